From an optimization exercise on the open Yosys and OpenROAD flow, aimed at small area, a short achievable clock period and few clock cycles per item; shortcuts taken in it are not production practice.
Where RTL was checked, it was by simulation tests only, not by an equivalence proof against the original.
The runs stand in the order in which they began. Some may have run side by side, so a run need not build on the results above it, and the first need not be the original design.
Some runs may be left out. An edit can pass the tests and still lose a function that they never use.
The RTL of runs 5 to 7 and 12 was laid out without a check of its function.
Power figures rest on the tool's default switching activity, not on a simulated workload.

==> flow/design.v <==
package muldiv_pkg;
    localparam int XLEN_DEFAULT = 32;
    typedef enum logic [2:0] {
        OP_MUL    = 3'b000,
        OP_MULH   = 3'b001,
        OP_MULHSU = 3'b010,
        OP_MULHU  = 3'b011,
        OP_DIV    = 3'b100,
        OP_DIVU   = 3'b101,
        OP_REM    = 3'b110,
        OP_REMU   = 3'b111
    } op_e;
    typedef enum logic [4:0] {
        S_IDLE = 5'b100_00,
        S_MUL  = 5'b010_00,
        S_DIV  = 5'b010_01,
        S_FIX  = 5'b010_10,
        S_DONE = 5'b101_00
    } state_e;
    function automatic logic is_div(input logic [2:0] op);
        is_div = op[2];
    endfunction
    function automatic logic is_rem(input logic [2:0] op);
        is_rem = (op == 3'b110) || (op == 3'b111);
    endfunction
    function automatic logic is_signed_a(input logic [2:0] op);
        is_signed_a = (op == 3'b000) || (op == 3'b001) || (op == 3'b010) ||
                      (op == 3'b100) || (op == 3'b110);
    endfunction
    function automatic logic is_signed_b(input logic [2:0] op);
        is_signed_b = (op == 3'b000) || (op == 3'b001) || (op == 3'b100) || (op == 3'b110);
    endfunction
endpackage
module muldiv_div_step #(
    parameter int XLEN = 32
) (
    input  logic [XLEN-1:0] rem,
    input  logic [XLEN-1:0] quo,
    input  logic [XLEN-1:0] divisor,
    output logic [XLEN-1:0] rem_next,
    output logic [XLEN-1:0] quo_next
);
    logic [XLEN:0]   shifted;
    logic [XLEN+1:0] trial;
    logic            borrow;
    assign shifted = {rem, quo[XLEN-1]};
    assign trial   = {1'b0, shifted} - {2'b00, divisor};
    assign borrow  = trial[XLEN+1];
    assign rem_next = borrow ? XLEN'(shifted) : XLEN'(trial);
    assign quo_next = {quo[XLEN-2:0], ~borrow};
endmodule
module muldiv_seq #(
    parameter int XLEN        = muldiv_pkg::XLEN_DEFAULT,
    parameter int MUL_LATENCY = 1
) (
    input  logic            clk,
    input  logic            rst,
    input  logic            start,
    input  logic [2:0]      op,
    input  logic [XLEN-1:0] rs1,
    input  logic [XLEN-1:0] rs2,
    input  logic            flush,
    output logic            ready,
    output logic            busy,
    output logic            done,
    output logic [XLEN-1:0] result
);
    localparam int CNT_MAX = (XLEN > MUL_LATENCY) ? XLEN : MUL_LATENCY;
    localparam int CNT_W   = $clog2(CNT_MAX + 1);
    localparam logic [CNT_W-1:0] CNT_ONE = CNT_W'(1);
    muldiv_pkg::state_e            state;
    logic [CNT_W-1:0]  cnt;
    muldiv_pkg::op_e               op_q;
    logic [XLEN-1:0]   a_q, b_q, rem_q;
    logic              a_neg, b_neg;
    muldiv_pkg::op_e               op_in;
    logic              a_neg_in, b_neg_in, div_zero, div_ovf;
    logic [XLEN-1:0]   special_res, mul_res, div_res, rem_n, quo_n;
    logic [2*XLEN-1:0] prod_comb, prod_tail;
    assign op_in    = muldiv_pkg::op_e'(op);
    assign a_neg_in = muldiv_pkg::is_signed_a(op_in) & rs1[XLEN-1];
    assign b_neg_in = muldiv_pkg::is_signed_b(op_in) & rs2[XLEN-1];
    assign div_zero = (rs2 == '0);
    assign div_ovf  = muldiv_pkg::is_signed_a(op_in) & (rs1 == {1'b1, {(XLEN-1){1'b0}}}) & (&rs2);
    always_comb begin
        if (div_zero) special_res = muldiv_pkg::is_rem(op_in) ? rs1 : '1;
        else          special_res = muldiv_pkg::is_rem(op_in) ? '0  : rs1;
    end
    assign prod_comb = {{XLEN{a_neg}}, a_q} * {{XLEN{b_neg}}, b_q};
    generate
        if (MUL_LATENCY == 1) begin : g_no_pipe
            assign prod_tail = prod_comb;
        end else begin : g_pipe
            logic [2*XLEN-1:0] pipe_q [MUL_LATENCY-1];
            always_ff @(posedge clk) begin
                pipe_q[0] <= prod_comb;
                for (int i = 1; i < MUL_LATENCY - 1; i++) pipe_q[i] <= pipe_q[i-1];
            end
            assign prod_tail = pipe_q[MUL_LATENCY-2];
        end
    endgenerate
    assign mul_res = (op_q == muldiv_pkg::OP_MUL) ? prod_tail[XLEN-1:0] : prod_tail[2*XLEN-1:XLEN];
    assign div_res = muldiv_pkg::is_rem(op_q) ? (a_neg ? -rem_q : rem_q)
                                  : ((a_neg ^ b_neg) ? -a_q : a_q);
    muldiv_div_step #(.XLEN(XLEN)) u_step (
        .rem      (rem_q),
        .quo      (a_q),
        .divisor  (b_q),
        .rem_next (rem_n),
        .quo_next (quo_n)
    );
    always_ff @(posedge clk) begin
        if (rst) begin
            state  <= muldiv_pkg::S_IDLE;
            cnt    <= '0;
            result <= '0;
        end else if (flush) begin
            state <= muldiv_pkg::S_IDLE;
            cnt   <= '0;
        end else begin
            unique case (state)
                muldiv_pkg::S_IDLE, muldiv_pkg::S_DONE: begin
                    if (start) begin
                        op_q  <= op_in;
                        a_neg <= a_neg_in;
                        b_neg <= b_neg_in;
                        rem_q <= '0;
                        if (!muldiv_pkg::is_div(op_in)) begin
                            state <= muldiv_pkg::S_MUL;
                            cnt   <= CNT_W'(MUL_LATENCY);
                            a_q   <= rs1;
                            b_q   <= rs2;
                        end else if (div_zero || div_ovf) begin
                            state  <= muldiv_pkg::S_DONE;
                            result <= special_res;
                        end else begin
                            state <= muldiv_pkg::S_DIV;
                            cnt   <= CNT_W'(XLEN);
                            a_q   <= a_neg_in ? -rs1 : rs1;
                            b_q   <= b_neg_in ? -rs2 : rs2;
                        end
                    end else begin
                        state <= muldiv_pkg::S_IDLE;
                    end
                end
                muldiv_pkg::S_MUL: begin
                    cnt <= cnt - CNT_ONE;
                    if (cnt == CNT_ONE) begin
                        state  <= muldiv_pkg::S_DONE;
                        result <= mul_res;
                    end
                end
                muldiv_pkg::S_DIV: begin
                    a_q   <= quo_n;
                    rem_q <= rem_n;
                    cnt   <= cnt - CNT_ONE;
                    if (cnt == CNT_ONE) state <= muldiv_pkg::S_FIX;
                end
                muldiv_pkg::S_FIX: begin
                    state  <= muldiv_pkg::S_DONE;
                    result <= div_res;
                end
                default: state <= muldiv_pkg::S_IDLE;
            endcase
        end
    end
    assign ready = state[4];
    assign busy  = state[3];
    assign done  = state[2];
endmodule
==> flow/run.sh <==
#!/bin/bash
# synth_recipe.tcl (not shown) runs the flow's synth.tcl, then flattens the netlist and writes it again
# the make line also repeats each setting of config.mk as NAME=value (left out here)
make -C /OpenROAD-flow-scripts/flow DESIGN_CONFIG=/design/flow/config.mk WORK_HOME=/design/flow/orfs CLKGATE_MAP_FILE= SYNTH_SCRIPT=/design/flow/synth_recipe.tcl finish
==> flow/config.mk <==
export PLATFORM = sky130hd
export DESIGN_NAME = muldiv_seq
export DESIGN_NICKNAME = muldiv_seq
export VERILOG_FILES = /design/flow/design.v
export SDC_FILE = /design/flow/constraint.sdc
export NUM_CORES = 4
export LEC_CHECK = 0
export CAP_MARGIN = 20
export CORE_MARGIN = 2
export CORE_UTILIZATION = 40
export SLEW_MARGIN = 20
==> flow/constraint.sdc <==
create_clock -name core_clock -period 12.0 [get_ports {clk}]
set_input_delay 2.4000 -clock core_clock [delete_from_list [all_inputs] [get_ports {clk}]]
set_output_delay 2.4000 -clock core_clock [all_outputs]
set_load 0.01 [all_outputs]
==> results of run 1 <==
state kept, by name, summed over array words and instances, names as in the netlist:
name	count
cnt	6
a_neg	1
b_neg	1
op_q	3
b_q	32
state	5
a_q	32
rem_q	32
result	32
kinds of logic (layout without fill, tap and decap cells):
logic type / after synthesis / in the layout / synth area share (%)
AND/OR/NAND/NOR: 1667 / 1667 / 16.4
buffers and inverters: 1510 / 1426 / 11.6
adder cells (fa/ha/maj): 1378 / 1378 / 52.3
AO/OA/AOI/OAI: 596 / 596 / 7.55
XOR/XNOR: 213 / 213 / 3.80
flip-flops: 144 / 144 / 7.93
multiplexers: 23 / 23 / 0.469
other: 0 / 1 / 0
metal layers:
layer	vias up	part of all wire [%]	track usage, %	wire [µm]
li1	16500	-	-	-
met1	19700	41	36.4	67400
met2	1679	46	42.3	74000
met3	275	8.0	3.78	12900
met4	4	5.0	11.3	8170
met5	-	0.0086	0	14
how the worst max path moves through the flow:
stage | endpoint | cells after the start
floorplan | result[31] | 31
global placement | result[31] | 24
detailed placement | result[29] | 23
CTS | result[29] | 23
global route | result[29] | 27
finish | result[29] | 23
worst min-delay path: stages, from the launching register on:
cell	delay [ns]
dfxtp_1	0.33
nand2_1	0.06
a21oi_1	0.06
layout by cell type (no fill, tap or decap), drive strengths merged, types with 62 or more instances in the layout:
master and instances:
buf 97, nor3 62, and2 462, fa 1126, xnor2 124, nor2 241, xor2 89, clkdlybuf4s50 105
a21oi 176, o21ai 151, inv 1199, nand2 700, edfxtp 101, ha 252
final cells by class:
cell class,count,area share (%)
clock buffer,18,0.859
antenna,1,0.00477
tap,1625,3.88
sequential,144,7.43
timing repair buffer,202,3.42
inverter,1192,8.54
multi-input combinational,3877,75.5
clock inverter,14,0.353
through the flow:
step | instance area [µm²] | hold slack, ns | setup WS (ns) | std cells | utilization (%)
3_5_place_dp | 51700 | 0.477 | 2.25 | 7038 | 42.5
2_1_floorplan | 49100 | 0.450 | 3.59 | 5531 | -
3_3_place_gp | 51700 | 0.475 | 2.24 | 7038 | 42.5
5_1_grt | 52400 | 0.522 | 1.86 | 7072 | 43.0
4_1_cts | 52400 | 0.494 | 2.19 | 7070 | 43.0
6_report | 52400 | 0.497 | 2.20 | 7073 | 43.0
==> flow_metrics.env, run 1 <==
export IMPL_worstPathCellList="and2_1, fa_1, fa_1, fa_1, fa_1, inv_1, fa_1, inv_1, fa_1, fa_1, inv_1, fa_1, inv_1, ha_1, nand2_1, o221a_2, o21ai_0, nor2_1, a21oi_1, o221ai_1, o21ai_0, o221ai_1, a211oi_1"
export IMPL_yosysSeqAreaShare_pct=7.93
export IMPL_rr_startpoint="b_q[2]"
export IMPL_wirelength_um=163000
export IMPL_hpwl_um=133000
export IMPL_tns_ns=0
export IMPL_n_fill_cell=12000
export IMPL_drtPass1Iterations=6
export IMPL_area_growth_pct=6.72
export IMPL_slew_violations=0
export IMPL_netlist_area_um2=49100
export IMPL_netlist_top_cells_count="1190 x inv_1, 1126 x fa_1, 700 x nand2_1"
export IMPL_startpoint="b_q[2]"
export IMPL_drtAntennaViolNets=0
export IMPL_drc=0
export IMPL_synth_top_area_cell="fa_1"
export IMPL_die_y_um=354
export IMPL_gp_congestion=0.994
export IMPL_synth_top_area_share_pct=45.9
export IMPL_cp_slowest_cell="edfxtp_1"
export IMPL_whs_path_depth=2
export IMPL_yosys_top_cells_area="fa_1 46%, inv_1 9.1%, ha_1 6.4%"
export IMPL_outcome="complete, no violations"
export IMPL_rsz0062_at_grt="false"
export IMPL_antenna_found_initial=4
export IMPL_path_max_fanout=31
export IMPL_rows=128
export IMPL_grt_usage_pct=26.6
export IMPL_rr_endpoint="result[29]"
export IMPL_path_class="reg2reg"
export IMPL_root_buffer="clkbuf_16"
export IMPL_yosys_register_bits=144
export IMPL_synth_most_common_cell="inv_1"
export IMPL_ff_latch_area_um2=3890
export IMPL_reg2reg_depth=23
export IMPL_timing_critical_path_arrival_ns=10.16
export IMPL_portBuffers=105
export IMPL_cts_htree_levels=4
export IMPL_syn_nets=6980
export IMPL_start_kind="flop"
export IMPL_min_from="result[0]"
export IMPL_synth_distinct_cells=71
export IMPL_period_minus_slack_ns=9.80
export IMPL_num_vias=38200
export IMPL_cp_top_family="adder cells"
export IMPL_drt_iter0_markers=3494
export IMPL_grt_max_degree=64
export IMPL_multiInputGateArea_um2=39600
export IMPL_initial_core_util_pct=40.3
export IMPL_viasPerCell=5.40
export IMPL_cts_tree="built"
export IMPL_hold_path_end="result[0]"
export IMPL_yosysWarnings=1
export IMPL_drv_cap=0
export IMPL_required_ns=12.36
export IMPL_skew_ns=0.0390
export IMPL_die_area_um2=126000
export IMPL_path_clk_slew_ns=0.08
export IMPL_cts_hold_buf=0
export IMPL_io_pins=106
export IMPL_wl_per_cell_um=23.0
export IMPL_clkLatencyLatePin_ns=0.48
export IMPL_fp_dieW_um=354
export IMPL_critPathCaptureType="flop"
export IMPL_core_area_um2=122000
export IMPL_grt_pass1_vias=40400
export IMPL_finalHoldViolCount=0
export IMPL_hold_class="reg2reg"
export IMPL_avgSynthCellArea_um2=8.88
export IMPL_synthArstFlopShare_pct=0
export IMPL_cp_num_buf_inv=4
export IMPL_cts_post_setup_buffers_inserted=0
export IMPL_fin_crit_sh_pct=81.7
export IMPL_worst_slew_pin_slew_ns=1.20
export IMPL_drive_gt1_share_pct=2.83
export IMPL_clock_path_buffers=2
export IMPL_grt_overflow_total=0
export IMPL_relSlewSlack_pct=20.0
export IMPL_cts_repair_resized=0
export IMPL_synth_edff_count=101
export IMPL_cts_buffers=17
export IMPL_cts_sinks=144
export IMPL_slowest_delay_ns=1.05
export IMPL_grt_pass1_wl_um=251000
export IMPL_netlist_instances=5531
export IMPL_setup_violations=0
export IMPL_synth_main_ff_cell="edfxtp_1"
export IMPL_nets=6883
export IMPL_rrSetupSlack_ns=2.20
export IMPL_cp_common_cell="fa_1"
export IMPL_fmax_mhz=102
Testbench counts, summed over its fixed seeds: cycles 64,020, ops 4,000.
Power of run 1 is left out: the tool's default activity adds up to more than one toggle a clock period on the data nets, which glitch-free logic cannot reach.
==> run 2, diff against run 1 <==
==> flow/design.v (replaced) <==
package muldiv_pkg;
    localparam int XLEN_DEFAULT = 32;
    typedef enum logic [2:0] {
        OP_MUL    = 3'b000,
        OP_MULH   = 3'b001,
        OP_MULHSU = 3'b010,
        OP_MULHU  = 3'b011,
        OP_DIV    = 3'b100,
        OP_DIVU   = 3'b101,
        OP_REM    = 3'b110,
        OP_REMU   = 3'b111
    } op_e;
    function automatic logic is_div(input logic [2:0] op);
        is_div = op[2];
    endfunction
    function automatic logic is_rem(input logic [2:0] op);
        is_rem = op[2] & op[1];
    endfunction
    function automatic logic is_signed_a(input logic [2:0] op);
        is_signed_a = (op == 3'b000) || (op == 3'b001) || (op == 3'b010) ||
                      (op == 3'b100) || (op == 3'b110);
    endfunction
    function automatic logic is_signed_b(input logic [2:0] op);
        is_signed_b = (op == 3'b000) || (op == 3'b001) || (op == 3'b100) || (op == 3'b110);
    endfunction
endpackage
module muldiv_bitlen (
    input  logic [31:0] v,
    output logic [5:0]  len
);
    logic [3:0] l4 [8];
    logic [4:0] l8 [4];
    logic [5:0] l16 [2];
    always_comb begin
        for (int i = 0; i < 8; i++) begin
            if (v[4*i+3])      l4[i] = 4'd4;
            else if (v[4*i+2]) l4[i] = 4'd3;
            else if (v[4*i+1]) l4[i] = 4'd2;
            else               l4[i] = {3'd0, v[4*i]};
        end
        for (int i = 0; i < 4; i++)
            l8[i] = (v[8*i+4 +: 4] != 4'd0) ? {1'b0, l4[2*i+1]} + 5'd4 : {1'b0, l4[2*i]};
        for (int i = 0; i < 2; i++)
            l16[i] = (v[16*i+8 +: 8] != 8'd0) ? {1'b0, l8[2*i+1]} + 6'd8 : {1'b0, l8[2*i]};
        len = (v[31:16] != 16'd0) ? l16[1] + 6'd16 : l16[0];
    end
endmodule
module muldiv_seq #(
    parameter int XLEN        = muldiv_pkg::XLEN_DEFAULT,
    parameter int MUL_LATENCY = 1
) (
    input  logic            clk,
    input  logic            rst,
    input  logic            start,
    input  logic [2:0]      op,
    input  logic [XLEN-1:0] rs1,
    input  logic [XLEN-1:0] rs2,
    input  logic            flush,
    output logic            ready,
    output logic            busy,
    output logic            done,
    output logic [XLEN-1:0] result
);
    logic        busy_q, done_q;
    logic        st_setup, st_mull, st_mulh, st_div, st_fin, st_fix;
    logic [2:0]  op_q;
    logic [4:0]  cnt;
    logic        negres;
    logic [33:0] X;
    logic [31:0] Y;
    logic        yfill, yprev;
    logic [32:0] Z;
    logic        accept;
    logic        op_rem, op_div, op_mull;
    assign accept  = ~busy_q & start & ~flush;
    assign op_rem  = muldiv_pkg::is_rem(op_q);
    assign op_div  = muldiv_pkg::is_div(op_q);
    assign op_mull = (op_q == 3'b000);
    logic [5:0] m_a, m_b;
    muldiv_bitlen u_len_a (.v(Z[31:0] ^ {32{Z[32]}}), .len(m_a));
    muldiv_bitlen u_len_b (.v(Y ^ {32{yfill}}),       .len(m_b));
    logic       swap, b_zero, k_neg;
    logic [6:0] k;
    assign swap   = (m_a < m_b);
    assign b_zero = (Y == 32'd0);
    assign k      = {1'b0, m_a} + {6'd0, Z[32]} - {1'b0, m_b[5:1], m_b[0] | (m_b == 6'd0)};
    assign k_neg  = k[6];
    logic [32:0] shifted;
    logic [4:0]  shamt;
    assign shamt   = op_div ? k[4:0] : 5'd0;
    assign shifted = {yfill, Y} << shamt;
    logic d_neg, d_one, d_two;
    assign d_neg = Y[1] & ~(Y[0] & yprev);
    assign d_one = Y[0] ^ yprev;
    assign d_two = (Y[1] & ~Y[0] & ~yprev) | (~Y[1] & Y[0] & yprev);
    logic mul_rest_zero;    
    assign mul_rest_zero = (Y == {32{yfill}}) & (yprev == yfill);
    logic [33:0] zx, opb, sum;
    logic        inv;
    assign zx = {Z[32], Z};
    always_comb begin
        opb = zx;
        inv = 1'b0;
        if (st_mull | st_mulh) begin
            opb = d_two ? {Z, 1'b0} : (d_one ? zx : 34'd0);
            inv = d_neg;
        end else if (st_div) begin
            inv = ~Z[32];
        end else if (st_setup) begin
            inv = Z[32];
        end else if (st_fix) begin
            inv = 1'b1;
        end else begin   
            opb = (~yfill & yprev) ? zx : 34'd0;
        end
    end
    assign sum = X + (opb ^ {34{inv}}) + {33'd0, inv};
    logic        q;
    logic [33:0] r_next;
    logic [31:0] q_next, dv;
    assign q      = ~sum[33];
    assign r_next = q ? sum : X;
    assign q_next = {Y[30:0], q};
    assign dv     = op_rem ? r_next[31:0] : q_next;
    always_ff @(posedge clk) begin
        if (rst) begin
            busy_q   <= 1'b0;
            done_q   <= 1'b0;
            st_setup <= 1'b0;
            st_mull  <= 1'b0;
            st_mulh  <= 1'b0;
            st_div   <= 1'b0;
            st_fin   <= 1'b0;
            st_fix   <= 1'b0;
        end else if (flush) begin
            busy_q   <= 1'b0;
            done_q   <= 1'b0;
            st_setup <= 1'b0;
            st_mull  <= 1'b0;
            st_mulh  <= 1'b0;
            st_div   <= 1'b0;
            st_fin   <= 1'b0;
            st_fix   <= 1'b0;
        end else begin
            done_q   <= 1'b0;
            st_setup <= 1'b0;
            st_mull  <= 1'b0;
            st_mulh  <= 1'b0;
            st_div   <= 1'b0;
            st_fin   <= 1'b0;
            st_fix   <= 1'b0;
            if (!busy_q) begin
                if (start) begin
                    busy_q   <= 1'b1;
                    st_setup <= 1'b1;
                end
            end else if (st_setup) begin
                if (!op_div) begin
                    st_mull <= op_mull;
                    st_mulh <= ~op_mull;
                end else if (b_zero | k_neg) begin
                    busy_q <= 1'b0;
                    done_q <= 1'b1;
                end else begin
                    st_div <= 1'b1;
                end
            end else if (st_mull) begin
                if (Y[31:1] == {31{yfill}}) begin
                    busy_q <= 1'b0;
                    done_q <= 1'b1;
                end else begin
                    st_mull <= 1'b1;
                end
            end else if (st_mulh) begin
                if ((mul_rest_zero && cnt[4:2] != 3'd0) ? (cnt == 5'd4) : (cnt == 5'd1)) st_fin <= 1'b1;
                else st_mulh <= 1'b1;
            end else if (st_div) begin
                if (cnt == 5'd0) begin
                    if (negres) st_fix <= 1'b1;
                    else begin
                        busy_q <= 1'b0;
                        done_q <= 1'b1;
                    end
                end else begin
                    st_div <= 1'b1;
                end
            end else begin   
                busy_q <= 1'b0;
                done_q <= 1'b1;
            end
        end
    end
    always_ff @(posedge clk) begin
        if (!busy_q) begin
            op_q  <= op;
            X     <= 34'd0;
            Y     <= rs2;
            yfill <= muldiv_pkg::is_signed_b(op) & rs2[XLEN-1];
            Z     <= {muldiv_pkg::is_signed_a(op) & rs1[XLEN-1], rs1};
        end else if (st_setup) begin
            yprev  <= 1'b0;
            cnt    <= op_div ? k[4:0] : 5'd16;
            negres <= op_rem ? Z[32] : (Z[32] ^ yfill);
            if (!op_div) begin
                if (swap) begin
                    Y     <= Z[31:0];
                    yfill <= Z[32];
                    Z     <= shifted;
                end
            end else if (b_zero | k_neg) begin
                Y <= op_rem ? Z[31:0] : {32{b_zero}};
            end else begin
                X <= sum;
                Y <= 32'd0;
                Z <= shifted;
            end
        end else if (st_mull) begin
            X     <= sum;
            Z     <= {Z[30:0], 2'b00};
            yprev <= Y[1];
            if (Y[31:1] == {31{yfill}}) Y <= sum[31:0];
            else                        Y <= {yfill, yfill, Y[31:2]};
        end else if (st_mulh) begin
            if (mul_rest_zero && cnt[4:2] != 3'd0) begin
                X   <= {{8{X[33]}}, X[33:8]};
                cnt <= cnt - 5'd4;
            end else begin
                X     <= {{2{sum[33]}}, sum[33:2]};
                Y     <= {yfill, yfill, Y[31:2]};
                yprev <= Y[1];
                cnt   <= cnt - 5'd1;
            end
        end else if (st_div) begin
            X   <= r_next;
            Z   <= {Z[32], Z[32:1]};
            cnt <= cnt - 5'd1;
            if (cnt == 5'd0) begin
                if (negres) begin
                    X <= 34'd0;
                    Z <= {1'b0, dv};
                end else begin
                    Y <= dv;
                end
            end else begin
                Y <= q_next;
            end
        end else begin   
            Y <= sum[31:0];
        end
    end
    assign busy   = busy_q;
    assign ready  = ~busy_q;
    assign done   = done_q;
    assign result = Y;
endmodule
==> run 2 against run 1 <==
  * Still clean
  * Core utilization is 2.7 points higher
  * Wire length is 50% lower
  * Hold slack better by 0.038 ns
  * Sequential cell count is 27 lower
  * Worst setup slack better by 2.6 ns
  * Critical endpoint is now X[30]
  * Die area is 70% lower
  * Final cell count is 65% lower
==> flow_metrics.env, run 2 <==
export IMPL_slew_violations=0
export IMPL_regMostFlops="X"
export IMPL_n_fill_cell=3709
export IMPL_wl_per_cell_um=33.3
export IMPL_hpwl_um=59600
export IMPL_path_clk_slew_ns=0.07
export IMPL_cp_top_family="compound AO/OA/AOI/OAI gates"
export IMPL_place_area_um2=16000
export IMPL_drc=0
export IMPL_synth_adder_area_share_pct=4.99
export IMPL_die_area_um2=38100
export IMPL_worstPathCellList="buf_4, inv_1, ha_1, or4_4, a32o_1, buf_4, a22oi_1, xnor2_1, ha_1, a21oi_1, o21ai_0, a21oi_1, o31ai_1, a31o_4, a22o_1, o21ai_0, nand2_1, o21ai_1, a2111oi_0, a21oi_1"
export IMPL_postLayoutCoreUtil_pct=45.7
export IMPL_layout_commonest_cell="nand2_1"
export IMPL_worst_slew_pin_slew_ns=1.10
export IMPL_p_leak_nw=6.45
export IMPL_core_area_um2=36300
export IMPL_fmax_mhz=140
export IMPL_viasPerCell=7.23
export IMPL_drive_gt1_share_pct=7.09
export IMPL_drtPass1Iterations=7
export IMPL_setup_violations=0
export IMPL_cts_htree_levels=4
export IMPL_synth_top_area_cell="edfxtp_1"
export IMPL_synth_main_ff_cell="edfxtp_1"
export IMPL_required_ns=12.38
export IMPL_timing_critical_path_arrival_ns=7.53
export IMPL_cts_post_setup_buffers_inserted=0
export IMPL_fp_dieW_um=195
export IMPL_synth_distinct_cells=91
export IMPL_synth_compound_area_share_pct=31.3
export IMPL_pre_cts_ws_ns=5.09
export IMPL_path_class="reg2reg"
export IMPL_cp_slowest_cell="o21ai_1"
export IMPL_drtAntennaViolNets=0
export IMPL_rr_endpoint="X[30]"
export IMPL_start_kind="flop"
export IMPL_cts_sinks=117
export IMPL_root_buffer="clkbuf_16"
export IMPL_period_minus_slack_ns=7.15
export IMPL_clkLatencyLatePin_ns=0.45
export IMPL_largest_register_ffs=34
export IMPL_grt_overflow_total=0
export IMPL_area_growth_pct=13.5
export IMPL_cts_buffers=17
export IMPL_hold_path_end="X[5]"
export IMPL_reg2reg_depth=20
export IMPL_avgSynthCellArea_um2=7.37
export IMPL_yosysSeqAreaShare_pct=21.2
export IMPL_tns_ns=0
export IMPL_synth_comb_area_leader="compound AO/OA/AOI/OAI gates"
export IMPL_synth_edff_count=76
export IMPL_cts_repair_resized=0
export IMPL_critPathCaptureType="flop"
export IMPL_rows=70
export IMPL_yosys_register_bits=117
export IMPL_nets=2102
export IMPL_grt_usage_pct=41.9
export IMPL_synthSimpleGateAreaFrac_pct=21.8
export IMPL_whs_path_depth=2
export IMPL_portBuffers=105
export IMPL_clock_path_buffers=2
export IMPL_antenna_found_initial=2
export IMPL_finalHoldViolCount=0
export IMPL_cts_hold_buf=0
export IMPL_fin_ws_ns=4.85
export IMPL_syn_nets=2113
export IMPL_drv_cap=0
export IMPL_netlist_area_um2=14600
export IMPL_cp_num_buf_inv=3
export IMPL_min_from="X[5]"
export IMPL_outcome="complete, no violations"
export IMPL_top_regs="X (34), Z (33), Y (32)"
export IMPL_relSlewSlack_pct=26.0
export IMPL_yosysWarnings=5
export IMPL_rr_startpoint="yfill"
export IMPL_skew_ns=0.0162
export IMPL_cp_common_cell="a21oi_1"
export IMPL_cts_tree="built"
export IMPL_slowest_delay_ns=0.94
export IMPL_grt_pass1_vias=16300
export IMPL_drt_iter0_markers=2965
export IMPL_rrSetupSlack_ns=4.85
export IMPL_ir_drop_v=0.0000923
export IMPL_path_max_fanout=46
export IMPL_synth_most_common_cell="nand2_1"
export IMPL_p_per_area_nw_per_um2=133
export IMPL_wirelength_um=81900
export IMPL_synthArstFlopShare_pct=0
export IMPL_grt_pass1_wl_um=116000
export IMPL_hold_class="reg2reg"
export IMPL_io_pins=106
export IMPL_initial_core_util_pct=40.3
export IMPL_finalInstanceArea_um2=16600
export IMPL_synth_top_area_share_pct=15.6
export IMPL_netlist_top_cells_count="251 x nand2_1, 182 x a21oi_1, 176 x nor2_1"
export IMPL_gp_congestion=1.05
export IMPL_yosys_top_cells_area="edfxtp_1 16%, mux2i_1 7.7%, nand2_1 6.4%"
export IMPL_rsz0062_at_grt="false"
export IMPL_grt_max_degree=83
export IMPL_synth_xor_area_share_pct=4.73
export IMPL_post_synth_mux_area_share_pct=9.52
export IMPL_die_y_um=195
export IMPL_fin_crit_sh_pct=59.6
export IMPL_netlist_instances=1986
export IMPL_mostFrequentLayoutCells="250 x nand2_1, 179 x a21oi_1, 173 x nor2_1"
export IMPL_num_vias=17800
run 2: cell count changes after synthesis, sizes merged, moves of 29 or more:
cell	before	now
o21ai	151	115
nor2	241	179
fa	1126	4
ha	252	52
inv	1190	51
xnor2	124	62
nand2	700	251
a22oi	2	38
clkbuf	287	159
and2	462	11
a221oi	4	33
xor2	89	17
mux2i	23	113
run 2: worst max path at each step:
| stage | start | end | slack [ns] | cells past startpoint |
|---|---|---|---|---|
| floorplan | Y[12] | Z[0] | 5.79 | 22 |
| CTS | yfill | X[30] | 5.05 | 20 |
| detailed placement | yfill | X[30] | 5.09 | 20 |
| global placement | yfill | X[30] | 5.01 | 20 |
| global route | yfill | X[30] | 4.64 | 20 |
| finish | yfill | X[30] | 4.85 | 20 |
run 2: metrics by stage:
| stage | power [mW] | instances | hold slack (ns) |
|---|---|---|---|
| 6_report | 2.22 | 2459 | 0.535 |
| 5_1_grt | 2.27 | 2456 | 0.553 |
| 4_1_cts | 2.15 | 2456 | 0.537 |
| 3_5_place_dp | 1.60 | 2424 | 0.529 |
| 3_3_place_gp | 1.60 | 2424 | 0.530 |
| 2_1_floorplan | 1.21 | 1986 | 0.479 |
run 2: cell families after synthesis:
kind of cell / Yosys count
compound gates: 669
xor+xnor: 79
flops: 117
buf+inv: 237
mux: 134
simple gates: 694
fa+ha+maj: 56
run 2: final cells by class:
cell class                      count  area [µm²]  share of cell area, %
Antenna cell                        3        7.51                 0.0452
Clock buffer                       23         532                   3.20
Clock inverter                      9        82.6                  0.497
Inverter                           52         195                   1.18
Multi-Input combinational cell   1632       10700                   64.3
Sequential cell                   117        3110                   18.7
Tap cell                          468         586                   3.53
Timing Repair Buffer              155        1430                   8.59
run 2: worst min-delay path: stages, from the launching register on:
cell,delay [ns]
dfxtp_1,0.33
nor2_1,0.10
nor4b_1,0.05
run 2: report_power, final:
part           leakage [nW]  internal (mW)  total [mW]  switching, mW
sequential             1.12          0.459       0.565          0.106
combinational          5.02          0.373        1.09          0.716
clock                 0.310          0.334       0.562          0.228
total                  6.45           1.17        2.22           1.05
run 2: routing by layer:
layer  wire, µm  track usage (%)  vias to the layer above
li1           -                -                     7453
met2      34300             62.0                     1464
met1      31200             53.6                     8538
met3      10000             11.2                      320
met4       6380             27.7                        2
met5         18                0                        -
Testbench counts for the RTL of run 2, summed over its fixed seeds: cycles 40,746, ops 4,000.
==> run 3, diff against run 2 <==
--- a/flow/config.mk
+++ b/flow/config.mk
@@ -5,6 +5,7 @@
 export SDC_FILE = /design/flow/constraint.sdc
 export NUM_CORES = 4
 export LEC_CHECK = 0
+export ABC_CLOCK_PERIOD_IN_PS = 3000
 export CAP_MARGIN = 20
 export CORE_MARGIN = 2
 export CORE_UTILIZATION = 40
==> run 3 against run 2 <==
  * First-iteration DRC count stayed put
  * Largest cell class unchanged
  * Total power stayed put
  * Non-clock buffer count is the same
  * Design area unchanged
  * Clock power about the same
==> flow_metrics.env, run 3 <==
export IMPL_outcome="complete, no violations"
export IMPL_grt_pass1_wl_um=116000
export IMPL_finalHoldViolCount=0
export IMPL_whs_path_depth=2
export IMPL_fp_dieW_um=195
export IMPL_p_int_mw=1.17
export IMPL_ir_drop_v=0.0000923
export IMPL_multiInputGateArea_um2=10700
export IMPL_period_minus_slack_ns=7.15
export IMPL_drtAntennaViolNets=0
export IMPL_synth_main_ff_cell="edfxtp_1"
export IMPL_skew_ns=0.0162
export IMPL_use_met1_pct=53.6
export IMPL_clkLatencyLatePin_ns=0.45
export IMPL_reg2reg_depth=20
export IMPL_p_leak_nw=6.45
export IMPL_setup_violations=0
export IMPL_seq_power_share_pct=25.5
export IMPL_portBuffers=105
export IMPL_slew_violations=0
export IMPL_cts_htree_levels=4
export IMPL_netlist_area_um2=14600
export IMPL_grt_met2_usage_pct=62.0
export IMPL_top_regs="X (34), Z (33), Y (32)"
export IMPL_cts_hold_buf=0
export IMPL_synth_top_area_cell="edfxtp_1"
export IMPL_grt_usage_pct=41.9
export IMPL_power_mw=2.22
export IMPL_start_kind="flop"
export IMPL_avgSynthCellArea_um2=7.37
export IMPL_yosysWarnings=5
export IMPL_rsz0062_at_grt="false"
export IMPL_layout_commonest_cell="nand2_1"
export IMPL_hpwl_um=59600
export IMPL_path_class="reg2reg"
export IMPL_io_pins=106
export IMPL_hold_class="reg2reg"
export IMPL_critPathCaptureType="flop"
export IMPL_core_area_um2=36300
export IMPL_ff_latch_area_um2=3110
export IMPL_gr_max_usage_layer="met2"
export IMPL_cts_post_setup_buffers_inserted=0
export IMPL_timing_critical_path_arrival_ns=7.53
export IMPL_largest_register_ffs=34
export IMPL_cts_sinks=117
export IMPL_required_ns=12.38
export IMPL_drc=0
export IMPL_initial_core_util_pct=40.3
export IMPL_regMostFlops="X"
export IMPL_netlist_top_cells_count="251 x nand2_1, 182 x a21oi_1, 176 x nor2_1"
export IMPL_mostFrequentLayoutCells="250 x nand2_1, 179 x a21oi_1, 173 x nor2_1"
export IMPL_fin_ws_ns=4.85
export IMPL_relSlewSlack_pct=26.0
export IMPL_cts_tree="built"
export IMPL_root_buffer="clkbuf_16"
export IMPL_drtPass1Iterations=7
export IMPL_fmax_mhz=140
export IMPL_rows=70
export IMPL_yosys_register_bits=117
export IMPL_num_vias=17800
export IMPL_cts_buffers=17
export IMPL_fin_crit_sh_pct=59.6
export IMPL_drive_gt1_share_pct=7.09
export IMPL_drt_iter0_markers=2965
export IMPL_viasPerCell=7.23
export IMPL_cts_repair_resized=0
export IMPL_yosys_top_cells_area="edfxtp_1 16%, mux2i_1 7.7%, nand2_1 6.4%"
export IMPL_p_per_area_nw_per_um2=133
export IMPL_gp_congestion=1.05
export IMPL_synthArstFlopShare_pct=0
export IMPL_grt_overflow_total=0
export IMPL_synth_edff_count=76
export IMPL_use_met3_pct=11.2
export IMPL_grt_max_degree=83
export IMPL_clock_path_buffers=2
export IMPL_power_frac_clock_pct=25.4
export IMPL_grt_pass1_vias=16300
export IMPL_die_y_um=195
export IMPL_netlist_instances=1986
export IMPL_tns_ns=0
export IMPL_drv_cap=0
export IMPL_path_clk_slew_ns=0.07
export IMPL_synth_most_common_cell="nand2_1"
export IMPL_wirelength_um=81900
export IMPL_syn_nets=2113
export IMPL_n_fill_cell=3709
export IMPL_path_max_fanout=46
export IMPL_synth_top_area_share_pct=15.6
export IMPL_p_sw_mw=1.05
export IMPL_worst_slew_pin_slew_ns=1.10
export IMPL_yosysSeqAreaShare_pct=21.2
export IMPL_wl_per_cell_um=33.3
export IMPL_pwr_share_comb_pct=49.2
export IMPL_pre_cts_ws_ns=5.09
export IMPL_p_sw_share_pct=47.4
export IMPL_synth_distinct_cells=91
export IMPL_area_growth_pct=13.5
export IMPL_nets=2102
export IMPL_die_area_um2=38100
export IMPL_antenna_found_initial=2
-- run 3: cell counts after synthesis --
No cell type changed its count.
-- run 3: final cells by class --
cell class / instances / area share, %
diodes: 3 / 0.0452
inverters: 52 / 1.18
flip-flops and latches: 117 / 18.7
multi-input cells: 1632 / 64.3
clock inverters: 9 / 0.497
repair buffers: 155 / 8.59
well taps: 468 / 3.53
clock buffers: 23 / 3.20
-- run 3: power groups by stage --
stage | combinational, mW | clock (mW) | sequential [mW]
after floorplan | 0.726 | 0 | 0.485
after global placement | 1.04 | 0 | 0.563
after detailed placement | 1.04 | 0 | 0.563
after CTS | 1.04 | 0.554 | 0.555
after global routing | 1.15 | 0.568 | 0.562
final | 1.09 | 0.562 | 0.565
-- run 3: final timing paths --
path,start,endpoint,slack [ns]
setup / recovery,yfill,X[30],4.85
hold reg to reg,X[5],X[5],0.54
hold / removal,X[5],X[5],0.54
setup reg to reg,yfill,X[30],4.85
-- run 3: kinds of logic (layout without fill, tap and decap cells) --
logic type                 after synthesis  after routing  synth area share, %
buffers and inverters                  237            239                 6.39
and+or+nand+nor                        694            694                 21.8
other                                    0              3                    0
muxes                                  134            134                 9.52
AOI/OAI and AO/OA                      669            669                 31.3
adders and majority gates               56             56                 4.99
DFF                                    117            117                 21.2
xor gates and xnor gates                79             79                 4.73
-- run 3: routing by layer --
layer	part of all wire (%)	wire (µm)
met5	0.022	18
met4	7.8	6380
met3	12	10000
met2	42	34300
met1	38	31200
-- run 3: per-stage QoR --
| stage | hold WS [ns] | util (%) | std cells | cell area (µm²) |
|---|---|---|---|---|
| after global routing | 0.553 | 45.7 | 2456 | 16600 |
| after detailed placement | 0.529 | 44.0 | 2424 | 16000 |
| after global placement | 0.530 | 44.0 | 2424 | 16000 |
| final | 0.535 | 45.7 | 2459 | 16600 |
| after floorplan | 0.479 | - | 1986 | 14600 |
| after CTS | 0.537 | 45.7 | 2456 | 16600 |
-- run 3: worst max-delay path, stage by stage (launching register included) --
cell and delay [ns]:
edfxtp_1 0.32, buf_4 0.41, inv_1 0.24, ha_1 0.26
or4_4 0.46, a32o_1 0.23, buf_4 0.25, a22oi_1 0.44
xnor2_1 0.18, ha_1 0.40, a21oi_1 0.27, o21ai_0 0.13
a21oi_1 0.19, o31ai_1 0.10, a31o_4 0.26, a22o_1 0.23
o21ai_0 0.58, nand2_1 0.68, o21ai_1 0.94, a2111oi_0 0.25
a21oi_1 0.18
==> run 4, diff against run 3 <==
==> flow/flow/run.sh (new file) <==
#!/bin/bash
set -euo pipefail
bash standard.sh SETUP_SLACK_MARGIN=8 finish > flow_standard.log 2>&1
==> flow/standard.sh (new file) <==
#!/bin/bash
# synth_recipe.tcl (not shown) runs the flow's synth.tcl, then flattens the netlist and writes it again
# the make line also repeats each setting of config.mk as NAME=value (left out here)
make -C /OpenROAD-flow-scripts/flow DESIGN_CONFIG=/design/flow/config.mk WORK_HOME=/design/flow/orfs CLKGATE_MAP_FILE= SYNTH_SCRIPT=/design/flow/synth_recipe.tcl "${@:-finish}"
--- a/flow/config.mk
+++ b/flow/config.mk
@@ -5,7 +5,6 @@
 export SDC_FILE = /design/flow/constraint.sdc
 export NUM_CORES = 4
 export LEC_CHECK = 0
-export ABC_CLOCK_PERIOD_IN_PS = 3000
 export CAP_MARGIN = 20
 export CORE_MARGIN = 2
 export CORE_UTILIZATION = 40
removed: flow/run.sh
==> run 4 against run 3 <==
  * Largest power group unchanged
  * Largest cell class unchanged
  * Still clean on timing, DRC and antenna
  * Sequential cell count is the same
  * Wire length rose by 15%
  * Sequential share of layout area shrank 4.9 points
==> flow_metrics.env, run 4 <==
export IMPL_path_clk_slew_ns=0.06
export IMPL_cts_htree_levels=4
export IMPL_yosys_register_bits=117
export IMPL_fin_ws_ns=6.65
export IMPL_skew_ns=0.0111
export IMPL_regMostFlops="X"
export IMPL_die_y_um=195
export IMPL_viasPerCell=7.26
export IMPL_outcome="complete, no violations"
export IMPL_clock_path_buffers=2
export IMPL_tns_ns=0
export IMPL_core_area_um2=36300
export IMPL_required_ns=12.14
export IMPL_grt_max_degree=81
export IMPL_synth_distinct_cells=91
export IMPL_finalHoldViolCount=0
export IMPL_p_per_area_nw_per_um2=132
export IMPL_yosysWarnings=5
export IMPL_path_max_fanout=6
export IMPL_avgSynthCellArea_um2=7.37
export IMPL_drt_iter0_markers=3605
export IMPL_antenna_found_initial=8
export IMPL_synth_most_common_cell="nand2_1"
export IMPL_hold_class="reg2reg"
export IMPL_cts_sinks=117
export IMPL_portBuffers=105
export IMPL_grt_pass1_wl_um=131000
export IMPL_top_regs="X (34), Z (33), Y (32)"
export IMPL_mostFrequentLayoutCells="269 x buf_4, 221 x nand2_1, 147 x nor2_1"
export IMPL_syn_nets=2113
export IMPL_die_area_um2=38100
export IMPL_drv_cap=0
export IMPL_postLayoutCoreUtil_pct=62.1
export IMPL_grt_usage_pct=47.7
export IMPL_wl_per_cell_um=33.8
export IMPL_clkLatencyLatePin_ns=0.45
export IMPL_netlist_area_um2=14600
export IMPL_root_buffer="clkbuf_16"
export IMPL_period_minus_slack_ns=5.35
export IMPL_drc=0
export IMPL_hold_slack_ns=0.574
export IMPL_start_kind="flop"
export IMPL_rows=70
export IMPL_synthArstFlopShare_pct=0
export IMPL_n_fill_cell=3067
export IMPL_drive_gt1_share_pct=36.6
export IMPL_netlist_top_cells_count="251 x nand2_1, 182 x a21oi_1, 176 x nor2_1"
export IMPL_largest_register_ffs=34
export IMPL_fp_dieW_um=195
export IMPL_grt_overflow_total=0
export IMPL_rsz0062_at_grt="true"
export IMPL_timing_critical_path_arrival_ns=5.50
export IMPL_cts_tree="built"
export IMPL_yosys_top_cells_area="edfxtp_1 16%, mux2i_1 7.7%, nand2_1 6.4%"
export IMPL_hpwl_um=58100
export IMPL_pre_cts_ws_ns=5.54
export IMPL_critPathCaptureType="flop"
export IMPL_synth_top_area_cell="edfxtp_1"
export IMPL_dp_cells=2418
export IMPL_final_instance_count_excl_fill=2787
export IMPL_layout_commonest_cell="buf_4"
export IMPL_fmax_mhz=187
export IMPL_synth_edff_count=76
export IMPL_relSlewSlack_pct=21.1
export IMPL_fin_crit_sh_pct=44.6
export IMPL_ir_drop_v=0.0000991
export IMPL_cts_buffers=17
export IMPL_wirelength_um=94100
export IMPL_netlist_instances=1986
export IMPL_worst_slew_pin_slew_ns=1.18
export IMPL_slew_violations=0
export IMPL_initial_core_util_pct=40.3
export IMPL_io_pins=106
export IMPL_setup_violations=0
export IMPL_drtPass1Iterations=10
export IMPL_drtAntennaViolNets=0
export IMPL_cts_hold_buf=0
export IMPL_num_vias=20200
export IMPL_synth_top_area_share_pct=15.6
export IMPL_p_leak_nw=8.87
export IMPL_gp_congestion=1.05
export IMPL_nets=2429
export IMPL_area_growth_pct=54.1
export IMPL_grt_pass1_vias=18700
export IMPL_synth_main_ff_cell="edfxtp_1"
export IMPL_path_class="reg2reg"
export IMPL_yosysSeqAreaShare_pct=21.2
-- run 4: cell count changes in the layout (fill, tap and decap cells not counted), sizes merged, moves of 3 or more --
cell,previous run,this run
buf,50,370
clkdlybuf4s50,105,77
dlygate4sd2,0,17
clkbuf,23,30
dlymetal6s2s,0,5
a32o,3,6
clkdlybuf4s15,0,3
-- run 4: cells by family (layout without fill, tap and decap cells) --
logic type / Yosys count / after routing / synth area share (%)
multiplexers: 134 / 134 / 9.52
AND/OR/NAND/NOR: 694 / 694 / 21.8
adder cells (fa/ha/maj): 56 / 56 / 4.99
XOR/XNOR: 79 / 79 / 4.73
flip-flops: 117 / 117 / 21.2
buffers and inverters: 237 / 561 / 6.39
AO/OA/AOI/OAI: 669 / 674 / 31.3
other: 0 / 4 / 0
-- run 4: through the flow --
| stage | area [µm²] | power, mW |
|---|---|---|
| 2_1_floorplan | 15300 | 1.28 |
| 3_3_place_gp | 16300 | 1.62 |
| 3_5_place_dp | 16300 | 1.63 |
| 4_1_cts | 21100 | 2.65 |
| 5_1_grt | 22600 | 3.03 |
| 6_report | 22600 | 2.99 |
-- run 4: cell type report --
class	count	area (µm²)	area share, %
multi-input cells	1637	13400	59.6
repair buffers	477	4610	20.4
flip-flops and latches	117	3110	13.8
well taps	468	586	2.60
clock buffers	26	574	2.55
inverters	52	200	0.887
clock inverters	6	31.3	0.139
diodes	4	10.0	0.0444
-- run 4: path summary, 6_finish.rpt --
check | from | to | slack [ns] | cells past startpoint
worst min-delay path | X[17] | X[17] | 0.57 | 2
worst max-delay path | yfill | Z[1] | 6.65 | 19
worst min register to register | X[17] | X[17] | 0.57 | 2
worst max register to register | yfill | Z[1] | 6.65 | 19
-- run 4: worst max-delay path, stage by stage (launching register included) --
cell       delay (ns)
edfxtp_1         0.48
inv_6            0.06
ha_4             0.16
or4_4            0.64
a32o_4           0.39
a22oi_2          0.22
xnor2_2          0.12
ha_1             0.32
o21a_1           0.20
o21ai_2          0.15
o2bb2ai_2        0.14
a21oi_4          0.07
a31o_4           0.29
a22oi_2          0.31
a21oi_4          0.12
nor2_4           0.21
buf_12           0.16
mux2_4           0.33
o211ai_1         0.47
a41oi_1          0.18
-- run 4: what timing repair did --
action | in CTS | in global routing
setup buffers | 234 | 82
endpoints found under the setup margin | 206 | 185
pin swaps | 126 | 84
gates cloned | 15 | 1
resized for setup | 458 | 160
-- run 4: layer usage --
metal / GRT usage [%] / share of wire, %
met1: 57.2 / 35
met3: 18.6 / 15
met2: 68.8 / 40
met4: 36.1 / 11
met5: 0 / 0.13
-- run 4: report_power, final --
part | internal, mW | switching, mW
sequential | 0.459 | 0.0525
clock | 0.329 | 0.217
combinational | 0.825 | 1.10
total | 1.61 | 1.37
==> run 5, diff against run 4 <==
--- a/flow/design.v
+++ b/flow/design.v
@@ -63,6 +63,7 @@
 );
     logic        busy_q, done_q;
     logic        st_setup, st_mull, st_mulh, st_div, st_fin, st_fix;
+    logic        swap;
     logic [2:0]  op_q;
     logic [4:0]  cnt;
     logic        negres;
@@ -76,10 +77,13 @@
     assign op_rem  = muldiv_pkg::is_rem(op_q);
     assign op_div  = muldiv_pkg::is_div(op_q);
     assign op_mull = (op_q == 3'b000);
-    logic [5:0] m_a, m_b;
-    muldiv_bitlen u_len_a (.v(Z[31:0] ^ {32{Z[32]}}), .len(m_a));
-    muldiv_bitlen u_len_b (.v(Y ^ {32{yfill}}),       .len(m_b));
-    logic       swap, b_zero, k_neg;
+    logic       sa_in, sb_in;
+    logic [5:0] m_a_in, m_b_in, m_a, m_b;
+    assign sa_in = muldiv_pkg::is_signed_a(op) & rs1[XLEN-1];
+    assign sb_in = muldiv_pkg::is_signed_b(op) & rs2[XLEN-1];
+    muldiv_bitlen u_len_a (.v(rs1 ^ {32{sa_in}}), .len(m_a_in));
+    muldiv_bitlen u_len_b (.v(rs2 ^ {32{sb_in}}), .len(m_b_in));
+    logic       b_zero, k_neg;
     logic [6:0] k;
     assign swap   = (m_a < m_b);
     assign b_zero = (Y == 32'd0);
@@ -89,32 +93,22 @@
     logic [4:0]  shamt;
     assign shamt   = op_div ? k[4:0] : 5'd0;
     assign shifted = {yfill, Y} << shamt;
-    logic d_neg, d_one, d_two;
-    assign d_neg = Y[1] & ~(Y[0] & yprev);
-    assign d_one = Y[0] ^ yprev;
-    assign d_two = (Y[1] & ~Y[0] & ~yprev) | (~Y[1] & Y[0] & yprev);
+    logic c_one, c_two, c_inv;
+    logic [2:0] bsrc;
+    logic nb_neg, nb_one, nb_two;
+    always_comb begin
+        if (st_setup) bsrc = {swap ? Z[1:0] : Y[1:0], 1'b0};
+        else          bsrc = Y[3:1];
+    end
+    assign nb_neg = bsrc[2] & ~(bsrc[1] & bsrc[0]);
+    assign nb_one = bsrc[1] ^ bsrc[0];
+    assign nb_two = (bsrc[2] & ~bsrc[1] & ~bsrc[0]) | (~bsrc[2] & bsrc[1] & bsrc[0]);
     logic mul_rest_zero;    
     assign mul_rest_zero = (Y == {32{yfill}}) & (yprev == yfill);
     logic [33:0] zx, opb, sum;
-    logic        inv;
-    assign zx = {Z[32], Z};
-    always_comb begin
-        opb = zx;
-        inv = 1'b0;
-        if (st_mull | st_mulh) begin
-            opb = d_two ? {Z, 1'b0} : (d_one ? zx : 34'd0);
-            inv = d_neg;
-        end else if (st_div) begin
-            inv = ~Z[32];
-        end else if (st_setup) begin
-            inv = Z[32];
-        end else if (st_fix) begin
-            inv = 1'b1;
-        end else begin   
-            opb = (~yfill & yprev) ? zx : 34'd0;
-        end
-    end
-    assign sum = X + (opb ^ {34{inv}}) + {33'd0, inv};
+    assign zx  = {Z[32], Z};
+    assign opb = ({34{c_one}} & zx) | ({34{c_two}} & {Z, 1'b0});
+    assign sum = X + (opb ^ {34{c_inv}}) + {33'd0, c_inv};
     logic        q;
     logic [33:0] r_next;
     logic [31:0] q_next, dv;
@@ -192,15 +186,23 @@
     end
     always_ff @(posedge clk) begin
         if (!busy_q) begin
+            c_one <= 1'b1;
+            c_two <= 1'b0;
+            c_inv <= sa_in;
+            m_a   <= m_a_in;
+            m_b   <= m_b_in;
             op_q  <= op;
             X     <= 34'd0;
             Y     <= rs2;
-            yfill <= muldiv_pkg::is_signed_b(op) & rs2[XLEN-1];
-            Z     <= {muldiv_pkg::is_signed_a(op) & rs1[XLEN-1], rs1};
+            yfill <= sb_in;
+            Z     <= {sa_in, rs1};
         end else if (st_setup) begin
             yprev  <= 1'b0;
             cnt    <= op_div ? k[4:0] : 5'd16;
             negres <= op_rem ? Z[32] : (Z[32] ^ yfill);
+            c_one <= op_div | nb_one;
+            c_two <= ~op_div & nb_two;
+            c_inv <= op_div ? ~yfill : nb_neg;
             if (!op_div) begin
                 if (swap) begin
                     Y     <= Z[31:0];
@@ -215,6 +217,9 @@
                 Z <= shifted;
             end
         end else if (st_mull) begin
+            c_one <= nb_one;
+            c_two <= nb_two;
+            c_inv <= nb_neg;
             X     <= sum;
             Z     <= {Z[30:0], 2'b00};
             yprev <= Y[1];
@@ -225,6 +230,9 @@
                 X   <= {{8{X[33]}}, X[33:8]};
                 cnt <= cnt - 5'd4;
             end else begin
+                c_one <= nb_one;
+                c_two <= nb_two;
+                c_inv <= nb_neg;
                 X     <= {{2{sum[33]}}, sum[33:2]};
                 Y     <= {yfill, yfill, Y[31:2]};
                 yprev <= Y[1];
@@ -236,6 +244,7 @@
             cnt <= cnt - 5'd1;
             if (cnt == 5'd0) begin
                 if (negres) begin
+                    c_inv <= 1'b1;
                     X <= 34'd0;
                     Z <= {1'b0, dv};
                 end else begin
==> flow/run.sh (new file) <==
#!/bin/bash
# synth_recipe.tcl (not shown) runs the flow's synth.tcl, then flattens the netlist and writes it again
# the make line also repeats each setting of config.mk as NAME=value (left out here)
make -C /OpenROAD-flow-scripts/flow DESIGN_CONFIG=/design/flow/config.mk WORK_HOME=/design/flow/orfs CLKGATE_MAP_FILE= SYNTH_SCRIPT=/design/flow/synth_recipe.tcl finish
removed: flow/flow/run.sh
removed: flow/standard.sh
==> run 5 against run 4 <==
  * Largest cell class unchanged
  * Still clean on timing, DRC and antenna
  * Highest routed layer unchanged
  * Hold slack worse by 0.056 ns
  * Total power down 28%
  * Die area up 1.6%
==> flow_metrics.env, run 5 <==
export IMPL_cts_buffers=17
export IMPL_worst_slew_pin_slew_ns=1.01
export IMPL_area_growth_pct=13.3
export IMPL_cts_post_setup_buffers_inserted=0
export IMPL_grt_overflow_total=0
export IMPL_synth_most_common_cell="nand2_1"
export IMPL_drtAntennaViolNets=0
export IMPL_yosys_register_bits=131
export IMPL_initial_core_util_pct=40.6
export IMPL_rows=70
export IMPL_mostFrequentLayoutCells="224 x nand2_1, 197 x a21oi_1, 162 x nor2_1"
export IMPL_synth_edff_count=89
export IMPL_fp_dieW_um=197
export IMPL_synth_distinct_cells=87
export IMPL_p_leak_nw=6.62
export IMPL_largest_register_ffs=34
export IMPL_hpwl_um=53500
export IMPL_io_pins=106
export IMPL_drv_cap=0
export IMPL_tns_ns=0
export IMPL_drive_gt1_share_pct=5.57
export IMPL_clock_path_buffers=2
export IMPL_nets=2105
export IMPL_cts_sinks=131
export IMPL_drc=0
export IMPL_clkLatencyLatePin_ns=0.45
export IMPL_num_vias=17100
export IMPL_grt_max_degree=82
export IMPL_skew_ns=0.0144
export IMPL_synth_main_ff_cell="edfxtp_1"
export IMPL_slew_violations=0
export IMPL_die_area_um2=38800
export IMPL_wirelength_um=71300
export IMPL_regMostFlops="X"
export IMPL_setup_violations=0
export IMPL_ir_drop_v=0.0000695
export IMPL_period_minus_slack_ns=5.29
export IMPL_viasPerCell=6.94
export IMPL_portBuffers=105
export IMPL_fin_ws_ns=6.71
export IMPL_pre_cts_ws_ns=6.40
export IMPL_required_ns=12.15
export IMPL_outcome="complete, no violations"
export IMPL_cts_repair_resized=0
export IMPL_netlist_top_cells_count="225 x nand2_1, 200 x a21oi_1, 164 x nor2_1"
export IMPL_yosysWarnings=5
export IMPL_cts_htree_levels=4
export IMPL_drt_iter0_markers=2452
export IMPL_postLayoutCoreUtil_pct=46.0
export IMPL_path_max_fanout=37
export IMPL_antenna_cells=0
export IMPL_hold_class="reg2reg"
export IMPL_synth_top_area_share_pct=18.0
export IMPL_syn_nets=2102
export IMPL_synth_top_area_cell="edfxtp_1"
export IMPL_gp_congestion=0.999
export IMPL_fin_crit_sh_pct=44.1
export IMPL_power_mw=2.14
export IMPL_root_buffer="clkbuf_16"
export IMPL_netlist_area_um2=14900
export IMPL_avgSynthCellArea_um2=7.53
export IMPL_core_area_um2=36600
export IMPL_wl_per_cell_um=29.0
export IMPL_timing_critical_path_arrival_ns=5.44
export IMPL_p_per_area_nw_per_um2=127
export IMPL_yosysSeqAreaShare_pct=23.6
export IMPL_grt_pass1_vias=15500
export IMPL_critPathCaptureType="flop"
export IMPL_path_class="reg2reg"
export IMPL_antenna_found_initial=1
export IMPL_path_clk_slew_ns=0.07
export IMPL_start_kind="flop"
export IMPL_fmax_mhz=189
export IMPL_relSlewSlack_pct=32.1
export IMPL_finalHoldViolCount=0
export IMPL_cts_hold_buf=0
export IMPL_die_y_um=197
export IMPL_cts_tree="built"
export IMPL_synthArstFlopShare_pct=0
export IMPL_drtPass1Iterations=7
export IMPL_grt_usage_pct=36.0
export IMPL_yosys_top_cells_area="edfxtp_1 18%, mux2i_1 8.3%, a21oi_1 6.7%"
export IMPL_rsz0062_at_grt="false"
export IMPL_netlist_instances=1976
export IMPL_top_regs="X (34), Z (33), Y (32)"
export IMPL_layout_commonest_cell="nand2_1"
export IMPL_grt_pass1_wl_um=104000
run 5: layout make-up:
class                           count  area [µm²]
Fill cell                        3691       19800
Multi-Input combinational cell   1644       10600
Sequential cell                   131        3510
Timing Repair Buffer              141        1340
Tap cell                          468         586
Clock buffer                       24         559
Inverter                           44         166
Clock inverter                      8        78.8
run 5: cell families (layout without fill, tap and decap cells):
kind of cell    Yosys count  in the layout  synth area share, %
buf+inv                 201            217                 5.37
flops                   131            131                 23.6
xor+xnor                 76             76                 4.47
simple gates            671            671                 21.0
fa+ha+maj                55             55                 4.83
compound gates          707            707                 31.5
mux                     135            135                 9.23
run 5: through the flow:
step | std cells | area, µm² | hold WS [ns]
floorplan | 1976 | 14900 | 0.460
global placement | 2427 | 16200 | 0.502
detailed placement | 2428 | 16200 | 0.510
CTS | 2460 | 16900 | 0.519
global route | 2460 | 16900 | 0.540
finish | 2460 | 16900 | 0.519
run 5: worst paths after layout:
check | start | end | slack [ns] | cells after the start
min | X[7] | X[7] | 0.52 | 1
min reg2reg | X[7] | X[7] | 0.52 | 1
max | c_one | Z[0] | 6.71 | 13
max reg2reg | c_one | Z[0] | 6.71 | 13
run 5: critical path: stages, from the launching register on:
cell and delay [ns]:
dfxtp_1 0.31, buf_4 0.35, a22oi_1 0.18, xnor2_1 0.37
ha_1 0.38, a21oi_1 0.23, o21ai_1 0.13, a21o_1 0.23
a221oi_2 0.40, o221a_1 0.54, and2_1 0.81, nor2_1 0.10
o311ai_0 0.77, a31oi_1 0.17
run 5: power breakdown:
| part | switching, mW | leakage, nW | internal, mW |
|---|---|---|---|
| combinational | 0.608 | 5.05 | 0.334 |
| sequential | 0.0948 | 1.26 | 0.518 |
| clock | 0.231 | 0.316 | 0.349 |
| total | 0.934 | 6.62 | 1.20 |
run 5: routing by layer:
layer / GRT usage [%] / part of all wire (%) / vias to the layer above
li1: - / - / 7511
met1: 50.3 / 41 / 8078
met2: 51.2 / 41 / 1287
met3: 8.49 / 12 / 188
met4: 19.2 / 5.8 / 2
met5: 0 / 0.018 / -
==> run 6, diff against run 5 <==
--- a/flow/design.v
+++ b/flow/design.v
@@ -24,25 +24,34 @@
         is_signed_b = (op == 3'b000) || (op == 3'b001) || (op == 3'b100) || (op == 3'b110);
     endfunction
 endpackage
-module muldiv_bitlen (
+module muldiv_clz (
     input  logic [31:0] v,
-    output logic [5:0]  len
+    output logic [5:0]  clz
 );
-    logic [3:0] l4 [8];
-    logic [4:0] l8 [4];
-    logic [5:0] l16 [2];
+    logic [15:0] a1;  logic [15:0] z1;         
+    logic [7:0]  a2;  logic [1:0]  z2 [8];     
+    logic [3:0]  a3;  logic [2:0]  z3 [4];     
+    logic [1:0]  a4;  logic [3:0]  z4 [2];     
+    logic [4:0]  z5;
     always_comb begin
+        for (int i = 0; i < 16; i++) begin
+            a1[i] = v[2*i+1] | v[2*i];
+            z1[i] = ~v[2*i+1];
+        end
         for (int i = 0; i < 8; i++) begin
-            if (v[4*i+3])      l4[i] = 4'd4;
-            else if (v[4*i+2]) l4[i] = 4'd3;
-            else if (v[4*i+1]) l4[i] = 4'd2;
-            else               l4[i] = {3'd0, v[4*i]};
-        end
-        for (int i = 0; i < 4; i++)
-            l8[i] = (v[8*i+4 +: 4] != 4'd0) ? {1'b0, l4[2*i+1]} + 5'd4 : {1'b0, l4[2*i]};
-        for (int i = 0; i < 2; i++)
-            l16[i] = (v[16*i+8 +: 8] != 8'd0) ? {1'b0, l8[2*i+1]} + 6'd8 : {1'b0, l8[2*i]};
-        len = (v[31:16] != 16'd0) ? l16[1] + 6'd16 : l16[0];
+            a2[i] = a1[2*i+1] | a1[2*i];
+            z2[i] = a1[2*i+1] ? {1'b0, z1[2*i+1]} : {1'b1, z1[2*i]};
+        end
+        for (int i = 0; i < 4; i++) begin
+            a3[i] = a2[2*i+1] | a2[2*i];
+            z3[i] = a2[2*i+1] ? {1'b0, z2[2*i+1]} : {1'b1, z2[2*i]};
+        end
+        for (int i = 0; i < 2; i++) begin
+            a4[i] = a3[2*i+1] | a3[2*i];
+            z4[i] = a3[2*i+1] ? {1'b0, z3[2*i+1]} : {1'b1, z3[2*i]};
+        end
+        z5  = a4[1] ? {1'b0, z4[1]} : {1'b1, z4[0]};
+        clz = (a4[1] | a4[0]) ? {1'b0, z5} : 6'd32;
     end
 endmodule
 module muldiv_seq #(
@@ -66,7 +75,7 @@
     logic        swap;
     logic [2:0]  op_q;
     logic [4:0]  cnt;
-    logic        negres;
+    logic        negres, fix2;
     logic [33:0] X;
     logic [31:0] Y;
     logic        yfill, yprev;
@@ -81,19 +90,19 @@
     logic [5:0] m_a_in, m_b_in, m_a, m_b;
     assign sa_in = muldiv_pkg::is_signed_a(op) & rs1[XLEN-1];
     assign sb_in = muldiv_pkg::is_signed_b(op) & rs2[XLEN-1];
-    muldiv_bitlen u_len_a (.v(rs1 ^ {32{sa_in}}), .len(m_a_in));
-    muldiv_bitlen u_len_b (.v(rs2 ^ {32{sb_in}}), .len(m_b_in));
+    muldiv_clz u_clz_a (.v(rs1 ^ {32{sa_in}}), .clz(m_a_in));
+    muldiv_clz u_clz_b (.v(rs2 ^ {32{sb_in}}), .clz(m_b_in));
     logic       b_zero, k_neg;
     logic [6:0] k;
-    assign swap   = (m_a < m_b);
+    assign swap   = (m_a > m_b);
     assign b_zero = (Y == 32'd0);
-    assign k      = {1'b0, m_a} + {6'd0, Z[32]} - {1'b0, m_b[5:1], m_b[0] | (m_b == 6'd0)};
+    assign k      = {1'b0, m_b[5] ? 6'd31 : m_b} + {6'd0, Z[32]} - {1'b0, m_a};
     assign k_neg  = k[6];
     logic [32:0] shifted;
     logic [4:0]  shamt;
     assign shamt   = op_div ? k[4:0] : 5'd0;
     assign shifted = {yfill, Y} << shamt;
-    logic c_one, c_two, c_inv;
+    logic c_one, c_two, c_inv, c_y;
     logic [2:0] bsrc;
     logic nb_neg, nb_one, nb_two;
     always_comb begin
@@ -107,15 +116,14 @@
     assign mul_rest_zero = (Y == {32{yfill}}) & (yprev == yfill);
     logic [33:0] zx, opb, sum;
     assign zx  = {Z[32], Z};
-    assign opb = ({34{c_one}} & zx) | ({34{c_two}} & {Z, 1'b0});
+    assign opb = ({34{c_one}} & zx) | ({34{c_two}} & {Z, 1'b0}) | ({34{c_y}} & {2'b00, Y});
     assign sum = X + (opb ^ {34{c_inv}}) + {33'd0, c_inv};
     logic        q;
     logic [33:0] r_next;
-    logic [31:0] q_next, dv;
+    logic [31:0] q_next;
     assign q      = ~sum[33];
     assign r_next = q ? sum : X;
     assign q_next = {Y[30:0], q};
-    assign dv     = op_rem ? r_next[31:0] : q_next;
     always_ff @(posedge clk) begin
         if (rst) begin
             busy_q   <= 1'b0;
@@ -170,7 +178,7 @@
                 else st_mulh <= 1'b1;
             end else if (st_div) begin
                 if (cnt == 5'd0) begin
-                    if (negres) st_fix <= 1'b1;
+                    if (op_rem | negres) st_fix <= 1'b1;
                     else begin
                         busy_q <= 1'b0;
                         done_q <= 1'b1;
@@ -178,6 +186,8 @@
                 end else begin
                     st_div <= 1'b1;
                 end
+            end else if (st_fix & op_rem & negres & ~fix2) begin
+                st_fix <= 1'b1;
             end else begin   
                 busy_q <= 1'b0;
                 done_q <= 1'b1;
@@ -189,6 +199,7 @@
             c_one <= 1'b1;
             c_two <= 1'b0;
             c_inv <= sa_in;
+            c_y   <= 1'b0;
             m_a   <= m_a_in;
             m_b   <= m_b_in;
             op_q  <= op;
@@ -199,6 +210,7 @@
         end else if (st_setup) begin
             yprev  <= 1'b0;
             cnt    <= op_div ? k[4:0] : 5'd16;
+            fix2   <= 1'b0;
             negres <= op_rem ? Z[32] : (Z[32] ^ yfill);
             c_one <= op_div | nb_one;
             c_two <= ~op_div & nb_two;
@@ -240,19 +252,21 @@
             end
         end else if (st_div) begin
             X   <= r_next;
+            Y   <= q_next;
             Z   <= {Z[32], Z[32:1]};
             cnt <= cnt - 5'd1;
             if (cnt == 5'd0) begin
-                if (negres) begin
-                    c_inv <= 1'b1;
-                    X <= 34'd0;
-                    Z <= {1'b0, dv};
-                end else begin
-                    Y <= dv;
-                end
-            end else begin
-                Y <= q_next;
-            end
+                c_one <= 1'b0;
+                c_y   <= ~op_rem;
+                c_inv <= ~op_rem;
+                if (!op_rem) X <= 34'd0;
+            end
+        end else if (st_fix) begin
+            Y     <= sum[31:0];
+            X     <= 34'd0;
+            fix2  <= 1'b1;
+            c_y   <= 1'b1;
+            c_inv <= 1'b1;
         end else begin   
             Y <= sum[31:0];
         end
==> run 6 against run 5 <==
  * Synthesized cell count is 3.8% lower
  * Wire length shrank 13%
  * Core utilization decreased by 0.14 points
  * Global-route usage fell by 4.6 points
  * First-iteration DRC count is 9.6% lower
  * Area after synthesis is 0.85% lower
  * Critical path type is now in2reg
  * Critical endpoint is now m_b[1]
  * Largest power group unchanged
==> flow_metrics.env, run 6 <==
export IMPL_netlist_area_um2=14800
export IMPL_p_leak_nw=6.39
export IMPL_timing_critical_path_arrival_ns=5.38
export IMPL_cts_post_setup_buffers_inserted=0
export IMPL_grt_overflow_total=0
export IMPL_hold_slack_ns=0.473
export IMPL_yosysWarnings=5
export IMPL_area_growth_pct=13.4
export IMPL_die_y_um=196
export IMPL_cts_repair_resized=0
export IMPL_drive_gt1_share_pct=6.81
export IMPL_wl_per_cell_um=25.7
export IMPL_netlist_top_cells_count="192 x a21oi_1, 173 x nor2_1, 164 x nand2_1"
export IMPL_portBuffers=105
export IMPL_yosys_register_bits=134
export IMPL_reg2reg_depth=14
export IMPL_cp_num_buf_inv=1
export IMPL_num_vias=16100
export IMPL_synth_main_ff_cell="edfxtp_1"
export IMPL_yosysSeqAreaShare_pct=24.3
export IMPL_tns_ns=0
export IMPL_whs_path_depth=1
export IMPL_place_area_um2=16200
export IMPL_synth_top_area_share_pct=18.3
export IMPL_clock_path_buffers=2
export IMPL_path_max_fanout=22
export IMPL_grt_pass1_vias=14800
export IMPL_antenna_cells=0
export IMPL_fin_crit_sh_pct=43.3
export IMPL_highest_layer="met5"
export IMPL_ir_drop_v=0.000108
export IMPL_synth_adder_area_share_pct=5.02
export IMPL_synth_distinct_cells=88
export IMPL_worstPathCellList="clkdlybuf4s50_1, mux2i_1, and2_1, o31ai_1, o221ai_1, nor3_1, nand2_1, nor2_1, nor3_1"
export IMPL_start_kind="input pin"
export IMPL_wl_met1_um=26100
export IMPL_post_synth_mux_area_share_pct=10.3
export IMPL_grt_usage_pct=31.4
export IMPL_cp_top_family="simple AND/OR/NAND/NOR gates"
export IMPL_path_depth=9
export IMPL_path_clk_slew_ns=0.07
export IMPL_drtAntennaViolNets=0
export IMPL_clkLatencyLatePin_ns=0.45
export IMPL_netlist_instances=1901
export IMPL_root_buffer="clkbuf_16"
export IMPL_cts_tree="built"
export IMPL_regMostFlops="X"
export IMPL_cts_sinks=134
export IMPL_avgSynthCellArea_um2=7.76
export IMPL_synth_xor_area_share_pct=4.20
export IMPL_finalInstanceArea_um2=16700
export IMPL_drc=0
export IMPL_dp_cells=2374
export IMPL_rsz0062_at_grt="false"
export IMPL_grt_pass1_wl_um=91900
export IMPL_wl_met3_um=5300
export IMPL_fmax_mhz=193
export IMPL_routed_wl_met2_um=27200
export IMPL_top_regs="X (34), Z (33), Y (32)"
export IMPL_rows=70
export IMPL_nets=2054
export IMPL_relSlewSlack_pct=26.4
export IMPL_hold_class="reg2reg"
export IMPL_initial_core_util_pct=40.5
export IMPL_power_mw=1.99
export IMPL_path_class="in2reg"
export IMPL_slew_violations=0
export IMPL_cp_slowest_cell="o31ai_1"
export IMPL_cp_common_cell="nor3_1"
export IMPL_yosys_top_cells_area="edfxtp_1 18%, mux2i_1 8.5%, a21oi_1 6.5%"
export IMPL_mostFrequentLayoutCells="192 x a21oi_1, 170 x nor2_1, 163 x nand2_1"
export IMPL_critPathCaptureType="flop"
export IMPL_fp_dieW_um=196
export IMPL_finalHoldViolCount=0
export IMPL_largest_register_ffs=34
export IMPL_layout_commonest_cell="a21oi_1"
export IMPL_worst_slew_pin_slew_ns=1.10
export IMPL_synthSimpleGateAreaFrac_pct=19.0
export IMPL_synth_most_common_cell="a21oi_1"
export IMPL_period_minus_slack_ns=5.19
export IMPL_slowest_delay_ns=0.59
export IMPL_cts_hold_buf=0
export IMPL_p_per_area_nw_per_um2=119
export IMPL_cts_htree_levels=4
export IMPL_syn_nets=2030
export IMPL_required_ns=12.19
export IMPL_synth_comb_area_leader="compound AO/OA/AOI/OAI gates"
export IMPL_viasPerCell=6.70
export IMPL_synth_edff_count=90
export IMPL_drv_cap=0
export IMPL_wirelength_um=61900
export IMPL_drtPass1Iterations=8
export IMPL_skew_ns=0.0178
export IMPL_synth_compound_area_share_pct=31.8
export IMPL_hpwl_um=46900
export IMPL_core_area_um2=36400
export IMPL_cts_buffers=17
export IMPL_setup_violations=0
export IMPL_grt_max_degree=99
export IMPL_drt_iter0_markers=2217
export IMPL_synthArstFlopShare_pct=0
export IMPL_final_instance_count_excl_fill=2406
export IMPL_io_pins=106
export IMPL_gp_congestion=1.02
export IMPL_synth_top_area_cell="edfxtp_1"
export IMPL_outcome="complete, no violations"
export IMPL_antenna_found_initial=1
export IMPL_die_area_um2=38400
-- run 6: cell types whose count changed in the layout (fill, tap and decap cells not counted), sizes merged, moves of 14 or more --
cell and change:
a21o +17, a22oi -33, and2 +14, inv +16
a222oi +33, o221ai -14, mux2 +15, nand2 -61
a2111oi +14, nor3 -27
-- run 6: kinds of logic after synthesis --
kind of cell | after synthesis
simple gates | 596
flops | 134
compound gates | 694
fa+ha+maj | 58
buf+inv | 201
xor+xnor | 69
mux | 149
-- run 6: final cells by class --
type	count	area, µm²
clock buffer	26	541
tap	468	586
multi-input combinational	1566	10400
clock inverter	6	35.0
fill	3731	19700
timing repair buffer	145	1350
sequential	134	3590
inverter	61	229
-- run 6: through the flow --
stage,worst slack (ns),utilization [%]
after global placement,6.48,44.3
after CTS,6.86,45.9
after floorplan,7.36,-
after detailed placement,6.40,44.3
after global routing,6.59,45.9
final,6.81,45.9
-- run 6: report_power, final --
group | total [mW] | switching [mW] | leakage, nW | internal [mW]
Combinational | 0.866 | 0.542 | 4.80 | 0.323
Sequential | 0.590 | 0.0648 | 1.30 | 0.525
Clock | 0.533 | 0.223 | 0.291 | 0.311
-- run 6: worst paths after layout --
| check | startpoint | end | slack, ns |
|---|---|---|---|
| hold / removal | X[6] | X[6] | 0.47 |
| setup / recovery | op[2] | m_b[1] | 6.81 |
| hold reg to reg | X[6] | X[6] | 0.47 |
| setup reg to reg | c_one | Y[0] | 6.98 |
-- run 6: per-layer routing --
layer  GRT usage (%)  vias up
met3            5.45      157
met2            48.3      936
met5               0        -
met4            16.3        2
met1            42.3     7708
li1                -     7321
==> run 7, diff against run 6 <==
==> flow/flow/run.sh (new file) <==
#!/bin/bash
set -euo pipefail
bash standard.sh SETUP_SLACK_MARGIN=7 finish > flow_standard.log 2>&1
==> flow/standard.sh (new file) <==
#!/bin/bash
# synth_recipe.tcl (not shown) runs the flow's synth.tcl, then flattens the netlist and writes it again
# the make line also repeats each setting of config.mk as NAME=value (left out here)
make -C /OpenROAD-flow-scripts/flow DESIGN_CONFIG=/design/flow/config.mk WORK_HOME=/design/flow/orfs CLKGATE_MAP_FILE= SYNTH_SCRIPT=/design/flow/synth_recipe.tcl "${@:-finish}"
removed: flow/run.sh
==> run 7 against run 6 <==
  * Final cell count rose by 0.12%
  * Sequential share of layout area fell by 0.15 points
  * Fmax rose by 3.9%
  * Critical path depth rose by 1
  * Synthesized cell count did not move
  * Still clean on timing, DRC and antenna
  * Sequential cell count did not move
  * Wire length rose by 0.18%
==> flow_metrics.env, run 7 <==
export IMPL_drtPass1Iterations=8
export IMPL_die_y_um=196
export IMPL_path_class="in2reg"
export IMPL_ir_drop_v=0.000108
export IMPL_die_area_um2=38400
export IMPL_p_leak_nw=6.41
export IMPL_wl_met3_um=5630
export IMPL_cp_endpoint="m_b[1]"
export IMPL_power_mw=1.99
export IMPL_tns_ns=0
export IMPL_setup_violations=0
export IMPL_core_area_um2=36400
export IMPL_avgSynthCellArea_um2=7.76
export IMPL_hold_class="reg2reg"
export IMPL_relSlewSlack_pct=25.6
export IMPL_drc=0
export IMPL_synth_comb_area_leader="compound AO/OA/AOI/OAI gates"
export IMPL_fmax_mhz=200
export IMPL_layout_commonest_cell="a21oi_1"
export IMPL_portBuffers=105
export IMPL_mostFrequentLayoutCells="191 x a21oi_1, 170 x nor2_1, 162 x nand2_1"
export IMPL_reg2reg_depth=13
export IMPL_startpoint="op[2]"
export IMPL_cts_sinks=134
export IMPL_cts_tree="built"
export IMPL_grt_overflow_total=0
export IMPL_wl_met1_um=25700
export IMPL_rsz0062_at_grt="true"
export IMPL_timing_critical_path_arrival_ns=5.26
export IMPL_start_kind="input pin"
export IMPL_synth_top_area_cell="edfxtp_1"
export IMPL_synth_xor_area_share_pct=4.20
export IMPL_synth_compound_area_share_pct=31.8
export IMPL_largest_register_ffs=34
export IMPL_p_per_area_nw_per_um2=118
export IMPL_synthSimpleGateAreaFrac_pct=19.0
export IMPL_path_clk_slew_ns=0.07
export IMPL_cts_htree_levels=4
export IMPL_synth_most_common_cell="a21oi_1"
export IMPL_rrSetupSlack_ns=7.21
export IMPL_rows=70
export IMPL_area_growth_pct=14.2
export IMPL_nets=2057
export IMPL_outcome="complete, no violations"
export IMPL_root_buffer="clkbuf_16"
export IMPL_cts_buffers=17
export IMPL_rr_endpoint="Y[0]"
export IMPL_drt_iter0_markers=2138
export IMPL_synth_edff_count=90
export IMPL_drv_cap=0
export IMPL_antenna_found_initial=1
export IMPL_clock_path_buffers=2
export IMPL_finalHoldViolCount=0
export IMPL_required_ns=12.27
export IMPL_hpwl_um=46900
export IMPL_n_fill_cell=3726
export IMPL_synth_top_area_share_pct=18.3
export IMPL_yosysWarnings=5
export IMPL_grt_usage_pct=31.5
export IMPL_grt_pass1_wl_um=92000
export IMPL_postLayoutCoreUtil_pct=46.2
export IMPL_rr_startpoint="Z[1]"
export IMPL_antenna_cells=0
export IMPL_post_synth_mux_area_share_pct=10.3
export IMPL_initial_core_util_pct=40.5
export IMPL_yosys_register_bits=134
export IMPL_wirelength_um=62000
export IMPL_synthArstFlopShare_pct=0
export IMPL_netlist_area_um2=14800
export IMPL_critPathCaptureType="flop"
export IMPL_drtAntennaViolNets=0
export IMPL_regMostFlops="X"
export IMPL_fp_dieW_um=196
export IMPL_clkLatencyLatePin_ns=0.46
export IMPL_synth_adder_area_share_pct=5.02
export IMPL_routed_wl_met2_um=26900
export IMPL_synth_main_ff_cell="edfxtp_1"
export IMPL_wl_per_cell_um=25.7
export IMPL_gp_congestion=1.02
export IMPL_io_pins=106
export IMPL_synth_distinct_cells=88
export IMPL_worst_slew_pin_slew_ns=1.11
export IMPL_syn_nets=2030
export IMPL_highest_layer="met5"
export IMPL_top_regs="X (34), Z (33), Y (32)"
export IMPL_grt_max_degree=99
export IMPL_yosys_top_cells_area="edfxtp_1 18%, mux2i_1 8.5%, a21oi_1 6.5%"
export IMPL_num_vias=16200
export IMPL_slew_violations=0
export IMPL_viasPerCell=6.74
export IMPL_grt_pass1_vias=14800
export IMPL_netlist_top_cells_count="192 x a21oi_1, 173 x nor2_1, 164 x nand2_1"
export IMPL_path_max_fanout=22
export IMPL_drive_gt1_share_pct=7.68
export IMPL_fin_crit_sh_pct=41.6
export IMPL_yosysSeqAreaShare_pct=24.3
export IMPL_netlist_instances=1901
export IMPL_skew_ns=0.0210
export IMPL_period_minus_slack_ns=5.00
[run 7: cell types whose count changed in the layout (fill, tap and decap cells not counted), sizes merged]
cell / delta
buf: +3
[run 7: worst min-delay path by stage]
stage	start	end	slack, ns	depth (start not counted)
after global placement	X[6]	X[6]	0.46	1
after detailed placement	X[5]	X[5]	0.46	1
after CTS	c_two	c_two	0.47	2
after global routing	X[7]	X[7]	0.49	1
after floorplan	X[3]	X[3]	0.44	1
final	X[6]	X[6]	0.47	1
[run 7: kinds of logic (layout without fill, tap and decap cells)]
family | count (synthesis) | in the layout
compound gates | 694 | 694
simple gates | 596 | 596
xor+xnor | 69 | 69
mux | 149 | 149
buf+inv | 201 | 241
fa+ha+maj | 58 | 58
flops | 134 | 134
[run 7: worst max-delay path, stage by stage]
cell and delay (ns):
clkdlybuf4s50_1 0.53, mux2i_1 0.42, and2_2 0.50, nand2_1 0.13, a311oi_1 0.26, a211oi_1 0.09
o22a_1 0.18, o32ai_1 0.35, a32oi_1 0.17, nor3_1 0.24
[run 7: power by group]
part	internal, mW	switching [mW]
clock	0.311	0.223
sequential	0.525	0.0648
combinational	0.325	0.544
[run 7: stage by stage]
| step | setup WS, ns | cell area [µm²] | cells | hold WS (ns) |
|---|---|---|---|---|
| final | 7.00 | 16800 | 2409 | 0.473 |
| after global routing | 6.88 | 16800 | 2409 | 0.492 |
| after CTS | 7.01 | 16700 | 2406 | 0.474 |
| after detailed placement | 6.40 | 16200 | 2374 | 0.461 |
| after global placement | 6.48 | 16200 | 2374 | 0.457 |
| after floorplan | 7.36 | 14800 | 1901 | 0.439 |
[run 7: area by class of cell]
class / count / area, µm² / share of cell area [%]
multi-input cells: 1566 / 10500 / 62.2
flip-flops and latches: 134 / 3590 / 21.3
repair buffers: 148 / 1390 / 8.23
well taps: 468 / 586 / 3.48
clock buffers: 26 / 541 / 3.21
inverters: 61 / 229 / 1.36
clock inverters: 6 / 35.0 / 0.208
[run 7: routing by layer]
layer	GRT usage [%]	vias to the layer above
li1	-	7316
met1	42.4	7739
met2	48.2	986
met3	5.55	193
met4	16.4	2
met5	0	-
[run 7: what timing repair did]
item | CTS | global route
hold buffers | 0 | 0
pin swaps | 0 | 3
endpoints found under the setup margin | 8 | 14
setup buffers | 0 | 3
gates cloned | 0 | 0
gates resized for setup | 5 | 15
==> run 8, diff against run 7 <==
--- a/flow/design.v
+++ b/flow/design.v
@@ -72,7 +72,6 @@
 );
     logic        busy_q, done_q;
     logic        st_setup, st_mull, st_mulh, st_div, st_fin, st_fix;
-    logic        swap;
     logic [2:0]  op_q;
     logic [4:0]  cnt;
     logic        negres, fix2;
@@ -80,9 +79,7 @@
     logic [31:0] Y;
     logic        yfill, yprev;
     logic [32:0] Z;
-    logic        accept;
     logic        op_rem, op_div, op_mull;
-    assign accept  = ~busy_q & start & ~flush;
     assign op_rem  = muldiv_pkg::is_rem(op_q);
     assign op_div  = muldiv_pkg::is_div(op_q);
     assign op_mull = (op_q == 3'b000);
@@ -92,7 +89,7 @@
     assign sb_in = muldiv_pkg::is_signed_b(op) & rs2[XLEN-1];
     muldiv_clz u_clz_a (.v(rs1 ^ {32{sa_in}}), .clz(m_a_in));
     muldiv_clz u_clz_b (.v(rs2 ^ {32{sb_in}}), .clz(m_b_in));
-    logic       b_zero, k_neg;
+    logic       swap, b_zero, k_neg;
     logic [6:0] k;
     assign swap   = (m_a > m_b);
     assign b_zero = (Y == 32'd0);
@@ -102,18 +99,27 @@
     logic [4:0]  shamt;
     assign shamt   = op_div ? k[4:0] : 5'd0;
     assign shifted = {yfill, Y} << shamt;
+    logic s_swap, s_mull, s_mulh;
+    assign s_swap = st_setup & ~op_div & swap;
+    assign s_mull = st_mull | (st_setup & op_mull & ~swap);
+    assign s_mulh = st_mulh | (st_setup & ~op_div & ~op_mull & ~swap);
     logic c_one, c_two, c_inv, c_y;
     logic [2:0] bsrc;
     logic nb_neg, nb_one, nb_two;
-    always_comb begin
-        if (st_setup) bsrc = {swap ? Z[1:0] : Y[1:0], 1'b0};
-        else          bsrc = Y[3:1];
-    end
+    logic in_neg, in_one, in_two;
+    assign bsrc   = s_swap ? {Z[1:0], 1'b0} : Y[3:1];
     assign nb_neg = bsrc[2] & ~(bsrc[1] & bsrc[0]);
     assign nb_one = bsrc[1] ^ bsrc[0];
     assign nb_two = (bsrc[2] & ~bsrc[1] & ~bsrc[0]) | (~bsrc[2] & bsrc[1] & bsrc[0]);
+    assign in_neg = rs2[1];
+    assign in_one = rs2[0];
+    assign in_two = rs2[1] & ~rs2[0];
     logic mul_rest_zero;    
+    logic mull_last;        
+    logic mulh_skip;        
     assign mul_rest_zero = (Y == {32{yfill}}) & (yprev == yfill);
+    assign mull_last     = (Y[31:1] == {31{yfill}});
+    assign mulh_skip     = mul_rest_zero & (cnt[4:2] != 3'd0);
     logic [33:0] zx, opb, sum;
     assign zx  = {Z[32], Z};
     assign opb = ({34{c_one}} & zx) | ({34{c_two}} & {Z, 1'b0}) | ({34{c_y}} & {2'b00, Y});
@@ -125,16 +131,7 @@
     assign r_next = q ? sum : X;
     assign q_next = {Y[30:0], q};
     always_ff @(posedge clk) begin
-        if (rst) begin
-            busy_q   <= 1'b0;
-            done_q   <= 1'b0;
-            st_setup <= 1'b0;
-            st_mull  <= 1'b0;
-            st_mulh  <= 1'b0;
-            st_div   <= 1'b0;
-            st_fin   <= 1'b0;
-            st_fix   <= 1'b0;
-        end else if (flush) begin
+        if (rst | flush) begin
             busy_q   <= 1'b0;
             done_q   <= 1'b0;
             st_setup <= 1'b0;
@@ -156,25 +153,25 @@
                     busy_q   <= 1'b1;
                     st_setup <= 1'b1;
                 end
-            end else if (st_setup) begin
-                if (!op_div) begin
-                    st_mull <= op_mull;
-                    st_mulh <= ~op_mull;
-                end else if (b_zero | k_neg) begin
+            end else if (st_setup & op_div) begin
+                if (b_zero | k_neg) begin
                     busy_q <= 1'b0;
                     done_q <= 1'b1;
                 end else begin
                     st_div <= 1'b1;
                 end
-            end else if (st_mull) begin
-                if (Y[31:1] == {31{yfill}}) begin
+            end else if (s_swap) begin
+                st_mull <= op_mull;
+                st_mulh <= ~op_mull;
+            end else if (s_mull) begin
+                if (mull_last) begin
                     busy_q <= 1'b0;
                     done_q <= 1'b1;
                 end else begin
                     st_mull <= 1'b1;
                 end
-            end else if (st_mulh) begin
-                if ((mul_rest_zero && cnt[4:2] != 3'd0) ? (cnt == 5'd4) : (cnt == 5'd1)) st_fin <= 1'b1;
+            end else if (s_mulh) begin
+                if (mulh_skip ? (cnt == 5'd4) : (cnt == 5'd1)) st_fin <= 1'b1;
                 else st_mulh <= 1'b1;
             end else if (st_div) begin
                 if (cnt == 5'd0) begin
@@ -196,49 +193,49 @@
     end
     always_ff @(posedge clk) begin
         if (!busy_q) begin
-            c_one <= 1'b1;
-            c_two <= 1'b0;
-            c_inv <= sa_in;
+            c_one <= op[2] | in_one;
+            c_two <= ~op[2] & in_two;
+            c_inv <= op[2] ? sa_in : in_neg;
             c_y   <= 1'b0;
             m_a   <= m_a_in;
             m_b   <= m_b_in;
             op_q  <= op;
+            cnt   <= 5'd16;
+            yprev <= 1'b0;
             X     <= 34'd0;
             Y     <= rs2;
             yfill <= sb_in;
             Z     <= {sa_in, rs1};
-        end else if (st_setup) begin
-            yprev  <= 1'b0;
-            cnt    <= op_div ? k[4:0] : 5'd16;
+        end else if (st_setup & op_div) begin
+            cnt    <= k[4:0];
             fix2   <= 1'b0;
             negres <= op_rem ? Z[32] : (Z[32] ^ yfill);
-            c_one <= op_div | nb_one;
-            c_two <= ~op_div & nb_two;
-            c_inv <= op_div ? ~yfill : nb_neg;
-            if (!op_div) begin
-                if (swap) begin
-                    Y     <= Z[31:0];
-                    yfill <= Z[32];
-                    Z     <= shifted;
-                end
-            end else if (b_zero | k_neg) begin
+            c_inv  <= ~yfill;
+            if (b_zero | k_neg) begin
                 Y <= op_rem ? Z[31:0] : {32{b_zero}};
             end else begin
                 X <= sum;
                 Y <= 32'd0;
                 Z <= shifted;
             end
-        end else if (st_mull) begin
+        end else if (s_swap) begin
+            c_one <= nb_one;
+            c_two <= nb_two;
+            c_inv <= nb_neg;
+            Y     <= Z[31:0];
+            yfill <= Z[32];
+            Z     <= shifted;
+        end else if (s_mull) begin
             c_one <= nb_one;
             c_two <= nb_two;
             c_inv <= nb_neg;
             X     <= sum;
             Z     <= {Z[30:0], 2'b00};
             yprev <= Y[1];
-            if (Y[31:1] == {31{yfill}}) Y <= sum[31:0];
-            else                        Y <= {yfill, yfill, Y[31:2]};
-        end else if (st_mulh) begin
-            if (mul_rest_zero && cnt[4:2] != 3'd0) begin
+            if (mull_last) Y <= sum[31:0];
+            else           Y <= {yfill, yfill, Y[31:2]};
+        end else if (s_mulh) begin
+            if (mulh_skip) begin
                 X   <= {{8{X[33]}}, X[33:8]};
                 cnt <= cnt - 5'd4;
             end else begin
==> flow/run.sh (new file) <==
#!/bin/bash
# synth_recipe.tcl (not shown) runs the flow's synth.tcl, then flattens the netlist and writes it again
# the make line also repeats each setting of config.mk as NAME=value (left out here)
make -C /OpenROAD-flow-scripts/flow DESIGN_CONFIG=/design/flow/config.mk WORK_HOME=/design/flow/orfs CLKGATE_MAP_FILE= SYNTH_SCRIPT=/design/flow/synth_recipe.tcl finish
removed: flow/flow/run.sh
removed: flow/standard.sh
==> run 8 against run 7 <==
  * Global-route usage down 0.58 points
  * Clock skew down 0.0077 ns
  * Non-clock buffer count down 13
  * Die area down 3.4%
  * Total power up 5.2%
  * Fmax down 11%
  * First-iteration DRC count up 6.9%
  * Highest routed layer is now met4
==> flow_metrics.env, run 8 <==
export IMPL_outcome="complete, no violations"
export IMPL_drtAntennaViolNets=0
export IMPL_die_area_um2=37100
export IMPL_die_y_um=193
export IMPL_period_minus_slack_ns=5.59
export IMPL_wirelength_um=57900
export IMPL_hold_class="reg2reg"
export IMPL_path_depth=10
export IMPL_largest_register_ffs=34
export IMPL_cp_common_cell="nand3_1"
export IMPL_viasPerCell=6.67
export IMPL_worstPathCellList="clkdlybuf4s50_1, o21ai_1, and2_1, nand3_1, o22ai_1, nand2b_1, nor2_1, nand3_1, nor3_1, a2111oi_0"
export IMPL_slowest_delay_ns=0.88
export IMPL_area_growth_pct=13.8
export IMPL_io_pins=106
export IMPL_grt_max_degree=87
export IMPL_initial_core_util_pct=40.3
export IMPL_nets=1962
export IMPL_whs_path_depth=1
export IMPL_grt_pass1_wl_um=86700
export IMPL_place_area_um2=15600
export IMPL_reg2reg_depth=13
export IMPL_syn_nets=1939
export IMPL_path_max_fanout=26
export IMPL_timing_critical_path_arrival_ns=5.77
export IMPL_synth_edff_count=86
export IMPL_use_met1_pct=41.4
export IMPL_yosys_top_cells_area="edfxtp_1 18%, mux2i_1 7.4%, dfxtp_1 6.7%"
export IMPL_startpoint="op[2]"
export IMPL_hold_path_end="X[7]"
export IMPL_grt_pass1_vias=14200
export IMPL_top_regs="X (34), Z (33), Y (32)"
export IMPL_gr_max_usage_layer="met2"
export IMPL_cts_hold_buf=0
export IMPL_cp_slowest_cell="and2_1"
export IMPL_n_fill_cell=3498
export IMPL_mostFrequentLayoutCells="201 x nand2_1, 151 x o21ai_0, 135 x nor2_1"
export IMPL_tns_ns=0
export IMPL_min_from="X[7]"
export IMPL_netlist_instances=1810
export IMPL_synth_most_common_cell="nand2_1"
export IMPL_p_per_area_nw_per_um2=129
export IMPL_cts_sinks=134
export IMPL_grt_usage_pct=30.9
export IMPL_worst_slew_pin_slew_ns=1.17
export IMPL_netlist_area_um2=14200
export IMPL_use_met3_pct=5.00
export IMPL_yosys_register_bits=134
export IMPL_p_sw_mw=0.877
export IMPL_path_class="in2reg"
export IMPL_rsz0062_at_grt="false"
export IMPL_setup_violations=0
export IMPL_cp_top_family="simple AND/OR/NAND/NOR gates"
export IMPL_p_leak_nw=6.20
export IMPL_cts_buffers=17
export IMPL_layout_commonest_cell="nand2_1"
export IMPL_finalInstanceArea_um2=16200
export IMPL_slew_violations=0
export IMPL_fp_dieW_um=193
export IMPL_ff_latch_area_um2=3550
export IMPL_drt_iter0_markers=2285
export IMPL_power_mw=2.10
export IMPL_gp_congestion=0.985
export IMPL_num_vias=15400
export IMPL_path_clk_slew_ns=0.07
export IMPL_cts_htree_levels=4
export IMPL_finalHoldViolCount=0
export IMPL_portBuffers=105
export IMPL_required_ns=12.18
export IMPL_netlist_top_cells_count="202 x nand2_1, 151 x o21ai_0, 137 x nor2_1"
export IMPL_fmax_mhz=179
export IMPL_rrSetupSlack_ns=7.26
export IMPL_synth_distinct_cells=89
export IMPL_antenna_found_initial=0
export IMPL_antenna_cells=0
export IMPL_cts_repair_resized=0
export IMPL_drive_gt1_share_pct=6.83
export IMPL_avgSynthCellArea_um2=7.87
export IMPL_grt_met2_usage_pct=48.5
export IMPL_cp_num_buf_inv=1
export IMPL_hpwl_um=44000
export IMPL_multiInputGateArea_um2=9980
export IMPL_yosysSeqAreaShare_pct=24.9
export IMPL_drv_cap=0
export IMPL_synth_main_ff_cell="edfxtp_1"
export IMPL_rr_endpoint="Y[28]"
export IMPL_p_int_mw=1.22
export IMPL_synth_top_area_share_pct=18.1
export IMPL_skew_ns=0.0133
export IMPL_root_buffer="clkbuf_16"
export IMPL_cts_tree="built"
export IMPL_p_sw_share_pct=41.8
export IMPL_wl_per_cell_um=25.1
export IMPL_cts_post_setup_buffers_inserted=0
export IMPL_drtPass1Iterations=15
export IMPL_clkLatencyLatePin_ns=0.45
export IMPL_core_area_um2=35300
export IMPL_critPathCaptureType="flop"
export IMPL_fin_crit_sh_pct=46.6
export IMPL_yosysWarnings=5
export IMPL_power_frac_clock_pct=26.8
export IMPL_grt_overflow_total=0
export IMPL_start_kind="input pin"
export IMPL_relSlewSlack_pct=22.3
export IMPL_pwr_share_comb_pct=44.5
export IMPL_rr_startpoint="c_one"
export IMPL_rows=69
export IMPL_synthArstFlopShare_pct=0
export IMPL_seq_power_share_pct=28.8
export IMPL_synth_top_area_cell="edfxtp_1"
export IMPL_ir_drop_v=0.0000939
export IMPL_clock_path_buffers=2
export IMPL_drc=0
export IMPL_regMostFlops="X"
run 8: cell types whose count changed in the layout (fill, tap and decap cells not counted), moves of 18 or more:
cell	delta
a21oi_1	-61
a221o_1	+18
nor2_1	-35
mux2i_1	-19
nand2_1	+39
a21o_1	-23
o21ai_0	+27
run 8: cell type report:
class                      count  area share [%]
sequential                   134            21.9
clock buffer                  18            2.65
inverter                      61            1.41
clock inverter                14            1.06
tap                          461            3.56
timing repair buffer         135            7.92
multi-input combinational   1484            61.5
run 8: power by group through the flow:
stage | clock (mW) | sequential (mW) | combinational [mW]
after global placement | 0 | 0.609 | 0.896
after CTS | 0.564 | 0.598 | 0.906
after detailed placement | 0 | 0.608 | 0.901
after floorplan | 0 | 0.568 | 0.635
after global routing | 0.581 | 0.602 | 1.00
final | 0.561 | 0.603 | 0.932
run 8: per-layer routing:
layer / up-vias / routed length, µm
met5: - / 0
li1: 7022 / -
met1: 7354 / 24400
met4: 0 / 2850
met2: 837 / 25800
met3: 165 / 4840
run 8: worst max-delay path by stage:
stage,end,slack (ns)
2_1_floorplan,m_b[4],7.69
3_3_place_gp,m_a[1],6.04
3_5_place_dp,m_a[1],5.89
4_1_cts,m_a[1],6.39
5_1_grt,m_a[1],6.03
6_report,m_a[1],6.41
run 8: cell families after synthesis:
family | synth area share, %
fa+ha+maj | 5.20
compound gates | 31.3
mux | 10.4
flops | 24.9
buf+inv | 5.39
simple gates | 18.6
xor+xnor | 4.18
run 8: per-stage QoR:
stage	hold WS [ns]	worst slack [ns]	utilization, %	std cells
6_report	0.503	6.41	45.9	2307
5_1_grt	0.508	6.03	45.9	2307
4_1_cts	0.501	6.39	45.9	2306
3_5_place_dp	0.478	5.89	44.2	2274
3_3_place_gp	0.482	6.04	44.2	2274
2_1_floorplan	0.449	7.69	-	1810
Testbench counts for the RTL of run 8, summed over its fixed seeds: cycles 40,027, ops 4,000.
==> run 9, diff against run 8 <==
==> flow/flow/run.sh (new file) <==
#!/bin/bash
set -euo pipefail
bash standard.sh SETUP_SLACK_MARGIN=7.5 finish > flow_standard.log 2>&1
==> flow/standard.sh (new file) <==
#!/bin/bash
# synth_recipe.tcl (not shown) runs the flow's synth.tcl, then flattens the netlist and writes it again
# the make line also repeats each setting of config.mk as NAME=value (left out here)
make -C /OpenROAD-flow-scripts/flow DESIGN_CONFIG=/design/flow/config.mk WORK_HOME=/design/flow/orfs CLKGATE_MAP_FILE= SYNTH_SCRIPT=/design/flow/synth_recipe.tcl "${@:-finish}"
removed: flow/run.sh
==> run 9 against run 8 <==
  * Via count increased by 0.24%
  * Clock-buffer cell count stayed put
  * Highest routed layer unchanged
  * Die area unchanged
  * Worst setup slack gained 1.1 ns
  * Synthesized cell count stayed put
==> flow_metrics.env, run 9 <==
export IMPL_core_area_um2=35300
export IMPL_pre_cts_ws_ns=5.89
export IMPL_netlist_area_um2=14200
export IMPL_place_area_um2=15600
export IMPL_synth_top_area_share_pct=18.1
export IMPL_fin_crit_sh_pct=37.2
export IMPL_fmax_mhz=224
export IMPL_wirelength_um=58400
export IMPL_startpoint="c_two"
export IMPL_period_minus_slack_ns=4.47
export IMPL_cp_top_family="compound AO/OA/AOI/OAI gates"
export IMPL_cp_slowest_cell="a222oi_1"
export IMPL_worst_slew_pin_slew_ns=1.14
export IMPL_fp_dieW_um=193
export IMPL_synth_edff_count=86
export IMPL_cp_num_buf_inv=1
export IMPL_required_ns=12.17
export IMPL_start_kind="flop"
export IMPL_viasPerCell=6.65
export IMPL_rsz0062_at_grt="true"
export IMPL_wl_per_cell_um=25.2
export IMPL_hpwl_um=44000
export IMPL_skew_ns=0.0116
export IMPL_worstPathCellList="buf_4, a222oi_1, xnor2_1, ha_1, o21ai_0, a211oi_2, o2111ai_2, nand3_2, a31o_2, a311oi_2, xnor2_1, a222oi_1, o221ai_1"
export IMPL_grt_max_degree=64
export IMPL_p_per_area_nw_per_um2=128
export IMPL_drive_gt1_share_pct=8.56
export IMPL_grt_overflow_total=0
export IMPL_root_buffer="clkbuf_16"
export IMPL_synth_top_area_cell="edfxtp_1"
export IMPL_synth_main_ff_cell="edfxtp_1"
export IMPL_layout_commonest_cell="nand2_1"
export IMPL_ir_drop_v=0.0000929
export IMPL_p_leak_nw=6.34
export IMPL_path_clk_slew_ns=0.06
export IMPL_path_max_fanout=31
export IMPL_synth_distinct_cells=89
export IMPL_tns_ns=0
export IMPL_path_class="reg2reg"
export IMPL_mostFrequentLayoutCells="199 x nand2_1, 148 x o21ai_0, 133 x nor2_1"
export IMPL_initial_core_util_pct=40.3
export IMPL_synthArstFlopShare_pct=0
export IMPL_power_mw=2.11
export IMPL_timing_critical_path_arrival_ns=4.63
export IMPL_yosysWarnings=5
export IMPL_regMostFlops="X"
export IMPL_syn_nets=1939
export IMPL_clkLatencyLatePin_ns=0.45
export IMPL_drtAntennaViolNets=0
export IMPL_rr_startpoint="c_two"
export IMPL_yosys_register_bits=134
export IMPL_drtPass1Iterations=9
export IMPL_yosysSeqAreaShare_pct=24.9
export IMPL_cts_htree_levels=4
export IMPL_yosys_top_cells_area="edfxtp_1 18%, mux2i_1 7.4%, dfxtp_1 6.7%"
export IMPL_final_instance_count_excl_fill=2319
export IMPL_clock_path_buffers=2
export IMPL_grt_pass1_wl_um=87500
export IMPL_top_regs="X (34), Z (33), Y (32)"
export IMPL_antenna_found_initial=0
export IMPL_drt_iter0_markers=2450
export IMPL_finalInstanceArea_um2=16500
export IMPL_drv_cap=0
export IMPL_postLayoutCoreUtil_pct=46.6
export IMPL_largest_register_ffs=34
export IMPL_cts_sinks=134
export IMPL_synth_most_common_cell="nand2_1"
export IMPL_ff_latch_area_um2=3550
export IMPL_relSlewSlack_pct=24.1
export IMPL_min_from="X[4]"
export IMPL_slew_violations=0
export IMPL_rows=69
export IMPL_slowest_delay_ns=0.52
export IMPL_netlist_top_cells_count="202 x nand2_1, 151 x o21ai_0, 137 x nor2_1"
export IMPL_gp_congestion=0.985
export IMPL_die_area_um2=37100
export IMPL_grt_pass1_vias=14300
export IMPL_cts_tree="built"
export IMPL_n_fill_cell=3482
export IMPL_avgSynthCellArea_um2=7.87
export IMPL_outcome="complete, no violations"
export IMPL_setup_violations=0
export IMPL_grt_usage_pct=31.2
export IMPL_nets=1973
export IMPL_hold_class="reg2reg"
export IMPL_critPathCaptureType="flop"
export IMPL_drc=0
export IMPL_dp_cells=2274
export IMPL_finalHoldViolCount=0
export IMPL_io_pins=106
export IMPL_die_y_um=193
export IMPL_multiInputGateArea_um2=10100
export IMPL_num_vias=15400
export IMPL_hold_slack_ns=0.503
export IMPL_cts_buffers=17
export IMPL_netlist_instances=1810
export IMPL_fin_ws_ns=7.53
export IMPL_area_growth_pct=15.6
export IMPL_portBuffers=105
==> run 9: cell counts after synthesis <==
No cell type changed its count.
==> run 9: worst register-to-register path, stage by stage, from the launching register on <==
cell	delay, ns
edfxtp_1	0.41
buf_4	0.26
a222oi_1	0.43
xnor2_1	0.11
ha_1	0.35
o21ai_0	0.43
a211oi_2	0.14
o2111ai_2	0.36
nand3_2	0.19
a31o_2	0.26
a311oi_2	0.30
xnor2_1	0.24
a222oi_1	0.52
o221ai_1	0.17
==> run 9: final timing paths <==
kind,endpoint,slack [ns],cells after the start
max reg2reg,Y[28],7.53,13
max,Y[28],7.53,13
min,X[4],0.50,1
min reg2reg,X[4],0.50,1
==> run 9: cells by family after synthesis <==
logic type	count (synthesis)	share of synthesized area, %
multiplexers	137	10.4
XOR/XNOR	68	4.18
AND/OR/NAND/NOR	572	18.6
AO/OA/AOI/OAI	649	31.3
buffers and inverters	192	5.39
flip-flops	134	24.9
adder cells (fa/ha/maj)	58	5.20
==> run 9: repair_timing <==
action                     4_1_cts  5_1_grt
setup endpoints to repair       54       44
setup buffers                    4        7
hold buffers                     0        0
resized for setup               18       25
pin swaps                        2        8
gates cloned                     1        0
==> run 9: where the power goes <==
part	switching [mW]	leakage, nW	internal, mW
clock	0.232	0.288	0.328
sequential	0.0752	1.30	0.525
combinational	0.576	4.75	0.377
==> run 9: routing by layer <==
layer / vias to the layer above / global-route usage [%] / share of wire [%]
met4: 0 / 15.2 / 5.2
li1: 7040 / - / -
met2: 880 / 49.0 / 45
met3: 161 / 4.86 / 9.4
met1: 7334 / 41.7 / 41
met5: - / 0 / 0
==> run 9: layout make-up <==
class	count	area share [%]
multi-input cells	1485	61.3
flip-flops and latches	134	21.5
repair buffers	145	8.59
well taps	461	3.50
clock buffers	18	2.61
inverters	61	1.39
clock inverters	14	1.05
diodes	1	0.0152
==> run 10, diff against run 9 <==
--- a/flow/design.v
+++ b/flow/design.v
@@ -84,15 +84,17 @@
     assign op_div  = muldiv_pkg::is_div(op_q);
     assign op_mull = (op_q == 3'b000);
     logic       sa_in, sb_in;
-    logic [5:0] m_a_in, m_b_in, m_a, m_b;
+    logic [5:0] ls_a_in, ls_b_in, ls_a, ls_b, m_a, m_b;
     assign sa_in = muldiv_pkg::is_signed_a(op) & rs1[XLEN-1];
     assign sb_in = muldiv_pkg::is_signed_b(op) & rs2[XLEN-1];
-    muldiv_clz u_clz_a (.v(rs1 ^ {32{sa_in}}), .clz(m_a_in));
-    muldiv_clz u_clz_b (.v(rs2 ^ {32{sb_in}}), .clz(m_b_in));
+    muldiv_clz u_clz_a (.v({rs1[XLEN-2:0] ^ {(XLEN-1){rs1[XLEN-1]}}, 1'b1}), .clz(ls_a_in));
+    muldiv_clz u_clz_b (.v({rs2[XLEN-2:0] ^ {(XLEN-1){rs2[XLEN-1]}}, 1'b1}), .clz(ls_b_in));
+    assign m_a = (Z[31] & ~Z[32]) ? 6'd0 : ls_a + 6'd1;
+    assign m_b = (Y[31] & ~yfill) ? 6'd0 : ls_b + 6'd1;
     logic       swap, b_zero, k_neg;
     logic [6:0] k;
     assign swap   = (m_a > m_b);
-    assign b_zero = (Y == 32'd0);
+    assign b_zero = (ls_b == 6'd31) & ~Y[31];    
     assign k      = {1'b0, m_b[5] ? 6'd31 : m_b} + {6'd0, Z[32]} - {1'b0, m_a};
     assign k_neg  = k[6];
     logic [32:0] shifted;
@@ -197,8 +199,8 @@
             c_two <= ~op[2] & in_two;
             c_inv <= op[2] ? sa_in : in_neg;
             c_y   <= 1'b0;
-            m_a   <= m_a_in;
-            m_b   <= m_b_in;
+            ls_a  <= ls_a_in;
+            ls_b  <= ls_b_in;
             op_q  <= op;
             cnt   <= 5'd16;
             yprev <= 1'b0;
==> flow/flow/run.sh (replaced) <==
#!/bin/bash
set -euo pipefail
bash standard.sh SETUP_SLACK_MARGIN=7.5 "BUFFER_PORTS_ARGS=-buffer_cell sky130_fd_sc_hd__buf_2" finish > flow_standard.log 2>&1
==> run 10 against run 9 <==
  * Sequential power down 1%
  * Clock skew up 0.0014 ns
  * Core utilization down 0.71 points
  * Global-route usage down 0.12 points
  * Final cell count up 1.6%
  * Total power up 4.5%
  * Register-to-register slack better by 0.07 ns
  * Critical path depth up 1
  * Largest power group unchanged
==> flow_metrics.env, run 10 <==
export IMPL_syn_nets=1973
export IMPL_netlist_top_cells_count="256 x nand2_1, 168 x nor2_1, 156 x a21oi_1"
export IMPL_skew_ns=0.0130
export IMPL_synth_main_ff_cell="edfxtp_1"
export IMPL_rr_startpoint="Y[1]"
export IMPL_rr_endpoint="Y[20]"
export IMPL_cts_sinks=132
export IMPL_path_clk_slew_ns=0.07
export IMPL_outcome="complete, no violations"
export IMPL_dp_cells=2302
export IMPL_whs_path_depth=2
export IMPL_synth_top_area_cell="edfxtp_1"
export IMPL_grt_max_degree=66
export IMPL_drtAntennaViolNets=0
export IMPL_cts_buffers=17
export IMPL_critPathCaptureType="flop"
export IMPL_core_area_um2=34600
export IMPL_synth_most_common_cell="nand2_1"
export IMPL_portBuffers=105
export IMPL_drive_gt1_share_pct=14.7
export IMPL_nets=2022
export IMPL_hpwl_um=44300
export IMPL_finalHoldViolCount=0
export IMPL_drc=0
export IMPL_p_leak_nw=6.36
export IMPL_cts_htree_levels=4
export IMPL_fmax_mhz=227
export IMPL_grt_usage_pct=31.1
export IMPL_grt_pass1_vias=14200
export IMPL_synthArstFlopShare_pct=0
export IMPL_drtPass1Iterations=9
export IMPL_largest_register_ffs=34
export IMPL_clock_path_buffers=2
export IMPL_antenna_cells=0
export IMPL_synth_edff_count=84
export IMPL_hold_slack_ns=0.506
export IMPL_hold_class="reg2reg"
export IMPL_pre_cts_ws_ns=6.86
export IMPL_fp_dieW_um=192
export IMPL_wl_per_cell_um=24.7
export IMPL_viasPerCell=6.65
export IMPL_fin_crit_sh_pct=36.6
export IMPL_clkLatencyLatePin_ns=0.46
export IMPL_top_regs="X (34), Z (33), Y (32)"
export IMPL_yosysSeqAreaShare_pct=24.7
export IMPL_yosysWarnings=5
export IMPL_slew_violations=0
export IMPL_reg2reg_depth=14
export IMPL_mostFrequentLayoutCells="252 x nand2_1, 164 x nor2_1, 151 x a21oi_1"
export IMPL_path_class="reg2reg"
export IMPL_netlist_instances=1840
export IMPL_relSlewSlack_pct=24.1
export IMPL_gp_congestion=0.999
export IMPL_rows=68
export IMPL_netlist_area_um2=14100
export IMPL_cts_hold_buf=0
export IMPL_path_max_fanout=12
export IMPL_n_fill_cell=3444
export IMPL_worst_slew_pin_slew_ns=1.12
export IMPL_ir_drop_v=0.000114
export IMPL_avgSynthCellArea_um2=7.65
export IMPL_rrSetupSlack_ns=7.60
export IMPL_synth_distinct_cells=84
export IMPL_root_buffer="clkbuf_16"
export IMPL_setup_violations=0
export IMPL_grt_pass1_wl_um=86200
export IMPL_p_per_area_nw_per_um2=139
export IMPL_grt_overflow_total=0
export IMPL_yosys_register_bits=132
export IMPL_antenna_found_initial=0
export IMPL_tns_ns=0
export IMPL_io_pins=106
export IMPL_regMostFlops="X"
export IMPL_die_y_um=192
export IMPL_power_mw=2.21
export IMPL_yosys_top_cells_area="edfxtp_1 18%, mux2i_1 7.0%, dfxtp_1 6.8%"
export IMPL_num_vias=15700
export IMPL_area_growth_pct=13.0
export IMPL_final_instance_count_excl_fill=2357
export IMPL_timing_critical_path_arrival_ns=4.72
export IMPL_layout_commonest_cell="nand2_1"
export IMPL_drv_cap=0
export IMPL_die_area_um2=36700
export IMPL_drt_iter0_markers=2545
export IMPL_min_from="c_y"
export IMPL_synth_top_area_share_pct=17.9
export IMPL_hold_path_end="c_y"
export IMPL_required_ns=12.32
export IMPL_wirelength_um=58200
export IMPL_initial_core_util_pct=40.6
export IMPL_start_kind="flop"
export IMPL_cts_tree="built"
export IMPL_fin_ws_ns=7.60
export IMPL_rsz0062_at_grt="true"
export IMPL_period_minus_slack_ns=4.40
-- run 10: changes by cell type in the layout (fill, tap and decap cells not counted), moves of 15 or more --
cell,change
nor3_1,+24
a21oi_1,+22
o211ai_1,-15
nand2_1,+53
inv_1,-25
nor2_1,+31
clkdlybuf4s50_1,-98
buf_2,+105
o21ai_0,-46
-- run 10: kinds of logic after synthesis --
kind of cell,Yosys count,share of synthesized area (%)
compound gates,600,29.0
xor+xnor,73,4.54
fa+ha+maj,62,5.62
buf+inv,161,4.45
flops,132,24.7
mux,123,9.21
simple gates,689,22.4
-- run 10: worst max-delay path, stage by stage (launching register included) --
cell      delay [ns]
edfxtp_1        0.36
buf_4           0.22
a222oi_1        0.42
xnor2_1         0.19
inv_1           0.08
fa_1            0.41
nor2b_1         0.18
o31a_1          0.23
o31ai_2         0.09
a21o_1          0.24
buf_4           0.16
o311ai_1        0.93
a222oi_1        0.23
o221ai_1        0.33
o21a_1          0.17
-- run 10: repair_timing --
action,4_1_cts,5_1_grt
setup buffers,2,20
pin swaps,1,15
gates cloned,0,1
endpoints found under the setup margin,104,110
gates resized for setup,13,47
-- run 10: per-layer routing --
metal / up-vias / track usage, % / wire [µm]
met3: 138 / 7.33 / 6290
met1: 7511 / 43.9 / 24900
met4: 0 / 13.0 / 2470
met5: - / 0 / 0
met2: 917 / 45.1 / 24500
li1: 7097 / - / -
-- run 10: worst max path at each step --
| stage | start | endpoint | slack, ns |
|---|---|---|---|
| floorplan | yfill | Z[16] | 7.60 |
| global placement | yfill | X[9] | 7.05 |
| detailed placement | yfill | X[19] | 6.86 |
| CTS | Y[31] | Z[16] | 7.51 |
| global route | yfill | Z[16] | 7.45 |
| finish | Y[1] | Y[20] | 7.60 |
-- run 10: final cells by class --
type | instances | area (µm²) | area share (%)
tap | 455 | 569 | 3.58
sequential | 132 | 3490 | 21.9
clock inverter | 11 | 71.3 | 0.449
timing repair buffer | 154 | 938 | 5.90
clock buffer | 21 | 503 | 3.16
multi-input combinational | 1547 | 10200 | 64.1
inverter | 37 | 139 | 0.873
-- run 10: power by group --
group | internal (mW) | total [mW] | leakage [nW] | switching (mW)
sequential | 0.518 | 0.594 | 1.28 | 0.0764
clock | 0.298 | 0.521 | 0.279 | 0.223
combinational | 0.419 | 1.09 | 4.81 | 0.675
-- run 10: metrics by stage --
step / utilization (%) / cell area (µm²)
detailed placement: 43.0 / 14900
floorplan: - / 14100
global placement: 43.0 / 14900
finish: 45.9 / 15900
global route: 45.9 / 15900
CTS: 44.9 / 15500
Testbench counts for the RTL of run 10, summed over its fixed seeds: cycles 40,027, ops 4,000.
==> run 11, diff against run 10 <==
==> flow/flow/run.sh (replaced) <==
#!/bin/bash
set -euo pipefail
bash standard.sh SETUP_SLACK_MARGIN=7.5 finish > flow_standard.log 2>&1
==> run 11 against run 10 <==
  * Combinational power hardly changed
  * Worst setup slack worse by 0.028 ns
  * Sequential cell count stayed put
  * Global-route usage is 0.72 points higher
  * Synthesized cell count stayed put
  * Critical path type is now in2reg
  * Critical endpoint is now ls_b[0]
  * Largest cell class unchanged
  * Largest power group unchanged
==> flow_metrics.env, run 11 <==
export IMPL_outcome="complete, no violations"
export IMPL_cts_htree_levels=4
export IMPL_slowest_delay_ns=0.62
export IMPL_yosys_register_bits=132
export IMPL_ff_latch_area_um2=3490
export IMPL_mostFrequentLayoutCells="251 x nand2_1, 164 x nor2_1, 151 x a21oi_1"
export IMPL_yosysWarnings=5
export IMPL_path_class="in2reg"
export IMPL_grt_max_degree=74
export IMPL_finalHoldViolCount=0
export IMPL_clock_path_buffers=2
export IMPL_grt_usage_pct=31.8
export IMPL_grt_pass1_vias=14200
export IMPL_critPathCaptureType="flop"
export IMPL_rows=68
export IMPL_worstPathCellList="clkdlybuf4s50_1, inv_1, a211oi_1, a311oi_1, nor2_1, nor2_1, nor3_1, a311oi_1, o21ai_0, a21oi_1, a21oi_1"
export IMPL_grt_overflow_total=0
export IMPL_wirelength_um=59400
export IMPL_synth_distinct_cells=84
export IMPL_yosysSeqAreaShare_pct=24.7
export IMPL_num_vias=15800
export IMPL_slew_violations=0
export IMPL_portBuffers=105
export IMPL_start_kind="input pin"
export IMPL_layout_commonest_cell="nand2_1"
export IMPL_hpwl_um=44500
export IMPL_largest_register_ffs=34
export IMPL_fin_ws_ns=7.58
export IMPL_synth_main_ff_cell="edfxtp_1"
export IMPL_fin_crit_sh_pct=36.9
export IMPL_path_max_fanout=6
export IMPL_netlist_instances=1840
export IMPL_cts_buffers=17
export IMPL_p_per_area_nw_per_um2=138
export IMPL_place_area_um2=15500
export IMPL_initial_core_util_pct=40.6
export IMPL_tns_ns=0
export IMPL_p_leak_nw=6.43
export IMPL_netlist_top_cells_count="256 x nand2_1, 168 x nor2_1, 156 x a21oi_1"
export IMPL_drv_cap=0
export IMPL_cp_slowest_cell="clkdlybuf4s50_1"
export IMPL_fmax_mhz=226
export IMPL_required_ns=12.21
export IMPL_power_mw=2.30
export IMPL_routed_wl_met2_um=25400
export IMPL_synth_edff_count=84
export IMPL_synth_top_area_cell="edfxtp_1"
export IMPL_cp_num_buf_inv=2
export IMPL_setup_violations=0
export IMPL_drtAntennaViolNets=0
export IMPL_wl_met1_um=24600
export IMPL_synthArstFlopShare_pct=0
export IMPL_postLayoutCoreUtil_pct=47.9
export IMPL_gp_congestion=0.981
export IMPL_cp_top_family="compound AO/OA/AOI/OAI gates"
export IMPL_wl_per_cell_um=25.1
export IMPL_regMostFlops="X"
export IMPL_synth_most_common_cell="nand2_1"
export IMPL_cts_hold_buf=0
export IMPL_relSlewSlack_pct=31.3
export IMPL_viasPerCell=6.67
export IMPL_top_regs="X (34), Z (33), Y (32)"
export IMPL_skew_ns=0.0116
export IMPL_cts_sinks=132
export IMPL_yosys_top_cells_area="edfxtp_1 18%, mux2i_1 7.0%, dfxtp_1 6.8%"
export IMPL_cts_tree="built"
export IMPL_worst_slew_pin_slew_ns=1.02
export IMPL_die_area_um2=36700
export IMPL_nets=2036
export IMPL_ir_drop_v=0.000113
export IMPL_rsz0062_at_grt="true"
export IMPL_highest_layer="met4"
export IMPL_io_pins=106
export IMPL_synth_top_area_share_pct=17.9
export IMPL_antenna_found_initial=0
export IMPL_hold_class="reg2reg"
export IMPL_multiInputGateArea_um2=10200
export IMPL_clkLatencyLatePin_ns=0.46
export IMPL_n_fill_cell=3349
export IMPL_die_y_um=192
export IMPL_drt_iter0_markers=2693
export IMPL_syn_nets=1973
export IMPL_wl_met3_um=7190
export IMPL_drive_gt1_share_pct=10.1
export IMPL_grt_pass1_wl_um=88200
export IMPL_drc=0
export IMPL_root_buffer="clkbuf_16"
export IMPL_area_growth_pct=17.9
export IMPL_pre_cts_ws_ns=6.65
export IMPL_netlist_area_um2=14100
export IMPL_period_minus_slack_ns=4.42
export IMPL_path_clk_slew_ns=0.07
export IMPL_core_area_um2=34600
export IMPL_drtPass1Iterations=13
export IMPL_timing_critical_path_arrival_ns=4.63
export IMPL_fp_dieW_um=192
export IMPL_avgSynthCellArea_um2=7.65
export IMPL_finalInstanceArea_um2=16600
run 11: kinds of logic (layout without fill, tap and decap cells):
group | Yosys count | count (layout) | share of synthesized area (%)
other | 0 | 1 | 0
adders and majority gates | 62 | 62 | 5.62
AOI/OAI and AO/OA | 600 | 600 | 29.0
buffers and inverters | 161 | 236 | 4.45
muxes | 123 | 123 | 9.21
and+or+nand+nor | 689 | 690 | 22.4
DFF | 132 | 132 | 24.7
xor gates and xnor gates | 73 | 73 | 4.54
run 11: cell type report:
type	count	share of cell area [%]
multi-input cells	1548	61.5
flip-flops and latches	132	21.0
repair buffers	167	9.43
well taps	455	3.43
clock buffers	17	2.56
clock inverters	15	1.24
inverters	37	0.837
diodes	1	0.0151
run 11: report_power, final:
part	switching, mW	total (mW)	internal [mW]
sequential	0.0783	0.596	0.518
clock	0.239	0.588	0.349
combinational	0.672	1.11	0.441
total	0.990	2.30	1.31
run 11: path summary, 6_finish.rpt:
path	startpoint	to	slack (ns)	depth (start not counted)
setup / recovery	rs2[1]	ls_b[0]	7.58	11
hold / removal	X[29]	X[29]	0.49	2
setup reg to reg	ls_b[0]	Y[27]	7.58	13
hold reg to reg	X[29]	X[29]	0.49	2
run 11: routing by layer:
layer | vias up | track usage (%)
met5 | - | 0
met4 | 0 | 11.4
met3 | 157 | 5.55
met2 | 1075 | 48.0
met1 | 7465 | 45.4
li1 | 7127 | -
run 11: what timing repair did:
item	CTS	global route
cloned	0	2
resized for setup	19	45
setup buffers	5	26
endpoints found under the setup margin	126	113
pin swaps	1	12
run 11: worst register-to-register path, stage by stage (launching register included):
cell	delay (ns)
edfxtp_1	0.55
ha_1	0.29
and3_1	0.19
ha_1	0.27
nand2b_1	0.08
ha_1	0.32
o211ai_1	0.30
a31oi_1	0.24
o21ai_2	0.52
nor2_1	0.22
nor2_1	0.50
o21ai_0	0.22
a21oi_1	0.37
a21oi_1	0.08
run 11: per-stage QoR:
step / hold slack [ns] / std cells
final: 0.492 / 2372
after global routing: 0.527 / 2371
after CTS: 0.492 / 2343
after detailed placement: 0.482 / 2306
after global placement: 0.484 / 2304
after floorplan: 0.439 / 1840
==> run 12, diff against run 11 <==
--- a/flow/design.v
+++ b/flow/design.v
@@ -93,7 +93,7 @@
     assign m_b = (Y[31] & ~yfill) ? 6'd0 : ls_b + 6'd1;
     logic       swap, b_zero, k_neg;
     logic [6:0] k;
-    assign swap   = (m_a > m_b);
+    assign swap   = ~(Z[31] & ~Z[32]) & ((Y[31] & ~yfill) | (ls_a > ls_b));
     assign b_zero = (ls_b == 6'd31) & ~Y[31];    
     assign k      = {1'b0, m_b[5] ? 6'd31 : m_b} + {6'd0, Z[32]} - {1'b0, m_a};
     assign k_neg  = k[6];
@@ -127,10 +127,8 @@
     assign opb = ({34{c_one}} & zx) | ({34{c_two}} & {Z, 1'b0}) | ({34{c_y}} & {2'b00, Y});
     assign sum = X + (opb ^ {34{c_inv}}) + {33'd0, c_inv};
     logic        q;
-    logic [33:0] r_next;
     logic [31:0] q_next;
     assign q      = ~sum[33];
-    assign r_next = q ? sum : X;
     assign q_next = {Y[30:0], q};
     always_ff @(posedge clk) begin
         if (rst | flush) begin
@@ -213,13 +211,9 @@
             fix2   <= 1'b0;
             negres <= op_rem ? Z[32] : (Z[32] ^ yfill);
             c_inv  <= ~yfill;
-            if (b_zero | k_neg) begin
-                Y <= op_rem ? Z[31:0] : {32{b_zero}};
-            end else begin
-                X <= sum;
-                Y <= 32'd0;
-                Z <= shifted;
-            end
+            X <= sum;
+            Y <= op_rem ? Z[31:0] : {32{b_zero}};
+            Z <= shifted;
         end else if (s_swap) begin
             c_one <= nb_one;
             c_two <= nb_two;
@@ -250,20 +244,26 @@
                 cnt   <= cnt - 5'd1;
             end
         end else if (st_div) begin
-            X   <= r_next;
-            Y   <= q_next;
-            Z   <= {Z[32], Z[32:1]};
-            cnt <= cnt - 5'd1;
-            if (cnt == 5'd0) begin
+            X     <= sum;
+            Y     <= q_next;
+            c_inv <= q ^ Z[32];
+            cnt   <= cnt - 5'd1;
+            if (cnt != 5'd0) begin
+                Z <= {Z[32], Z[32:1]};
+            end else if (op_rem) begin
+                c_one <= ~q;
+                c_inv <= ~q & Z[32];
+            end else begin
                 c_one <= 1'b0;
-                c_y   <= ~op_rem;
-                c_inv <= ~op_rem;
-                if (!op_rem) X <= 34'd0;
+                c_y   <= 1'b1;
+                c_inv <= 1'b1;
+                X     <= 34'd0;
             end
         end else if (st_fix) begin
             Y     <= sum[31:0];
             X     <= 34'd0;
             fix2  <= 1'b1;
+            c_one <= 1'b0;
             c_y   <= 1'b1;
             c_inv <= 1'b1;
         end else begin   
==> flow/flow/run.sh (replaced) <==
#!/bin/bash
set -euo pipefail
bash standard.sh SETUP_SLACK_MARGIN=7.5 "CTS_BUF_LIST=sky130_fd_sc_hd__clkbuf_4 sky130_fd_sc_hd__clkbuf_8" "BUFFER_PORTS_ARGS=-buffer_cell sky130_fd_sc_hd__buf_2" finish > flow_standard.log 2>&1
==> run 12 against run 11 <==
  * Fmax decreased by 1.2%
  * Design area down 8.4%
  * First-iteration DRC count decreased by 16%
  * Critical path type is now reg2reg
  * Critical path depth grew 8
  * Synthesized cell count fell by 4.1%
  * Sequential cell count stayed put
  * Final cell count shrank 4.6%
  * Die area shrank 2.8%
==> flow_metrics.env, run 12 <==
export IMPL_hold_slack_ns=0.525
export IMPL_rrSetupSlack_ns=7.52
export IMPL_netlist_top_cells_count="208 x nand2_1, 198 x a21oi_1, 141 x nor2_1"
export IMPL_wirelength_um=56600
export IMPL_avgSynthCellArea_um2=7.75
export IMPL_cp_num_buf_inv=2
export IMPL_n_fill_cell=3397
export IMPL_rr_endpoint="c_inv"
export IMPL_tns_ns=0
export IMPL_top_regs="X (34), Z (33), Y (32)"
export IMPL_timing_critical_path_arrival_ns=4.69
export IMPL_fp_dieW_um=189
export IMPL_start_kind="flop"
export IMPL_synth_edff_count=84
export IMPL_hold_class="reg2reg"
export IMPL_io_pins=106
export IMPL_rr_startpoint="c_one"
export IMPL_slew_violations=0
export IMPL_initial_core_util_pct=40.7
export IMPL_antenna_cells=0
export IMPL_synth_top_area_share_pct=18.5
export IMPL_setup_violations=0
export IMPL_synth_distinct_cells=75
export IMPL_min_from="X[33]"
export IMPL_portBuffers=105
export IMPL_die_area_um2=35700
export IMPL_antenna_found_initial=0
export IMPL_required_ns=12.21
export IMPL_grt_overflow_total=0
export IMPL_drtAntennaViolNets=0
export IMPL_wl_per_cell_um=25.0
export IMPL_critPathCaptureType="flop"
export IMPL_clock_path_buffers=2
export IMPL_drive_gt1_share_pct=13.1
export IMPL_syn_nets=1898
export IMPL_cts_sinks=132
export IMPL_drc=0
export IMPL_path_class="reg2reg"
export IMPL_root_buffer="clkbuf_8"
export IMPL_yosys_register_bits=132
export IMPL_cts_tree="built"
export IMPL_synth_main_ff_cell="edfxtp_1"
export IMPL_yosysWarnings=5
export IMPL_period_minus_slack_ns=4.48
export IMPL_p_per_area_nw_per_um2=134
export IMPL_netlist_area_um2=13700
export IMPL_grt_pass1_vias=13800
export IMPL_clkLatencyLatePin_ns=0.50
export IMPL_mostFrequentLayoutCells="206 x nand2_1, 195 x a21oi_1, 139 x nor2_1"
export IMPL_cts_buffers=17
export IMPL_hpwl_um=41600
export IMPL_cp_slowest_cell="edfxtp_1"
export IMPL_rows=67
export IMPL_yosys_top_cells_area="edfxtp_1 18%, a21oi_1 7.2%, dfxtp_1 7.0%"
export IMPL_relSlewSlack_pct=32.0
export IMPL_path_clk_slew_ns=0.11
export IMPL_skew_ns=0.0293
export IMPL_use_met1_pct=40.6
export IMPL_netlist_instances=1765
export IMPL_layout_commonest_cell="nand2_1"
export IMPL_use_met3_pct=6.04
export IMPL_die_y_um=189
export IMPL_reg2reg_depth=19
export IMPL_yosysSeqAreaShare_pct=25.5
export IMPL_path_max_fanout=17
export IMPL_ir_drop_v=0.0000722
export IMPL_core_area_um2=33600
export IMPL_multiInputGateArea_um2=9690
export IMPL_drv_cap=0
export IMPL_drtPass1Iterations=9
export IMPL_regMostFlops="X"
export IMPL_finalHoldViolCount=0
export IMPL_cp_common_cell="a21oi_1"
export IMPL_synth_top_area_cell="edfxtp_1"
export IMPL_grt_usage_pct=30.7
export IMPL_worst_slew_pin_slew_ns=1.02
export IMPL_cts_htree_levels=4
export IMPL_rsz0062_at_grt="true"
export IMPL_area_growth_pct=11.2
export IMPL_place_area_um2=14500
export IMPL_grt_met2_usage_pct=47.7
export IMPL_gr_max_usage_layer="met2"
export IMPL_synth_most_common_cell="nand2_1"
export IMPL_grt_pass1_wl_um=83800
export IMPL_ff_latch_area_um2=3490
export IMPL_cp_top_family="compound AO/OA/AOI/OAI gates"
export IMPL_slowest_delay_ns=0.45
export IMPL_fin_crit_sh_pct=37.3
export IMPL_viasPerCell=6.66
export IMPL_whs_path_depth=2
export IMPL_nets=1936
export IMPL_worstPathCellList="buf_12, a222oi_1, xnor2_1, ha_1, a21o_1, a31o_2, a221oi_2, nand2_1, a221oi_4, o21ai_2, xnor2_2, inv_1, ha_1, nor3_2, a21oi_1, o21ai_0, o22ai_1, a21oi_1, a21oi_1"
export IMPL_synthArstFlopShare_pct=0
export IMPL_fmax_mhz=223
export IMPL_num_vias=15100
export IMPL_p_leak_nw=6.21
export IMPL_drt_iter0_markers=2254
export IMPL_cts_hold_buf=0
export IMPL_gp_congestion=0.999
export IMPL_hold_path_end="X[33]"
export IMPL_finalInstanceArea_um2=15200
export IMPL_outcome="complete, no violations"
export IMPL_largest_register_ffs=34
export IMPL_grt_max_degree=68
[run 12: worst max-delay path by stage]
stage	start	end	slack, ns	depth (start not counted)
2_1_floorplan	c_inv	c_inv	7.71	19
3_3_place_gp	c_one	c_inv	6.68	18
3_5_place_dp	c_one	c_inv	6.65	18
4_1_cts	Y[31]	Y[17]	7.53	7
5_1_grt	c_two	c_inv	7.32	18
6_report	c_one	c_inv	7.52	19
[run 12: routing by layer]
| layer | wire, µm | vias to the layer above |
|---|---|---|
| met2 | 24800 | 984 |
| li1 | - | 6806 |
| met4 | 3100 | 0 |
| met1 | 22600 | 7134 |
| met5 | 0 | - |
| met3 | 6090 | 156 |
[run 12: tightest hold or removal path, stage by stage (launching register included)]
cell and delay, ns:
dfxtp_1 0.35, o21ai_0 0.08, a21oi_1 0.06
[run 12: layout make-up]
cell class | instances | area share (%)
Inverter | 45 | 1.11
Clock buffer | 19 | 1.64
Multi-Input combinational cell | 1464 | 63.7
Timing Repair Buffer | 143 | 5.52
Sequential cell | 132 | 22.9
Clock inverter | 13 | 1.35
Tap cell | 448 | 3.69
[run 12: timing repair]
item	4_1_cts	5_1_grt
gates resized for setup	5	19
setup buffers	5	7
endpoints found under the setup margin	65	35
pin swaps	1	9
[run 12: per-stage QoR]
stage | cells | util (%) | power [mW] | setup WS, ns
6_report | 2264 | 45.2 | 2.03 | 7.52
3_5_place_dp | 2220 | 43.2 | 1.52 | 6.65
5_1_grt | 2264 | 45.2 | 2.12 | 7.32
2_1_floorplan | 1765 | - | 1.24 | 7.71
3_3_place_gp | 2220 | 43.2 | 1.51 | 6.68
4_1_cts | 2257 | 44.8 | 1.98 | 7.53
[run 12: kinds of logic after synthesis]
group,Yosys count,synth area share [%]
mux,113,8.93
simple gates,582,19.4
xor+xnor,77,4.93
flops,132,25.5
fa+ha+maj,62,5.78
compound gates,630,30.7
buf+inv,169,4.76
[run 12: report_power, final]
group	total, mW	switching [mW]	internal, mW
logic	0.969	0.602	0.367
clock network	0.457	0.205	0.252
registers	0.605	0.0875	0.518
total	2.03	0.894	1.14
==> run 13, diff against run 12 <==
--- a/flow/design.v
+++ b/flow/design.v
@@ -175,7 +175,10 @@
                 else st_mulh <= 1'b1;
             end else if (st_div) begin
                 if (cnt == 5'd0) begin
-                    if (op_rem | negres) st_fix <= 1'b1;
+                    if (op_rem & q & ~negres) begin   
+                        busy_q <= 1'b0;
+                        done_q <= 1'b1;
+                    end else if (op_rem | negres) st_fix <= 1'b1;
                     else begin
                         busy_q <= 1'b0;
                         done_q <= 1'b1;
@@ -251,6 +254,7 @@
             if (cnt != 5'd0) begin
                 Z <= {Z[32], Z[32:1]};
             end else if (op_rem) begin
+                Y     <= sum[31:0];
                 c_one <= ~q;
                 c_inv <= ~q & Z[32];
             end else begin
==> run 13 against run 12 <==
  * Still clean
  * Area after synthesis up 1.7%
  * Wire length rose by 1.4%
  * Combinational power is 2.2% higher
  * Non-clock buffer count is 12 higher
  * Via count grew 2.9%
  * Worst setup slack improved by 0.0068 ns
  * Die area rose by 1.6%
  * Clock power is 4% lower
  * Fmax up 0.15%
  * Sequential power is essentially flat
  * Critical path type unchanged
  * Highest routed layer is now met5
==> flow_metrics.env, run 13 <==
export IMPL_viasPerCell=6.72
export IMPL_cts_buffers=17
export IMPL_drive_gt1_share_pct=13.7
export IMPL_area_growth_pct=11.2
export IMPL_start_kind="flop"
export IMPL_relSlewSlack_pct=27.2
export IMPL_synth_edff_count=84
export IMPL_setup_violations=0
export IMPL_cts_htree_levels=4
export IMPL_gr_max_usage_layer="met2"
export IMPL_mostFrequentLayoutCells="242 x nand2_1, 155 x a21oi_1, 149 x nor2_1"
export IMPL_drtAntennaViolNets=0
export IMPL_hold_class="reg2reg"
export IMPL_drv_cap=0
export IMPL_yosysSeqAreaShare_pct=25.1
export IMPL_portBuffers=105
export IMPL_grt_met2_usage_pct=47.4
export IMPL_netlist_instances=1794
export IMPL_grt_overflow_total=0
export IMPL_clkLatencyLatePin_ns=0.50
export IMPL_wl_per_cell_um=24.9
export IMPL_tns_ns=0
export IMPL_synth_top_area_share_pct=18.1
export IMPL_regMostFlops="X"
export IMPL_worst_slew_pin_slew_ns=1.09
export IMPL_path_class="reg2reg"
export IMPL_initial_core_util_pct=40.4
export IMPL_slew_violations=0
export IMPL_grt_max_degree=106
export IMPL_required_ns=12.22
export IMPL_fmax_mhz=224
export IMPL_use_met3_pct=6.66
export IMPL_fin_crit_sh_pct=37.2
export IMPL_period_minus_slack_ns=4.47
export IMPL_synthArstFlopShare_pct=0
export IMPL_syn_nets=1927
export IMPL_clock_path_buffers=2
export IMPL_die_area_um2=36300
export IMPL_io_pins=106
export IMPL_yosys_top_cells_area="edfxtp_1 18%, mux2i_1 7.0%, dfxtp_1 6.9%"
export IMPL_ir_drop_v=0.0000786
export IMPL_grt_pass1_vias=13800
export IMPL_nets=1972
export IMPL_timing_critical_path_arrival_ns=4.68
export IMPL_drtPass1Iterations=14
export IMPL_yosys_register_bits=132
export IMPL_postLayoutCoreUtil_pct=45.0
export IMPL_num_vias=15500
export IMPL_core_area_um2=34400
export IMPL_path_clk_slew_ns=0.08
export IMPL_gp_congestion=1.00
export IMPL_synth_top_area_cell="edfxtp_1"
export IMPL_use_met1_pct=41.2
export IMPL_rows=68
export IMPL_path_max_fanout=6
export IMPL_drc=0
export IMPL_rsz0062_at_grt="true"
export IMPL_synth_distinct_cells=86
export IMPL_grt_pass1_wl_um=84900
export IMPL_cts_tree="built"
export IMPL_layout_commonest_cell="nand2_1"
export IMPL_antenna_found_initial=2
export IMPL_die_y_um=190
export IMPL_netlist_area_um2=13900
export IMPL_p_leak_nw=6.18
export IMPL_p_per_area_nw_per_um2=131
export IMPL_fp_dieW_um=190
export IMPL_synth_most_common_cell="nand2_1"
export IMPL_critPathCaptureType="flop"
export IMPL_synth_main_ff_cell="edfxtp_1"
export IMPL_hpwl_um=41900
export IMPL_wirelength_um=57400
export IMPL_avgSynthCellArea_um2=7.75
export IMPL_largest_register_ffs=34
export IMPL_yosysWarnings=5
export IMPL_top_regs="X (34), Z (33), Y (32)"
export IMPL_finalHoldViolCount=0
export IMPL_cts_sinks=132
export IMPL_outcome="complete, no violations"
export IMPL_netlist_top_cells_count="244 x nand2_1, 158 x a21oi_1, 150 x nor2_1"
export IMPL_drt_iter0_markers=2485
export IMPL_grt_usage_pct=30.6
export IMPL_skew_ns=0.0149
export IMPL_root_buffer="clkbuf_8"
export IMPL_cts_hold_buf=0
-- run 13: repair_timing --
| item | in CTS | in global routing |
|---|---|---|
| endpoints found under the hold margin | 0 | 0 |
| gates resized for setup | 1 | 30 |
| setup buffers | 8 | 16 |
| pin swaps | 0 | 14 |
| endpoints found under the setup margin | 17 | 24 |
-- run 13: logic make-up after synthesis --
| group | after synthesis | share of synthesized area [%] |
|---|---|---|
| buffers and inverters | 172 | 5.01 |
| AOI/OAI and AO/OA | 600 | 29.2 |
| and+or+nand+nor | 634 | 21.0 |
| DFF | 132 | 25.1 |
| adders and majority gates | 62 | 5.69 |
| muxes | 121 | 9.42 |
| xor gates and xnor gates | 73 | 4.60 |
-- run 13: worst max-delay path, cell delays in order (launching register included) --
cell      delay (ns)
edfxtp_1        0.62
a222oi_1        0.83
xnor2_1         0.22
ha_1            0.38
nand2_1         0.06
or3_4           0.38
or2_2           0.32
nor2_1          0.10
nand3_1         0.08
nor4bb_2        0.17
buf_4           0.18
ha_1            0.19
o31ai_1         0.23
a21oi_1         0.10
o31ai_2         0.21
a21oi_2         0.10
-- run 13: power breakdown --
part | total [mW] | switching (mW) | leakage, nW | internal (mW)
logic | 0.990 | 0.612 | 4.69 | 0.378
registers | 0.603 | 0.0842 | 1.28 | 0.519
clock network | 0.439 | 0.208 | 0.209 | 0.230
total | 2.03 | 0.905 | 6.18 | 1.13
-- run 13: layer usage --
metal,vias to the layer above,wire length (µm)
met3,182,6330
li1,6943,-
met1,7420,23300
met4,2,2320
met2,964,25400
met5,-,9
-- run 13: final timing paths --
path                from  endpoint  slack (ns)  depth (start not counted)
setup / recovery   Z[30]     c_inv        7.53                         15
hold / removal    cnt[3]    cnt[3]        0.45                          2
setup reg to reg   Z[30]     c_inv        7.53                         15
hold reg to reg   cnt[3]    cnt[3]        0.45                          2
-- run 13: area by class of cell --
| class | instances | area, µm² |
|---|---|---|
| inverter | 43 | 161 |
| sequential | 132 | 3490 |
| fill | 3500 | 18900 |
| timing repair buffer | 155 | 937 |
| antenna | 2 | 5.00 |
| multi-input combinational | 1490 | 9860 |
| clock inverter | 13 | 183 |
| clock buffer | 19 | 249 |
| tap | 455 | 569 |
-- run 13: per-stage QoR --
stage	setup WS [ns]	hold slack [ns]	instances	instance area (µm²)	power [mW]
2_1_floorplan	7.62	0.432	1794	13900	1.22
3_3_place_gp	7.26	0.442	2251	14700	1.50
3_5_place_dp	7.23	0.447	2251	14700	1.51
4_1_cts	7.49	0.456	2291	15200	1.95
5_1_grt	7.45	0.507	2307	15500	2.11
6_report	7.53	0.455	2309	15500	2.03
Testbench counts for the RTL of run 13, summed over its fixed seeds: cycles 39,849, ops 4,000.
==> run 14, diff against run 13 <==
==> flow/flow/run.sh (replaced) <==
#!/bin/bash
set -euo pipefail
bash standard.sh SETUP_SLACK_MARGIN=8 "CTS_BUF_LIST=sky130_fd_sc_hd__clkbuf_4 sky130_fd_sc_hd__clkbuf_8" "BUFFER_PORTS_ARGS=-buffer_cell sky130_fd_sc_hd__buf_2" finish > flow_standard.log 2>&1
==> run 14 against run 13 <==
  * Sequential share of layout area decreased by 1.2 points
  * Combinational power increased by 12%
  * First-iteration DRC count shrank 2.2%
  * Core utilization rose by 2.5 points
  * Clock power rose by 5.2%
  * Critical path type unchanged
  * Critical endpoint is now Y[0]
  * Largest power group unchanged
==> flow_metrics.env, run 14 <==
export IMPL_wl_per_cell_um=25.6
export IMPL_synth_top_area_cell="edfxtp_1"
export IMPL_path_max_fanout=5
export IMPL_largest_register_ffs=34
export IMPL_netlist_instances=1794
export IMPL_avgSynthCellArea_um2=7.75
export IMPL_clock_path_buffers=2
export IMPL_rrSetupSlack_ns=7.81
export IMPL_hold_class="reg2reg"
export IMPL_setup_violations=0
export IMPL_critPathCaptureType="flop"
export IMPL_top_regs="X (34), Z (33), Y (32)"
export IMPL_mostFrequentLayoutCells="236 x nand2_1, 147 x a21oi_1, 146 x nor2_1"
export IMPL_fmax_mhz=239
export IMPL_cts_sinks=132
export IMPL_drtAntennaViolNets=0
export IMPL_skew_ns=0.0229
export IMPL_synth_edff_count=84
export IMPL_worst_slew_pin_slew_ns=1.03
export IMPL_netlist_area_um2=13900
export IMPL_grt_usage_pct=31.3
export IMPL_root_buffer="clkbuf_8"
export IMPL_synthArstFlopShare_pct=0
export IMPL_num_vias=15600
export IMPL_p_per_area_nw_per_um2=133
export IMPL_synth_distinct_cells=86
export IMPL_postLayoutCoreUtil_pct=47.5
export IMPL_drt_iter0_markers=2431
export IMPL_layout_commonest_cell="nand2_1"
export IMPL_tns_ns=0
export IMPL_portBuffers=105
export IMPL_yosys_register_bits=132
export IMPL_die_y_um=190
export IMPL_cts_htree_levels=4
export IMPL_rsz0062_at_grt="true"
export IMPL_synth_main_ff_cell="edfxtp_1"
export IMPL_rows=68
export IMPL_outcome="complete, no violations"
export IMPL_fp_dieW_um=190
export IMPL_nets=1998
export IMPL_path_clk_slew_ns=0.10
export IMPL_dp_cells=2252
export IMPL_grt_max_degree=70
export IMPL_gp_congestion=0.948
export IMPL_initial_core_util_pct=40.4
export IMPL_core_area_um2=34400
export IMPL_p_leak_nw=6.42
export IMPL_pre_cts_ws_ns=7.01
export IMPL_grt_pass1_wl_um=86500
export IMPL_cts_buffers=17
export IMPL_antenna_found_initial=2
export IMPL_start_kind="flop"
export IMPL_yosys_top_cells_area="edfxtp_1 18%, mux2i_1 7.0%, dfxtp_1 6.9%"
export IMPL_synth_most_common_cell="nand2_1"
export IMPL_syn_nets=1927
export IMPL_drtPass1Iterations=9
export IMPL_io_pins=106
export IMPL_clkLatencyLatePin_ns=0.49
export IMPL_area_growth_pct=17.4
export IMPL_drv_cap=0
export IMPL_timing_critical_path_arrival_ns=4.49
export IMPL_wirelength_um=59700
export IMPL_drc=0
export IMPL_fin_ws_ns=7.81
export IMPL_grt_pass1_vias=13900
export IMPL_power_mw=2.18
export IMPL_synth_top_area_share_pct=18.1
export IMPL_finalHoldViolCount=0
export IMPL_viasPerCell=6.70
export IMPL_period_minus_slack_ns=4.19
export IMPL_fin_crit_sh_pct=34.9
export IMPL_relSlewSlack_pct=31.6
export IMPL_cts_tree="built"
export IMPL_die_area_um2=36300
export IMPL_drive_gt1_share_pct=19.1
export IMPL_grt_overflow_total=0
export IMPL_yosysSeqAreaShare_pct=25.1
export IMPL_netlist_top_cells_count="244 x nand2_1, 158 x a21oi_1, 150 x nor2_1"
export IMPL_slew_violations=0
export IMPL_regMostFlops="X"
export IMPL_path_class="reg2reg"
export IMPL_ir_drop_v=0.0000691
export IMPL_hpwl_um=42400
export IMPL_required_ns=12.30
export IMPL_yosysWarnings=5
export IMPL_final_instance_count_excl_fill=2334
==> run 14: path summary, 6_finish.rpt <==
check	startpoint	to	cells past startpoint
min reg2reg	cnt[3]	cnt[3]	2
max	c_one	Y[0]	17
max reg2reg	c_one	Y[0]	17
min	cnt[3]	cnt[3]	2
==> run 14: kinds of logic (layout without fill, tap and decap cells) <==
family	count (synthesis)	after routing	synth area share, %
compound gates	600	600	29.2
simple gates	634	638	21.0
other cells	0	1	0
fa+ha+maj	62	62	5.69
mux	121	121	9.42
buf+inv	172	252	5.01
xor+xnor	73	73	4.60
flops	132	132	25.1
==> run 14: per-layer routing <==
metal	vias to the layer above	track usage (%)	share of wire (%)
li1	6986	-	-
met1	7487	43.2	41
met2	1000	47.7	44
met3	161	5.85	11
met4	2	13.6	4.4
met5	-	0	0.013
==> run 14: critical path, cell delays in order, from the launching register on <==
cell	delay, ns
edfxtp_1	0.46
buf_6	0.18
buf_12	0.13
a222oi_1	0.36
xnor2_1	0.18
ha_2	0.31
o21a_1	0.20
o211ai_1	0.28
a21oi_2	0.17
a211o_1	0.35
a21oi_2	0.24
nor4bb_4	0.07
buf_6	0.15
buf_4	0.13
buf_8	0.14
buf_8	0.12
o211a_1	0.23
a211oi_2	0.28
==> run 14: final cells by class <==
type	count	area [µm²]
fill	3412	18100
multi-input combinational	1494	10400
sequential	132	3490
tap	455	569
antenna	1	2.50
timing repair buffer	177	1220
clock inverter	12	204
clock buffer	20	256
inverter	43	161
==> run 14: stage by stage <==
stage | instance area [µm²] | hold slack (ns)
2_1_floorplan | 13900 | 0.432
3_3_place_gp | 14700 | 0.442
3_5_place_dp | 14700 | 0.451
4_1_cts | 15600 | 0.461
5_1_grt | 16300 | 0.496
6_report | 16300 | 0.462
==> run 14: repair_timing <==
action	4_1_cts	5_1_grt
setup buffers	24	19
endpoints found under the setup margin	84	62
hold buffers	0	0
resized for setup	55	87
cloned	1	5
pin swaps	27	27
==> run 14: power breakdown <==
| group | internal [mW] | leakage, nW | switching, mW |
|---|---|---|---|
| Sequential | 0.519 | 1.28 | 0.0806 |
| Combinational | 0.441 | 4.91 | 0.673 |
| Clock | 0.255 | 0.228 | 0.207 |
==> run 15, diff against run 14 <==
==> flow/flow/run.sh (replaced) <==
#!/bin/bash
set -euo pipefail
bash standard.sh SETUP_SLACK_MARGIN=7.5 CAP_MARGIN=5 SLEW_MARGIN=5 "CTS_BUF_LIST=sky130_fd_sc_hd__clkbuf_4 sky130_fd_sc_hd__clkbuf_8" "BUFFER_PORTS_ARGS=-buffer_cell sky130_fd_sc_hd__buf_2" finish > flow_standard.log 2>&1
==> run 15 against run 14 <==
  * Still clean on timing, DRC and antenna
  * Non-clock buffer count fell by 22
  * Clock-buffer cell count shrank 1
  * Sequential cell count stayed put
  * Fmax fell by 6.3%
  * Critical path depth decreased by 2
  * Design area down 5.3%
  * Sequential share of layout area increased by 1.2 points
  * Clock skew decreased by 0.0080 ns
  * Core utilization down 2.5 points
  * Critical path type unchanged
  * Largest power group unchanged
==> flow_metrics.env, run 15 <==
export IMPL_outcome="complete, no violations"
export IMPL_yosysWarnings=5
export IMPL_fp_dieW_um=190
export IMPL_syn_nets=1927
export IMPL_die_area_um2=36300
export IMPL_synth_main_ff_cell="edfxtp_1"
export IMPL_fmax_mhz=224
export IMPL_fin_crit_sh_pct=37.2
export IMPL_ff_latch_area_um2=3490
export IMPL_p_per_area_nw_per_um2=131
export IMPL_viasPerCell=6.72
export IMPL_cts_tree="built"
export IMPL_cts_buffers=17
export IMPL_path_max_fanout=6
export IMPL_tns_ns=0
export IMPL_synth_most_common_cell="nand2_1"
export IMPL_finalInstanceArea_um2=15500
export IMPL_clock_path_buffers=2
export IMPL_synth_xor_area_share_pct=4.60
export IMPL_synth_top_area_cell="edfxtp_1"
export IMPL_synth_distinct_cells=86
export IMPL_area_growth_pct=11.2
export IMPL_skew_ns=0.0149
export IMPL_wl_per_cell_um=24.9
export IMPL_drv_cap=0
export IMPL_core_area_um2=34400
export IMPL_netlist_top_cells_count="244 x nand2_1, 158 x a21oi_1, 150 x nor2_1"
export IMPL_drtPass1Iterations=14
export IMPL_regMostFlops="X"
export IMPL_mostFrequentLayoutCells="242 x nand2_1, 155 x a21oi_1, 149 x nor2_1"
export IMPL_n_fill_cell=3500
export IMPL_largest_register_ffs=34
export IMPL_grt_overflow_total=0
export IMPL_seq_power_share_pct=29.7
export IMPL_multiInputGateArea_um2=9860
export IMPL_cts_hold_buf=0
export IMPL_synth_top_area_share_pct=18.1
export IMPL_synth_comb_area_leader="compound AO/OA/AOI/OAI gates"
export IMPL_cts_htree_levels=4
export IMPL_yosys_register_bits=132
export IMPL_setup_violations=0
export IMPL_yosysSeqAreaShare_pct=25.1
export IMPL_die_y_um=190
export IMPL_p_leak_nw=6.18
export IMPL_synthSimpleGateAreaFrac_pct=21.0
export IMPL_required_ns=12.22
export IMPL_hold_class="reg2reg"
export IMPL_p_sw_mw=0.905
export IMPL_critPathCaptureType="flop"
export IMPL_pwr_share_comb_pct=48.7
export IMPL_root_buffer="clkbuf_8"
export IMPL_netlist_instances=1794
export IMPL_num_vias=15500
export IMPL_ir_drop_v=0.0000786
export IMPL_path_class="reg2reg"
export IMPL_start_kind="flop"
export IMPL_netlist_area_um2=13900
export IMPL_drc=0
export IMPL_drtAntennaViolNets=0
export IMPL_post_synth_mux_area_share_pct=9.42
export IMPL_synth_adder_area_share_pct=5.69
export IMPL_worst_slew_pin_slew_ns=1.09
export IMPL_grt_pass1_vias=13800
export IMPL_rsz0062_at_grt="true"
export IMPL_power_mw=2.03
export IMPL_postLayoutCoreUtil_pct=45.0
export IMPL_path_clk_slew_ns=0.08
export IMPL_finalHoldViolCount=0
export IMPL_p_int_mw=1.13
export IMPL_synthArstFlopShare_pct=0
export IMPL_period_minus_slack_ns=4.47
export IMPL_power_frac_clock_pct=21.6
export IMPL_timing_critical_path_arrival_ns=4.68
export IMPL_drive_gt1_share_pct=13.7
export IMPL_initial_core_util_pct=40.4
export IMPL_p_sw_share_pct=44.5
export IMPL_place_area_um2=14700
export IMPL_synth_edff_count=84
export IMPL_rows=68
export IMPL_slew_violations=0
export IMPL_cts_sinks=132
export IMPL_synth_compound_area_share_pct=29.2
export IMPL_hpwl_um=41900
export IMPL_avgSynthCellArea_um2=7.75
export IMPL_nets=1972
export IMPL_antenna_found_initial=2
export IMPL_yosys_top_cells_area="edfxtp_1 18%, mux2i_1 7.0%, dfxtp_1 6.9%"
export IMPL_top_regs="X (34), Z (33), Y (32)"
export IMPL_io_pins=106
export IMPL_gp_congestion=1.00
export IMPL_relSlewSlack_pct=27.2
export IMPL_grt_pass1_wl_um=84900
export IMPL_wirelength_um=57400
export IMPL_grt_max_degree=106
export IMPL_portBuffers=105
export IMPL_clkLatencyLatePin_ns=0.50
export IMPL_rrSetupSlack_ns=7.53
export IMPL_layout_commonest_cell="nand2_1"
export IMPL_drt_iter0_markers=2485
export IMPL_grt_usage_pct=30.6
run 15: path summary, 6_finish.rpt:
path / from / to / cells after the start
worst min-delay path: cnt[3] / cnt[3] / 2
worst min register to register: cnt[3] / cnt[3] / 2
worst max-delay path: Z[30] / c_inv / 15
worst max register to register: Z[30] / c_inv / 15
run 15: stage by stage:
| stage | hold slack [ns] | setup slack, ns | instances |
|---|---|---|---|
| global route | 0.507 | 7.45 | 2307 |
| floorplan | 0.432 | 7.62 | 1794 |
| global placement | 0.442 | 7.26 | 2251 |
| detailed placement | 0.447 | 7.23 | 2251 |
| finish | 0.455 | 7.53 | 2309 |
| CTS | 0.456 | 7.49 | 2291 |
run 15: cell families (layout without fill, tap and decap cells):
kind of cell | after synthesis | after routing
compound gates | 600 | 600
xor+xnor | 73 | 73
fa+ha+maj | 62 | 62
buf+inv | 172 | 230
flops | 132 | 132
mux | 121 | 121
other cells | 0 | 2
simple gates | 634 | 634
run 15: repair_timing:
action                     CTS  global route
pin swaps                    0            14
resized for setup            1            30
setup buffers                8            16
setup endpoints to repair   17            24
run 15: cell type report:
type / instances / area share, %
antenna: 2 / 0.0324
clock buffer: 19 / 1.61
clock inverter: 13 / 1.18
inverter: 43 / 1.04
multi-input combinational: 1490 / 63.8
sequential: 132 / 22.6
tap: 455 / 3.68
timing repair buffer: 155 / 6.06
run 15: power by group through the flow:
| stage | logic [mW] | registers, mW | clock network [mW] |
|---|---|---|---|
| 6_report | 0.990 | 0.603 | 0.439 |
| 5_1_grt | 1.05 | 0.603 | 0.457 |
| 4_1_cts | 0.910 | 0.598 | 0.442 |
| 3_5_place_dp | 0.891 | 0.615 | 0 |
| 3_3_place_gp | 0.887 | 0.615 | 0 |
| 2_1_floorplan | 0.656 | 0.565 | 0 |
run 15: layer usage:
| layer | routed length (µm) | track usage [%] | vias to the layer above | part of all wire (%) |
|---|---|---|---|---|
| met3 | 6330 | 6.66 | 182 | 11 |
| met4 | 2320 | 12.3 | 2 | 4.0 |
| li1 | - | - | 6943 | - |
| met5 | 9 | 0 | - | 0.016 |
| met2 | 25400 | 47.4 | 964 | 44 |
| met1 | 23300 | 41.2 | 7420 | 41 |
run 15: worst max-delay path: stages, from the launching register on:
cell,delay (ns)
edfxtp_1,0.62
a222oi_1,0.83
xnor2_1,0.22
ha_1,0.38
nand2_1,0.06
or3_4,0.38
or2_2,0.32
nor2_1,0.10
nand3_1,0.08
nor4bb_2,0.17
buf_4,0.18
ha_1,0.19
o31ai_1,0.23
a21oi_1,0.10
o31ai_2,0.21
a21oi_2,0.10
==> run 16, diff against run 15 <==
==> flow/flow/run.sh (replaced) <==
#!/bin/bash
set -euo pipefail
bash standard.sh SETUP_SLACK_MARGIN=7.5 PLACE_DENSITY=0.75 "CTS_BUF_LIST=sky130_fd_sc_hd__clkbuf_4 sky130_fd_sc_hd__clkbuf_8" "BUFFER_PORTS_ARGS=-buffer_cell sky130_fd_sc_hd__buf_2" finish > flow_standard.log 2>&1
==> run 16 against run 15 <==
  * Largest power group unchanged
  * Design area is 0.31% lower
  * Area after synthesis unchanged
  * Fmax rose by 1.6%
  * Critical path depth is 3 higher
  * Still clean on timing, DRC and antenna
  * Non-clock buffer count is the same
  * Register-to-register slack improved by 0.07 ns
  * Clock skew increased by 0.0071 ns
  * Highest routed layer unchanged
  * Clock-buffer cell count up 2
==> flow_metrics.env, run 16 <==
export IMPL_outcome="complete, no violations"
export IMPL_synth_distinct_cells=86
export IMPL_grt_pass1_vias=14300
export IMPL_cts_tree="built"
export IMPL_avgSynthCellArea_um2=7.75
export IMPL_reg2reg_depth=18
export IMPL_rrSetupSlack_ns=7.60
export IMPL_period_minus_slack_ns=4.40
export IMPL_path_max_fanout=17
export IMPL_grt_usage_pct=29.8
export IMPL_n_fill_cell=3430
export IMPL_p_per_area_nw_per_um2=130
export IMPL_portBuffers=105
export IMPL_grt_max_degree=88
export IMPL_hold_path_end="cnt[3]"
export IMPL_rr_startpoint="c_one"
export IMPL_rr_endpoint="c_inv"
export IMPL_critPathCaptureType="flop"
export IMPL_grt_met2_usage_pct=46.2
export IMPL_worstPathCellList="buf_4, buf_6, a222oi_1, xnor2_1, ha_1, nand2_1, or3_4, or2_2, nor2_1, nand3_1, nor4bb_2, buf_4, ha_1, nand2_1, o31ai_1, a21oi_1, o31ai_1, a21oi_1"
export IMPL_initial_core_util_pct=40.4
export IMPL_netlist_area_um2=13900
export IMPL_fin_ws_ns=7.60
export IMPL_pre_cts_ws_ns=7.29
export IMPL_hpwl_um=40700
export IMPL_synth_top_area_share_pct=18.1
export IMPL_gr_max_usage_layer="met2"
export IMPL_wirelength_um=56000
export IMPL_cts_hold_buf=0
export IMPL_cts_buffers=17
export IMPL_cts_sinks=132
export IMPL_drtPass1Iterations=12
export IMPL_clock_path_buffers=2
export IMPL_netlist_top_cells_count="244 x nand2_1, 158 x a21oi_1, 150 x nor2_1"
export IMPL_num_vias=15600
export IMPL_viasPerCell=6.75
export IMPL_start_kind="flop"
export IMPL_die_y_um=190
export IMPL_drc=0
export IMPL_cp_slowest_cell="a222oi_1"
export IMPL_drv_cap=0
export IMPL_yosys_register_bits=132
export IMPL_regMostFlops="X"
export IMPL_use_met3_pct=6.64
export IMPL_rows=68
export IMPL_drt_iter0_markers=2822
export IMPL_syn_nets=1927
export IMPL_required_ns=12.20
export IMPL_root_buffer="clkbuf_8"
export IMPL_netlist_instances=1794
export IMPL_wl_per_cell_um=24.3
export IMPL_whs_path_depth=2
export IMPL_yosys_top_cells_area="edfxtp_1 18%, mux2i_1 7.0%, dfxtp_1 6.9%"
export IMPL_startpoint="c_one"
export IMPL_synth_main_ff_cell="edfxtp_1"
export IMPL_synthArstFlopShare_pct=0
export IMPL_yosysWarnings=5
export IMPL_layout_commonest_cell="nand2_1"
export IMPL_die_area_um2=36300
export IMPL_tns_ns=0
export IMPL_synth_edff_count=84
export IMPL_skew_ns=0.0220
export IMPL_fmax_mhz=227
export IMPL_synth_most_common_cell="nand2_1"
export IMPL_slowest_delay_ns=0.58
export IMPL_cts_htree_levels=4
export IMPL_setup_violations=0
export IMPL_slew_violations=0
export IMPL_fp_dieW_um=190
export IMPL_fin_crit_sh_pct=36.7
export IMPL_antenna_found_initial=1
export IMPL_mostFrequentLayoutCells="242 x nand2_1, 157 x a21oi_1, 149 x nor2_1"
export IMPL_drtAntennaViolNets=0
export IMPL_min_from="cnt[3]"
export IMPL_hold_class="reg2reg"
export IMPL_worst_slew_pin_slew_ns=1.11
export IMPL_core_area_um2=34400
export IMPL_timing_critical_path_arrival_ns=4.60
export IMPL_ir_drop_v=0.0000848
export IMPL_yosysSeqAreaShare_pct=25.1
export IMPL_antenna_cells=0
export IMPL_grt_pass1_wl_um=84300
export IMPL_gp_congestion=0.978
export IMPL_largest_register_ffs=34
export IMPL_synth_top_area_cell="edfxtp_1"
export IMPL_finalHoldViolCount=0
export IMPL_top_regs="X (34), Z (33), Y (32)"
export IMPL_path_clk_slew_ns=0.09
export IMPL_p_leak_nw=6.17
export IMPL_drive_gt1_share_pct=13.4
export IMPL_clkLatencyLatePin_ns=0.50
export IMPL_io_pins=106
export IMPL_path_class="reg2reg"
export IMPL_rsz0062_at_grt="true"
export IMPL_area_growth_pct=10.9
export IMPL_use_met1_pct=38.9
export IMPL_nets=1972
export IMPL_relSlewSlack_pct=25.5
export IMPL_grt_overflow_total=0
## run 16: cell types whose count changed in the layout (fill, tap and decap cells not counted), moves of 2 or more
cell | before | now
clkinv_2 | 3 | 1
inv_4 | 0 | 2
clkbuf_8 | 17 | 19
a21oi_1 | 155 | 157
a21oi_2 | 3 | 1
clkinvlp_4 | 4 | 2
diode_2 | 2 | 0
## run 16: routing by layer
layer / vias up / share of wire, % / wire length, µm
met4: 2 / 5.5 / 3080
met2: 1165 / 44 / 24900
met3: 236 / 13 / 7030
met1: 7246 / 37 / 21000
li1: 6930 / - / -
met5: - / 0.029 / 16
## run 16: how the worst max path moves through the flow
| stage | to | slack [ns] |
|---|---|---|
| after floorplan | Z[0] | 7.62 |
| after global placement | Z[28] | 7.38 |
| after detailed placement | c_inv | 7.29 |
| after CTS | Z[26] | 7.58 |
| after global routing | c_inv | 7.40 |
| final | c_inv | 7.60 |
## run 16: what timing repair did
action,in CTS,in global routing
pin swaps,0,9
setup buffers,9,15
resized for setup,3,23
gates cloned,0,0
setup endpoints to repair,12,16
## run 16: final cells by class
type,instances,area (µm²),share of cell area [%]
repair buffers,155,925,6.00
flip-flops and latches,132,3490,22.6
multi-input cells,1490,9840,63.9
clock buffers,21,277,1.79
clock inverters,11,149,0.966
well taps,455,569,3.69
inverters,43,161,1.05
## run 16: through the flow
step                total power, mW  cell area, µm²  hold WS [ns]  instances  util, %
floorplan                      1.22           13900         0.432       1794        -
global placement               1.49           14700         0.447       2251     42.7
detailed placement             1.50           14700         0.478       2251     42.7
CTS                            1.92           15200         0.490       2292     44.2
global route                   2.08           15400         0.503       2307     44.8
finish                         2.00           15400         0.476       2307     44.8
## run 16: critical path, delay by kind of cell (launching register included)
kind | cells | cell delay (ns)
AND/OR/NAND/NOR | 7 | 1.19
AO/OA/AOI/OAI | 5 | 1.15
adder cells (fa/ha/maj) | 2 | 0.68
buffers and inverters | 3 | 0.50
flip-flops | 1 | 0.40
XOR/XNOR | 1 | 0.18
## run 16: power breakdown
group / switching [mW] / internal, mW
Clock: 0.208 / 0.222
Combinational: 0.599 / 0.368
Sequential: 0.0864 / 0.519
## run 16: logic make-up after synthesis
kind of cell / share of synthesized area (%)
multiplexers: 9.42
XOR/XNOR: 4.60
AO/OA/AOI/OAI: 29.2
buffers and inverters: 5.01
adder cells (fa/ha/maj): 5.69
AND/OR/NAND/NOR: 21.0
flip-flops: 25.1
==> run 17, diff against run 16 <==
==> flow/flow/run.sh (replaced) <==
#!/bin/bash
set -euo pipefail
bash standard.sh SETUP_SLACK_MARGIN=8 PLACE_DENSITY=0.75 "CTS_BUF_LIST=sky130_fd_sc_hd__clkbuf_4 sky130_fd_sc_hd__clkbuf_8" "BUFFER_PORTS_ARGS=-buffer_cell sky130_fd_sc_hd__buf_2" finish > flow_standard.log 2>&1
==> run 17 against run 16 <==
  * Critical path depth shrank 2
  * Register-to-register slack improved by 0.21 ns
  * Core utilization up 2.2 points
  * Worst setup slack better by 0.21 ns
  * Wire length grew 1.7%
  * Via count rose by 1.5%
  * Total power increased by 6.4%
  * Synthesized cell count stayed put
  * Clock power down 8.4%
  * Final cell count is 1.2% higher
  * Clock-buffer cell count increased by 1
  * First-iteration DRC count is 4.7% lower
  * Largest cell class unchanged
==> flow_metrics.env, run 17 <==
export IMPL_netlist_top_cells_count="244 x nand2_1, 158 x a21oi_1, 150 x nor2_1"
export IMPL_grt_max_degree=76
export IMPL_synth_main_ff_cell="edfxtp_1"
export IMPL_seq_power_share_pct=28.3
export IMPL_outcome="complete, no violations"
export IMPL_relSlewSlack_pct=40.4
export IMPL_yosysWarnings=5
export IMPL_mostFrequentLayoutCells="238 x nand2_1, 149 x a21oi_1, 146 x nor2_1"
export IMPL_n_fill_cell=3331
export IMPL_yosysSeqAreaShare_pct=25.1
export IMPL_path_clk_slew_ns=0.09
export IMPL_syn_nets=1927
export IMPL_p_sw_share_pct=45.0
export IMPL_cts_htree_levels=4
export IMPL_p_leak_nw=6.35
export IMPL_grt_overflow_total=0
export IMPL_worstPathCellList="buf_6, buf_12, a222oi_1, xnor2_1, ha_1, a21o_1, a221o_1, o32a_1, nand3_1, nor4bb_1, buf_4, buf_4, buf_6, nand2_1, or3_1, a31oi_2"
export IMPL_netlist_area_um2=13900
export IMPL_start_kind="flop"
export IMPL_die_area_um2=36300
export IMPL_synth_most_common_cell="nand2_1"
export IMPL_die_y_um=190
export IMPL_synth_distinct_cells=86
export IMPL_top_regs="X (34), Z (33), Y (32)"
export IMPL_p_sw_mw=0.960
export IMPL_clkLatencyLatePin_ns=0.49
export IMPL_synthArstFlopShare_pct=0
export IMPL_initial_core_util_pct=40.4
export IMPL_cp_slowest_cell="edfxtp_1"
export IMPL_io_pins=106
export IMPL_cp_top_family="compound AO/OA/AOI/OAI gates"
export IMPL_tns_ns=0
export IMPL_drt_iter0_markers=2688
export IMPL_grt_usage_pct=30.1
export IMPL_power_mw=2.13
export IMPL_hpwl_um=40700
export IMPL_drtAntennaViolNets=0
export IMPL_drv_cap=0
export IMPL_setup_violations=0
export IMPL_yosys_top_cells_area="edfxtp_1 18%, mux2i_1 7.0%, dfxtp_1 6.9%"
export IMPL_viasPerCell=6.77
export IMPL_synth_top_area_share_pct=18.1
export IMPL_netlist_instances=1794
export IMPL_drc=0
export IMPL_drtPass1Iterations=14
export IMPL_avgSynthCellArea_um2=7.75
export IMPL_synth_top_area_cell="edfxtp_1"
export IMPL_antenna_cells=0
export IMPL_portBuffers=105
export IMPL_pwr_share_comb_pct=53.2
export IMPL_synth_edff_count=84
export IMPL_fp_dieW_um=190
export IMPL_period_minus_slack_ns=4.19
export IMPL_regMostFlops="X"
export IMPL_power_frac_clock_pct=18.5
export IMPL_num_vias=15800
export IMPL_ir_drop_v=0.0000766
export IMPL_required_ns=12.32
export IMPL_gp_congestion=0.996
export IMPL_path_class="reg2reg"
export IMPL_fmax_mhz=238
export IMPL_rows=68
export IMPL_root_buffer="clkbuf_8"
export IMPL_cp_num_buf_inv=5
export IMPL_drive_gt1_share_pct=18.4
export IMPL_slowest_delay_ns=0.45
export IMPL_cts_tree="built"
export IMPL_cts_buffers=17
export IMPL_yosys_register_bits=132
export IMPL_grt_pass1_vias=14400
export IMPL_cts_sinks=132
export IMPL_fin_crit_sh_pct=34.9
export IMPL_wl_per_cell_um=24.4
export IMPL_timing_critical_path_arrival_ns=4.51
export IMPL_p_int_mw=1.17
export IMPL_largest_register_ffs=34
export IMPL_wirelength_um=56900
export IMPL_worst_slew_pin_slew_ns=0.893
export IMPL_grt_pass1_wl_um=84900
export IMPL_nets=2000
export IMPL_hold_class="reg2reg"
export IMPL_area_growth_pct=16.2
export IMPL_rsz0062_at_grt="true"
export IMPL_cts_hold_buf=0
export IMPL_core_area_um2=34400
export IMPL_skew_ns=0.0227
export IMPL_path_max_fanout=12
export IMPL_critPathCaptureType="flop"
export IMPL_slew_violations=0
export IMPL_layout_commonest_cell="nand2_1"
export IMPL_antenna_found_initial=2
export IMPL_clock_path_buffers=2
export IMPL_p_per_area_nw_per_um2=132
export IMPL_finalHoldViolCount=0
run 17: cell counts after synthesis:
Identical to the previous run, type by type.
run 17: per-layer routing:
layer / part of all wire (%) / GRT usage, %
met3: 12 / 7.21
met4: 6.2 / 16.9
met2: 44 / 45.9
met5: 0.040 / 0
met1: 38 / 38.9
run 17: worst paths after layout:
kind | cells after the start | startpoint | slack [ns] | end
worst min register to register | 2 | cnt[3] | 0.46 | cnt[3]
worst min-delay path | 2 | cnt[3] | 0.46 | cnt[3]
worst max register to register | 16 | c_one | 7.81 | c_one
worst max-delay path | 16 | c_one | 7.81 | c_one
run 17: final cells by class:
class	count	area, µm²	share of cell area, %
Clock inverter	10	96.3	0.596
Timing Repair Buffer	181	1180	7.31
Clock buffer	22	297	1.84
Tap cell	455	569	3.52
Multi-Input combinational cell	1492	10400	64.1
Inverter	43	161	0.999
Sequential cell	132	3490	21.6
run 17: worst register-to-register path: cells and delay by family (launching register included):
family	cells	cell delay, ns
flip-flops	1	0.45
XOR/XNOR	1	0.14
buffers and inverters	5	0.74
AO/OA/AOI/OAI	5	1.68
adder cells (fa/ha/maj)	1	0.36
AND/OR/NAND/NOR	4	0.67
run 17: power by group through the flow:
stage | registers (mW) | clock network, mW | logic (mW)
3_5_place_dp | 0.617 | 0 | 0.880
4_1_cts | 0.595 | 0.392 | 0.956
3_3_place_gp | 0.616 | 0 | 0.876
2_1_floorplan | 0.565 | 0 | 0.657
6_report | 0.604 | 0.394 | 1.13
5_1_grt | 0.602 | 0.409 | 1.19
run 17: through the flow:
stage / hold WS, ns / instances / utilization [%] / instance area [µm²] / worst slack (ns)
floorplan: 0.432 / 1794 / - / 13900 / 8.05
global placement: 0.443 / 2249 / 42.7 / 14700 / 7.23
detailed placement: 0.443 / 2249 / 42.7 / 14700 / 7.18
CTS: 0.455 / 2311 / 45.0 / 15500 / 7.93
global route: 0.490 / 2335 / 47.0 / 16200 / 7.75
finish: 0.456 / 2335 / 47.0 / 16200 / 7.81
run 17: logic make-up after synthesis:
kind of cell,Yosys count,synth area share (%)
AO/OA/AOI/OAI,600,29.2
XOR/XNOR,73,4.60
adder cells (fa/ha/maj),62,5.69
buffers and inverters,172,5.01
flip-flops,132,25.1
multiplexers,121,9.42
AND/OR/NAND/NOR,634,21.0
run 17: repair_timing:
item | CTS | global route
pin swaps | 26 | 30
resized for setup | 31 | 110
setup buffers | 29 | 23
cloned | 1 | 1
endpoints found under the setup margin | 80 | 58

==> afterwards: timing with drivers on the ports <==
The results above use ideal ports. As a check the final layouts listed here were re-extracted and re-timed, cells and wires unchanged. Step 1 (the two cells are an assumption about what drives the block):
set clk [get_ports {clk}]
set_driving_cell -lib_cell sky130_fd_sc_hd__clkbuf_16 $clk
set_driving_cell -lib_cell sky130_fd_sc_hd__buf_2 [delete_from_list [all_inputs] $clk]
Step 2 also shifts input and output timing later by t, the mid clock arrival at the registers, as if the neighbouring blocks saw the same clock. Slacks: no drivers / after step 1 / after step 2; pairs: no drivers / after step 1.
run	t (ns)	slack for setup (ns)	pins driven straight from the clock port
run 1	0.532	2.200 / 2.200 / 2.200	1
run 2	0.499	4.849 / 4.849 / 4.849	1
run 3	0.499	4.849 / 4.849 / 4.849	1
run 4	0.510	6.646 / 6.646 / 6.646	1
run 5	0.492	6.710 / 6.710 / 6.322	1
run 6	0.498	6.807 / 6.838 / 6.340	1
run 7	0.498	7.005 / 7.035 / 6.537	1
run 8	0.492	6.410 / 6.433 / 5.941	1
run 9	0.495	7.535 / 7.535 / 7.073	1
run 10	0.495	7.604 / 7.604 / 7.287	1
run 11	0.499	7.576 / 7.577 / 7.103	1
run 12	0.536	7.524 / 7.524 / 7.387	1
run 13	0.536	7.530 / 7.530 / 7.309	1
run 14	0.528	7.811 / 7.811 / 7.580	1
run 15	0.536	7.530 / 7.530 / 7.309	1
run 16	0.533	7.599 / 7.599 / 7.283	1
run 17	0.524	7.806 / 7.806 / 7.597	1
After both steps setup and hold are still met in every run listed. The setup slack of run 11, which loses most, moves by +0.001 ns with the drivers and by -0.473 ns with both steps.
